This is an optimization exercise on Yosys and OpenROAD, whose aim is small area, a short achievable clock period and few clock cycles per item, not a production implementation. Where RTL was checked, it was by simulation tests only, not by an equivalence proof against the original. Order is by start time. A run may have started before the one above it ended, and the first run may already hold edits. Some runs may be left out. An edit can pass the tests and still lose a function that they never use. Only the layout flow was run in runs 2 to 12 and 15 to 17; the RTL was not checked for function there. Power is estimated from default activity; no workload was simulated.

[flow/config.mk]
export PLATFORM = sky130hd
export DESIGN_NAME = systolic_top
export DESIGN_NICKNAME = systolic_top
export VERILOG_FILES = /design/flow/design.v
export SDC_FILE = /design/flow/constraint.sdc
export NUM_CORES = 4
export LEC_CHECK = 0
export CAP_MARGIN = 20
export CORE_MARGIN = 2
export CORE_UTILIZATION = 40
export SLEW_MARGIN = 20
[flow/constraint.sdc]
create_clock -name core_clock -period 5.0 [get_ports {clk}]
set_input_delay 1.0000 -clock core_clock [delete_from_list [all_inputs] [get_ports {clk}]]
set_output_delay 1.0000 -clock core_clock [all_outputs]
set_load 0.01 [all_outputs]
[flow/design.v]
`default_nettype none
package systolic_pkg;
	localparam int ELEM_W = 8;  
	localparam int DIM = 4;  
	localparam int WORD_W = DIM * ELEM_W;
	localparam int IDX_W = 8;
	localparam int K_W = 4;
	localparam int ROW_W = $clog2(DIM);  
	typedef logic [ELEM_W-1:0] elem_t;
	typedef elem_t lane_vec_t [DIM];  
	typedef logic [WORD_W-1:0] word_t;
	typedef logic [IDX_W-1:0] idx_t;
	typedef enum logic [2:0] {
		SEQ_IDLE,
		SEQ_FEED,
		SEQ_DRAIN,
		SEQ_WRITE,
		SEQ_DONE
	} seq_state_t;
endpackage
`default_nettype wire
`timescale 1ns/1ns
`default_nettype none
module pe (
	input wire clk,
	input wire rst,
	input logic clear_i,
	input systolic_pkg::elem_t data_i,
	input systolic_pkg::elem_t weight_i,
	output systolic_pkg::elem_t data_o,
	output systolic_pkg::elem_t weight_o,
	output systolic_pkg::elem_t acc_o
);
	systolic_pkg::elem_t acc_q;
	systolic_pkg::elem_t prod;
	assign prod = data_i * weight_i;  
	assign acc_o = acc_q;
	always_ff @(posedge clk or posedge rst) begin
		if (rst) begin
			data_o <= '0;
			weight_o <= '0;
			acc_q <= '0;
		end else begin
			data_o <= data_i;  
			weight_o <= weight_i;  
			if (clear_i) begin
				acc_q <= '0;
			end else begin
				acc_q <= acc_q + prod;
			end
		end
	end
endmodule
`default_nettype wire
`timescale 1ns/1ns
`default_nettype none
module skew_feeder (
	input wire clk,
	input wire rst,
	input logic feed_en_i,
	input systolic_pkg::word_t a_word_i,
	input systolic_pkg::word_t b_word_i,
	output logic [systolic_pkg::WORD_W-1:0] a_lane_o,
	output logic [systolic_pkg::WORD_W-1:0] b_lane_o
);
	localparam int DIM = systolic_pkg::DIM;
	localparam int ELEM_W = systolic_pkg::ELEM_W;
	localparam int WORD_W = systolic_pkg::WORD_W;
	logic [WORD_W-1:0] a_in;
	logic [WORD_W-1:0] b_in;
	always_comb begin
		for (int r = 0; r < DIM; r++) begin
			a_in[r*ELEM_W +: ELEM_W] = feed_en_i ? a_word_i[WORD_W-1-r*ELEM_W -: ELEM_W] : '0;
			b_in[r*ELEM_W +: ELEM_W] = feed_en_i ? b_word_i[WORD_W-1-r*ELEM_W -: ELEM_W] : '0;
		end
	end
	for (genvar r = 0; r < DIM; r++) begin : g_lane
		if (r == 0) begin : g_direct
			assign a_lane_o[r*ELEM_W +: ELEM_W] = a_in[r*ELEM_W +: ELEM_W];  
			assign b_lane_o[r*ELEM_W +: ELEM_W] = b_in[r*ELEM_W +: ELEM_W];
		end else begin : g_delay
			logic [r*ELEM_W-1:0] a_sr;  
			logic [r*ELEM_W-1:0] b_sr;
			always_ff @(posedge clk or posedge rst) begin
				if (rst) begin
					a_sr <= '0;
					b_sr <= '0;
				end else begin
					a_sr[0 +: ELEM_W] <= a_in[r*ELEM_W +: ELEM_W];
					b_sr[0 +: ELEM_W] <= b_in[r*ELEM_W +: ELEM_W];
					for (int i = 1; i < r; i++) begin
						a_sr[i*ELEM_W +: ELEM_W] <= a_sr[(i-1)*ELEM_W +: ELEM_W];
						b_sr[i*ELEM_W +: ELEM_W] <= b_sr[(i-1)*ELEM_W +: ELEM_W];
					end
				end
			end
			assign a_lane_o[r*ELEM_W +: ELEM_W] = a_sr[(r-1)*ELEM_W +: ELEM_W];  
			assign b_lane_o[r*ELEM_W +: ELEM_W] = b_sr[(r-1)*ELEM_W +: ELEM_W];
		end
	end
endmodule
`default_nettype wire
`timescale 1ns/1ns
`default_nettype none
module pe_array (
	input wire clk,
	input wire rst,
	input logic [systolic_pkg::WORD_W-1:0] a_lane_i,  
	input logic [systolic_pkg::WORD_W-1:0] b_lane_i,  
	input logic acc_clear_i,
	input logic [systolic_pkg::ROW_W-1:0] row_sel_i,
	output systolic_pkg::word_t row_data_o  
);
	localparam int DIM = systolic_pkg::DIM;
	localparam int ELEM_W = systolic_pkg::ELEM_W;
	logic [DIM-1:0][DIM:0][ELEM_W-1:0] d_net;
	logic [DIM:0][DIM-1:0][ELEM_W-1:0] w_net;
	logic [DIM-1:0][DIM-1:0][ELEM_W-1:0] acc;
	for (genvar r = 0; r < DIM; r++) begin : g_edge_a
		assign d_net[r][0] = a_lane_i[r*ELEM_W +: ELEM_W];
	end
	for (genvar c = 0; c < DIM; c++) begin : g_edge_b
		assign w_net[0][c] = b_lane_i[c*ELEM_W +: ELEM_W];
	end
	for (genvar r = 0; r < DIM; r++) begin : g_row
		for (genvar c = 0; c < DIM; c++) begin : g_col
			pe pe_inst (
				.clk(clk),
				.rst(rst),
				.clear_i(acc_clear_i),
				.data_i(d_net[r][c]),
				.weight_i(w_net[r][c]),
				.data_o(d_net[r][c+1]),
				.weight_o(w_net[r+1][c]),
				.acc_o(acc[r][c])
			);
		end
	end
	always_comb begin
		row_data_o = '0;
		for (int c = 0; c < DIM; c++) begin
			row_data_o[c*ELEM_W +: ELEM_W] = acc[row_sel_i][c];
		end
	end
endmodule
`default_nettype wire
`timescale 1ns/1ns
`default_nettype none
module array_sequencer #(
	parameter int MAX_K = 9
) (
	input wire clk,
	input wire rst,
	input logic start_i,
	input logic [systolic_pkg::K_W-1:0] k_i,
	output logic acc_clear_o,
	output logic [systolic_pkg::ROW_W-1:0] row_sel_o,
	input systolic_pkg::word_t row_data_i,
	output logic feed_en_o,
	output systolic_pkg::idx_t rd_index_o,
	output logic out_we_o,
	output systolic_pkg::idx_t out_index_o,
	output systolic_pkg::word_t out_wdata_o,
	output logic done_o
);
	localparam int K_W = systolic_pkg::K_W;
	localparam int ROW_W = systolic_pkg::ROW_W;
	localparam int DIM = systolic_pkg::DIM;
	typedef systolic_pkg::idx_t idx_t;
	typedef systolic_pkg::seq_state_t seq_state_t;
	localparam seq_state_t SEQ_IDLE = systolic_pkg::SEQ_IDLE;
	localparam seq_state_t SEQ_FEED = systolic_pkg::SEQ_FEED;
	localparam seq_state_t SEQ_DRAIN = systolic_pkg::SEQ_DRAIN;
	localparam seq_state_t SEQ_WRITE = systolic_pkg::SEQ_WRITE;
	localparam seq_state_t SEQ_DONE = systolic_pkg::SEQ_DONE;
	localparam logic [K_W-1:0] K_MAX = K_W'(MAX_K);
	localparam logic [K_W-1:0] DRAIN_LAST = K_W'(2 * (DIM - 1));
	localparam logic [K_W-1:0] WRITE_LAST = K_W'(DIM - 1);
	seq_state_t state_q;
	seq_state_t state_d;
	logic [K_W-1:0] cnt_q;  
	logic [K_W-1:0] k_q;
	logic [K_W-1:0] k_clamp;
	logic phase_last;
	always_comb begin
		if (k_i > K_MAX) begin
			k_clamp = K_MAX;
		end else if (k_i == '0) begin
			k_clamp = K_W'(1);  
		end else begin
			k_clamp = k_i;
		end
	end
	always_comb begin
		case (state_q)
			SEQ_FEED: phase_last = (cnt_q == k_q - K_W'(1));
			SEQ_DRAIN: phase_last = (cnt_q == DRAIN_LAST);
			SEQ_WRITE: phase_last = (cnt_q == WRITE_LAST);
			default: phase_last = 1'b1;
		endcase
	end
	always_comb begin
		state_d = state_q;
		case (state_q)
			SEQ_IDLE: begin
				if (start_i) begin
					state_d = SEQ_FEED;
				end
			end
			SEQ_FEED: begin
				if (phase_last) begin
					state_d = SEQ_DRAIN;
				end
			end
			SEQ_DRAIN: begin
				if (phase_last) begin
					state_d = SEQ_WRITE;
				end
			end
			SEQ_WRITE: begin
				if (phase_last) begin
					state_d = SEQ_DONE;
				end
			end
			default: state_d = SEQ_IDLE;  
		endcase
	end
	always_ff @(posedge clk or posedge rst) begin
		if (rst) begin
			state_q <= SEQ_IDLE;
			cnt_q <= '0;
			k_q <= '0;
		end else begin
			state_q <= state_d;
			if (state_q == SEQ_IDLE || state_d != state_q) begin
				cnt_q <= '0;
			end else begin
				cnt_q <= cnt_q + K_W'(1);
			end
			if (state_q == SEQ_IDLE && start_i) begin
				k_q <= k_clamp;  
			end
		end
	end
	assign feed_en_o = (state_q == SEQ_FEED);
	assign rd_index_o = feed_en_o ? idx_t'(cnt_q) : '0;
	assign row_sel_o = cnt_q[ROW_W-1:0];
	assign out_we_o = (state_q == SEQ_WRITE);
	assign out_index_o = out_we_o ? idx_t'(cnt_q) : '0;
	assign out_wdata_o = out_we_o ? row_data_i : '0;
	assign done_o = (state_q == SEQ_DONE);
	assign acc_clear_o = done_o;  
endmodule
`default_nettype wire
`timescale 1ns/1ns
`default_nettype none
module systolic_top #(
	parameter int MAX_K = 9
) (
	input wire clk,
	input wire rst,
	input logic start_i,
	input logic [systolic_pkg::K_W-1:0] k_i,
	input systolic_pkg::word_t a_rdata_i,  
	input systolic_pkg::word_t b_rdata_i,  
	output systolic_pkg::idx_t rd_index_o,
	output logic out_we_o,
	output systolic_pkg::idx_t out_index_o,
	output systolic_pkg::word_t out_wdata_o,
	output logic done_o
);
	logic [systolic_pkg::WORD_W-1:0] a_lane;
	logic [systolic_pkg::WORD_W-1:0] b_lane;
	logic acc_clear;
	logic [systolic_pkg::ROW_W-1:0] row_sel;
	systolic_pkg::word_t row_data;
	logic feed_en;
	skew_feeder skew_feeder_inst (
		.clk(clk),
		.rst(rst),
		.feed_en_i(feed_en),
		.a_word_i(a_rdata_i),
		.b_word_i(b_rdata_i),
		.a_lane_o(a_lane),
		.b_lane_o(b_lane)
	);
	pe_array pe_array_inst (
		.clk(clk),
		.rst(rst),
		.a_lane_i(a_lane),
		.b_lane_i(b_lane),
		.acc_clear_i(acc_clear),
		.row_sel_i(row_sel),
		.row_data_o(row_data)
	);
	array_sequencer #(
		.MAX_K(MAX_K)
	) array_sequencer_inst (
		.clk(clk),
		.rst(rst),
		.start_i(start_i),
		.k_i(k_i),
		.acc_clear_o(acc_clear),
		.row_sel_o(row_sel),
		.row_data_i(row_data),
		.feed_en_o(feed_en),
		.rd_index_o(rd_index_o),
		.out_we_o(out_we_o),
		.out_index_o(out_index_o),
		.out_wdata_o(out_wdata_o),
		.done_o(done_o)
	);
endmodule
`default_nettype wire
[flow/run.sh]
#!/bin/bash
# synth_recipe.tcl (not shown) runs the flow's synth.tcl, then flattens the netlist and writes it again
# the make line also repeats each setting of config.mk as NAME=value (left out here)
make -C /OpenROAD-flow-scripts/flow DESIGN_CONFIG=/design/flow/config.mk WORK_HOME=/design/flow/orfs CLKGATE_MAP_FILE= SYNTH_SCRIPT=/design/flow/synth_recipe.tcl finish
==> impl_metrics.csv, run 1 <==
group,metric,value,unit
status,status,"complete, no violations",
timing,setup_viol,0,
logic_synthesis,synth_edf_count,0,
place,globalplace.congestion,0.848,
setup_path,cp-end-kind,"flip-flop",
timing,rsz0062_at_grt,"no",
route,via_count,18657,
logic_synthesis,syn-instance-count,2865,
cts,cts.htree.levels,2,
timing,max_freq,216,MHz
setup_path,worstPathArrival,5.07,ns
logic_synthesis,ys_warn_count,4,
logic_synthesis,yosys.area_share.simple,0.133,
cells_and_area,final_core_util,0.462,
floorplanning,rows,100,
cts,cts_buffer_depth,3,
setup_path,path_max_fanout,9,
timing,hold_viol,0,
logic_synthesis,synth_compound_area_frac,0.0155,
timing,drv_slew,0,
logic_synthesis,synth_fa_ha_area_frac,0.305,
cts,clk_latency,0.59,ns
logic_synthesis,syn_area,0.0302,mm2
grt,first_global_vias,20231,
timing,fin_crit_sh,0.924,
grt,grt_pass1_wl,111000,um
floorplanning,core_area,0.0746,mm2
cts,post-cts-setup-buffers,0,
place,port_buffers,112,
cts,cts_tree,"done",
logic_synthesis,ys.flop_type,"dfrtp_1",
grt,grt_use_total,0.183,
cells_and_area,final_common_cell,"inv_1",
place,dp_hpwl,52300,um
setup_path,cp_slowest_cell,"fa_1",
cells_and_area,final_layout_size_suffix_gt1_frac,0.0562,
logic_synthesis,synth-xor-area-share,0.0864,
cells_and_area,fin_cells,4030,
floorplanning,initial_core_util,0.405,
grt,grt_start_max_net_pins,115,
min_path,min_path_type,"flip-flop to flip-flop",
place,dpl.cell_count,3937,
route,drtAntennaViolNets,0,
setup_path,cp-start-kind,"flip-flop",
setup_path,slowest_delay,0.52,ns
logic_synthesis,netlist-cell-type-count,39,
cts,clockRootBuffer,"clkbuf_16",
route,drt-wirelength-per-cell,16.7,um
cts,clk_pin_slew,0.06,ns
floorplanning,die_area,0.0777,mm2
cells_and_area,nets,3652,
route,finalWirelength,67200,um
logic_synthesis,synth_comb_area_leader,"adder cells",
logic_synthesis,ys_seq_elements,427,
logic_synthesis,yosysSeqAreaShare,0.354,
timing,slew_headroom,0.279,
timing,period_minus_slack,4.62,ns
grt,antenna_found_initial,0,
floorplanning,die_h,279,um
floorplanning,io_pins,121,
cts,cts.repair.resized,0,
route,dr.pass1.iters,5,
route,drt_iter0_markers,881,
logic_synthesis,async_reset_ff_frac,1.00,
run,cap_violations,0,
setup_path,critPathKind,"flip-flop to flip-flop",
cells_and_area,final_cell_mix,"inv_1 (580), dfrtp_1 (425), nand2_1 (418)",
cts,cts_hold_buf,0,
setup_path,crit_chain,"nor3b_4 -> and2_0 -> buf_4 -> nand2_1 -> fa_1 -> inv_1 -> ha_1 -> ha_1 -> inv_1 -> fa_1 -> inv_1 -> ha_1 -> inv_1 -> fa_1 -> inv_1 -> a21o_1 -> a21oi_1 -> xnor3_1 -> xor2_1 -> nor2_1",
logic_synthesis,synth.area.mux_share,0.0246,
route,viasPerCell,4.63,
cts,cts_buffers,49,
grt,grt_overflow_total,0,
timing,fin_skew,0.0159,ns
logic_synthesis,syn_area_per_cell,10.5,um2
setup_path,cp_common_cell,"inv_1",
timing,worst_pin_slew,1.08,ns
cts,clock-sinks,427,
route,drc,0,
cells_and_area,area_delta_synth_final,14.2,%
setup_path,cp.required,5.45,ns
floorplanning,die-width,279,um
state kept, by name, summed over array words and instances (netlist names):
register	flops
pe_array_inst.g_row.g_col.pe_inst.acc_q	128
pe_array_inst.g_row.g_col.pe_inst.data_o	96
pe_array_inst.g_row.g_col.pe_inst.weight_o	96
skew_feeder_inst.g_lane.g_delay.a_sr	48
skew_feeder_inst.g_lane.g_delay.b_sr	48
array_sequencer_inst.cnt_q	4
array_sequencer_inst.k_q	4
array_sequencer_inst.state_q	3
kinds of logic after synthesis:
kind of cell	Yosys count
DFF	427
muxes	34
buffers and inverters	640
xor gates and xnor gates	293
AOI/OAI and AO/OA	72
and+or+nand+nor	836
other	1
adders and majority gates	562
Yosys cell counts (all sizes together) (3+ instances only):
cell type	instances	area, um2
buf	16	106
xor2	70	613
nor3	3	15.0
inv	581	2180
nand3	3	15.0
clkbuf	43	171
nor2b	64	400
nor2	71	267
ha	274	3430
and2	257	1610
and3	12	75.1
a21o	33	249
xnor2	220	1930
o21ai	3	15.0
mux4	32	721
xnor3	3	67.6
fa	288	5770
dfrtp	427	10700
nand2b	3	21.3
nand2	418	1570
a21oi	34	170
area by class of cell:
| type | instances | area (um2) |
|---|---|---|
| antenna | 1 | 2.50 |
| timing repair buffer | 155 | 1510 |
| clock inverter | 27 | 369 |
| inverter | 581 | 2180 |
| fill | 6977 | 40100 |
| tap | 969 | 1210 |
| sequential | 427 | 10700 |
| clock buffer | 65 | 1420 |
| multi-input combinational | 1805 | 17100 |
critical path: cells and delay by family (launching register included):
family          cells  cell delay (ns)
fa+ha+maj           6             2.10
simple gates        4             0.78
xor+xnor            2             0.50
flops               1             0.47
buf+inv             6             0.44
compound gates      2             0.18
metal layers:
layer	routed length, um	part of all wire	global-route usage
met2	33100	0.49	0.309
met3	2480	0.037	0.0227
met5	0	0	0
met4	1950	0.029	0.0551
met1	29600	0.44	0.246
path summary, 6_finish.rpt:
path                       slack, ns                                               end  cells past startpoint                                        from
min in group asynchronous       0.82        skew_feeder_inst.g_lane[3].g_delay.a_sr[1]                      2                                         rst
max in group asynchronous       3.18  pe_array_inst.g_row[3].g_col[1].pe_inst.acc_q[3]                      3                                         rst
hold reg to reg                 0.34       skew_feeder_inst.g_lane[3].g_delay.b_sr[17]                      0  skew_feeder_inst.g_lane[3].g_delay.b_sr[9]
setup / recovery                0.38  pe_array_inst.g_row[0].g_col[0].pe_inst.acc_q[7]                     20             array_sequencer_inst.state_q[1]
setup reg to reg                0.38  pe_array_inst.g_row[0].g_col[0].pe_inst.acc_q[7]                     20             array_sequencer_inst.state_q[1]
hold / removal                  0.34       skew_feeder_inst.g_lane[3].g_delay.b_sr[17]                      0  skew_feeder_inst.g_lane[3].g_delay.b_sr[9]
stage by stage:
step                      worst slack [ns]  hold slack [ns]  area [um2]  TNS [ns]
after floorplan                      -1.76            0.331       30200   -752.98
after global placement              -0.140            0.332       32700    -0.140
after detailed placement            -0.201            0.335       32700    -0.201
after CTS                            0.386            0.346       34400         0
after global routing                 0.131            0.354       34500         0
final                                0.378            0.344       34500         0
Testbench counts, summed over its fixed seeds: cycles 21,536, items 1,200.
Power of run 1 is not shown: the default activity estimate is doubtful for this run.
==> inputs of run 2 (changes only) <==
==> flow/design.v (replaced) <==
`default_nettype none
package systolic_pkg;
	localparam int ELEM_W = 8;  
	localparam int DIM = 4;  
	localparam int WORD_W = DIM * ELEM_W;
	localparam int IDX_W = 8;
	localparam int K_W = 4;
	localparam int ROW_W = $clog2(DIM);  
	typedef logic [ELEM_W-1:0] elem_t;
	typedef elem_t lane_vec_t [DIM];  
	typedef logic [WORD_W-1:0] word_t;
	typedef logic [IDX_W-1:0] idx_t;
	typedef enum logic [2:0] {
		SEQ_IDLE,
		SEQ_FEED,
		SEQ_DRAIN,
		SEQ_WRITE,
		SEQ_DONE
	} seq_state_t;
endpackage
`default_nettype wire
`timescale 1ns/1ns
`default_nettype none
module systolic_top #(
	parameter int MAX_K = 9
) (
	input wire clk,
	input wire rst,
	input logic start_i,
	input logic [systolic_pkg::K_W-1:0] k_i,
	input systolic_pkg::word_t a_rdata_i,  
	input systolic_pkg::word_t b_rdata_i,  
	output systolic_pkg::idx_t rd_index_o,
	output logic out_we_o,
	output systolic_pkg::idx_t out_index_o,
	output systolic_pkg::word_t out_wdata_o,
	output logic done_o
);
	localparam int K_W = systolic_pkg::K_W;
	logic run_q;    
	logic done_q;   
	logic we_q;     
	logic [K_W-1:0] t_q;     
	logic [1:0] r_q;         
	logic [K_W-1:0] klast_q;  
	logic [K_W-1:0] klast_in;
	logic [K_W-1:0] klast;
	logic [7:0] acc_q [4];
	logic idle;
	logic active;
	logic last;
	logic [7:0] a_elem;
	always_comb begin
		if (k_i > K_W'(MAX_K)) begin
			klast_in = K_W'(MAX_K - 1);
		end else if (k_i == '0) begin
			klast_in = '0;
		end else begin
			klast_in = k_i - K_W'(1);
		end
	end
	assign idle = ~run_q & ~done_q;
	assign active = run_q | (idle & start_i);
	assign klast = run_q ? klast_q : klast_in;
	assign last = (t_q == klast);
	always_ff @(posedge clk or posedge rst) begin
		if (rst) begin
			run_q <= 1'b0;
			done_q <= 1'b0;
			we_q <= 1'b0;
			t_q <= '0;
			r_q <= '0;
		end else begin
			we_q <= active & last;
			done_q <= active & last & (r_q == 2'd3);
			if (active) begin
				run_q <= ~(last & (r_q == 2'd3));
				if (last) begin
					t_q <= '0;
					r_q <= r_q + 2'd1;
				end else begin
					t_q <= t_q + K_W'(1);
				end
			end
		end
	end
	always_ff @(posedge clk) begin
		if (idle) begin
			klast_q <= klast_in;
		end
	end
	always_comb begin
		case (r_q)
			2'd0: a_elem = a_rdata_i[31:24];
			2'd1: a_elem = a_rdata_i[23:16];
			2'd2: a_elem = a_rdata_i[15:8];
			default: a_elem = a_rdata_i[7:0];
		endcase
	end
	for (genvar c = 0; c < 4; c++) begin : g_mac
		logic [7:0] b_elem;
		assign b_elem = b_rdata_i[31-8*c -: 8];
		logic [7:0] acc_in;
		assign acc_in = (t_q == '0) ? 8'd0 : acc_q[c];
		always_ff @(posedge clk) begin
			acc_q[c] <= acc_in + a_elem * b_elem;
		end
		assign out_wdata_o[8*c +: 8] = acc_q[c];
	end
	assign rd_index_o = {4'b0, t_q};
	assign out_we_o = we_q;
	assign out_index_o = {6'b0, r_q - 2'd1};
	assign done_o = done_q;
endmodule
`default_nettype wire
==> impl_metrics.csv, run 2 <==
group,metric,value,unit
status,status,"complete, no violations",
logic_synthesis,ys.flop_type,"dfxtp_1",
floorplanning,core_area,0.0152,mm2
grt,grt-busiest-layer,"met2",
setup_path,cp_slowest_cell,"fa_1",
logic_synthesis,netlist-cell-type-count,45,
route,dr.pass1.iters,5,
setup_path,worstPathArrival,5.13,ns
timing,setup_slack,0.0473,ns
cells_and_area,fill_cells,1298,
grt,grt_overflow_total,0,
min_path,min_path_type,"flip-flop to flip-flop",
cells_and_area,n_antenna_cell,0,
logic_synthesis,synth_comb_area_leader,"adder cells",
route,drc,0,
cts,clockRootBuffer,"clkbuf_16",
floorplanning,die-width,129,um
cts,clk_latency,0.30,ns
run,cap_violations,0,
route,via_count,5315,
setup_path,cp-start-kind,"input port",
setup_path,cp_num_buf_inv,5,
place,port_buffers,110,
logic_synthesis,synth.area.mux_share,0.00161,
cells_and_area,final_layout_size_suffix_gt1_frac,0.263,
cts,cts_tree,"done",
cts,clock-sinks,45,
floorplanning,io_pins,121,
route,viasPerCell,4.85,
floorplanning,initial_core_util,0.409,
timing,worst_pin_slew,0.684,ns
setup_path,slowest_delay,0.49,ns
cells_and_area,largest-register,"acc_q",
floorplanning,die_area,0.0166,mm2
route,finalWirelength,17000,um
cts,cts_buffers,5,
cts,cts_hold_buf,0,
route,drt_iter0_markers,216,
grt,met2_usage,0.371,
logic_synthesis,synth-xor-area-share,0.108,
logic_synthesis,ys_warn_count,2,
cells_and_area,final_common_cell,"inv_1",
grt,grt_pass1_wl,27500,um
logic_synthesis,syn_area,0.00622,mm2
timing,rsz0062_at_grt,"yes",
place,dp_hpwl,13000,um
place,globalplace.congestion,0.859,
logic_synthesis,yosysSeqAreaShare,0.158,
route,drtAntennaViolNets,0,
timing,period_minus_slack,4.95,ns
grt,antenna_found_initial,0,
setup_path,path_delay_family,"adder cells",
timing,hold_viol,0,
logic_synthesis,yosys.area_share.simple,0.165,
grt,first_global_vias,5696,
logic_synthesis,syn-instance-count,710,
logic_synthesis,async_reset_ff_frac,0.200,
cells_and_area,final_cell_mix,"inv_1 (114), nand2_1 (107), clkdlybuf4s50_1 (88)",
timing,fin_crit_sh,0.991,
cells_and_area,reg_top3,"acc_q (32), klast_q (4), t_q (4)",
route,drt-wirelength-per-cell,15.5,um
grt,grt_start_max_net_pins,20,
grt,grtUsageMet1,0.267,
setup_path,cp.required,5.17,ns
cts,clk_pin_slew,0.07,ns
logic_synthesis,post-synth-top-area-cell,"fa_1",
logic_synthesis,synth_compound_area_frac,0.0661,
grt,globalRouteMet3Util,0.0370,
logic_synthesis,synth_fa_ha_area_frac,0.384,
cells_and_area,area_delta_synth_final,46.1,%
setup_path,cp-end-kind,"flip-flop",
logic_synthesis,synth_edf_count,4,
logic_synthesis,ys_top_cells_by_area,"fa_1 (23%), ha_1 (15%), dfxtp_1 (10%)",
timing,max_freq,202,MHz
place,place_ws,-0.555,ns
grt,grt_use_total,0.211,
logic_synthesis,yosysMostFrequentCell,"inv_1",
timing,fin_skew,0.00766,ns
floorplanning,rows,45,
cells_and_area,final_core_util,0.598,
timing,drv_slew,0,
setup_path,path_max_fanout,12,
floorplanning,die_h,129,um
logic_synthesis,synth_top_area_share,0.232,
cells_and_area,fin_cells,1097,
place,placed_cell_area,0.00799,mm2
logic_synthesis,syn_area_per_cell,8.77,um2
cts,cts.htree.levels,2,
logic_synthesis,ys_seq_elements,45,
timing,setup_viol,0,
setup_path,crit_chain,"clkdlybuf4s50_1 -> a222oi_1 -> a21oi_2 -> buf_12 -> buf_12 -> and2_4 -> ha_2 -> fa_1 -> ha_1 -> inv_1 -> fa_1 -> inv_2 -> fa_2 -> a21o_1 -> a21oi_2 -> xnor2_1 -> xnor2_1 -> xnor2_1 -> xnor2_1",
cells_and_area,nets,1127,
setup_path,cp_common_cell,"xnor2_1",
timing,slew_headroom,0.544,
setup_path,critPathKind,"input port to flip-flop",
cts,cts_buffer_depth,2,
cells_and_area,stdcell_area,0.00909,mm2
place,dpl.cell_count,1049,
cells_and_area,largest_reg_flops,32,
setup_path,ff2ff_setup_slack,0.14,ns
logic_synthesis,ys_top_cells_by_count,"inv_1 (146), nand2_1 (123), ha_1 (76)",
-- run 2: cell count changes in the layout (fill, tap and decap cells not counted), sizes merged, moves of 55 or more --
cell    previous run  this run
nor2              71         4
nor2b             64         9
dfrtp            427         9
xor2              70        10
and2             257        56
ha               274        76
buf               43       103
inv              582       146
nand2            418       123
clkbuf            65         8
xnor2            220        54
fa               288        72
-- run 2: cells by family (layout without fill, tap and decap cells) --
kind of cell               Yosys count  after routing
and+or+nand+nor                    212            212
buffers and inverters              178            368
adders and majority gates          148            148
xor gates and xnor gates            69             69
AOI/OAI and AO/OA                   56             56
DFF                                 45             45
other                                1             10
muxes                                1              1
-- run 2: final cells by class --
type / instances / area, um2 / area share
multi-input combinational: 496 / 5090 / 0.559
clock inverter: 3 / 65.1 / 0.00716
tap: 188 / 235 / 0.0259
sequential: 45 / 987 / 0.109
timing repair buffer: 213 / 2040 / 0.224
clock buffer: 5 / 125 / 0.0138
inverter: 147 / 556 / 0.0611
-- run 2: stage by stage --
step	hold slack (ns)	setup TNS [ns]
after floorplan	0.497	-0.0346
after global placement	0.557	-2.05
after detailed placement	0.566	-2.38
after CTS	0.585	-0.275
after global routing	0.645	-0.325
final	0.581	0
-- run 2: final timing paths --
check                              start     endpoint  cells after the start
setup / recovery           a_rdata_i[16]  acc_q[1][7]                     19
hold / removal               acc_q[0][0]  acc_q[0][0]                      2
setup reg to reg                  r_q[0]  acc_q[2][7]                     20
hold reg to reg              acc_q[0][0]  acc_q[0][0]                      2
max in group asynchronous            rst       r_q[0]                      2
min in group asynchronous            rst        run_q                      2
-- run 2: metal layers --
layer	routed length [um]	vias up
met5	0	-
met4	351	0
met3	837	24
met2	8400	161
met1	7370	2587
li1	-	2543
-- run 2: worst register-to-register path, delay by kind of cell (launching register included) --
kind / cells / cell delay [ns]
buf+inv: 8 / 0.96
fa+ha+maj: 6 / 2.48
simple gates: 1 / 0.07
compound gates: 2 / 0.32
xor+xnor: 3 / 0.49
flops: 1 / 0.42
-- run 2: repair_timing --
item	CTS	global route
gates resized for setup	65	104
gates cloned	2	1
hold endpoints to repair	0	0
setup endpoints to repair	4	4
pin swaps	49	72
setup buffers	16	21
Power of run 2 is left out: the tool's default activity adds up to more than one toggle a clock period on the data nets, which glitch-free logic cannot reach.
==> inputs of run 3 (changes only) <==
--- a/flow/design.v
+++ b/flow/design.v
@@ -39,7 +39,5 @@
 	localparam int K_W = systolic_pkg::K_W;
-	logic run_q;    
-	logic done_q;   
-	logic we_q;     
-	logic [K_W-1:0] t_q;     
-	logic [1:0] r_q;         
+	logic run_q;              
+	logic [K_W-1:0] t_q;      
+	logic [1:0] r_q;          
 	logic [K_W-1:0] klast_q;  
@@ -47,3 +45,2 @@
 	logic [K_W-1:0] klast;
-	logic [7:0] acc_q [4];
 	logic idle;
@@ -51,3 +48,12 @@
 	logic last;
-	logic [7:0] a_elem;
+	logic [7:0] a_q;          
+	logic [31:0] b_q;         
+	logic first_q;            
+	logic last_q;             
+	logic [1:0] r1_q;
+	logic fin_q;              
+	logic [7:0] acc_q [4];
+	logic we_q;
+	logic [1:0] wrow_q;
+	logic done_q;
 	always_comb begin
@@ -61,3 +67,3 @@
 	end
-	assign idle = ~run_q & ~done_q;
+	assign idle = ~run_q & ~fin_q & ~done_q;
 	assign active = run_q | (idle & start_i);
@@ -68,9 +74,9 @@
 			run_q <= 1'b0;
-			done_q <= 1'b0;
-			we_q <= 1'b0;
 			t_q <= '0;
 			r_q <= '0;
+			last_q <= 1'b0;
+			fin_q <= 1'b0;
+			we_q <= 1'b0;
+			done_q <= 1'b0;
 		end else begin
-			we_q <= active & last;
-			done_q <= active & last & (r_q == 2'd3);
 			if (active) begin
@@ -84,2 +90,6 @@
 			end
+			last_q <= active & last;
+			fin_q <= active & last & (r_q == 2'd3);
+			we_q <= last_q;
+			done_q <= fin_q;
 		end
@@ -90,9 +100,11 @@
 		end
-	end
-	always_comb begin
+		first_q <= (t_q == '0);
+		r1_q <= r_q;
+		wrow_q <= r1_q;
+		b_q <= b_rdata_i;
 		case (r_q)
-			2'd0: a_elem = a_rdata_i[31:24];
-			2'd1: a_elem = a_rdata_i[23:16];
-			2'd2: a_elem = a_rdata_i[15:8];
-			default: a_elem = a_rdata_i[7:0];
+			2'd0: a_q <= a_rdata_i[31:24];
+			2'd1: a_q <= a_rdata_i[23:16];
+			2'd2: a_q <= a_rdata_i[15:8];
+			default: a_q <= a_rdata_i[7:0];
 		endcase
@@ -100,8 +112,6 @@
 	for (genvar c = 0; c < 4; c++) begin : g_mac
-		logic [7:0] b_elem;
-		assign b_elem = b_rdata_i[31-8*c -: 8];
 		logic [7:0] acc_in;
-		assign acc_in = (t_q == '0) ? 8'd0 : acc_q[c];
+		assign acc_in = first_q ? 8'd0 : acc_q[c];
 		always_ff @(posedge clk) begin
-			acc_q[c] <= acc_in + a_elem * b_elem;
+			acc_q[c] <= acc_in + a_q * b_q[31-8*c -: 8];
 		end
@@ -111,3 +121,3 @@
 	assign out_we_o = we_q;
-	assign out_index_o = {6'b0, r_q - 2'd1};
+	assign out_index_o = {6'b0, wrow_q};
 	assign done_o = done_q;
==> impl_metrics.csv, run 3 <==
group,metric,value,unit
setup_path,cp-start-kind,"flip-flop",
min_path,hold_depth,0,
timing,drv_slew,0,
logic_synthesis,synth_top_area_share,0.214,
cts,cts.repair.resized,0,
run,cap_violations,0,
floorplanning,io_pins,121,
cts,cts.htree.levels,3,
cts,clk_latency,0.36,ns
setup_path,cp_common_cell,"fa_1",
cells_and_area,nets,1080,
timing,tns,0,ns
logic_synthesis,yosysSeqAreaShare,0.269,
logic_synthesis,synth_edf_count,4,
setup_path,cp-end-kind,"flip-flop",
route,via_count,5073,
logic_synthesis,ys_top_cells_by_count,"inv_1 (139), nand2_1 (106), ha_1 (78)",
logic_synthesis,syn_area_per_cell,9.51,um2
setup_path,critPathKind,"flip-flop to flip-flop",
setup_path,r2r_cells,13,
cts,cts_hold_buf,0,
grt,antenna_found_initial,0,
route,drt_iter0_markers,188,
cells_and_area,final_common_cell,"inv_1",
logic_synthesis,ys_top_cells_by_area,"dfxtp_1 (21%), fa_1 (20%), ha_1 (14%)",
logic_synthesis,ys_seq_elements,92,
timing,setup_viol,0,
setup_path,slowest_delay,0.66,ns
setup_path,cp_slowest_cell,"dfxtp_1",
timing,slew_headroom,0.412,
cts,clockRootBuffer,"clkbuf_16",
setup_path,ff2ff_setup_slack,0.93,ns
floorplanning,rows,49,
cells_and_area,fill_cells,1712,
route,drtAntennaViolNets,0,
cells_and_area,final_cell_mix,"inv_1 (139), clkdlybuf4s50_1 (110), nand2_1 (106)",
timing,fin_crit_sh,0.813,
setup_path,r2r-start,"a_q[5]",
timing,hold_viol,0,
logic_synthesis,netlist-cell-type-count,44,
logic_synthesis,syn-instance-count,756,
timing,fin_skew,0.0127,ns
cts,clk_pin_slew,0.06,ns
min_path,min_path_type,"flip-flop to flip-flop",
timing,period_minus_slack,4.07,ns
logic_synthesis,ys_warn_count,2,
place,globalplace.congestion,0.835,
logic_synthesis,yosysMostFrequentCell,"inv_1",
grt,grt_use_total,0.167,
floorplanning,initial_core_util,0.405,
cts,clock-sinks,92,
grt,grt_start_max_net_pins,25,
setup_path,worstPathArrival,4.31,ns
timing,rsz0062_at_grt,"no",
route,viasPerCell,4.64,
logic_synthesis,post-synth-top-area-cell,"dfxtp_1",
floorplanning,die-width,138,um
cells_and_area,n_antenna_cell,0,
grt,grt_overflow_total,0,
setup_path,crit_chain,"nand2_1 -> fa_1 -> fa_1 -> inv_1 -> fa_1 -> inv_1 -> fa_1 -> inv_1 -> ha_1 -> a21oi_1 -> xnor2_1 -> xnor2_1 -> xnor2_1",
logic_synthesis,syn_area,0.00719,mm2
timing,worst_pin_slew,0.876,ns
setup_path,path_max_fanout,12,
route,dr.pass1.iters,4,
grt,first_global_vias,5285,
cells_and_area,final_layout_size_suffix_gt1_frac,0.0336,
min_path,hp-start,"r1_q[0]",
setup_path,cp_num_buf_inv,3,
floorplanning,core_area,0.0178,mm2
floorplanning,die_h,138,um
grt,grt_pass1_wl,25800,um
logic_synthesis,ys.flop_type,"dfxtp_1",
setup_path,path_delay_family,"adder cells",
route,drc,0,
floorplanning,die_area,0.0191,mm2
timing,max_freq,246,MHz
cells_and_area,reg_top3,"acc_q (32), b_q (32), a_q (8)",
place,port_buffers,110,
setup_path,cp.required,5.24,ns
logic_synthesis,async_reset_ff_frac,0.120,
route,drt-wirelength-per-cell,14.0,um
place,dp_hpwl,12100,um
cts,cts_buffer_depth,2,
min_path,hold_end,"wrow_q[0]",
setup_path,regToRegEndpoint,"acc_q[2][7]",
status,status,"complete, no violations",
cells_and_area,area_delta_synth_final,22.2,%
cts,post-cts-setup-buffers,0,
cts,cts_buffers,9,
route,finalWirelength,15300,um
cts,cts_tree,"done",
==> run 3: cell types whose count changed after synthesis, moves of 5 or more <==
cell / before / now
nand2b_1: 2 / 24
xor2_1: 10 / 15
mux2i_1: 1 / 8
and2_1: 56 / 47
nand2_1: 123 / 106
a21oi_1: 20 / 15
dfxtp_1: 32 / 77
inv_1: 146 / 139
==> run 3: cell type report <==
class                      instances  area [um2]  area share
tap                              229         287      0.0326
sequential                        92        1940       0.220
clock inverter                     7        75.1     0.00854
timing repair buffer             116        1150       0.130
multi-input combinational        500        4590       0.523
inverter                         140         526      0.0598
clock buffer                       9         225      0.0256
==> run 3: cell families after synthesis <==
| kind of cell | share of synthesized area |
|---|---|
| compound gates | 0.0510 |
| xor+xnor | 0.0889 |
| fa+ha+maj | 0.336 |
| buf+inv | 0.0966 |
| flops | 0.269 |
| mux | 0.0153 |
| other cells | 0.000521 |
| simple gates | 0.142 |
==> run 3: through the flow <==
stage | hold slack (ns) | worst slack (ns) | utilization | area [um2] | std cells
after global routing | 0.335 | 0.672 | 0.494 | 8790 | 1093
after floorplan | 0.310 | 0.969 | - | 7230 | 765
after global placement | 0.311 | 0.916 | 0.477 | 8490 | 1077
final | 0.328 | 0.933 | 0.494 | 8790 | 1093
after detailed placement | 0.315 | 0.920 | 0.477 | 8490 | 1077
after CTS | 0.330 | 0.904 | 0.494 | 8790 | 1093
==> run 3: worst max path at each step <==
stage	from	endpoint	cells past startpoint
after floorplan	first_q	acc_q[2][7]	16
after global placement	a_q[5]	acc_q[2][7]	13
after detailed placement	a_q[2]	acc_q[2][7]	15
after CTS	a_q[5]	acc_q[2][7]	13
after global routing	a_q[2]	acc_q[2][7]	15
final	a_q[5]	acc_q[2][7]	13
==> run 3: layer usage <==
metal,up-vias,track usage,share of wire,routed length (um)
li1,2500,-,-,-
met1,2409,0.214,0.45,6880
met2,138,0.279,0.47,7210
met3,26,0.0426,0.061,935
met4,0,0.0516,0.018,282
met5,-,0,0,0
Power of run 3 is left out for the same reason.
==> inputs of run 4 (changes only) <==
--- a/flow/config.mk
+++ b/flow/config.mk
@@ -7,2 +7,3 @@
 export LEC_CHECK = 0
+export ABC_CLOCK_PERIOD_IN_PS = 2000
 export CAP_MARGIN = 20
==> impl_metrics.csv, run 4 <==
group,metric,value,unit
setup_path,r2r-start,"a_q[5]",
cells_and_area,n_antenna_cell,0,
min_path,hp-start,"r1_q[0]",
cells_and_area,area_delta_synth_final,22.2,%
cts,cts_buffers,9,
logic_synthesis,ys.flop_type,"dfxtp_1",
grt,grt-busiest-layer,"met2",
min_path,hold_depth,0,
min_path,min_path_type,"flip-flop to flip-flop",
cts,clk_latency,0.36,ns
logic_synthesis,ys_seq_elements,92,
logic_synthesis,ys_warn_count,2,
logic_synthesis,yosysSeqAreaShare,0.269,
route,drt-wirelength-per-cell,14.0,um
cells_and_area,nets,1080,
route,drc,0,
cells_and_area,final_layout_size_suffix_gt1_frac,0.0336,
timing,fin_skew,0.0127,ns
place,globalplace.congestion,0.835,
cells_and_area,final_common_cell,"inv_1",
setup_path,worstPathArrival,4.31,ns
min_path,hold_end,"wrow_q[0]",
logic_synthesis,syn_area,0.00719,mm2
setup_path,cp.required,5.24,ns
place,port_buffers,110,
route,via_count,5073,
logic_synthesis,ys_top_cells_by_area,"dfxtp_1 (21%), fa_1 (20%), ha_1 (14%)",
setup_path,r2r_cells,13,
setup_path,ff2ff_setup_slack,0.93,ns
cells_and_area,fill_cells,1712,
grt,antenna_found_initial,0,
place,dp_hpwl,12100,um
setup_path,path_max_fanout,12,
cts,clk_pin_slew,0.06,ns
cts,cts_buffer_depth,2,
setup_path,cp-start-kind,"flip-flop",
floorplanning,die_h,138,um
grt,grt_start_max_net_pins,25,
route,drt_iter0_markers,188,
floorplanning,core_area,0.0178,mm2
route,finalWirelength,15300,um
route,drtAntennaViolNets,0,
status,status,"complete, no violations",
floorplanning,die_area,0.0191,mm2
route,viasPerCell,4.64,
timing,worst_pin_slew,0.876,ns
floorplanning,initial_core_util,0.405,
logic_synthesis,netlist-cell-type-count,44,
cells_and_area,multi_input_area,0.00459,mm2
timing,rsz0062_at_grt,"no",
grt,grt_overflow_total,0,
grt,globalRouteMet3Util,0.0426,
logic_synthesis,yosysMostFrequentCell,"inv_1",
timing,period_minus_slack,4.07,ns
logic_synthesis,post-synth-top-area-cell,"dfxtp_1",
logic_synthesis,syn-instance-count,756,
cts,post-cts-setup-buffers,0,
logic_synthesis,ys_top_cells_by_count,"inv_1 (139), nand2_1 (106), ha_1 (78)",
cts,cts_tree,"done",
timing,max_freq,246,MHz
cells_and_area,final_cell_mix,"inv_1 (139), clkdlybuf4s50_1 (110), nand2_1 (106)",
grt,grt_use_total,0.167,
floorplanning,die-width,138,um
cts,clockRootBuffer,"clkbuf_16",
timing,hold_viol,0,
grt,grt_pass1_wl,25800,um
setup_path,cp-end-kind,"flip-flop",
timing,fin_crit_sh,0.813,
logic_synthesis,async_reset_ff_frac,0.120,
route,dr.pass1.iters,4,
logic_synthesis,synth_edf_count,4,
timing,slew_headroom,0.412,
timing,drv_slew,0,
floorplanning,rows,49,
grt,first_global_vias,5285,
timing,tns,0,ns
floorplanning,io_pins,121,
logic_synthesis,syn_area_per_cell,9.51,um2
cells_and_area,seq_area,0.00194,mm2
cts,clock-sinks,92,
cells_and_area,reg_top3,"acc_q (32), b_q (32), a_q (8)",
grt,grtUsageMet1,0.214,
setup_path,regToRegEndpoint,"acc_q[2][7]",
setup_path,critPathKind,"flip-flop to flip-flop",
cts,cts.htree.levels,3,
logic_synthesis,synth_top_area_share,0.214,
grt,met2_usage,0.279,
run,cap_violations,0,
cts,cts.repair.resized,0,
timing,setup_viol,0,
cts,cts_hold_buf,0,
-- run 4: cell counts after synthesis --
No cell type changed its count.
-- run 4: through the flow --
stage | setup WS, ns | cells | cell area, um2 | hold WS (ns) | utilization
global placement | 0.916 | 1077 | 8490 | 0.311 | 0.477
detailed placement | 0.920 | 1077 | 8490 | 0.315 | 0.477
CTS | 0.904 | 1093 | 8790 | 0.330 | 0.494
finish | 0.933 | 1093 | 8790 | 0.328 | 0.494
floorplan | 0.969 | 765 | 7230 | 0.310 | -
global route | 0.672 | 1093 | 8790 | 0.335 | 0.494
-- run 4: area by class of cell --
type,count,area share
Clock buffer,9,0.0256
Clock inverter,7,0.00854
Inverter,140,0.0598
Multi-Input combinational cell,500,0.523
Sequential cell,92,0.220
Tap cell,229,0.0326
Timing Repair Buffer,116,0.130
-- run 4: critical path: stages (launching register included) --
cell and delay, ns:
dfxtp_1 0.66, nand2_1 0.16, fa_1 0.53, fa_1 0.52, inv_1 0.06, fa_1 0.48
inv_1 0.06, fa_1 0.53, inv_1 0.04, ha_1 0.32, a21oi_1 0.18, xnor2_1 0.16
xnor2_1 0.17, xnor2_1 0.09
-- run 4: worst max path at each step --
stage | startpoint | end | slack (ns) | cells after the start
3_5_place_dp | a_q[2] | acc_q[2][7] | 0.92 | 15
3_3_place_gp | a_q[5] | acc_q[2][7] | 0.92 | 13
2_1_floorplan | first_q | acc_q[2][7] | 0.97 | 16
4_1_cts | a_q[5] | acc_q[2][7] | 0.90 | 13
6_report | a_q[5] | acc_q[2][7] | 0.93 | 13
5_1_grt | a_q[2] | acc_q[2][7] | 0.67 | 15
-- run 4: kinds of logic after synthesis --
logic type,after synthesis,share of synthesized area
AND/OR/NAND/NOR,207,0.142
flip-flops,92,0.269
other,1,0.000521
XOR/XNOR,73,0.0889
AO/OA/AOI/OAI,50,0.0510
buffers and inverters,173,0.0966
adder cells (fa/ha/maj),150,0.336
multiplexers,10,0.0153
-- run 4: routing by layer --
layer	wire length, um	vias up
li1	-	2500
met1	6880	2409
met2	7210	138
met3	935	26
met4	282	0
met5	0	-
Power of run 4 is left out for the same reason.
==> inputs of run 5 (changes only) <==
--- a/flow/config.mk
+++ b/flow/config.mk
@@ -7,3 +7,2 @@
 export LEC_CHECK = 0
-export ABC_CLOCK_PERIOD_IN_PS = 2000
 export CAP_MARGIN = 20
@@ -11,2 +10,3 @@
 export CORE_UTILIZATION = 40
+export SETUP_SLACK_MARGIN = 1.5
 export SLEW_MARGIN = 20
==> impl_metrics.csv, run 5 <==
group,metric,value,unit
status,status,"complete, no violations",
timing,fin_skew,0.0103,ns
logic_synthesis,async_reset_ff_frac,0.120,
grt,grt_use_total,0.178,
route,drt_iter0_markers,201,
place,placed_cell_area,0.00863,mm2
logic_synthesis,syn_area_per_cell,9.51,um2
setup_path,path_max_fanout,6,
floorplanning,die_area,0.0191,mm2
cts,cts_tree,"done",
floorplanning,die_h,138,um
cts,clk_latency,0.35,ns
route,drtAntennaViolNets,0,
grt,grtUsageMet1,0.234,
timing,hold_viol,0,
grt,first_global_vias,5383,
route,drc,0,
floorplanning,initial_core_util,0.405,
logic_synthesis,ys.flop_type,"dfxtp_1",
logic_synthesis,ys_top_cells_by_area,"dfxtp_1 (21%), fa_1 (20%), ha_1 (14%)",
route,drt-wirelength-per-cell,14.2,um
logic_synthesis,ys_warn_count,2,
cells_and_area,nets,1103,
cells_and_area,n_antenna_cell,0,
setup_path,cp-start-kind,"flip-flop",
timing,worst_pin_slew,0.847,ns
timing,fin_crit_sh,0.729,
cts,cts.htree.levels,3,
cts,cts_buffers,9,
floorplanning,die-width,138,um
timing,max_freq,274,MHz
run,cap_violations,0,
timing,period_minus_slack,3.64,ns
setup_path,cp.required,5.24,ns
setup_path,slowest_delay,0.51,ns
floorplanning,rows,49,
timing,rsz0062_at_grt,"yes",
logic_synthesis,netlist-cell-type-count,44,
logic_synthesis,ys_seq_elements,92,
grt,grt_start_max_net_pins,16,
cells_and_area,area_delta_synth_final,31.7,%
timing,setup_viol,0,
route,dr.pass1.iters,4,
cells_and_area,reg_top3,"acc_q (32), b_q (32), a_q (8)",
grt,grt_pass1_wl,27000,um
cells_and_area,fin_cells,1116,
setup_path,cp_slowest_cell,"fa_1",
logic_synthesis,yosysMostFrequentCell,"inv_1",
logic_synthesis,syn-instance-count,756,
min_path,min_path_type,"flip-flop to flip-flop",
cts,cts_buffer_depth,2,
cells_and_area,stdcell_area,0.00947,mm2
logic_synthesis,ys_top_cells_by_count,"inv_1 (139), nand2_1 (106), ha_1 (78)",
place,dpl.cell_count,1076,
grt,grt-busiest-layer,"met2",
cells_and_area,final_cell_mix,"inv_1 (126), clkdlybuf4s50_1 (110), nand2_1 (106)",
timing,slew_headroom,0.431,
timing,tns,0,ns
cells_and_area,final_layout_size_suffix_gt1_frac,0.142,
grt,antenna_found_initial,0,
setup_path,critPathKind,"flip-flop to flip-flop",
logic_synthesis,synth_top_area_share,0.214,
setup_path,crit_chain,"buf_8 -> nand2b_4 -> fa_1 -> fa_1 -> inv_1 -> fa_1 -> inv_1 -> fa_1 -> inv_2 -> ha_4 -> a21oi_2 -> xnor2_1 -> xnor2_1 -> xnor2_1",
grt,grt_overflow_total,0,
timing,drv_slew,0,
setup_path,worstPathArrival,3.89,ns
cts,clk_pin_slew,0.07,ns
grt,met2_usage,0.292,
place,dp_hpwl,11900,um
logic_synthesis,yosysSeqAreaShare,0.269,
route,via_count,5090,
floorplanning,core_area,0.0178,mm2
place,port_buffers,110,
logic_synthesis,syn_area,0.00719,mm2
cts,clock-sinks,92,
place,globalplace.congestion,0.815,
floorplanning,io_pins,121,
grt,globalRouteMet3Util,0.0447,
cells_and_area,final_core_util,0.533,
setup_path,cp-end-kind,"flip-flop",
route,viasPerCell,4.56,
cells_and_area,fill_cells,1589,
cells_and_area,final_common_cell,"inv_1",
setup_path,cp_common_cell,"fa_1",
logic_synthesis,synth_edf_count,4,
route,finalWirelength,15900,um
logic_synthesis,post-synth-top-area-cell,"dfxtp_1",
cts,clockRootBuffer,"clkbuf_16",
run 5: changes by cell type in the layout (fill, tap and decap cells not counted), sizes merged:
cell	previous run	this run
buf	6	29
bufinv	1	4
clkinv	4	1
clkinvlp	0	2
inv	142	140
run 5: critical path, delay by kind of cell, from the launching register on:
family	cells	cell delay (ns)
simple gates	1	0.14
fa+ha+maj	5	2.13
flops	1	0.46
xor+xnor	3	0.37
buf+inv	4	0.31
compound gates	1	0.12
run 5: kinds of logic (layout without fill, tap and decap cells):
family,after synthesis,in the layout,share of synthesized area
fa+ha+maj,150,150,0.336
buf+inv,173,295,0.0966
mux,10,10,0.0153
simple gates,207,207,0.142
other cells,1,10,0.000521
xor+xnor,73,73,0.0889
compound gates,50,50,0.0510
flops,92,92,0.269
run 5: layout make-up:
class | instances | area, um2 | share of cell area
sequential | 92 | 1970 | 0.208
clock buffer | 9 | 225 | 0.0238
multi-input combinational | 500 | 4940 | 0.521
tap | 229 | 287 | 0.0303
inverter | 140 | 526 | 0.0555
clock inverter | 7 | 139 | 0.0147
timing repair buffer | 139 | 1390 | 0.147
run 5: final timing paths:
check                           slack [ns]     endpoint  startpoint  cells after the start
worst max-delay path                  1.36  acc_q[2][7]     first_q                     14
worst min-delay path                  0.33    wrow_q[0]     r1_q[0]                      0
worst max register to register        1.36  acc_q[2][7]     first_q                     14
worst min register to register        0.33    wrow_q[0]     r1_q[0]                      0
max in group asynchronous             3.74       t_q[3]         rst                      2
min in group asynchronous             0.95         we_q         rst                      2
run 5: routing by layer:
layer | wire (um) | vias up
met2 | 7420 | 132
met5 | 0 | -
met3 | 961 | 15
met1 | 7250 | 2400
li1 | - | 2543
met4 | 265 | 0
run 5: what timing repair did:
| item | 4_1_cts | 5_1_grt |
|---|---|---|
| hold buffers | 0 | 0 |
| pin swaps | 43 | 30 |
| endpoints found under the setup margin | 16 | 8 |
| endpoints found under the hold margin | 0 | 0 |
| setup buffers | 22 | 2 |
| gates resized for setup | 50 | 19 |
run 5: through the flow:
step                      worst slack [ns]  hold WS (ns)
after floorplan                       1.33         0.310
after detailed placement             0.863         0.314
after global placement               0.956         0.310
after global routing                  1.22         0.340
after CTS                             1.35         0.329
final                                 1.36         0.325
Power of run 5 is left out for the same reason.
==> inputs of run 6 (changes only) <==
--- a/flow/design.v
+++ b/flow/design.v
@@ -21,2 +21,124 @@
 `default_nettype wire
+`default_nettype none
+module mac_s1 (
+	input wire [7:0] a_i,
+	input wire [7:0] b_i,
+	output wire [20:0] cs_o
+);
+	wire [7:0] pp0 = {8{a_i[0]}} & b_i[7:0];
+	wire [6:0] pp1 = {7{a_i[1]}} & b_i[6:0];
+	wire [5:0] pp2 = {6{a_i[2]}} & b_i[5:0];
+	wire [4:0] pp3 = {5{a_i[3]}} & b_i[4:0];
+	wire [3:0] pp4 = {4{a_i[4]}} & b_i[3:0];
+	wire [2:0] pp5 = {3{a_i[5]}} & b_i[2:0];
+	wire [1:0] pp6 = {2{a_i[6]}} & b_i[1:0];
+	wire [0:0] pp7 = {1{a_i[7]}} & b_i[0:0];
+	wire w1;
+	wire w2;
+	wire w3;
+	wire w4;
+	wire w5;
+	wire w6;
+	wire w7;
+	wire w8;
+	wire w9;
+	wire w10;
+	wire w11;
+	wire w12;
+	wire w13;
+	wire w14;
+	wire w15;
+	wire w16;
+	wire w17;
+	wire w18;
+	wire w19;
+	wire w20;
+	wire w21;
+	wire w22;
+	wire w23;
+	wire w24;
+	wire w25;
+	assign w1 = pp0[6] ^ pp1[5];
+	assign w2 = pp0[6] & pp1[5];
+	assign w3 = pp0[7] ^ pp1[6] ^ pp2[5];
+	assign w4 = pp3[4] ^ pp4[3];
+	assign w5 = pp0[4] ^ pp1[3];
+	assign w6 = pp0[4] & pp1[3];
+	assign w7 = pp0[5] ^ pp1[4] ^ pp2[3];
+	assign w8 = (pp0[5] & pp1[4]) | (pp0[5] & pp2[3]) | (pp1[4] & pp2[3]);
+	assign w9 = pp3[2] ^ pp4[1];
+	assign w10 = pp3[2] & pp4[1];
+	assign w11 = pp2[4] ^ pp3[3] ^ pp4[2];
+	assign w12 = (pp2[4] & pp3[3]) | (pp2[4] & pp4[2]) | (pp3[3] & pp4[2]);
+	assign w13 = pp5[1] ^ pp6[0] ^ w1;
+	assign w14 = (pp5[1] & pp6[0]) | (pp5[1] & w1) | (pp6[0] & w1);
+	assign w15 = pp5[2] ^ pp6[1] ^ pp7[0];
+	assign w16 = w3 ^ w4 ^ w2;
+	assign w17 = pp0[3] ^ pp1[2];
+	assign w18 = pp0[3] & pp1[2];
+	assign w19 = pp2[2] ^ pp3[1] ^ pp4[0];
+	assign w20 = (pp2[2] & pp3[1]) | (pp2[2] & pp4[0]) | (pp3[1] & pp4[0]);
+	assign w21 = pp5[0] ^ w7 ^ w9;
+	assign w22 = (pp5[0] & w7) | (pp5[0] & w9) | (w7 & w9);
+	assign w23 = w11 ^ w13 ^ w8;
+	assign w24 = (w11 & w13) | (w11 & w8) | (w13 & w8);
+	assign w25 = w15 ^ w16 ^ w12;
+	assign cs_o = {w24, w25, w14, w22, w23, w10, w20, w21, w6, w18, w19, w5, w17, pp3[0], pp2[1], pp2[0], pp1[1], pp0[2], pp1[0], pp0[1], pp0[0]};
+endmodule
+module mac_s2 (
+	input wire [20:0] cs_i,
+	input wire [7:0] acc_i,
+	output wire [7:0] y_o
+);
+	wire w1;
+	wire w2;
+	wire w3;
+	wire w4;
+	wire w5;
+	wire w6;
+	wire w7;
+	wire w8;
+	wire w9;
+	wire w10;
+	wire w11;
+	wire w12;
+	wire w13;
+	wire w14;
+	wire w15;
+	wire w16;
+	wire w17;
+	wire w18;
+	wire w19;
+	wire w20;
+	wire w21;
+	wire w22;
+	wire w23;
+	wire w24;
+	assign w1 = cs_i[3] ^ cs_i[4];
+	assign w2 = cs_i[3] & cs_i[4];
+	assign w3 = cs_i[6] ^ cs_i[7] ^ cs_i[8];
+	assign w4 = (cs_i[6] & cs_i[7]) | (cs_i[6] & cs_i[8]) | (cs_i[7] & cs_i[8]);
+	assign w5 = cs_i[9] ^ cs_i[10] ^ cs_i[11];
+	assign w6 = (cs_i[9] & cs_i[10]) | (cs_i[9] & cs_i[11]) | (cs_i[10] & cs_i[11]);
+	assign w7 = cs_i[12] ^ cs_i[13] ^ cs_i[14];
+	assign w8 = (cs_i[12] & cs_i[13]) | (cs_i[12] & cs_i[14]) | (cs_i[13] & cs_i[14]);
+	assign w9 = cs_i[15] ^ cs_i[16] ^ cs_i[17];
+	assign w10 = (cs_i[15] & cs_i[16]) | (cs_i[15] & cs_i[17]) | (cs_i[16] & cs_i[17]);
+	assign w11 = cs_i[18] ^ cs_i[19] ^ cs_i[20];
+	assign w12 = cs_i[1] ^ cs_i[2];
+	assign w13 = cs_i[1] & cs_i[2];
+	assign w14 = cs_i[5] ^ acc_i[2] ^ w1;
+	assign w15 = (cs_i[5] & acc_i[2]) | (cs_i[5] & w1) | (acc_i[2] & w1);
+	assign w16 = acc_i[3] ^ w3 ^ w2;
+	assign w17 = (acc_i[3] & w3) | (acc_i[3] & w2) | (w3 & w2);
+	assign w18 = acc_i[4] ^ w5 ^ w4;
+	assign w19 = (acc_i[4] & w5) | (acc_i[4] & w4) | (w5 & w4);
+	assign w20 = acc_i[5] ^ w7 ^ w6;
+	assign w21 = (acc_i[5] & w7) | (acc_i[5] & w6) | (w7 & w6);
+	assign w22 = acc_i[6] ^ w9 ^ w8;
+	assign w23 = (acc_i[6] & w9) | (acc_i[6] & w8) | (w9 & w8);
+	assign w24 = acc_i[7] ^ w11 ^ w10;
+	assign y_o = {w24, w22, w20, w18, w16, w14, acc_i[1], cs_i[0]} + {w23, w21, w19, w17, w15, w13, w12, acc_i[0]};
+endmodule
+`default_nettype wire
 `timescale 1ns/1ns
@@ -39,2 +161,3 @@
 	localparam int K_W = systolic_pkg::K_W;
+	localparam int CS_W = 21;
 	logic run_q;              
@@ -50,6 +173,11 @@
 	logic [31:0] b_q;         
-	logic first_q;            
-	logic last_q;             
+	logic first1_q;           
+	logic last1_q;            
 	logic [1:0] r1_q;
-	logic fin_q;              
+	logic fin1_q;             
+	logic [CS_W-1:0] cs_q [4];
+	logic first2_q;
+	logic last2_q;
+	logic [1:0] r2_q;
+	logic fin2_q;
 	logic [7:0] acc_q [4];
@@ -67,3 +195,3 @@
 	end
-	assign idle = ~run_q & ~fin_q & ~done_q;
+	assign idle = ~run_q & ~fin1_q & ~fin2_q & ~done_q;
 	assign active = run_q | (idle & start_i);
@@ -76,4 +204,6 @@
 			r_q <= '0;
-			last_q <= 1'b0;
-			fin_q <= 1'b0;
+			last1_q <= 1'b0;
+			fin1_q <= 1'b0;
+			last2_q <= 1'b0;
+			fin2_q <= 1'b0;
 			we_q <= 1'b0;
@@ -90,6 +220,8 @@
 			end
-			last_q <= active & last;
-			fin_q <= active & last & (r_q == 2'd3);
-			we_q <= last_q;
-			done_q <= fin_q;
+			last1_q <= active & last;
+			fin1_q <= active & last & (r_q == 2'd3);
+			last2_q <= last1_q;
+			fin2_q <= fin1_q;
+			we_q <= last2_q;
+			done_q <= fin2_q;
 		end
@@ -100,5 +232,7 @@
 		end
-		first_q <= (t_q == '0);
+		first1_q <= (t_q == '0);
+		first2_q <= first1_q;
 		r1_q <= r_q;
-		wrow_q <= r1_q;
+		r2_q <= r1_q;
+		wrow_q <= r2_q;
 		b_q <= b_rdata_i;
@@ -112,6 +246,19 @@
 	for (genvar c = 0; c < 4; c++) begin : g_mac
+		logic [CS_W-1:0] cs_d;
 		logic [7:0] acc_in;
-		assign acc_in = first_q ? 8'd0 : acc_q[c];
+		logic [7:0] acc_d;
+		mac_s1 s1_inst (
+			.a_i(a_q),
+			.b_i(b_q[31-8*c -: 8]),
+			.cs_o(cs_d)
+		);
+		assign acc_in = first2_q ? 8'd0 : acc_q[c];
+		mac_s2 s2_inst (
+			.cs_i(cs_q[c]),
+			.acc_i(acc_in),
+			.y_o(acc_d)
+		);
 		always_ff @(posedge clk) begin
-			acc_q[c] <= acc_in + a_q * b_q[31-8*c -: 8];
+			cs_q[c] <= cs_d;
+			acc_q[c] <= acc_d;
 		end
--- a/flow/config.mk
+++ b/flow/config.mk
@@ -10,3 +10,3 @@
 export CORE_UTILIZATION = 40
-export SETUP_SLACK_MARGIN = 1.5
+export SETUP_SLACK_MARGIN = 2.5
 export SLEW_MARGIN = 20
==> impl_metrics.csv, run 6 <==
group,metric,value,unit
timing,setup_viol,0,
timing,drv_slew,0,
route,drtAntennaViolNets,0,
grt,antenna_found_initial,2,
route,dr.pass1.iters,7,
grt,grt_start_max_net_pins,26,
cts,clk_pin_slew,0.08,ns
timing,fin_skew,0.0126,ns
logic_synthesis,async_reset_ff_frac,0.0718,
floorplanning,die-width,153,um
logic_synthesis,syn-instance-count,839,
cts,cts_buffer_depth,2,
logic_synthesis,ys_top_cells_by_count,"dfxtp_1 (164), inv_1 (118), and2_1 (92)",
cells_and_area,largest_reg_flops,84,
timing,worst_pin_slew,0.841,ns
grt,first_global_vias,5787,
route,drt_iter0_markers,216,
setup_path,slowest_delay,0.34,ns
min_path,min_path_type,"flip-flop to flip-flop",
floorplanning,io_pins,121,
logic_synthesis,synth_top_area_share,0.368,
route,viasPerCell,4.48,
logic_synthesis,ys_warn_count,5,
cells_and_area,nets,1159,
cells_and_area,multi_input_area,0.00486,mm2
floorplanning,rows,54,
cts,clock-sinks,181,
route,drc,0,
floorplanning,die_area,0.0235,mm2
cells_and_area,fill_cells,2014,
setup_path,cp-end-kind,"flip-flop",
place,dp_hpwl,12200,um
floorplanning,core_area,0.0219,mm2
run,cap_violations,0,
cells_and_area,final_core_util,0.513,
logic_synthesis,yosysMostFrequentCell,"dfxtp_1",
status,status,"complete, no violations",
cts,cts_buffers,17,
logic_synthesis,ys_seq_elements,181,
grt,grt_overflow_total,0,
setup_path,crit_chain,"buf_12 -> inv_6 -> ha_1 -> nor2_2 -> o32a_1 -> a211o_1 -> a32oi_4 -> nand3_4 -> buf_4 -> a21bo_2",
route,via_count,5629,
cells_and_area,largest-register,"cs_q",
cells_and_area,fin_cells,1257,
floorplanning,initial_core_util,0.408,
logic_synthesis,syn_area,0.00893,mm2
logic_synthesis,netlist-cell-type-count,49,
logic_synthesis,ys.flop_type,"dfxtp_1",
place,dpl.cell_count,1210,
logic_synthesis,post-synth-top-area-cell,"dfxtp_1",
logic_synthesis,synth_edf_count,4,
setup_path,cp_slowest_cell,"a211o_1",
timing,hold_viol,0,
cts,cts.htree.levels,4,
cells_and_area,seq_area,0.00374,mm2
cells_and_area,final_cell_mix,"dfxtp_1 (160), inv_1 (115), clkdlybuf4s50_1 (105)",
logic_synthesis,yosysSeqAreaShare,0.417,
timing,slew_headroom,0.439,
setup_path,path_max_fanout,5,
cells_and_area,final_layout_size_suffix_gt1_frac,0.0974,
setup_path,critPathKind,"input port to flip-flop",
floorplanning,die_h,153,um
timing,rsz0062_at_grt,"yes",
cells_and_area,final_common_cell,"dfxtp_1",
cts,cts_tree,"done",
route,finalWirelength,17100,um
logic_synthesis,ys_top_cells_by_area,"dfxtp_1 (37%), fa_1 (14%), ha_1 (8.7%)",
place,port_buffers,110,
logic_synthesis,syn_area_per_cell,10.6,um2
timing,tns,0,ns
grt,grt_use_total,0.151,
setup_path,cp.required,5.32,ns
cts,clockRootBuffer,"clkbuf_16",
setup_path,cp-start-kind,"input port",
grt,grt_pass1_wl,28100,um
setup_path,worstPathArrival,2.84,ns
cells_and_area,area_delta_synth_final,25.7,%
cells_and_area,reg_top3,"cs_q (84), acc_q (32), b_q (32)",
timing,fin_crit_sh,0.504,
cts,clk_latency,0.43,ns
timing,max_freq,397,MHz
timing,period_minus_slack,2.52,ns
place,globalplace.congestion,0.758,
route,drt-wirelength-per-cell,13.6,um
[run 6: cell count changes after synthesis, sizes merged, moves of 10 or more]
cell,before,now
nand2,106,57
and2,47,92
a21oi,15,5
inv,140,118
nor2,4,24
ha,78,62
xnor2,58,69
dfxtp,77,164
nor2b,14,27
[run 6: kinds of logic after synthesis]
logic type / after synthesis / synth area share
simple gates: 241 / 0.148
flops: 181 / 0.417
buf+inv: 149 / 0.0668
fa+ha+maj: 126 / 0.230
xor+xnor: 79 / 0.0775
compound gates: 52 / 0.0483
mux: 10 / 0.0118
other cells: 1 / 0.000420
[run 6: final cells by class]
type,instances,share of cell area
antenna,2,0.000446
clock buffer,17,0.0379
clock inverter,15,0.0127
inverter,118,0.0406
multi-input combinational,518,0.433
sequential,181,0.333
tap,280,0.0312
timing repair buffer,126,0.111
[run 6: worst paths after layout]
kind	startpoint	to	slack, ns	cells after the start
worst max-delay path	k_i[1]	t_q[0]	2.48	10
worst min-delay path	r1_q[0]	r2_q[0]	0.33	0
worst max register to register	cs_q[2][9]	acc_q[2][7]	2.57	8
worst min register to register	r1_q[0]	r2_q[0]	0.33	0
max in group asynchronous	rst	t_q[2]	3.78	2
min in group asynchronous	rst	done_q	0.88	2
[run 6: what timing repair did]
| action | 4_1_cts | 5_1_grt |
|---|---|---|
| setup endpoints to repair | 28 | 25 |
| pin swaps | 15 | 24 |
| setup buffers | 9 | 4 |
| resized for setup | 44 | 35 |
| hold buffers | 0 | 0 |
[run 6: worst max-delay path, delay by kind of cell]
kind / cells / cell delay (ns)
AO/OA/AOI/OAI: 4 / 1.15
buffers and inverters: 3 / 0.34
AND/OR/NAND/NOR: 2 / 0.19
adder cells (fa/ha/maj): 1 / 0.17
[run 6: stage by stage]
stage | setup slack (ns) | cell area (um2) | hold WS (ns)
6_report | 2.48 | 11200 | 0.327
5_1_grt | 2.38 | 11200 | 0.333
4_1_cts | 2.45 | 11100 | 0.329
3_5_place_dp | 1.49 | 10300 | 0.314
3_3_place_gp | 1.59 | 10300 | 0.310
2_1_floorplan | 2.33 | 9020 | 0.310
[run 6: layer usage]
| metal | routed length (um) | track usage | up-vias |
|---|---|---|---|
| li1 | - | - | 2833 |
| met1 | 7660 | 0.189 | 2660 |
| met2 | 8200 | 0.253 | 128 |
| met3 | 1060 | 0.0496 | 8 |
| met4 | 142 | 0.0354 | 0 |
| met5 | 0 | 0 | - |
Power of run 6 is not shown: the default activity estimate is doubtful for this run.
==> inputs of run 7 (changes only) <==
--- a/flow/config.mk
+++ b/flow/config.mk
@@ -10,3 +10,2 @@
 export CORE_UTILIZATION = 40
-export SETUP_SLACK_MARGIN = 2.5
 export SLEW_MARGIN = 20
==> impl_metrics.csv, run 7 <==
group,metric,value,unit
status,status,"complete, no violations",
timing,period_minus_slack,3.13,ns
timing,fin_crit_sh,0.627,
setup_path,cp-start-kind,"input port",
cells_and_area,fill_cells,2051,
route,drt-wirelength-per-cell,13.1,um
setup_path,cp-end-kind,"flip-flop",
setup_path,ff2ff_setup_slack,2.08,ns
place,port_buffers,110,
cells_and_area,seq_area,0.00373,mm2
setup_path,critPathKind,"input port to flip-flop",
logic_synthesis,syn-instance-count,839,
cells_and_area,area_delta_synth_final,21.7,%
setup_path,r2r-start,"first2_q",
cts,cts.htree.levels,4,
cells_and_area,final_cell_mix,"dfxtp_1 (164), inv_1 (118), clkdlybuf4s50_1 (110)",
logic_synthesis,ys.flop_type,"dfxtp_1",
floorplanning,die_h,153,um
cells_and_area,final_common_cell,"dfxtp_1",
cts,clk_pin_slew,0.07,ns
timing,setup_viol,0,
floorplanning,die-width,153,um
logic_synthesis,synth_edf_count,4,
setup_path,slowest_delay,0.54,ns
grt,first_global_vias,5717,
timing,slew_headroom,0.353,
floorplanning,core_area,0.0219,mm2
setup_path,cp.required,5.32,ns
run,cap_violations,0,
cts,clockRootBuffer,"clkbuf_16",
min_path,hold_end,"r2_q[0]",
cells_and_area,reg_top3,"cs_q (84), acc_q (32), b_q (32)",
setup_path,crit_chain,"clkdlybuf4s50_1 -> inv_1 -> ha_1 -> and2b_1 -> o22ai_1 -> a22oi_1 -> xnor2_1 -> nand3_2 -> a311o_1",
timing,worst_pin_slew,0.970,ns
route,drt_iter0_markers,204,
cells_and_area,largest_reg_flops,84,
logic_synthesis,ys_seq_elements,181,
floorplanning,initial_core_util,0.408,
route,drtAntennaViolNets,0,
timing,hold_viol,0,
route,dr.pass1.iters,4,
grt,grt_start_max_net_pins,26,
setup_path,cp_slowest_cell,"clkdlybuf4s50_1",
logic_synthesis,synth_comb_area_leader,"adder cells",
setup_path,r2r_cells,9,
cells_and_area,final_layout_size_suffix_gt1_frac,0.0395,
timing,fin_skew,0.0100,ns
logic_synthesis,synth-xor-area-share,0.0775,
setup_path,path_max_fanout,5,
timing,drv_slew,0,
logic_synthesis,yosysSeqAreaShare,0.417,
route,drc,0,
cts,cts_buffers,17,
floorplanning,rows,54,
timing,rsz0062_at_grt,"no",
logic_synthesis,post-synth-top-area-cell,"dfxtp_1",
logic_synthesis,yosys.area_share.simple,0.148,
logic_synthesis,syn_area,0.00893,mm2
logic_synthesis,ys_top_cells_by_count,"dfxtp_1 (164), inv_1 (118), and2_1 (92)",
timing,max_freq,319,MHz
logic_synthesis,synth_compound_area_frac,0.0483,
logic_synthesis,synth_top_area_share,0.368,
logic_synthesis,ys_warn_count,5,
floorplanning,io_pins,121,
cts,post-cts-setup-buffers,0,
place,dp_hpwl,12300,um
place,globalplace.congestion,0.776,
grt,grt_overflow_total,0,
cells_and_area,nets,1146,
logic_synthesis,synth.area.mux_share,0.0118,
route,viasPerCell,4.48,
timing,tns,0,ns
setup_path,worstPathArrival,3.45,ns
cts,cts_buffer_depth,2,
cells_and_area,fin_cells,1244,
cts,clock-sinks,181,
cts,cts_hold_buf,0,
min_path,min_path_type,"flip-flop to flip-flop",
logic_synthesis,async_reset_ff_frac,0.0718,
min_path,hold_depth,0,
grt,grt_use_total,0.148,
grt,grt_pass1_wl,27800,um
setup_path,critPathLaunch,"k_i[0]",
cells_and_area,multi_input_area,0.00464,mm2
cells_and_area,largest-register,"cs_q",
place,dpl.cell_count,1210,
route,via_count,5569,
min_path,hp-start,"r1_q[0]",
setup_path,regToRegEndpoint,"acc_q[0][7]",
logic_synthesis,netlist-cell-type-count,49,
logic_synthesis,syn_area_per_cell,10.6,um2
logic_synthesis,synth_fa_ha_area_frac,0.230,
route,finalWirelength,16400,um
cts,clk_latency,0.43,ns
grt,antenna_found_initial,3,
logic_synthesis,ys_top_cells_by_area,"dfxtp_1 (37%), fa_1 (14%), ha_1 (8.7%)",
logic_synthesis,yosysMostFrequentCell,"dfxtp_1",
cts,cts_tree,"done",
floorplanning,die_area,0.0235,mm2
cts,cts.repair.resized,0,
## run 7: cell type report
type                    count  share of cell area
multi-input cells         518               0.427
flip-flops and latches    181               0.343
repair buffers            113               0.103
inverters                 118              0.0408
clock buffers              19              0.0398
well taps                 280              0.0322
clock inverters            13              0.0132
diodes                      2            0.000460
## run 7: worst max-delay path, delay by kind of cell
kind,cells,cell delay [ns]
AOI/OAI and AO/OA,3,0.82
buffers and inverters,2,0.64
xor gates and xnor gates,1,0.41
and+or+nand+nor,2,0.36
adders and majority gates,1,0.22
## run 7: cells by family (layout without fill, tap and decap cells)
kind of cell / Yosys count / count (layout)
XOR/XNOR: 79 / 79
AO/OA/AOI/OAI: 52 / 52
buffers and inverters: 149 / 263
other: 1 / 12
multiplexers: 10 / 10
AND/OR/NAND/NOR: 241 / 241
flip-flops: 181 / 181
adder cells (fa/ha/maj): 126 / 126
## run 7: worst max-delay path by stage
stage,depth (start not counted),slack [ns],end
floorplan,8,2.16,t_q[2]
global placement,9,1.47,t_q[2]
detailed placement,9,1.41,t_q[2]
CTS,9,1.87,t_q[2]
global route,9,1.61,t_q[2]
finish,9,1.87,t_q[2]
## run 7: layer usage
| metal | GRT usage | wire, um | up-vias |
|---|---|---|---|
| met2 | 0.242 | 7650 | 110 |
| met5 | 0 | 13 | - |
| met4 | 0.0354 | 134 | 2 |
| met3 | 0.0533 | 988 | 14 |
| li1 | - | - | 2815 |
| met1 | 0.188 | 7560 | 2628 |
## run 7: per-stage QoR
step | setup slack [ns] | cell area, um2 | hold slack [ns] | util
final | 1.87 | 10900 | 0.329 | 0.497
after CTS | 1.87 | 10900 | 0.329 | 0.496
after detailed placement | 1.41 | 10300 | 0.312 | 0.470
after global routing | 1.61 | 10900 | 0.342 | 0.496
after floorplan | 2.16 | 8970 | 0.310 | -
after global placement | 1.47 | 10300 | 0.311 | 0.470
Power of run 7 is not shown: the default activity estimate is doubtful for this run.
==> inputs of run 8 (changes only) <==
--- a/flow/design.v
+++ b/flow/design.v
@@ -166,4 +166,6 @@
 	logic [K_W-1:0] klast_q;  
+	logic k1_q;               
+	logic last_q;             
 	logic [K_W-1:0] klast_in;
-	logic [K_W-1:0] klast;
+	logic k1_in;
 	logic idle;
@@ -171,2 +173,3 @@
 	logic last;
+	logic last_d;
 	logic [7:0] a_q;          
@@ -197,4 +200,13 @@
 	assign active = run_q | (idle & start_i);
-	assign klast = run_q ? klast_q : klast_in;
-	assign last = (t_q == klast);
+	assign k1_in = (k_i[K_W-1:1] == '0);
+	assign last = run_q ? last_q : k1_in;
+	always_comb begin
+		if (last) begin
+			last_d = run_q ? k1_q : k1_in;  
+		end else if (run_q) begin
+			last_d = (t_q + K_W'(1) == klast_q);
+		end else begin
+			last_d = (k_i == K_W'(2));
+		end
+	end
 	always_ff @(posedge clk or posedge rst) begin
@@ -202,2 +214,3 @@
 			run_q <= 1'b0;
+			last_q <= 1'b0;
 			t_q <= '0;
@@ -213,2 +226,3 @@
 				run_q <= ~(last & (r_q == 2'd3));
+				last_q <= last_d;
 				if (last) begin
@@ -231,2 +245,3 @@
 			klast_q <= klast_in;
+			k1_q <= k1_in;
 		end
--- a/flow/config.mk
+++ b/flow/config.mk
@@ -10,2 +10,3 @@
 export CORE_UTILIZATION = 40
+export SETUP_SLACK_MARGIN = 2.5
 export SLEW_MARGIN = 20
==> impl_metrics.csv, run 8 <==
group,metric,value,unit
status,status,"complete, no violations",
logic_synthesis,synth.area.mux_share,0.0114,
timing,hold_ws,0.331,ns
logic_synthesis,synth_fa_ha_area_frac,0.228,
cts,clockRootBuffer,"clkbuf_16",
setup_path,cp_num_buf_inv,2,
setup_path,critPathKind,"flip-flop to flip-flop",
cts,cts_buffers,17,
cells_and_area,nets,1165,
cts,clk_latency,0.44,ns
route,finalWirelength,16800,um
setup_path,cp.required,5.38,ns
logic_synthesis,yosysSeqAreaShare,0.420,
cells_and_area,reg_top3,"cs_q (84), acc_q (32), b_q (32)",
route,drc,0,
place,dpl.cell_count,1227,
grt,grt_start_max_net_pins,25,
logic_synthesis,synth-xor-area-share,0.0757,
floorplanning,die_area,0.0238,mm2
route,via_count,5670,
grt,grtUsageMet1,0.185,
grt,first_global_vias,5952,
logic_synthesis,synth_top_area_share,0.364,
timing,slew_headroom,0.372,
route,drt_iter0_markers,180,
cts,cts_tree,"done",
cts,cts_buffer_depth,2,
cts,cts_hold_buf,0,
grt,grt_use_total,0.152,
cells_and_area,fin_cells,1264,
floorplanning,rows,54,
logic_synthesis,yosysMostFrequentCell,"dfxtp_1",
cells_and_area,final_cell_mix,"dfxtp_1 (158), inv_1 (113), clkdlybuf4s50_1 (109)",
grt,grt-busiest-layer,"met2",
setup_path,cp-start-kind,"flip-flop",
cells_and_area,largest_reg_flops,84,
logic_synthesis,ys_seq_elements,183,
setup_path,path_max_fanout,3,
cells_and_area,stdcell_area,0.0112,mm2
logic_synthesis,ys_top_cells_by_count,"dfxtp_1 (164), inv_1 (119), and2_1 (89)",
timing,worst_pin_slew,0.934,ns
logic_synthesis,netlist-cell-type-count,45,
cells_and_area,final_layout_size_suffix_gt1_frac,0.0846,
logic_synthesis,syn_area,0.00902,mm2
cts,clock-sinks,183,
logic_synthesis,synth_comb_area_leader,"adder cells",
grt,antenna_found_initial,1,
floorplanning,die_h,154,um
logic_synthesis,ys_warn_count,5,
setup_path,crit_chain,"inv_2 -> fa_1 -> fa_1 -> inv_2 -> ha_4 -> o21ai_1 -> a21boi_1 -> or4_1 -> nand3_1",
setup_path,slowest_delay,0.53,ns
logic_synthesis,synth_edf_count,5,
floorplanning,core_area,0.0220,mm2
cts,cts.htree.levels,4,
grt,globalRouteMet3Util,0.0490,
floorplanning,initial_core_util,0.411,
timing,fin_skew,0.00927,ns
logic_synthesis,synth_compound_area_frac,0.0530,
place,dp_hpwl,12500,um
logic_synthesis,async_reset_ff_frac,0.0765,
grt,grt_overflow_total,0,
logic_synthesis,syn_area_per_cell,10.6,um2
route,viasPerCell,4.49,
cells_and_area,area_delta_synth_final,23.9,%
min_path,min_path_type,"flip-flop to flip-flop",
timing,fin_crit_sh,0.489,
timing,hold_viol,0,
logic_synthesis,syn-instance-count,853,
cells_and_area,fill_cells,1951,
timing,setup_viol,0,
logic_synthesis,ys_top_cells_by_area,"dfxtp_1 (36%), fa_1 (14%), ha_1 (8.6%)",
floorplanning,io_pins,121,
setup_path,cp_slowest_cell,"fa_1",
timing,tns,0,ns
grt,grt_pass1_wl,28600,um
place,placed_cell_area,0.0104,mm2
timing,max_freq,409,MHz
run,cap_violations,0,
cells_and_area,largest-register,"cs_q",
timing,rsz0062_at_grt,"yes",
timing,period_minus_slack,2.45,ns
route,drtAntennaViolNets,0,
cts,clk_pin_slew,0.07,ns
timing,drv_slew,0,
grt,met2_usage,0.255,
setup_path,cp-end-kind,"flip-flop",
place,globalplace.congestion,0.775,
route,drt-wirelength-per-cell,13.3,um
logic_synthesis,yosys.area_share.simple,0.145,
logic_synthesis,post-synth-top-area-cell,"dfxtp_1",
floorplanning,die-width,154,um
place,port_buffers,110,
setup_path,worstPathArrival,2.83,ns
cells_and_area,final_common_cell,"dfxtp_1",
logic_synthesis,ys.flop_type,"dfxtp_1",
route,dr.pass1.iters,5,
setup_path,path_delay_family,"adder cells",
==> run 8: cell count changes in the layout (fill, tap and decap cells not counted), sizes merged, moves of 5 or more <==
cell    delta
xnor2      -6
nand2     +11
o21ai      +7
nand2b     -6
xor2       +5
nor3b      -5
a21oi      +7
==> run 8: per-stage QoR <==
stage / utilization / setup WS [ns]
after floorplan: - / 2.50
after CTS: 0.503 / 2.50
final: 0.509 / 2.55
after global routing: 0.509 / 2.45
after detailed placement: 0.473 / 2.03
after global placement: 0.473 / 2.10
==> run 8: metal layers <==
| layer | routed length, um | part of all wire |
|---|---|---|
| met5 | 0 | 0 |
| met4 | 261 | 0.016 |
| met3 | 1080 | 0.064 |
| met2 | 7840 | 0.47 |
| met1 | 7640 | 0.45 |
==> run 8: area by class of cell <==
class                           instances  area (um2)  area share
Antenna cell                            3        7.51    0.000672
Clock buffer                           17         425      0.0381
Clock inverter                         15         161      0.0144
Inverter                              119         447      0.0400
Multi-Input combinational cell        531        4840       0.433
Sequential cell                       183        3800       0.340
Tap cell                              280         350      0.0313
Timing Repair Buffer                  116        1150       0.103
==> run 8: kinds of logic after synthesis <==
group | after synthesis
buffers and inverters | 148
XOR/XNOR | 78
multiplexers | 10
AO/OA/AOI/OAI | 61
AND/OR/NAND/NOR | 246
adder cells (fa/ha/maj) | 126
other | 1
flip-flops | 183
==> run 8: final timing paths <==
path,depth (start not counted),startpoint,slack [ns],to
max in group asynchronous,2,rst,3.71,t_q[3]
worst min-delay path,0,r2_q[1],0.33,wrow_q[1]
worst min register to register,0,r2_q[1],0.33,wrow_q[1]
min in group asynchronous,2,rst,0.90,done_q
worst max-delay path,9,cs_q[2][6],2.55,acc_q[2][6]
worst max register to register,9,cs_q[2][6],2.55,acc_q[2][6]
==> run 8: what timing repair did <==
action | in CTS | in global routing
pin swaps | 11 | 26
gates resized for setup | 13 | 30
setup endpoints to repair | 16 | 15
setup buffers | 2 | 0
==> run 8: worst reg2reg max path: cells and delay by family (launching register included) <==
family	cells	cell delay, ns
AO/OA/AOI/OAI	2	0.26
buffers and inverters	2	0.08
adder cells (fa/ha/maj)	3	1.24
flip-flops	1	0.32
AND/OR/NAND/NOR	2	0.50
Power of run 8 is not shown: the default activity estimate is doubtful for this run.
==> inputs of run 9 (changes only) <==
--- a/flow/config.mk
+++ b/flow/config.mk
@@ -10,3 +10,3 @@
 export CORE_UTILIZATION = 40
-export SETUP_SLACK_MARGIN = 2.5
+export SETUP_SLACK_MARGIN = 2.9
 export SLEW_MARGIN = 20
==> impl_metrics.csv, run 9 <==
group,metric,value,unit
status,status,"complete, no violations",
cts,cts_buffers,17,
cts,cts_hold_buf,0,
logic_synthesis,async_reset_ff_frac,0.0765,
setup_path,cp_slowest_cell,"fa_1",
cells_and_area,reg_top3,"cs_q (84), acc_q (32), b_q (32)",
cells_and_area,final_common_cell,"dfxtp_1",
logic_synthesis,syn_area,0.00902,mm2
route,finalWirelength,17800,um
timing,tns,0,ns
route,drt_iter0_markers,239,
setup_path,crit_chain,"inv_2 -> fa_1 -> fa_1 -> inv_2 -> ha_4 -> o21ai_4 -> a21boi_2 -> or4_1 -> nand3_1",
grt,grt_overflow_total,0,
cts,cts_tree,"done",
setup_path,r2r-start,"cs_q[0][8]",
cells_and_area,final_layout_size_suffix_gt1_frac,0.151,
logic_synthesis,ys_seq_elements,183,
route,drtAntennaViolNets,0,
grt,grt_pass1_wl,29100,um
floorplanning,die-width,154,um
setup_path,cp-end-kind,"flip-flop",
logic_synthesis,ys_top_cells_by_area,"dfxtp_1 (36%), fa_1 (14%), ha_1 (8.6%)",
setup_path,cp-start-kind,"flip-flop",
timing,fin_crit_sh,0.481,
logic_synthesis,yosysMostFrequentCell,"dfxtp_1",
setup_path,path_max_fanout,3,
place,dp_hpwl,12400,um
logic_synthesis,netlist-cell-type-count,45,
timing,setup_viol,0,
grt,grt_use_total,0.157,
timing,setup_slack,2.60,ns
logic_synthesis,syn-instance-count,853,
cts,clk_pin_slew,0.07,ns
timing,slew_headroom,0.400,
cells_and_area,nets,1181,
floorplanning,die_area,0.0238,mm2
floorplanning,rows,54,
setup_path,slowest_delay,0.51,ns
timing,rsz0062_at_grt,"yes",
timing,worst_pin_slew,0.891,ns
place,globalplace.congestion,0.766,
cells_and_area,final_cell_mix,"dfxtp_1 (148), inv_1 (99), and2_1 (88)",
timing,period_minus_slack,2.40,ns
cells_and_area,area_delta_synth_final,26.7,%
min_path,min_path_type,"flip-flop to flip-flop",
cts,cts_buffer_depth,2,
cells_and_area,largest_reg_flops,84,
route,drc,0,
grt,antenna_found_initial,3,
setup_path,critPathLaunch,"cs_q[0][8]",
logic_synthesis,synth_top_area_share,0.364,
logic_synthesis,ys_warn_count,5,
floorplanning,initial_core_util,0.411,
timing,fin_skew,0.00813,ns
cts,clockRootBuffer,"clkbuf_16",
cts,cts.htree.levels,4,
logic_synthesis,synth_edf_count,5,
floorplanning,io_pins,121,
cts,clk_latency,0.44,ns
setup_path,r2r_cells,9,
logic_synthesis,ys.flop_type,"dfxtp_1",
floorplanning,core_area,0.0220,mm2
cts,clock-sinks,183,
timing,drv_slew,0,
logic_synthesis,ys_top_cells_by_count,"dfxtp_1 (164), inv_1 (119), and2_1 (89)",
place,place_ws,2.18,ns
route,viasPerCell,4.55,
cells_and_area,largest-register,"cs_q",
logic_synthesis,post-synth-top-area-cell,"dfxtp_1",
setup_path,critPathKind,"flip-flop to flip-flop",
place,port_buffers,110,
logic_synthesis,syn_area_per_cell,10.6,um2
route,via_count,5818,
grt,grt_start_max_net_pins,33,
route,drt-wirelength-per-cell,13.9,um
floorplanning,die_h,154,um
setup_path,cp.required,5.37,ns
setup_path,ff2ff_setup_slack,2.60,ns
setup_path,regToRegEndpoint,"acc_q[0][6]",
grt,first_global_vias,5970,
run,cap_violations,0,
logic_synthesis,yosysSeqAreaShare,0.420,
setup_path,crit_path_end,"acc_q[0][6]",
setup_path,worstPathArrival,2.78,ns
timing,hold_viol,0,
timing,max_freq,416,MHz
route,dr.pass1.iters,4,
## run 9: cell counts after synthesis
Identical to the previous run, type by type.
## run 9: kinds of logic after synthesis
| family | Yosys count | synth area share |
|---|---|---|
| adders and majority gates | 126 | 0.228 |
| muxes | 10 | 0.0114 |
| buffers and inverters | 148 | 0.0670 |
| AOI/OAI and AO/OA | 61 | 0.0530 |
| DFF | 183 | 0.420 |
| and+or+nand+nor | 246 | 0.145 |
| other | 1 | 0.000416 |
| xor gates and xnor gates | 78 | 0.0757 |
## run 9: critical path: cells and delay by family, from the launching register on
family / cells / cell delay, ns
fa+ha+maj: 3 / 1.24
simple gates: 2 / 0.56
flops: 1 / 0.32
compound gates: 2 / 0.14
buf+inv: 2 / 0.07
## run 9: routing by layer
metal	global-route usage	vias up	routed length [um]
met5	0	-	23
met4	0.0418	4	225
met3	0.0521	20	961
met2	0.266	119	8690
met1	0.191	2766	7910
li1	-	2909	-
## run 9: layout make-up
cell class / count / area (um2)
Tap cell: 280 / 350
Timing Repair Buffer: 132 / 1270
Antenna cell: 1 / 2.50
Fill cell: 1933 / 10500
Inverter: 119 / 447
Sequential cell: 183 / 3820
Multi-Input combinational cell: 531 / 4950
Clock inverter: 15 / 161
Clock buffer: 17 / 425
## run 9: timing repair
action | CTS | global route
setup buffers | 13 | 6
gates cloned | 0 | 1
pin swaps | 29 | 30
setup endpoints to repair | 83 | 48
gates resized for setup | 87 | 70
## run 9: worst min-delay path by stage
stage / endpoint / startpoint / depth (start not counted)
after CTS: first2_q / first1_q / 0
final: wrow_q[1] / r2_q[1] / 0
after global routing: wrow_q[1] / r2_q[1] / 0
after global placement: r2_q[0] / r1_q[0] / 0
after detailed placement: first2_q / first1_q / 0
after floorplan: first2_q / first1_q / 0
## run 9: metrics by stage
stage          cells  area [um2]  utilization  hold slack [ns]
2_1_floorplan    862        9190            -            0.310
3_3_place_gp    1225       10500        0.477            0.312
3_5_place_dp    1225       10500        0.477            0.313
4_1_cts         1270       11200        0.510            0.332
5_1_grt         1277       11400        0.520            0.339
6_report        1278       11400        0.520            0.329
Power of run 9 is not shown: the default activity estimate is doubtful for this run.
==> inputs of run 10 (changes only) <==
==> flow/flow/run.sh (new file) <==
#!/bin/bash
# The standard layout, with buf_1 cells as the port buffers.
export BUFFER_PORTS_ARGS="-buffer_cell sky130_fd_sc_hd__buf_1"
bash standard.sh > standard.log 2>&1
==> flow/standard.sh (new file) <==
#!/bin/bash
# synth_recipe.tcl (not shown) runs the flow's synth.tcl, then flattens the netlist and writes it again
# the make line also repeats each setting of config.mk as NAME=value (left out here)
make -C /OpenROAD-flow-scripts/flow DESIGN_CONFIG=/design/flow/config.mk WORK_HOME=/design/flow/orfs CLKGATE_MAP_FILE= SYNTH_SCRIPT=/design/flow/synth_recipe.tcl "${@:-finish}"
--- a/flow/config.mk
+++ b/flow/config.mk
@@ -10,3 +10,3 @@
 export CORE_UTILIZATION = 40
-export SETUP_SLACK_MARGIN = 2.9
+export SETUP_SLACK_MARGIN = 2.5
 export SLEW_MARGIN = 20
removed: flow/run.sh
==> impl_metrics.csv, run 10 <==
group,metric,value,unit
grt,grt_pass1_wl,28100,um
run,cap_violations,0,
setup_path,cp_slowest_cell,"fa_1",
floorplanning,io_pins,121,
cells_and_area,nets,1167,
floorplanning,die-width,154,um
min_path,hold_end,"r2_q[1]",
cells_and_area,largest_reg_flops,84,
cells_and_area,fill_cells,2054,
timing,hold_viol,0,
grt,met2_usage,0.248,
setup_path,path_max_fanout,3,
cts,cts_buffer_depth,2,
cts,cts_hold_buf,0,
timing,setup_viol,0,
floorplanning,initial_core_util,0.411,
timing,fin_skew,0.00634,ns
cts,cts_tree,"done",
grt,first_global_vias,5700,
logic_synthesis,yosysMostFrequentCell,"dfxtp_1",
logic_synthesis,synth_comb_area_leader,"adder cells",
logic_synthesis,synth_edf_count,5,
logic_synthesis,ys.flop_type,"dfxtp_1",
setup_path,cp-end-kind,"flip-flop",
logic_synthesis,synth_compound_area_frac,0.0530,
setup_path,crit_chain,"inv_2 -> fa_1 -> fa_1 -> inv_2 -> ha_4 -> o21a_1 -> o31a_1 -> o41ai_2 -> xnor2_1",
route,viasPerCell,4.52,
setup_path,ff2ff_setup_slack,2.54,ns
setup_path,r2r-start,"cs_q[1][8]",
logic_synthesis,synth.area.mux_share,0.0114,
logic_synthesis,async_reset_ff_frac,0.0765,
setup_path,path_delay_family,"adder cells",
timing,hold_ws,0.328,ns
grt,grt_overflow_total,0,
setup_path,critPathKind,"flip-flop to flip-flop",
timing,slew_headroom,0.367,
floorplanning,die_area,0.0238,mm2
logic_synthesis,syn_area_per_cell,10.6,um2
route,via_count,5724,
grt,grt-busiest-layer,"met2",
cells_and_area,final_layout_size_suffix_gt1_frac,0.0814,
logic_synthesis,ys_seq_elements,183,
route,drt-wirelength-per-cell,13.5,um
timing,drv_slew,0,
timing,max_freq,406,MHz
route,drtAntennaViolNets,0,
setup_path,r2r_cells,9,
setup_path,cp_num_buf_inv,2,
grt,grtUsageMet1,0.190,
cells_and_area,final_cell_mix,"dfxtp_1 (157), inv_1 (111), buf_1 (110)",
cts,clockRootBuffer,"clkbuf_16",
place,dp_hpwl,12400,um
grt,grt_use_total,0.149,
timing,tns,0,ns
place,port_buffers,110,
route,drc,0,
logic_synthesis,netlist-cell-type-count,45,
setup_path,cp-start-kind,"flip-flop",
logic_synthesis,ys_top_cells_by_area,"dfxtp_1 (36%), fa_1 (14%), ha_1 (8.6%)",
setup_path,critPathLaunch,"cs_q[1][8]",
logic_synthesis,synth-xor-area-share,0.0757,
cts,clock-sinks,183,
timing,worst_pin_slew,0.941,ns
floorplanning,die_h,154,um
min_path,hold_depth,0,
logic_synthesis,synth_top_area_share,0.364,
cts,cts.htree.levels,4,
logic_synthesis,yosysSeqAreaShare,0.420,
floorplanning,core_area,0.0220,mm2
logic_synthesis,syn-instance-count,853,
logic_synthesis,yosys.area_share.simple,0.145,
timing,period_minus_slack,2.46,ns
timing,rsz0062_at_grt,"yes",
cells_and_area,largest-register,"cs_q",
setup_path,cp.required,5.36,ns
logic_synthesis,ys_warn_count,5,
min_path,hp-start,"r1_q[1]",
setup_path,regToRegEndpoint,"acc_q[1][7]",
timing,fin_crit_sh,0.493,
cells_and_area,final_common_cell,"dfxtp_1",
grt,globalRouteMet3Util,0.0445,
grt,grt_start_max_net_pins,33,
cells_and_area,reg_top3,"cs_q (84), acc_q (32), b_q (32)",
cells_and_area,area_delta_synth_final,16.5,%
grt,antenna_found_initial,3,
logic_synthesis,ys_top_cells_by_count,"dfxtp_1 (164), inv_1 (119), and2_1 (89)",
logic_synthesis,post-synth-top-area-cell,"dfxtp_1",
route,drt_iter0_markers,192,
logic_synthesis,synth_fa_ha_area_frac,0.228,
route,dr.pass1.iters,4,
cts,clk_pin_slew,0.07,ns
place,place_ws,2.40,ns
cts,clk_latency,0.42,ns
min_path,min_path_type,"flip-flop to flip-flop",
logic_synthesis,syn_area,0.00902,mm2
cts,cts_buffers,17,
floorplanning,rows,54,
route,finalWirelength,17000,um
timing,setup_slack,2.54,ns
place,globalplace.congestion,0.755,
setup_path,worstPathArrival,2.82,ns
status,status,"complete, no violations",
setup_path,slowest_delay,0.50,ns
-- run 10: cell counts after synthesis --
Identical to the previous run, type by type.
-- run 10: worst max-delay path by stage --
stage,end,depth (start not counted)
5_1_grt,acc_q[1][7],9
6_report,acc_q[1][7],9
3_5_place_dp,acc_q[3][6],9
2_1_floorplan,acc_q[3][6],10
4_1_cts,acc_q[2][7],9
3_3_place_gp,acc_q[0][6],9
-- run 10: layout make-up --
cell class                      count  area, um2  area share
Clock inverter                     13        169      0.0161
Antenna cell                        2       5.00    0.000476
Clock buffer                       19        433      0.0412
Sequential cell                   183       3790       0.361
Inverter                          119        447      0.0425
Multi-Input combinational cell    531       4810       0.457
Tap cell                          280        350      0.0333
Timing Repair Buffer              118        503      0.0479
-- run 10: cells by family after synthesis --
family,Yosys count
compound gates,61
xor+xnor,78
fa+ha+maj,126
buf+inv,148
flops,183
mux,10
other cells,1
simple gates,246
-- run 10: metal layers --
layer / up-vias / share of wire
li1: 2879 / -
met5: - / 0.00076
met4: 2 / 0.013
met3: 17 / 0.056
met2: 126 / 0.46
met1: 2700 / 0.47
-- run 10: timing repair --
item,CTS,global route
setup endpoints to repair,6,14
cloned,0,1
endpoints found under the hold margin,0,0
setup buffers,0,4
pin swaps,9,25
resized for setup,11,32
-- run 10: through the flow --
| stage | utilization | instance area, um2 | std cells |
|---|---|---|---|
| after detailed placement | 0.441 | 9680 | 1226 |
| after global placement | 0.441 | 9680 | 1226 |
| final | 0.479 | 10500 | 1265 |
| after CTS | 0.471 | 10300 | 1258 |
| after global routing | 0.478 | 10500 | 1263 |
| after floorplan | - | 9060 | 862 |
Power of run 10 is not shown: the default activity estimate is doubtful for this run.
==> inputs of run 11 (changes only) <==
==> flow/design.v (replaced) <==
`default_nettype none
package systolic_pkg;
	localparam int ELEM_W = 8;  
	localparam int DIM = 4;  
	localparam int WORD_W = DIM * ELEM_W;
	localparam int IDX_W = 8;
	localparam int K_W = 4;
	localparam int ROW_W = $clog2(DIM);  
	typedef logic [ELEM_W-1:0] elem_t;
	typedef elem_t lane_vec_t [DIM];  
	typedef logic [WORD_W-1:0] word_t;
	typedef logic [IDX_W-1:0] idx_t;
	typedef enum logic [2:0] {
		SEQ_IDLE,
		SEQ_FEED,
		SEQ_DRAIN,
		SEQ_WRITE,
		SEQ_DONE
	} seq_state_t;
endpackage
`default_nettype wire
`default_nettype none
module mac_s1 (
	input wire [7:0] a_i,
	input wire [7:0] a3_i,  
	input wire [7:0] b_i,
	output wire [13:0] cs_o
);
	wire [8:0] a2 = {a_i, 1'b0};
	wire [7:0] m0;
	assign m0 = ({8{b_i[0] & ~b_i[1]}} & a_i[7:0])
		| ({8{~b_i[0] & b_i[1]}} & a2[7:0])
		| ({8{b_i[0] & b_i[1]}} & a3_i[7:0]);
	wire [5:0] m1;
	assign m1 = ({6{b_i[2] & ~b_i[3]}} & a_i[5:0])
		| ({6{~b_i[2] & b_i[3]}} & a2[5:0])
		| ({6{b_i[2] & b_i[3]}} & a3_i[5:0]);
	wire [3:0] m2;
	assign m2 = ({4{b_i[4] & ~b_i[5]}} & a_i[3:0])
		| ({4{~b_i[4] & b_i[5]}} & a2[3:0])
		| ({4{b_i[4] & b_i[5]}} & a3_i[3:0]);
	wire [1:0] m3;
	assign m3 = ({2{b_i[6] & ~b_i[7]}} & a_i[1:0])
		| ({2{~b_i[6] & b_i[7]}} & a2[1:0])
		| ({2{b_i[6] & b_i[7]}} & a3_i[1:0]);
	wire w1;
	wire w2;
	wire w3;
	wire w4;
	wire w5;
	wire w6;
	wire w7;
	wire w8;
	wire w9;
	wire w10;
	assign w1 = m0[6] ^ m1[4];
	assign w2 = m0[6] & m1[4];
	assign w3 = m0[7] ^ m1[5] ^ m2[3];
	assign w4 = m0[4] ^ m1[2];
	assign w5 = m0[4] & m1[2];
	assign w6 = m0[5] ^ m1[3] ^ m2[1];
	assign w7 = (m0[5] & m1[3]) | (m0[5] & m2[1]) | (m1[3] & m2[1]);
	assign w8 = m2[2] ^ m3[0] ^ w1;
	assign w9 = (m2[2] & m3[0]) | (m2[2] & w1) | (m3[0] & w1);
	assign w10 = m3[1] ^ w3 ^ w2;
	assign cs_o = {w9, w10, w7, w8, w5, w6, w4, m2[0], m1[1], m0[3], m1[0], m0[2], m0[1], m0[0]};
endmodule
module mac_s2 (
	input wire [13:0] cs_i,
	input wire [7:0] acc_i,
	output wire [7:0] y_o
);
	wire w1;
	wire w2;
	wire w3;
	wire w4;
	wire w5;
	wire w6;
	wire w7;
	wire w8;
	wire w9;
	wire w10;
	wire w11;
	assign w1 = cs_i[2] ^ cs_i[3];
	assign w2 = cs_i[2] & cs_i[3];
	assign w3 = cs_i[4] ^ cs_i[5] ^ acc_i[3];
	assign w4 = (cs_i[4] & cs_i[5]) | (cs_i[4] & acc_i[3]) | (cs_i[5] & acc_i[3]);
	assign w5 = cs_i[6] ^ cs_i[7] ^ acc_i[4];
	assign w6 = (cs_i[6] & cs_i[7]) | (cs_i[6] & acc_i[4]) | (cs_i[7] & acc_i[4]);
	assign w7 = cs_i[8] ^ cs_i[9] ^ acc_i[5];
	assign w8 = (cs_i[8] & cs_i[9]) | (cs_i[8] & acc_i[5]) | (cs_i[9] & acc_i[5]);
	assign w9 = cs_i[10] ^ cs_i[11] ^ acc_i[6];
	assign w10 = (cs_i[10] & cs_i[11]) | (cs_i[10] & acc_i[6]) | (cs_i[11] & acc_i[6]);
	assign w11 = cs_i[12] ^ cs_i[13] ^ acc_i[7];
	assign y_o = {w11, w9, w7, w5, w3, acc_i[2], cs_i[1], cs_i[0]} + {w10, w8, w6, w4, w2, w1, acc_i[1], acc_i[0]};
endmodule
`default_nettype wire
`timescale 1ns/1ns
`default_nettype none
module systolic_top #(
	parameter int MAX_K = 9
) (
	input wire clk,
	input wire rst,
	input logic start_i,
	input logic [systolic_pkg::K_W-1:0] k_i,
	input systolic_pkg::word_t a_rdata_i,  
	input systolic_pkg::word_t b_rdata_i,  
	output systolic_pkg::idx_t rd_index_o,
	output logic out_we_o,
	output systolic_pkg::idx_t out_index_o,
	output systolic_pkg::word_t out_wdata_o,
	output logic done_o
);
	localparam int K_W = systolic_pkg::K_W;
	localparam int CS_W = 14;
	logic run_q;              
	logic [K_W-1:0] t_q;      
	logic [1:0] r_q;          
	logic [K_W-1:0] klast_q;  
	logic k1_q;               
	logic last_q;             
	logic [K_W-1:0] klast_in;
	logic k1_in;
	logic idle;
	logic active;
	logic last;
	logic last_d;
	logic [7:0] a_sel;
	logic [7:0] a_q;          
	logic [7:0] a3_q;         
	logic [31:0] b_q;         
	logic first1_q;           
	logic last1_q;            
	logic [1:0] r1_q;
	logic fin1_q;             
	logic [CS_W-1:0] cs_q [4];
	logic first2_q;
	logic last2_q;
	logic [1:0] r2_q;
	logic fin2_q;
	logic [7:0] acc_q [4];
	logic we_q;
	logic [1:0] wrow_q;
	logic done_q;
	always_comb begin
		if (k_i > K_W'(MAX_K)) begin
			klast_in = K_W'(MAX_K - 1);
		end else if (k_i == '0) begin
			klast_in = '0;
		end else begin
			klast_in = k_i - K_W'(1);
		end
	end
	assign idle = ~run_q & ~fin1_q & ~fin2_q & ~done_q;
	assign active = run_q | (idle & start_i);
	assign k1_in = (k_i[K_W-1:1] == '0);
	assign last = run_q ? last_q : k1_in;
	always_comb begin
		if (last) begin
			last_d = run_q ? k1_q : k1_in;  
		end else if (run_q) begin
			last_d = (t_q + K_W'(1) == klast_q);
		end else begin
			last_d = (k_i == K_W'(2));
		end
	end
	always_ff @(posedge clk or posedge rst) begin
		if (rst) begin
			run_q <= 1'b0;
			last_q <= 1'b0;
			t_q <= '0;
			r_q <= '0;
			last1_q <= 1'b0;
			fin1_q <= 1'b0;
			last2_q <= 1'b0;
			fin2_q <= 1'b0;
			we_q <= 1'b0;
			done_q <= 1'b0;
		end else begin
			if (active) begin
				run_q <= ~(last & (r_q == 2'd3));
				last_q <= last_d;
				if (last) begin
					t_q <= '0;
					r_q <= r_q + 2'd1;
				end else begin
					t_q <= t_q + K_W'(1);
				end
			end
			last1_q <= active & last;
			fin1_q <= active & last & (r_q == 2'd3);
			last2_q <= last1_q;
			fin2_q <= fin1_q;
			we_q <= last2_q;
			done_q <= fin2_q;
		end
	end
	always_ff @(posedge clk) begin
		if (idle) begin
			klast_q <= klast_in;
			k1_q <= k1_in;
		end
		first1_q <= (t_q == '0);
		first2_q <= first1_q;
		r1_q <= r_q;
		r2_q <= r1_q;
		wrow_q <= r2_q;
		b_q <= b_rdata_i;
		a_q <= a_sel;
		a3_q <= a_sel + {a_sel[6:0], 1'b0};
	end
	always_comb begin
		case (r_q)
			2'd0: a_sel = a_rdata_i[31:24];
			2'd1: a_sel = a_rdata_i[23:16];
			2'd2: a_sel = a_rdata_i[15:8];
			default: a_sel = a_rdata_i[7:0];
		endcase
	end
	for (genvar c = 0; c < 4; c++) begin : g_mac
		logic [CS_W-1:0] cs_d;
		logic [7:0] acc_in;
		logic [7:0] acc_d;
		mac_s1 s1_inst (
			.a_i(a_q),
			.a3_i(a3_q),
			.b_i(b_q[31-8*c -: 8]),
			.cs_o(cs_d)
		);
		assign acc_in = first2_q ? 8'd0 : acc_q[c];
		mac_s2 s2_inst (
			.cs_i(cs_q[c]),
			.acc_i(acc_in),
			.y_o(acc_d)
		);
		always_ff @(posedge clk) begin
			cs_q[c] <= cs_d;
			acc_q[c] <= acc_d;
		end
		assign out_wdata_o[8*c +: 8] = acc_q[c];
	end
	assign rd_index_o = {4'b0, t_q};
	assign out_we_o = we_q;
	assign out_index_o = {6'b0, wrow_q};
	assign done_o = done_q;
endmodule
`default_nettype wire
==> impl_metrics.csv, run 11 <==
group,metric,value,unit
cells_and_area,fill_cells,1912,
min_path,min_path_type,"flip-flop to flip-flop",
logic_synthesis,ys.flop_type,"dfxtp_1",
timing,fin_crit_sh,0.480,
logic_synthesis,ys_warn_count,5,
logic_synthesis,syn_area_per_cell,10.7,um2
floorplanning,initial_core_util,0.411,
timing,hold_viol,0,
cts,clock-sinks,162,
cts,cts.htree.levels,4,
setup_path,path_max_fanout,6,
route,drt-wirelength-per-cell,13.9,um
logic_synthesis,synth_edf_count,5,
logic_synthesis,ys_top_cells_by_count,"dfxtp_1 (143), inv_1 (82), mux2_2 (62)",
cells_and_area,largest_reg_flops,56,
cts,clk_pin_slew,0.07,ns
cells_and_area,largest-register,"cs_q",
cells_and_area,nets,1041,
logic_synthesis,synth_top_area_share,0.342,
timing,fin_skew,0.00792,ns
route,drtAntennaViolNets,0,
cts,clk_latency,0.43,ns
setup_path,worstPathArrival,2.71,ns
grt,grt_pass1_wl,26500,um
setup_path,cp_num_buf_inv,3,
cells_and_area,reg_top3,"cs_q (56), acc_q (32), b_q (32)",
status,status,"complete, no violations",
route,via_count,5489,
timing,drv_slew,0,
floorplanning,core_area,0.0204,mm2
setup_path,path_delay_family,"compound AO/OA/AOI/OAI gates",
timing,max_freq,417,MHz
cells_and_area,final_layout_size_suffix_gt1_frac,0.149,
timing,tns,0,ns
cts,cts_buffers,17,
floorplanning,rows,52,
grt,grt_overflow_total,0,
logic_synthesis,syn-instance-count,786,
cts,cts_hold_buf,0,
setup_path,critPathKind,"flip-flop to flip-flop",
setup_path,cp-start-kind,"flip-flop",
grt,grt_use_total,0.152,
floorplanning,die-width,149,um
logic_synthesis,yosysMostFrequentCell,"dfxtp_1",
cells_and_area,final_cell_mix,"dfxtp_1 (142), buf_1 (110), inv_1 (79)",
grt,antenna_found_initial,0,
setup_path,cp.required,5.32,ns
cts,clockRootBuffer,"clkbuf_16",
setup_path,cp_slowest_cell,"dfrtp_2",
logic_synthesis,syn_area,0.00838,mm2
timing,setup_viol,0,
route,drc,0,
timing,slew_headroom,0.353,
logic_synthesis,ys_seq_elements,162,
cts,cts_buffer_depth,2,
run,cap_violations,0,
place,port_buffers,110,
cells_and_area,n_antenna_cell,0,
floorplanning,die_h,149,um
setup_path,ff2ff_setup_slack,2.60,ns
logic_synthesis,yosysSeqAreaShare,0.401,
floorplanning,die_area,0.0221,mm2
setup_path,crit_chain,"inv_2 -> ha_4 -> a22oi_2 -> nand2_1 -> mux2_4 -> ha_2 -> inv_2 -> fa_2 -> inv_1 -> a21o_1 -> a21oi_2 -> o21ai_1 -> xnor2_1",
timing,rsz0062_at_grt,"yes",
setup_path,cp-end-kind,"flip-flop",
floorplanning,io_pins,121,
setup_path,cp_common_cell,"inv_2",
logic_synthesis,netlist-cell-type-count,51,
setup_path,slowest_delay,0.44,ns
place,globalplace.congestion,0.771,
grt,grt_start_max_net_pins,33,
cts,cts_tree,"done",
logic_synthesis,ys_top_cells_by_area,"dfxtp_1 (34%), ha_1 (8.4%), mux2_2 (8.3%)",
route,drt_iter0_markers,184,
route,finalWirelength,16300,um
logic_synthesis,async_reset_ff_frac,0.0864,
cells_and_area,area_delta_synth_final,15.4,%
timing,period_minus_slack,2.40,ns
place,dp_hpwl,11800,um
logic_synthesis,post-synth-top-area-cell,"dfxtp_1",
timing,worst_pin_slew,0.962,ns
grt,first_global_vias,5352,
route,dr.pass1.iters,5,
cells_and_area,final_common_cell,"dfxtp_1",
route,viasPerCell,4.70,
[run 11: final timing paths]
check,cells after the start,to,start
worst min-delay path,0,r2_q[0],r1_q[0]
max in group asynchronous,2,r_q[0],rst
worst max register to register,13,a3_q[7],r_q[1]
worst min register to register,0,r2_q[0],r1_q[0]
worst max-delay path,13,a3_q[7],r_q[1]
min in group asynchronous,2,last_q,rst
[run 11: timing repair]
action	in CTS	in global routing
pin swaps	0	3
setup buffers	1	6
setup endpoints to repair	14	8
gates resized for setup	4	16
[run 11: metal layers]
metal,wire length (um),GRT usage,vias up
met5,0,0,-
met4,185,0.0443,0
met3,682,0.0391,13
met2,7690,0.256,101
met1,7710,0.193,2535
li1,-,-,2840
[run 11: stage by stage]
| step | worst slack (ns) | cells | area, um2 | utilization | hold slack [ns] |
|---|---|---|---|---|---|
| floorplan | 2.45 | 795 | 8430 | - | 0.310 |
| global placement | 2.28 | 1129 | 8930 | 0.438 | 0.312 |
| detailed placement | 2.20 | 1129 | 8930 | 0.438 | 0.315 |
| CTS | 2.50 | 1162 | 9540 | 0.468 | 0.332 |
| global route | 2.47 | 1168 | 9670 | 0.475 | 0.334 |
| finish | 2.60 | 1168 | 9670 | 0.475 | 0.330 |
[run 11: cell families after synthesis]
kind of cell	synth area share
and+or+nand+nor	0.0938
DFF	0.401
muxes	0.101
AOI/OAI and AO/OA	0.121
xor gates and xnor gates	0.0602
other	0.000448
adders and majority gates	0.153
buffers and inverters	0.0693
[run 11: layout make-up]
type / count / area (um2) / area share
clock buffers: 17 / 425 / 0.0440
clock inverters: 15 / 168 / 0.0173
inverters: 82 / 308 / 0.0318
multi-input cells: 502 / 4550 / 0.471
flip-flops and latches: 162 / 3370 / 0.349
well taps: 270 / 338 / 0.0349
repair buffers: 120 / 504 / 0.0522
[run 11: worst register-to-register path, delay by kind of cell, from the launching register on]
family	cells	cell delay, ns
AOI/OAI and AO/OA	4	0.59
adders and majority gates	3	0.57
DFF	1	0.44
muxes	1	0.29
buffers and inverters	3	0.18
xor gates and xnor gates	1	0.13
and+or+nand+nor	1	0.07
Power of run 11 is not shown: the default activity estimate is doubtful for this run.
==> inputs of run 12 (changes only) <==
--- a/flow/config.mk
+++ b/flow/config.mk
@@ -10,3 +10,3 @@
 export CORE_UTILIZATION = 40
-export SETUP_SLACK_MARGIN = 2.5
+export SETUP_SLACK_MARGIN = 2.8
 export SLEW_MARGIN = 20
==> impl_metrics.csv, run 12 <==
group,metric,value,unit
floorplanning,die_h,149,um
floorplanning,die_area,0.0221,mm2
route,viasPerCell,4.77,
route,via_count,5690,
setup_path,cp-end-kind,"flip-flop",
route,drc,0,
floorplanning,core_area,0.0204,mm2
route,drt-wirelength-per-cell,15.0,um
setup_path,ff2ff_setup_slack,2.61,ns
timing,rsz0062_at_grt,"yes",
logic_synthesis,netlist-cell-type-count,51,
logic_synthesis,syn-instance-count,786,
run,cap_violations,0,
timing,fin_crit_sh,0.477,
timing,period_minus_slack,2.39,ns
place,dpl.cell_count,1128,
timing,setup_viol,0,
logic_synthesis,async_reset_ff_frac,0.0864,
timing,worst_pin_slew,0.989,ns
logic_synthesis,yosysSeqAreaShare,0.401,
cells_and_area,final_cell_mix,"dfxtp_1 (142), buf_1 (110), inv_1 (75)",
grt,grt_start_max_net_pins,33,
cts,cts_tree,"done",
cells_and_area,final_layout_size_suffix_gt1_frac,0.236,
cells_and_area,nets,1065,
timing,max_freq,419,MHz
setup_path,worstPathArrival,2.70,ns
grt,antenna_found_initial,0,
cells_and_area,stdcell_area,0.0103,mm2
cells_and_area,n_antenna_cell,0,
logic_synthesis,syn_area_per_cell,10.7,um2
place,port_buffers,110,
route,drt_iter0_markers,247,
logic_synthesis,synth_edf_count,5,
logic_synthesis,ys_seq_elements,162,
cts,cts.htree.levels,4,
logic_synthesis,ys_top_cells_by_count,"dfxtp_1 (143), inv_1 (82), mux2_2 (62)",
setup_path,path_max_fanout,8,
setup_path,r2r-start,"r_q[1]",
setup_path,cp-start-kind,"flip-flop",
grt,grt_pass1_wl,27300,um
timing,slew_headroom,0.335,
route,finalWirelength,17900,um
place,placed_cell_area,0.00902,mm2
floorplanning,rows,52,
cts,clock-sinks,162,
logic_synthesis,ys_warn_count,5,
timing,hold_viol,0,
logic_synthesis,post-synth-top-area-cell,"dfxtp_1",
timing,fin_skew,0.00729,ns
cells_and_area,reg_top3,"cs_q (56), acc_q (32), b_q (32)",
timing,drv_slew,0,
logic_synthesis,yosysMostFrequentCell,"dfxtp_1",
min_path,min_path_type,"flip-flop to flip-flop",
cts,cts_buffers,17,
grt,grt_use_total,0.158,
cells_and_area,fin_cells,1192,
cts,cts_buffer_depth,2,
route,dr.pass1.iters,5,
setup_path,cp.required,5.31,ns
cts,clk_latency,0.42,ns
cts,clockRootBuffer,"clkbuf_16",
timing,hold_ws,0.332,ns
route,drtAntennaViolNets,0,
cells_and_area,largest_reg_flops,56,
setup_path,critPathKind,"flip-flop to flip-flop",
status,status,"complete, no violations",
place,dp_hpwl,11700,um
setup_path,critPathLaunch,"r_q[1]",
cts,clk_pin_slew,0.07,ns
grt,first_global_vias,5522,
logic_synthesis,ys_top_cells_by_area,"dfxtp_1 (34%), ha_1 (8.4%), mux2_2 (8.3%)",
logic_synthesis,ys.flop_type,"dfxtp_1",
floorplanning,die-width,149,um
place,globalplace.congestion,0.757,
timing,tns,0,ns
cells_and_area,area_delta_synth_final,23.4,%
floorplanning,initial_core_util,0.411,
logic_synthesis,syn_area,0.00838,mm2
floorplanning,io_pins,121,
cells_and_area,largest-register,"cs_q",
cells_and_area,final_common_cell,"dfxtp_1",
min_path,hp-start,"first1_q",
grt,grt_overflow_total,0,
logic_synthesis,synth_top_area_share,0.342,
## run 12: cell counts after synthesis
No cell type changed its count.
## run 12: cells by family after synthesis
group / synth area share
DFF: 0.401
and+or+nand+nor: 0.0938
AOI/OAI and AO/OA: 0.121
buffers and inverters: 0.0693
adders and majority gates: 0.153
muxes: 0.101
xor gates and xnor gates: 0.0602
other: 0.000448
## run 12: critical path: stages, from the launching register on
cell     delay (ns)
dfrtp_2        0.45
buf_4          0.15
buf_4          0.13
ha_4           0.20
mux2_4         0.35
ha_4           0.17
inv_2          0.04
fa_2           0.19
inv_1          0.05
a21o_1         0.16
a21oi_2        0.19
buf_4          0.14
xnor2_2        0.05
## run 12: worst paths after layout
path / cells after the start / end
max: 12 / a3_q[5]
min: 0 / first2_q
max reg2reg: 12 / a3_q[5]
min reg2reg: 0 / first2_q
max in group asynchronous: 2 / r_q[0]
min in group asynchronous: 2 / last_q
## run 12: metrics by stage
stage                      util  setup WS, ns
after detailed placement  0.443          2.26
after floorplan               -          2.47
final                     0.508          2.61
after CTS                 0.486          2.64
after global routing      0.508          2.47
after global placement    0.443          2.29
## run 12: metal layers
layer | GRT usage | share of wire
met5 | 0 | 0
met4 | 0.0500 | 0.0072
met3 | 0.0425 | 0.044
met2 | 0.261 | 0.49
met1 | 0.202 | 0.46
## run 12: timing repair
item,in CTS,in global routing
setup buffers,10,20
pin swaps,2,43
cloned,0,2
hold buffers,0,0
setup endpoints to repair,21,16
resized for setup,29,50
## run 12: final cells by class
cell class	instances	area [um2]
Fill cell	1840	10000
Multi-Input combinational cell	502	4950
Sequential cell	162	3370
Timing Repair Buffer	144	757
Clock buffer	19	443
Tap cell	270	338
Inverter	82	310
Clock inverter	13	173
Power of run 12 is not shown: the default activity estimate is doubtful for this run.
==> inputs of run 13 (changes only) <==
--- a/flow/design.v
+++ b/flow/design.v
@@ -119,2 +119,3 @@
 	logic [1:0] r_q;          
+	logic [3:0] roh_q;        
 	logic [K_W-1:0] klast_q;  
@@ -173,2 +174,3 @@
 			r_q <= '0;
+			roh_q <= 4'b0001;
 			last1_q <= 1'b0;
@@ -186,2 +188,3 @@
 					r_q <= r_q + 2'd1;
+					roh_q <= {roh_q[2:0], roh_q[3]};
 				end else begin
@@ -210,11 +213,39 @@
 		a_q <= a_sel;
-		a3_q <= a_sel + {a_sel[6:0], 1'b0};
-	end
+		a3_q <= a3_sel;
+	end
+	assign a_sel = ({8{roh_q[0]}} & a_rdata_i[31:24])
+		| ({8{roh_q[1]}} & a_rdata_i[23:16])
+		| ({8{roh_q[2]}} & a_rdata_i[15:8])
+		| ({8{roh_q[3]}} & a_rdata_i[7:0]);
+	logic [7:0] a3_sel;
+	logic [7:0] a3_g;
+	logic [7:0] a3_p;
+	logic [7:0] a3_c;
 	always_comb begin
-		case (r_q)
-			2'd0: a_sel = a_rdata_i[31:24];
-			2'd1: a_sel = a_rdata_i[23:16];
-			2'd2: a_sel = a_rdata_i[15:8];
-			default: a_sel = a_rdata_i[7:0];
-		endcase
+		logic [7:0] g1, p1, g2, p2, g4;
+		a3_g = 8'd0;
+		a3_p = 8'd0;
+		for (int i = 1; i < 8; i++) begin
+			a3_g[i] = a_sel[i] & a_sel[i-1];
+			a3_p[i] = a_sel[i] ^ a_sel[i-1];
+		end
+		g1 = a3_g;
+		p1 = a3_p;
+		for (int i = 1; i < 8; i++) begin
+			g1[i] = a3_g[i] | (a3_p[i] & a3_g[i-1]);
+			p1[i] = a3_p[i] & a3_p[i-1];
+		end
+		g2 = g1;
+		p2 = p1;
+		for (int i = 2; i < 8; i++) begin
+			g2[i] = g1[i] | (p1[i] & g1[i-2]);
+			p2[i] = p1[i] & p1[i-2];
+		end
+		g4 = g2;
+		for (int i = 4; i < 8; i++) begin
+			g4[i] = g2[i] | (p2[i] & g2[i-4]);
+		end
+		a3_c = {g4[6:0], 1'b0};  
+		a3_sel = a3_p ^ a3_c;
+		a3_sel[0] = a_sel[0];
 	end
--- a/flow/config.mk
+++ b/flow/config.mk
@@ -10,3 +10,3 @@
 export CORE_UTILIZATION = 40
-export SETUP_SLACK_MARGIN = 2.8
+export SETUP_SLACK_MARGIN = 2.5
 export SLEW_MARGIN = 20
==> impl_metrics.csv, run 13 <==
group,metric,value,unit
setup_path,cp_num_buf_inv,1,
cells_and_area,nets,986,
cts,cts_buffers,17,
grt,grt_start_max_net_pins,29,
pwr,p_total,3.15,mW
floorplanning,initial_core_util,0.411,
grt,first_global_vias,5498,
floorplanning,die_h,149,um
floorplanning,rows,52,
setup_path,cp-end-kind,"flip-flop",
floorplanning,io_pins,121,
logic_synthesis,yosysSeqAreaShare,0.414,
logic_synthesis,synth_top_area_share,0.342,
cells_and_area,largest-register,"cs_q",
timing,period_minus_slack,2.33,ns
cells_and_area,n_antenna_cell,0,
cells_and_area,largest_reg_flops,56,
setup_path,worstPathArrival,2.63,ns
pwr,powerDensity,332,mW/mm2
grt,grt_overflow_total,0,
route,drt-wirelength-per-cell,14.6,um
route,drc,0,
timing,fin_skew,0.00764,ns
min_path,hp-start,"first1_q",
cts,clk_pin_slew,0.06,ns
route,drt_iter0_markers,206,
timing,max_freq,430,MHz
logic_synthesis,ys_seq_elements,166,
setup_path,crit_chain,"buf_4 -> nor2b_1 -> fa_1 -> ha_1 -> o21ai_0 -> nor2_1 -> o41ai_2 -> xnor2_1",
floorplanning,die_area,0.0221,mm2
logic_synthesis,synth_fa_ha_area_frac,0.147,
setup_path,critPathKind,"flip-flop to flip-flop",
route,via_count,5359,
run,cap_violations,0,
timing,fin_crit_sh,0.465,
logic_synthesis,syn-instance-count,741,
min_path,hold_depth,0,
place,dp_hpwl,11800,um
setup_path,path_max_fanout,18,
route,finalWirelength,16300,um
setup_path,cp_slowest_cell,"dfxtp_4",
grt,grt_pass1_wl,27300,um
route,met2_length,7720,um
cts,cts.htree.levels,4,
setup_path,regToRegEndpoint,"acc_q[1][7]",
logic_synthesis,ys_warn_count,5,
min_path,min_path_type,"flip-flop to flip-flop",
cells_and_area,seq_area,0.00347,mm2
timing,slew_headroom,0.367,
cts,cts_tree,"done",
cells_and_area,final_cell_mix,"dfxtp_1 (142), buf_1 (110), mux2_2 (62)",
logic_synthesis,ys.flop_type,"dfxtp_1",
pwr,p_leak,4.24,nW
logic_synthesis,synth_compound_area_frac,0.127,
grt,antenna_found_initial,0,
timing,tns,0,ns
cts,clk_latency,0.42,ns
timing,setup_viol,0,
cells_and_area,area_delta_synth_final,13.4,%
setup_path,cp.required,5.30,ns
timing,worst_pin_slew,0.941,ns
cells_and_area,final_layout_size_suffix_gt1_frac,0.169,
logic_synthesis,syn_area_per_cell,11.3,um2
cells_and_area,multi_input_area,0.00449,mm2
timing,hold_viol,0,
cts,cts_buffer_depth,2,
logic_synthesis,synth-xor-area-share,0.0679,
setup_path,r2r-start,"first2_q",
grt,grt_use_total,0.157,
cells_and_area,fill_cells,1921,
place,globalplace.congestion,0.777,
logic_synthesis,synth_comb_area_leader,"adder cells",
pwr,ir_worst_vdd,270,uV
logic_synthesis,post-synth-top-area-cell,"dfxtp_1",
cts,clock-sinks,166,
setup_path,slowest_delay,0.48,ns
route,dr.pass1.iters,6,
logic_synthesis,synth.area.mux_share,0.102,
logic_synthesis,ys_top_cells_by_count,"dfxtp_1 (143), mux2_2 (62), xnor2_1 (53)",
logic_synthesis,netlist-cell-type-count,52,
logic_synthesis,syn_area,0.00836,mm2
min_path,hold_end,"first2_q",
status,status,"complete, no violations",
route,met3_length,821,um
cells_and_area,final_common_cell,"dfxtp_1",
pwr,clock_power_share,0.400,
pwr,p_int,2.32,mW
logic_synthesis,ys_top_cells_by_area,"dfxtp_1 (34%), mux2_2 (8.3%), ha_1 (7.8%)",
route,drtAntennaViolNets,0,
logic_synthesis,async_reset_ff_frac,0.108,
floorplanning,die-width,149,um
cts,clockRootBuffer,"clkbuf_16",
setup_path,r2r_cells,8,
pwr,p_sw,0.827,mW
pwr,power_frac_seq,0.493,
logic_synthesis,synth_edf_count,5,
timing,drv_slew,0,
setup_path,path_delay_family,"adder cells",
setup_path,cp-start-kind,"flip-flop",
logic_synthesis,yosys.area_share.simple,0.0850,
pwr,sw_frac_of_total,0.263,
cells_and_area,reg_top3,"cs_q (56), acc_q (32), b_q (32)",
timing,rsz0062_at_grt,"no",
route,wl_met1,7480,um
setup_path,ff2ff_setup_slack,2.67,ns
floorplanning,core_area,0.0204,mm2
route,viasPerCell,4.80,
place,port_buffers,110,
route,top_layer,"met4",
pwr,pwr-share-comb,0.108,
logic_synthesis,yosysMostFrequentCell,"dfxtp_1",
-- run 13: changes by cell type after synthesis, sizes merged, moves of 4 or more --
cell | before | now
nor3 | 11 | 7
nand3 | 6 | 1
inv | 82 | 47
a222oi | 6 | 0
ha | 56 | 52
a21oi | 16 | 20
a21boi | 4 | 0
or4 | 4 | 0
o21ai | 18 | 9
nand2b | 18 | 14
xnor2 | 49 | 53
a22oi | 14 | 28
xor2 | 6 | 11
o211ai | 4 | 0
-- run 13: worst reg2reg max path, stage by stage (launching register included) --
cell and delay [ns]:
dfxtp_4 0.48, buf_4 0.24, nor2b_1 0.08, fa_1 0.44
ha_1 0.33, o21ai_0 0.19, nor2_1 0.09, o41ai_2 0.25
xnor2_1 0.11
-- run 13: per-layer routing --
metal  track usage  vias up
met5             0        -
met3        0.0399       17
met2         0.259      117
met4        0.0524        0
met1         0.202     2522
li1              -     2703
-- run 13: logic make-up (layout without fill, tap and decap cells) --
family                   count (synthesis)  after routing
flip-flops                             166            166
AO/OA/AOI/OAI                          131            131
buffers and inverters                   96            193
other                                    1             10
XOR/XNOR                                64             64
adder cells (fa/ha/maj)                 81             81
AND/OR/NAND/NOR                        127            127
multiplexers                            75             75
-- run 13: what timing repair did --
item | in CTS | in global routing
gates resized for setup | 2 | 2
setup buffers | 0 | 1
setup endpoints to repair | 8 | 3
endpoints found under the hold margin | 0 | 0
gates cloned | 0 | 0
hold buffers | 0 | 0
-- run 13: worst max path at each step --
stage / from / endpoint / cells past startpoint
3_3_place_gp: first2_q / acc_q[1][7] / 8
4_1_cts: first2_q / acc_q[1][7] / 8
5_1_grt: first2_q / acc_q[0][6] / 9
6_report: first2_q / acc_q[1][7] / 8
2_1_floorplan: first2_q / acc_q[3][7] / 10
3_5_place_dp: first2_q / acc_q[1][7] / 8
-- run 13: layout make-up --
cell class,count,area share
inverter,47,0.0186
sequential,166,0.366
clock buffer,19,0.0478
multi-input combinational,488,0.473
tap,270,0.0356
clock inverter,13,0.0127
timing repair buffer,114,0.0467
-- run 13: metrics by stage --
step                area [um2]  setup WS [ns]  instances  hold WS [ns]   util
floorplan                 8410           2.50        750         0.310      -
global placement          8890           2.26       1084         0.310  0.436
detailed placement        8890           2.18       1084         0.314  0.436
CTS                       9460           2.58       1116         0.330  0.465
global route              9490           2.51       1117         0.331  0.466
finish                    9490           2.67       1117         0.327  0.466
-- run 13: power groups by stage --
stage               Combinational, mW  Sequential [mW]  Clock [mW]
global placement                0.329             1.58           0
detailed placement              0.333             1.58           0
finish                          0.338             1.55        1.26
CTS                             0.336             1.55        1.29
global route                    0.380             1.57        1.35
floorplan                       0.264             1.54           0
Testbench counts for the RTL of run 13, summed over its fixed seeds: cycles 27,344, items 1,200.
==> inputs of run 14 (changes only) <==
--- a/flow/config.mk
+++ b/flow/config.mk
@@ -10,2 +10,3 @@
 export CORE_UTILIZATION = 40
+export CTS_BUF_LIST = sky130_fd_sc_hd__clkbuf_4 sky130_fd_sc_hd__clkbuf_8
 export SETUP_SLACK_MARGIN = 2.5
==> impl_metrics.csv, run 14 <==
group,metric,value,unit
status,status,"complete, no violations",
route,viasPerCell,4.77,
grt,antenna_found_initial,0,
timing,hold_viol,0,
logic_synthesis,ys_top_cells_by_area,"dfxtp_1 (34%), mux2_2 (8.3%), ha_1 (7.8%)",
setup_path,critPathLaunch,"first2_q",
pwr,clock_power_share,0.329,
cts,cts_tree,"done",
floorplanning,core_area,0.0204,mm2
place,globalplace.congestion,0.777,
grt,grt_overflow_total,0,
timing,setup_viol,0,
setup_path,critPathKind,"flip-flop to flip-flop",
floorplanning,initial_core_util,0.411,
cts,clk_pin_slew,0.08,ns
floorplanning,io_pins,121,
logic_synthesis,synth_fa_ha_area_frac,0.147,
logic_synthesis,synth_compound_area_frac,0.127,
cts,clockRootBuffer,"clkbuf_8",
grt,first_global_vias,5445,
grt,grt_start_max_net_pins,29,
setup_path,cp.required,5.34,ns
timing,max_freq,425,MHz
logic_synthesis,async_reset_ff_frac,0.108,
pwr,p_leak,4.15,nW
logic_synthesis,ys_top_cells_by_count,"dfxtp_1 (143), mux2_2 (62), xnor2_1 (53)",
setup_path,r2r_cells,9,
timing,drv_slew,0,
grt,grt_pass1_wl,27200,um
place,dp_hpwl,11800,um
place,dpl.cell_count,1084,
cts,clock-sinks,166,
timing,rsz0062_at_grt,"yes",
cells_and_area,largest_reg_flops,56,
cells_and_area,fin_cells,1118,
logic_synthesis,synth_top_area_share,0.342,
cells_and_area,final_layout_size_suffix_gt1_frac,0.169,
logic_synthesis,netlist-cell-type-count,52,
floorplanning,rows,52,
pwr,pwr-share-comb,0.127,
logic_synthesis,ys.flop_type,"dfxtp_1",
pwr,powerDensity,304,mW/mm2
pwr,p_sw,0.793,mW
cells_and_area,area_delta_synth_final,11.3,%
timing,tns,0,ns
logic_synthesis,synth_comb_area_leader,"adder cells",
logic_synthesis,yosys.area_share.simple,0.0850,
grt,grt_use_total,0.157,
floorplanning,die-width,149,um
route,finalWirelength,16300,um
cells_and_area,stdcell_area,0.00931,mm2
place,port_buffers,110,
route,drt_iter0_markers,176,
route,drc,0,
route,drtAntennaViolNets,0,
logic_synthesis,yosysMostFrequentCell,"dfxtp_1",
cells_and_area,final_core_util,0.457,
cells_and_area,seq_area,0.00347,mm2
route,drt-wirelength-per-cell,14.6,um
setup_path,cp-start-kind,"flip-flop",
setup_path,r2r-start,"first2_q",
cts,clk_latency,0.46,ns
timing,slew_headroom,0.348,
setup_path,crit_path_end,"acc_q[1][7]",
cells_and_area,reg_top3,"cs_q (56), acc_q (32), b_q (32)",
pwr,ir_worst_vdd,245,uV
route,dr.pass1.iters,4,
setup_path,ff2ff_setup_slack,2.64,ns
logic_synthesis,ys_warn_count,5,
cts,cts_hold_buf,0,
logic_synthesis,ys_seq_elements,166,
timing,period_minus_slack,2.36,ns
timing,fin_crit_sh,0.471,
logic_synthesis,synth_edf_count,5,
cells_and_area,n_antenna_cell,0,
logic_synthesis,post-synth-top-area-cell,"dfxtp_1",
pwr,power_frac_seq,0.544,
min_path,min_path_type,"flip-flop to flip-flop",
cells_and_area,multi_input_area,0.00448,mm2
timing,worst_pin_slew,0.969,ns
pwr,sw_frac_of_total,0.280,
run,cap_violations,0,
logic_synthesis,yosysSeqAreaShare,0.414,
place,placed_cell_area,0.00889,mm2
cts,cts.htree.levels,4,
cells_and_area,nets,987,
setup_path,worstPathArrival,2.69,ns
pwr,p_total,2.83,mW
logic_synthesis,synth.area.mux_share,0.102,
logic_synthesis,syn-instance-count,741,
setup_path,regToRegEndpoint,"acc_q[1][7]",
setup_path,cp-end-kind,"flip-flop",
route,via_count,5333,
cells_and_area,final_common_cell,"dfxtp_1",
floorplanning,die_area,0.0221,mm2
cells_and_area,largest-register,"cs_q",
min_path,hp-start,"first1_q",
logic_synthesis,syn_area_per_cell,11.3,um2
setup_path,path_max_fanout,14,
cts,cts_buffers,17,
pwr,p_int,2.04,mW
cells_and_area,fill_cells,1946,
logic_synthesis,syn_area,0.00836,mm2
floorplanning,die_h,149,um
timing,fin_skew,0.0149,ns
logic_synthesis,synth-xor-area-share,0.0679,
cells_and_area,final_cell_mix,"dfxtp_1 (142), buf_1 (110), mux2_2 (62)",
cts,cts_buffer_depth,2,
-- run 14: cell counts after synthesis --
Identical to the previous run, type by type.
-- run 14: worst min-delay path by stage --
stage,endpoint,cells after the start
3_5_place_dp,wrow_q[1],0
3_3_place_gp,first2_q,0
6_report,first2_q,0
2_1_floorplan,first2_q,0
5_1_grt,first2_q,0
4_1_cts,first2_q,0
-- run 14: layer usage --
| layer | share of wire | up-vias | routed length [um] | GRT usage |
|---|---|---|---|---|
| met2 | 0.47 | 113 | 7630 | 0.257 |
| met5 | 0 | - | 0 | 0 |
| li1 | - | 2701 | - | - |
| met4 | 0.018 | 0 | 286 | 0.0552 |
| met1 | 0.47 | 2503 | 7590 | 0.203 |
| met3 | 0.049 | 16 | 805 | 0.0408 |
-- run 14: area by class of cell --
class | instances | share of cell area
Multi-Input combinational cell | 488 | 0.481
Sequential cell | 166 | 0.373
Timing Repair Buffer | 115 | 0.0497
Tap cell | 270 | 0.0363
Inverter | 47 | 0.0190
Clock inverter | 13 | 0.0129
Clock buffer | 19 | 0.0281
-- run 14: power by group through the flow --
stage,sequential (mW),combinational [mW],clock [mW]
6_report,1.54,0.361,0.931
5_1_grt,1.56,0.405,1.02
4_1_cts,1.55,0.336,0.968
3_5_place_dp,1.58,0.333,0
3_3_place_gp,1.58,0.329,0
2_1_floorplan,1.54,0.264,0
-- run 14: timing repair --
item,CTS,global route
gates resized for setup,2,1
setup buffers,0,2
endpoints found under the setup margin,9,3
-- run 14: cells by family after synthesis --
logic type	after synthesis
buffers and inverters	96
DFF	166
xor gates and xnor gates	64
muxes	75
AOI/OAI and AO/OA	131
adders and majority gates	81
other	1
and+or+nand+nor	127
-- run 14: through the flow --
step,setup slack (ns),hold WS [ns]
floorplan,2.50,0.310
finish,2.64,0.330
global route,2.49,0.336
global placement,2.26,0.310
detailed placement,2.18,0.314
CTS,2.58,0.334
-- run 14: worst max-delay path, stage by stage (launching register included) --
cell      delay (ns)
dfxtp_4         0.40
buf_4           0.20
nand2b_1        0.17
fa_1            0.48
inv_1           0.04
ha_1            0.31
o21ai_0         0.10
nor2_1          0.08
o41ai_1         0.34
xnor2_1         0.12
==> inputs of run 15 (changes only) <==
--- a/flow/design.v
+++ b/flow/design.v
@@ -25,3 +25,5 @@
 	input wire [7:0] a3_i,  
-	input wire [7:0] b_i,
+	input wire [3:0] e1_i,  
+	input wire [3:0] e2_i,  
+	input wire [3:0] e3_i,  
 	output wire [13:0] cs_o
@@ -30,17 +32,17 @@
 	wire [7:0] m0;
-	assign m0 = ({8{b_i[0] & ~b_i[1]}} & a_i[7:0])
-		| ({8{~b_i[0] & b_i[1]}} & a2[7:0])
-		| ({8{b_i[0] & b_i[1]}} & a3_i[7:0]);
+	assign m0 = ({8{e1_i[0]}} & a_i[7:0])
+		| ({8{e2_i[0]}} & a2[7:0])
+		| ({8{e3_i[0]}} & a3_i[7:0]);
 	wire [5:0] m1;
-	assign m1 = ({6{b_i[2] & ~b_i[3]}} & a_i[5:0])
-		| ({6{~b_i[2] & b_i[3]}} & a2[5:0])
-		| ({6{b_i[2] & b_i[3]}} & a3_i[5:0]);
+	assign m1 = ({6{e1_i[1]}} & a_i[5:0])
+		| ({6{e2_i[1]}} & a2[5:0])
+		| ({6{e3_i[1]}} & a3_i[5:0]);
 	wire [3:0] m2;
-	assign m2 = ({4{b_i[4] & ~b_i[5]}} & a_i[3:0])
-		| ({4{~b_i[4] & b_i[5]}} & a2[3:0])
-		| ({4{b_i[4] & b_i[5]}} & a3_i[3:0]);
+	assign m2 = ({4{e1_i[2]}} & a_i[3:0])
+		| ({4{e2_i[2]}} & a2[3:0])
+		| ({4{e3_i[2]}} & a3_i[3:0]);
 	wire [1:0] m3;
-	assign m3 = ({2{b_i[6] & ~b_i[7]}} & a_i[1:0])
-		| ({2{~b_i[6] & b_i[7]}} & a2[1:0])
-		| ({2{b_i[6] & b_i[7]}} & a3_i[1:0]);
+	assign m3 = ({2{e1_i[3]}} & a_i[1:0])
+		| ({2{e2_i[3]}} & a2[1:0])
+		| ({2{e3_i[3]}} & a3_i[1:0]);
 	wire w1;
@@ -132,3 +134,5 @@
 	logic [7:0] a3_q;         
-	logic [31:0] b_q;         
+	logic [3:0] e1_q [4];     
+	logic [3:0] e2_q [4];     
+	logic [3:0] e3_q [4];     
 	logic first1_q;           
@@ -211,3 +215,2 @@
 		wrow_q <= r2_q;
-		b_q <= b_rdata_i;
 		a_q <= a_sel;
@@ -255,2 +258,11 @@
 		logic [7:0] acc_d;
+		logic [7:0] b_elem;
+		assign b_elem = b_rdata_i[31-8*c -: 8];
+		always_ff @(posedge clk) begin
+			for (int i = 0; i < 4; i++) begin
+				e1_q[c][i] <= (b_elem[2*i+1 -: 2] == 2'd1);
+				e2_q[c][i] <= (b_elem[2*i+1 -: 2] == 2'd2);
+				e3_q[c][i] <= (b_elem[2*i+1 -: 2] == 2'd3);
+			end
+		end
 		mac_s1 s1_inst (
@@ -258,3 +270,5 @@
 			.a3_i(a3_q),
-			.b_i(b_q[31-8*c -: 8]),
+			.e1_i(e1_q[c]),
+			.e2_i(e2_q[c]),
+			.e3_i(e3_q[c]),
 			.cs_o(cs_d)
==> impl_metrics.csv, run 15 <==
group,metric,value,unit
status,status,"complete, no violations",
logic_synthesis,yosysSeqAreaShare,0.456,
cells_and_area,largest_reg_flops,56,
cells_and_area,area_delta_synth_final,12.5,%
setup_path,cp.required,5.36,ns
cells_and_area,reg_top3,"cs_q (56), acc_q (32)",
timing,drv_slew,0,
cells_and_area,nets,1023,
setup_path,path_delay_family,"adder cells",
cts,clk_latency,0.46,ns
route,drt_iter0_markers,615,
route,drtAntennaViolNets,0,
pwr,p_total,3.10,mW
timing,max_freq,444,MHz
logic_synthesis,syn_area,0.00830,mm2
route,finalWirelength,16800,um
logic_synthesis,ys_seq_elements,182,
setup_path,r2r-start,"first2_q",
place,placed_cell_area,0.00888,mm2
logic_synthesis,syn-instance-count,775,
cts,clockRootBuffer,"clkbuf_8",
pwr,power_frac_seq,0.543,
pwr,pwr-share-comb,0.108,
pwr,p_leak,4.30,nW
setup_path,crit_chain,"buf_1 -> a22oi_1 -> nand2_1 -> ha_2 -> fa_2 -> a21oi_2 -> nor2_1 -> nor2_1 -> o21ai_1 -> xnor2_1",
timing,fin_crit_sh,0.451,
place,dp_hpwl,12100,um
setup_path,worstPathArrival,2.62,ns
pwr,ir_worst_vdd,264,uV
place,globalplace.congestion,0.770,
logic_synthesis,ys_warn_count,11,
logic_synthesis,ys_top_cells_by_count,"dfxtp_1 (159), inv_1 (99), a222oi_1 (64)",
setup_path,path_max_fanout,4,
grt,grt_overflow_total,0,
route,dr.pass1.iters,12,
timing,setup_viol,0,
timing,slew_headroom,0.329,
cells_and_area,fill_cells,1964,
logic_synthesis,ys_top_cells_by_area,"dfxtp_1 (38%), ha_1 (7.8%), a222oi_1 (7.7%)",
floorplanning,die-width,148,um
timing,period_minus_slack,2.25,ns
cts,cts.htree.levels,4,
grt,grt_start_max_net_pins,33,
min_path,min_path_type,"flip-flop to flip-flop",
setup_path,cp_slowest_cell,"fa_2",
grt,first_global_vias,5549,
min_path,hp-start,"first1_q",
cells_and_area,largest-register,"cs_q",
pwr,p_sw,0.816,mW
cts,cts_tree,"done",
grt,grt_pass1_wl,27500,um
floorplanning,die_area,0.0219,mm2
route,viasPerCell,4.94,
place,port_buffers,110,
setup_path,cp_num_buf_inv,1,
setup_path,slowest_delay,0.36,ns
timing,tns,0,ns
floorplanning,core_area,0.0203,mm2
cells_and_area,stdcell_area,0.00934,mm2
pwr,clock_power_share,0.349,
logic_synthesis,post-synth-top-area-cell,"dfxtp_1",
floorplanning,initial_core_util,0.409,
pwr,sw_frac_of_total,0.263,
cts,clock-sinks,182,
logic_synthesis,synth_top_area_share,0.383,
logic_synthesis,ys.flop_type,"dfxtp_1",
cts,cts_buffers,17,
cts,cts_buffer_depth,2,
timing,worst_pin_slew,1.00,ns
place,place_ws,2.12,ns
setup_path,critPathKind,"input port to flip-flop",
route,drc,0,
cells_and_area,final_common_cell,"dfxtp_1",
logic_synthesis,netlist-cell-type-count,45,
timing,setup_slack,2.75,ns
timing,fin_skew,0.0118,ns
floorplanning,rows,52,
grt,grt_use_total,0.158,
grt,antenna_found_initial,2,
floorplanning,die_h,148,um
floorplanning,io_pins,121,
cells_and_area,final_cell_mix,"dfxtp_1 (158), buf_1 (110), inv_1 (99)",
logic_synthesis,async_reset_ff_frac,0.0989,
setup_path,cp-start-kind,"input port",
cts,clk_pin_slew,0.09,ns
pwr,p_int,2.29,mW
logic_synthesis,yosysMostFrequentCell,"dfxtp_1",
setup_path,cp_common_cell,"nor2_1",
cells_and_area,final_core_util,0.460,
setup_path,cp-end-kind,"flip-flop",
setup_path,critPathLaunch,"a_rdata_i[25]",
logic_synthesis,synth_edf_count,5,
cts,cts_hold_buf,0,
timing,hold_viol,0,
cells_and_area,final_layout_size_suffix_gt1_frac,0.0543,
timing,rsz0062_at_grt,"no",
route,drt-wirelength-per-cell,14.5,um
logic_synthesis,syn_area_per_cell,10.7,um2
pwr,powerDensity,332,mW/mm2
run,cap_violations,0,
route,via_count,5707,
## run 15: cell count changes in the layout (fill, tap and decap cells not counted), moves of 16 or more
cell,change
a222oi_1,+64
nor2b_1,+26
a22o_1,-31
inv_1,+52
mux2_2,-55
dfxtp_1,+16
a22o_2,-17
o21a_1,+16
## run 15: area by class of cell
class                           count  area, um2  share of cell area
Antenna cell                        2       5.00            0.000536
Clock inverter                     14        198              0.0212
Timing Repair Buffer              113        443              0.0474
Sequential cell                   182       3790               0.406
Inverter                           99        372              0.0398
Tap cell                          270        338              0.0362
Multi-Input combinational cell    458       3960               0.423
Clock buffer                       18        241              0.0259
## run 15: cell families (layout without fill, tap and decap cells)
| kind of cell | after synthesis | after routing | share of synthesized area |
|---|---|---|---|
| xor+xnor | 62 | 62 | 0.0654 |
| flops | 182 | 182 | 0.456 |
| mux | 7 | 7 | 0.00950 |
| compound gates | 153 | 153 | 0.152 |
| other cells | 1 | 12 | 0.000452 |
| buf+inv | 144 | 244 | 0.0727 |
| simple gates | 145 | 145 | 0.0957 |
| fa+ha+maj | 81 | 81 | 0.148 |
## run 15: power groups by stage
stage | Combinational, mW | Clock, mW | Sequential, mW
floorplan | 0.243 | 0 | 1.68
global placement | 0.305 | 0 | 1.72
detailed placement | 0.312 | 0 | 1.73
CTS | 0.311 | 1.12 | 1.70
global route | 0.380 | 1.19 | 1.71
finish | 0.335 | 1.08 | 1.68
## run 15: metrics by stage
step	cells	hold slack [ns]
floorplan	784	0.310
global placement	1121	0.310
detailed placement	1121	0.317
CTS	1153	0.337
global route	1154	0.341
finish	1156	0.332
## run 15: worst paths after layout
kind	slack, ns	depth (start not counted)	end
setup / recovery	2.75	10	a3_q[7]
hold / removal	0.33	0	first2_q
setup reg to reg	2.78	9	acc_q[1][7]
hold reg to reg	0.33	0	first2_q
max in group asynchronous	3.96	2	t_q[3]
min in group asynchronous	0.60	2	r_q[1]
## run 15: timing repair
action,4_1_cts,5_1_grt
endpoints found under the hold margin,0,0
endpoints found under the setup margin,16,2
setup buffers,0,1
resized for setup,2,0
## run 15: layer usage
layer / vias up / global-route usage / part of all wire
li1: 2854 / - / -
met1: 2631 / 0.207 / 0.44
met2: 204 / 0.256 / 0.46
met3: 18 / 0.0433 / 0.079
met4: 0 / 0.0495 / 0.015
met5: - / 0 / 0
==> inputs of run 16 (changes only) <==
--- a/flow/config.mk
+++ b/flow/config.mk
@@ -9,3 +9,3 @@
 export CORE_MARGIN = 2
-export CORE_UTILIZATION = 40
+export CORE_UTILIZATION = 60
 export CTS_BUF_LIST = sky130_fd_sc_hd__clkbuf_4 sky130_fd_sc_hd__clkbuf_8
==> impl_metrics.csv, run 16 <==
group,metric,value,unit
grt,antenna_found_initial,0,
setup_path,worstPathArrival,2.72,ns
pwr,power_frac_seq,0.564,
pwr,sw_frac_of_total,0.255,
logic_synthesis,ys_seq_elements,182,
cells_and_area,area_delta_synth_final,10.4,%
logic_synthesis,yosysSeqAreaShare,0.456,
pwr,powerDensity,328,mW/mm2
route,drtAntennaViolNets,0,
status,status,"complete, no violations",
cts,clock-sinks,182,
place,globalplace.congestion,0.825,
setup_path,regToRegEndpoint,"acc_q[0][6]",
floorplanning,io_pins,121,
route,dr.pass1.iters,9,
cts,cts_buffer_depth,2,
place,port_buffers,110,
timing,tns,0,ns
logic_synthesis,synth_top_area_share,0.383,
route,drc,0,
pwr,p_sw,0.767,mW
place,place_ws,2.13,ns
cells_and_area,final_cell_mix,"dfxtp_1 (158), buf_1 (110), inv_1 (99)",
floorplanning,die_h,122,um
timing,period_minus_slack,2.32,ns
cts,cts_buffers,17,
place,dp_hpwl,11600,um
logic_synthesis,syn-instance-count,775,
cells_and_area,final_core_util,0.684,
logic_synthesis,ys.flop_type,"dfxtp_1",
setup_path,cp.required,5.40,ns
grt,grt_start_max_net_pins,33,
cts,clk_latency,0.46,ns
pwr,pwr-share-comb,0.102,
grt,grt_overflow_total,0,
route,via_count,5837,
timing,setup_slack,2.68,ns
logic_synthesis,netlist-cell-type-count,45,
min_path,hp-start,"first1_q",
cells_and_area,n_antenna_cell,0,
logic_synthesis,ys_top_cells_by_count,"dfxtp_1 (159), inv_1 (99), a222oi_1 (64)",
setup_path,cp-start-kind,"flip-flop",
cells_and_area,nets,1022,
logic_synthesis,ys_warn_count,11,
cells_and_area,reg_top3,"cs_q (56), acc_q (32)",
floorplanning,core_area,0.0134,mm2
pwr,ir_worst_vdd,372,uV
grt,grt_pass1_wl,27000,um
pwr,p_int,2.24,mW
timing,slew_headroom,0.307,
setup_path,r2r_cells,7,
logic_synthesis,post-synth-top-area-cell,"dfxtp_1",
route,drt-wirelength-per-cell,15.4,um
pwr,clock_power_share,0.335,
cells_and_area,largest-register,"cs_q",
cts,clk_pin_slew,0.09,ns
min_path,hold_end,"first2_q",
cts,cts_hold_buf,0,
timing,fin_skew,0.0119,ns
floorplanning,die_area,0.0148,mm2
timing,worst_pin_slew,1.04,ns
timing,rsz0062_at_grt,"no",
route,viasPerCell,5.51,
cells_and_area,final_common_cell,"dfxtp_1",
cts,cts.htree.levels,4,
grt,first_global_vias,5746,
route,finalWirelength,16300,um
logic_synthesis,async_reset_ff_frac,0.0989,
timing,fin_crit_sh,0.464,
min_path,hold_depth,0,
setup_path,path_max_fanout,32,
setup_path,cp-end-kind,"flip-flop",
place,dpl.cell_count,1027,
cells_and_area,final_layout_size_suffix_gt1_frac,0.0544,
cells_and_area,largest_reg_flops,56,
logic_synthesis,syn_area_per_cell,10.7,um2
logic_synthesis,yosysMostFrequentCell,"dfxtp_1",
grt,grt_use_total,0.233,
pwr,p_leak,4.30,nW
min_path,min_path_type,"flip-flop to flip-flop",
timing,drv_slew,0,
timing,hold_ws,0.330,ns
logic_synthesis,syn_area,0.00830,mm2
setup_path,critPathKind,"flip-flop to flip-flop",
route,drt_iter0_markers,778,
logic_synthesis,ys_top_cells_by_area,"dfxtp_1 (38%), ha_1 (7.8%), a222oi_1 (7.7%)",
floorplanning,initial_core_util,0.619,
timing,hold_viol,0,
floorplanning,die-width,122,um
setup_path,r2r-start,"first2_q",
floorplanning,rows,42,
timing,setup_viol,0,
cts,clockRootBuffer,"clkbuf_8",
run,cap_violations,0,
cells_and_area,fin_cells,1059,
setup_path,ff2ff_setup_slack,2.68,ns
timing,max_freq,431,MHz
logic_synthesis,synth_edf_count,5,
cts,cts_tree,"done",
run 16: cell counts after synthesis:
No cell type changed its count.
run 16: cells by family (layout without fill, tap and decap cells):
| group | after synthesis | after routing | synth area share |
|---|---|---|---|
| adders and majority gates | 81 | 81 | 0.148 |
| AOI/OAI and AO/OA | 153 | 153 | 0.152 |
| and+or+nand+nor | 145 | 145 | 0.0957 |
| xor gates and xnor gates | 62 | 62 | 0.0654 |
| other | 1 | 10 | 0.000452 |
| DFF | 182 | 182 | 0.456 |
| buffers and inverters | 144 | 243 | 0.0727 |
| muxes | 7 | 7 | 0.00950 |
run 16: area by class of cell:
type / instances / area, um2
Fill cell: 1078 / 4230
Clock buffer: 21 / 270
Inverter: 99 / 372
Multi-Input combinational cell: 458 / 3960
Tap cell: 176 / 220
Timing Repair Buffer: 112 / 428
Sequential cell: 182 / 3790
Clock inverter: 11 / 133
run 16: power groups by stage:
stage	logic [mW]	clock network [mW]	registers [mW]
global placement	0.298	0	1.72
finish	0.305	1.01	1.70
CTS	0.308	1.03	1.70
global route	0.349	1.10	1.71
detailed placement	0.307	0	1.72
floorplan	0.243	0	1.68
run 16: timing repair:
action | 4_1_cts | 5_1_grt
resized for setup | 2 | 0
setup endpoints to repair | 16 | 0
setup buffers | 0 | 0
hold endpoints to repair | 0 | 0
run 16: per-stage QoR:
step | power (mW) | cell area [um2]
6_report | 3.01 | 9170
5_1_grt | 3.17 | 9170
3_5_place_dp | 2.03 | 8760
2_1_floorplan | 1.92 | 8340
3_3_place_gp | 2.02 | 8760
4_1_cts | 3.04 | 9170
run 16: worst max-delay path by stage:
stage | slack (ns) | depth (start not counted) | endpoint | from
2_1_floorplan | 2.50 | 9 | acc_q[0][6] | first2_q
3_3_place_gp | 2.22 | 7 | acc_q[0][6] | first2_q
3_5_place_dp | 2.13 | 7 | acc_q[0][6] | first2_q
4_1_cts | 2.63 | 7 | acc_q[0][6] | first2_q
5_1_grt | 2.53 | 7 | acc_q[0][6] | first2_q
6_report | 2.68 | 7 | acc_q[0][6] | first2_q
run 16: worst max-delay path, cell delays in order, from the launching register on:
cell,delay (ns)
dfxtp_4,0.56
nor2b_1,0.10
fa_1,0.44
ha_1,0.33
o21ai_0,0.11
a21boi_0,0.18
or4_1,0.42
nand3_1,0.09
run 16: routing by layer:
metal | global-route usage | up-vias | wire [um]
li1 | - | 2853 | -
met1 | 0.306 | 2732 | 7140
met2 | 0.377 | 229 | 7660
met3 | 0.0618 | 23 | 1210
met4 | 0.0776 | 0 | 267
met5 | 0 | - | 0
==> inputs of run 17 (changes only) <==
--- a/flow/config.mk
+++ b/flow/config.mk
@@ -9,5 +9,5 @@
 export CORE_MARGIN = 2
-export CORE_UTILIZATION = 60
+export CORE_UTILIZATION = 40
 export CTS_BUF_LIST = sky130_fd_sc_hd__clkbuf_4 sky130_fd_sc_hd__clkbuf_8
-export SETUP_SLACK_MARGIN = 2.5
+export SETUP_SLACK_MARGIN = 2.75
 export SLEW_MARGIN = 20
==> impl_metrics.csv, run 17 <==
group,metric,value,unit
pwr,p_total,3.11,mW
timing,hold_viol,0,
setup_path,worstSetupPathDepth,10,
setup_path,slowest_delay,0.49,ns
logic_synthesis,syn-instance-count,775,
min_path,hold_depth,0,
floorplanning,die_area,0.0219,mm2
place,port_buffers,110,
route,finalWirelength,17500,um
place,globalplace.congestion,0.769,
place,dp_hpwl,12000,um
route,viasPerCell,5.01,
route,via_count,5804,
grt,first_global_vias,5681,
timing,rsz0062_at_grt,"yes",
cells_and_area,final_common_cell,"dfxtp_1",
cells_and_area,final_cell_mix,"dfxtp_1 (158), buf_1 (110), inv_1 (98)",
logic_synthesis,yosysMostFrequentCell,"dfxtp_1",
cts,cts_hold_buf,0,
timing,max_freq,459,MHz
setup_path,path_delay_family,"adder cells",
floorplanning,io_pins,121,
cts,clk_latency,0.47,ns
pwr,powerDensity,326,mW/mm2
floorplanning,die-width,148,um
grt,antenna_found_initial,2,
floorplanning,initial_core_util,0.409,
timing,worst_pin_slew,1.04,ns
cts,cts_buffers,17,
timing,period_minus_slack,2.18,ns
setup_path,cp_slowest_cell,"fa_1",
setup_path,cp-end-kind,"flip-flop",
grt,grt_overflow_total,0,
logic_synthesis,ys_seq_elements,182,
logic_synthesis,syn_area_per_cell,10.7,um2
floorplanning,die_h,148,um
timing,fin_skew,0.0138,ns
cells_and_area,nets,1027,
status,status,"complete, no violations",
timing,fin_crit_sh,0.436,
logic_synthesis,ys.flop_type,"dfxtp_1",
timing,setup_slack,2.82,ns
cts,cts_tree,"done",
logic_synthesis,post-synth-top-area-cell,"dfxtp_1",
pwr,p_leak,4.36,nW
route,drc,0,
timing,tns,0,ns
logic_synthesis,async_reset_ff_frac,0.0989,
setup_path,cp.required,5.40,ns
floorplanning,core_area,0.0203,mm2
cts,clock-sinks,182,
timing,drv_slew,0,
logic_synthesis,syn_area,0.00830,mm2
setup_path,cp-start-kind,"flip-flop",
route,drt-wirelength-per-cell,15.1,um
logic_synthesis,synth_top_area_share,0.383,
cts,clockRootBuffer,"clkbuf_8",
logic_synthesis,ys_top_cells_by_count,"dfxtp_1 (159), inv_1 (99), a222oi_1 (64)",
cts,clk_pin_slew,0.10,ns
pwr,ir_worst_vdd,264,uV
cells_and_area,largest_reg_flops,56,
timing,setup_viol,0,
min_path,min_path_type,"flip-flop to flip-flop",
setup_path,path_max_fanout,8,
setup_path,crit_chain,"buf_8 -> nand2b_4 -> fa_1 -> inv_2 -> ha_4 -> inv_1 -> nor2_1 -> o31a_1 -> o41ai_2 -> xnor2_1",
logic_synthesis,yosysSeqAreaShare,0.456,
route,drt_iter0_markers,585,
cts,cts_buffer_depth,2,
timing,slew_headroom,0.308,
cells_and_area,reg_top3,"cs_q (56), acc_q (32)",
cells_and_area,final_layout_size_suffix_gt1_frac,0.0890,
cells_and_area,largest-register,"cs_q",
cells_and_area,area_delta_synth_final,15.1,%
place,place_ws,2.05,ns
grt,grt_start_max_net_pins,33,
cells_and_area,fill_cells,1934,
logic_synthesis,synth_edf_count,5,
floorplanning,rows,52,
grt,grt_use_total,0.161,
setup_path,cp_num_buf_inv,3,
logic_synthesis,ys_warn_count,11,
logic_synthesis,ys_top_cells_by_area,"dfxtp_1 (38%), ha_1 (7.8%), a222oi_1 (7.7%)",
grt,grt_pass1_wl,27900,um
setup_path,worstPathArrival,2.58,ns
route,drtAntennaViolNets,0,
setup_path,r2r_cells,10,
cts,cts.htree.levels,4,
logic_synthesis,netlist-cell-type-count,45,
setup_path,critPathKind,"flip-flop to flip-flop",
run,cap_violations,0,
route,dr.pass1.iters,7,
timing,hold_ws,0.333,ns
[run 17: per-layer routing]
layer,routed length (um),GRT usage,up-vias,share of wire
li1,-,-,2870,-
met1,7650,0.211,2716,0.44
met2,8370,0.262,196,0.48
met3,1240,0.0442,22,0.071
met4,243,0.0467,0,0.014
met5,0,0,-,0
[run 17: path summary, 6_finish.rpt]
kind	end	slack [ns]	from
max in group asynchronous	t_q[3]	3.99	rst
hold reg to reg	first2_q	0.33	first1_q
hold / removal	first2_q	0.33	first1_q
setup reg to reg	acc_q[1][7]	2.82	first2_q
setup / recovery	acc_q[1][7]	2.82	first2_q
min in group asynchronous	fin2_q	0.58	rst
[run 17: cells by family (layout without fill, tap and decap cells)]
| kind of cell | after synthesis | in the layout | share of synthesized area |
|---|---|---|---|
| flip-flops | 182 | 182 | 0.456 |
| AO/OA/AOI/OAI | 153 | 153 | 0.152 |
| AND/OR/NAND/NOR | 145 | 145 | 0.0957 |
| buffers and inverters | 144 | 248 | 0.0727 |
| adder cells (fa/ha/maj) | 81 | 81 | 0.148 |
| XOR/XNOR | 62 | 62 | 0.0654 |
| multiplexers | 7 | 7 | 0.00950 |
| other | 1 | 11 | 0.000452 |
[run 17: through the flow]
step           instances   util  instance area (um2)
2_1_floorplan        784      -                 8380
3_3_place_gp        1121  0.439                 8910
3_5_place_dp        1121  0.439                 8910
4_1_cts             1154  0.461                 9350
5_1_grt             1158  0.470                 9550
6_report            1159  0.470                 9550
[run 17: layout make-up]
class | count | area [um2] | area share
Antenna cell | 1 | 2.50 | 0.000262
Tap cell | 270 | 338 | 0.0354
Sequential cell | 182 | 3790 | 0.397
Timing Repair Buffer | 117 | 497 | 0.0520
Inverter | 99 | 372 | 0.0389
Multi-Input combinational cell | 458 | 4130 | 0.432
Clock inverter | 13 | 168 | 0.0176
Clock buffer | 19 | 255 | 0.0267
[run 17: repair_timing]
action | CTS | global route
setup buffers | 1 | 4
gates resized for setup | 2 | 29
endpoints found under the setup margin | 23 | 9
pin swaps | 0 | 8
hold endpoints to repair | 0 | 0
[run 17: report_power, final]
| group | switching (mW) | leakage, nW | internal [mW] | total (mW) |
|---|---|---|---|---|
| sequential | 0.0946 | 1.57 | 1.58 | 1.67 |
| combinational | 0.220 | 2.58 | 0.191 | 0.411 |
| clock | 0.549 | 0.211 | 0.481 | 1.03 |
[run 17: worst reg2reg max path, cell delays in order (launching register included)]
cell      delay (ns)
dfxtp_4         0.39
buf_8           0.15
nand2b_4        0.14
fa_1            0.49
inv_2           0.05
ha_4            0.21
inv_1           0.07
nor2_1          0.04
o31a_1          0.11
o41ai_2         0.32
xnor2_1         0.15
==> inputs of run 18 (changes only) <==
--- a/flow/design.v
+++ b/flow/design.v
@@ -120,3 +120,2 @@
 	logic [K_W-1:0] t_q;      
-	logic [1:0] r_q;          
 	logic [3:0] roh_q;        
@@ -139,3 +138,2 @@
 	logic last1_q;            
-	logic [1:0] r1_q;
 	logic fin1_q;             
@@ -144,3 +142,2 @@
 	logic last2_q;
-	logic [1:0] r2_q;
 	logic fin2_q;
@@ -148,3 +145,3 @@
 	logic we_q;
-	logic [1:0] wrow_q;
+	logic [1:0] wrow_q;       
 	logic done_q;
@@ -177,3 +174,2 @@
 			t_q <= '0;
-			r_q <= '0;
 			roh_q <= 4'b0001;
@@ -184,2 +180,3 @@
 			we_q <= 1'b0;
+			wrow_q <= '0;
 			done_q <= 1'b0;
@@ -187,3 +184,3 @@
 			if (active) begin
-				run_q <= ~(last & (r_q == 2'd3));
+				run_q <= ~(last & roh_q[3]);
 				last_q <= last_d;
@@ -191,3 +188,2 @@
 					t_q <= '0;
-					r_q <= r_q + 2'd1;
 					roh_q <= {roh_q[2:0], roh_q[3]};
@@ -198,3 +194,3 @@
 			last1_q <= active & last;
-			fin1_q <= active & last & (r_q == 2'd3);
+			fin1_q <= active & last & roh_q[3];
 			last2_q <= last1_q;
@@ -202,2 +198,5 @@
 			we_q <= last2_q;
+			if (we_q) begin
+				wrow_q <= wrow_q + 2'd1;
+			end
 			done_q <= fin2_q;
@@ -212,5 +211,2 @@
 		first2_q <= first1_q;
-		r1_q <= r_q;
-		r2_q <= r1_q;
-		wrow_q <= r2_q;
 		a_q <= a_sel;
--- a/flow/config.mk
+++ b/flow/config.mk
@@ -11,3 +11,3 @@
 export CTS_BUF_LIST = sky130_fd_sc_hd__clkbuf_4 sky130_fd_sc_hd__clkbuf_8
-export SETUP_SLACK_MARGIN = 2.75
+export SETUP_SLACK_MARGIN = 3.0
 export SLEW_MARGIN = 20
==> impl_metrics.csv, run 18 <==
group,metric,value,unit
pwr,clock_power_share,0.374,
pwr,power_frac_seq,0.480,
pwr,ir_worst_vdd,281,uV
cells_and_area,final_common_cell,"dfxtp_1",
timing,hold_viol,0,
setup_path,cp-end-kind,"flip-flop",
cells_and_area,largest-register,"cs_q",
floorplanning,die-width,147,um
logic_synthesis,syn_area,0.00820,mm2
setup_path,critPathKind,"flip-flop to flip-flop",
timing,setup_slack,2.85,ns
timing,fin_crit_sh,0.430,
cells_and_area,reg_top3,"cs_q (56), acc_q (32)",
place,port_buffers,110,
cells_and_area,largest_reg_flops,56,
logic_synthesis,synth_edf_count,5,
cts,cts_buffer_depth,2,
route,finalWirelength,18000,um
logic_synthesis,ys.flop_type,"dfxtp_1",
cells_and_area,area_delta_synth_final,24.3,%
setup_path,path_max_fanout,5,
floorplanning,io_pins,121,
logic_synthesis,ys_warn_count,11,
setup_path,worstPathArrival,2.49,ns
cts,clock-sinks,176,
floorplanning,initial_core_util,0.407,
route,drc,0,
setup_path,crit_chain,"buf_12 -> nor2b_2 -> fa_1 -> ha_4 -> nor2_2 -> nor2_4 -> o31a_1 -> o41ai_2 -> xnor2_1",
logic_synthesis,yosysSeqAreaShare,0.447,
grt,grt_start_max_net_pins,33,
cells_and_area,final_layout_size_suffix_gt1_frac,0.237,
place,place_ws,2.39,ns
cts,clockRootBuffer,"clkbuf_8",
route,top_layer,"met5",
logic_synthesis,ys_seq_elements,176,
grt,antenna_found_initial,2,
timing,fin_skew,0.0145,ns
logic_synthesis,async_reset_ff_frac,0.102,
run,cap_violations,0,
floorplanning,die_area,0.0217,mm2
min_path,min_path_type,"flip-flop to flip-flop",
grt,grt_use_total,0.170,
timing,worst_pin_slew,1.02,ns
route,via_count,5926,
pwr,p_int,2.42,mW
route,drt-wirelength-per-cell,15.1,um
route,drtAntennaViolNets,0,
pwr,sw_frac_of_total,0.242,
pwr,powerDensity,313,mW/mm2
status,status,"complete, no violations",
pwr,p_sw,0.771,mW
min_path,hold_depth,0,
logic_synthesis,synth_top_area_share,0.374,
logic_synthesis,ys_top_cells_by_area,"dfxtp_1 (37%), a222oi_1 (7.8%), ha_1 (7.8%)",
grt,first_global_vias,5905,
route,met3_length,1120,um
timing,setup_viol,0,
timing,slew_headroom,0.312,
timing,max_freq,465,MHz
route,viasPerCell,4.98,
logic_synthesis,yosysMostFrequentCell,"dfxtp_1",
cts,cts.htree.levels,4,
grt,grt_overflow_total,0,
timing,drv_slew,0,
setup_path,cp.required,5.34,ns
route,wl_met1,7510,um
grt,grt_pass1_wl,29100,um
cells_and_area,nets,1058,
setup_path,slowest_delay,0.45,ns
setup_path,cp-start-kind,"flip-flop",
route,dr.pass1.iters,12,
place,globalplace.congestion,0.759,
logic_synthesis,netlist-cell-type-count,46,
logic_synthesis,ys_top_cells_by_count,"dfxtp_1 (153), inv_1 (101), a222oi_1 (64)",
cts,clk_latency,0.47,ns
floorplanning,core_area,0.0202,mm2
setup_path,cp_slowest_cell,"fa_1",
logic_synthesis,syn_area_per_cell,10.6,um2
route,drt_iter0_markers,463,
logic_synthesis,syn-instance-count,773,
timing,rsz0062_at_grt,"yes",
pwr,pwr-share-comb,0.146,
floorplanning,die_h,147,um
logic_synthesis,post-synth-top-area-cell,"dfxtp_1",
timing,period_minus_slack,2.15,ns
cts,cts_buffers,17,
timing,tns,0,ns
setup_path,r2r_cells,9,
cts,clk_pin_slew,0.09,ns
floorplanning,rows,52,
route,met2_length,9080,um
cells_and_area,final_cell_mix,"dfxtp_1 (136), inv_1 (94), buf_1 (72)",
cts,cts_tree,"done",
pwr,p_leak,4.68,nW
place,dp_hpwl,11900,um
-- run 18: path summary, 6_finish.rpt --
path | startpoint | end | slack, ns
max | first2_q | acc_q[1][7] | 2.85
min | first1_q | first2_q | 0.33
max reg2reg | first2_q | acc_q[1][7] | 2.85
min reg2reg | first1_q | first2_q | 0.33
max in group asynchronous | rst | roh_q[3] | 3.90
min in group asynchronous | rst | fin1_q | 0.60
-- run 18: layout make-up --
class	count	area [um2]
repair buffers	149	836
flip-flops and latches	176	3690
inverters	101	382
clock buffers	22	290
well taps	270	338
clock inverters	10	205
fillers	1894	9980
multi-input cells	462	4440
diodes	1	2.50
-- run 18: critical path: cells and delay by family, from the launching register on --
family                     cells  cell delay (ns)
AOI/OAI and AO/OA              2             0.40
DFF                            1             0.37
and+or+nand+nor                3             0.29
xor gates and xnor gates       1             0.11
adders and majority gates      2             0.71
buffers and inverters          1             0.14
-- run 18: per-stage QoR --
step | util | hold WS, ns | cells | power (mW) | instance area [um2]
6_report | 0.505 | 0.329 | 1191 | 3.19 | 10200
4_1_cts | 0.489 | 0.332 | 1173 | 3.19 | 9860
3_3_place_gp | 0.446 | 0.312 | 1121 | 1.84 | 8990
5_1_grt | 0.505 | 0.337 | 1190 | 3.33 | 10200
3_5_place_dp | 0.446 | 0.315 | 1121 | 1.85 | 8990
2_1_floorplan | - | 0.310 | 782 | 1.78 | 8500
-- run 18: power groups by stage --
stage / logic, mW / registers, mW / clock network [mW]
final: 0.465 / 1.53 / 1.19
after global routing: 0.507 / 1.54 / 1.29
after CTS: 0.439 / 1.53 / 1.22
after detailed placement: 0.234 / 1.61 / 0
after global placement: 0.231 / 1.61 / 0
after floorplan: 0.219 / 1.56 / 0
-- run 18: metal layers --
metal,up-vias,global-route usage
li1,2925,-
met1,2803,0.210
met2,175,0.293
met3,21,0.0419
met4,2,0.0572
met5,-,0
-- run 18: logic make-up (layout without fill, tap and decap cells) --
| family | count (synthesis) | after routing | synth area share |
|---|---|---|---|
| DFF | 176 | 176 | 0.447 |
| AOI/OAI and AO/OA | 154 | 154 | 0.156 |
| and+or+nand+nor | 152 | 152 | 0.101 |
| buffers and inverters | 144 | 282 | 0.0745 |
| adders and majority gates | 80 | 80 | 0.149 |
| xor gates and xnor gates | 61 | 61 | 0.0652 |
| muxes | 5 | 5 | 0.00687 |
| other | 1 | 11 | 0.000457 |
-- run 18: what timing repair did --
action                                  CTS  global route
gates resized for setup                  54            69
endpoints found under the setup margin   43            51
hold buffers                              0             0
setup buffers                            19            17
pin swaps                                33            24
cloned                                    1             0
Testbench counts for the RTL of run 18, summed over its fixed seeds: cycles 27,344, items 1,200.
==> inputs of run 19 (changes only) <==
--- a/flow/config.mk
+++ b/flow/config.mk
@@ -11,3 +11,3 @@
 export CTS_BUF_LIST = sky130_fd_sc_hd__clkbuf_4 sky130_fd_sc_hd__clkbuf_8
-export SETUP_SLACK_MARGIN = 3.0
+export SETUP_SLACK_MARGIN = 2.75
 export SLEW_MARGIN = 20
==> impl_metrics.csv, run 19 <==
group,metric,value,unit
logic_synthesis,synth_top_area_share,0.374,
route,dr.pass1.iters,12,
setup_path,path_max_fanout,32,
setup_path,worstPathArrival,2.59,ns
logic_synthesis,ys_top_cells_by_area,"dfxtp_1 (37%), a222oi_1 (7.8%), ha_1 (7.8%)",
route,finalWirelength,16600,um
timing,rsz0062_at_grt,"yes",
logic_synthesis,yosysMostFrequentCell,"dfxtp_1",
timing,fin_skew,0.0101,ns
grt,first_global_vias,5342,
setup_path,slowest_delay,0.47,ns
route,drt_iter0_markers,500,
timing,setup_viol,0,
route,viasPerCell,4.96,
cts,clock-sinks,176,
cts,cts_tree,"done",
status,status,"complete, no violations",
route,drt-wirelength-per-cell,14.4,um
logic_synthesis,post-synth-top-area-cell,"dfxtp_1",
cts,clk_latency,0.46,ns
place,placed_cell_area,0.00882,mm2
logic_synthesis,netlist-cell-type-count,46,
grt,antenna_found_initial,1,
cts,clockRootBuffer,"clkbuf_8",
pwr,ir_worst_vdd,194,uV
grt,grt_pass1_wl,26500,um
cells_and_area,n_antenna_cell,0,
logic_synthesis,ys.flop_type,"dfxtp_1",
logic_synthesis,syn-instance-count,773,
setup_path,cp_slowest_cell,"fa_1",
logic_synthesis,async_reset_ff_frac,0.102,
timing,period_minus_slack,2.19,ns
route,via_count,5726,
floorplanning,core_area,0.0202,mm2
floorplanning,die_h,147,um
setup_path,cp-end-kind,"flip-flop",
min_path,min_path_type,"flip-flop to flip-flop",
cells_and_area,fill_cells,1963,
setup_path,critPathKind,"flip-flop to flip-flop",
cells_and_area,final_common_cell,"dfxtp_1",
setup_path,cp.required,5.39,ns
floorplanning,initial_core_util,0.407,
cells_and_area,final_cell_mix,"dfxtp_1 (152), buf_1 (110), inv_1 (101)",
place,port_buffers,110,
logic_synthesis,synth_edf_count,5,
place,dp_hpwl,11900,um
cells_and_area,reg_top3,"cs_q (56), acc_q (32)",
setup_path,cp_num_buf_inv,3,
route,drc,0,
pwr,powerDensity,291,mW/mm2
timing,hold_viol,0,
timing,tns,0,ns
timing,drv_slew,0,
cells_and_area,largest_reg_flops,56,
timing,worst_pin_slew,1.11,ns
logic_synthesis,ys_seq_elements,176,
route,drtAntennaViolNets,0,
cells_and_area,largest-register,"cs_q",
cells_and_area,final_layout_size_suffix_gt1_frac,0.0860,
cts,cts.htree.levels,4,
cts,cts_buffers,17,
setup_path,cp_common_cell,"inv_1",
floorplanning,rows,52,
logic_synthesis,syn_area_per_cell,10.6,um2
timing,slew_headroom,0.260,
timing,fin_crit_sh,0.439,
cells_and_area,final_core_util,0.463,
floorplanning,die_area,0.0217,mm2
cells_and_area,stdcell_area,0.00935,mm2
logic_synthesis,ys_warn_count,11,
grt,grt_use_total,0.155,
setup_path,crit_chain,"buf_12 -> nand2b_4 -> fa_1 -> inv_1 -> ha_4 -> inv_1 -> nor2_1 -> o31a_1 -> o41ai_2 -> xnor2_1",
place,globalplace.congestion,0.735,
logic_synthesis,syn_area,0.00820,mm2
floorplanning,io_pins,121,
floorplanning,die-width,147,um
grt,grt_overflow_total,0,
grt,grt_start_max_net_pins,33,
setup_path,cp-start-kind,"flip-flop",
run,cap_violations,0,
pwr,p_leak,4.24,nW
timing,max_freq,456,MHz
cts,clk_pin_slew,0.09,ns
pwr,p_total,2.72,mW
logic_synthesis,ys_top_cells_by_count,"dfxtp_1 (153), inv_1 (101), a222oi_1 (64)",
cells_and_area,area_delta_synth_final,14.0,%
timing,hold_ws,0.330,ns
setup_path,path_delay_family,"adder cells",
cells_and_area,nets,1022,
cts,cts_buffer_depth,2,
logic_synthesis,yosysSeqAreaShare,0.447,
run 19: cell counts after synthesis:
Identical to the previous run, type by type.
run 19: path summary, 6_finish.rpt:
check	from	endpoint	slack, ns	depth (start not counted)
setup / recovery	first2_q	acc_q[1][7]	2.81	10
max in group asynchronous	rst	roh_q[3]	3.94	2
hold reg to reg	first1_q	first2_q	0.33	0
hold / removal	first1_q	first2_q	0.33	0
setup reg to reg	first2_q	acc_q[1][7]	2.81	10
min in group asynchronous	rst	wrow_q[0]	0.59	2
run 19: worst reg2reg max path, delay by kind of cell, from the launching register on:
kind	cells	cell delay, ns
AOI/OAI and AO/OA	2	0.45
DFF	1	0.33
xor gates and xnor gates	1	0.16
adders and majority gates	2	0.69
and+or+nand+nor	2	0.22
buffers and inverters	3	0.28
run 19: kinds of logic after synthesis:
logic type | Yosys count | share of synthesized area
compound gates | 154 | 0.156
xor+xnor | 61 | 0.0652
fa+ha+maj | 80 | 0.149
buf+inv | 144 | 0.0745
flops | 176 | 0.447
mux | 5 | 0.00687
other cells | 1 | 0.000457
simple gates | 152 | 0.101
run 19: final cells by class:
cell class,instances,area (um2),area share
clock buffer,21,283,0.0303
clock inverter,11,80.1,0.00857
inverter,101,379,0.0406
multi-input combinational,462,4150,0.444
sequential,176,3670,0.392
tap,270,338,0.0361
timing repair buffer,113,448,0.0479
run 19: where the power goes:
part	internal (mW)	total, mW	switching, mW	leakage, nW
Clock	0.391	0.904	0.513	0.175
Combinational	0.127	0.273	0.146	2.55
Sequential	1.47	1.54	0.0654	1.52
Total	1.99	2.72	0.725	4.24
run 19: repair_timing:
item,in CTS,in global routing
pin swaps,1,8
setup endpoints to repair,9,10
gates resized for setup,4,25
setup buffers,1,0
hold buffers,0,0
endpoints found under the hold margin,0,0
run 19: metrics by stage:
step                      instances  worst slack (ns)
after floorplan                 782              2.57
after global placement         1121              2.41
after detailed placement       1121              2.37
after CTS                      1154              2.73
after global routing           1154              2.68
final                          1154              2.81
run 19: metal layers:
layer  vias to the layer above  track usage  routed length (um)
met5                         -            0                  13
li1                       2845            -                   -
met3                        18       0.0466                1250
met2                       195        0.245                7660
met4                         2       0.0510                 205
met1                      2666        0.203                7450
==> inputs of run 20 (changes only) <==
--- a/flow/config.mk
+++ b/flow/config.mk
@@ -7,2 +7,3 @@
 export LEC_CHECK = 0
+export ABC_AREA = 1
 export CAP_MARGIN = 20
==> impl_metrics.csv, run 20 <==
group,metric,value,unit
setup_path,regToRegEndpoint,"acc_q[3][7]",
timing,fin_skew,0.0187,ns
min_path,min_path_type,"flip-flop to flip-flop",
floorplanning,die_area,0.0236,mm2
timing,max_freq,465,MHz
timing,setup_viol,0,
floorplanning,initial_core_util,0.409,
setup_path,ff2ff_setup_slack,2.85,ns
route,dr.pass1.iters,5,
route,finalWirelength,19700,um
cts,clk_latency,0.47,ns
floorplanning,die-width,154,um
logic_synthesis,synth_edf_count,5,
logic_synthesis,ys.flop_type,"dfxtp_1",
timing,worst_pin_slew,0.974,ns
cells_and_area,final_layout_size_suffix_gt1_frac,0.0602,
cts,clk_pin_slew,0.11,ns
logic_synthesis,post-synth-top-area-cell,"dfxtp_1",
logic_synthesis,synth_top_area_share,0.342,
grt,met2_usage,0.294,
cells_and_area,largest_reg_flops,56,
setup_path,cp-start-kind,"flip-flop",
route,drt_iter0_markers,431,
route,viasPerCell,4.60,
timing,slew_headroom,0.350,
setup_path,cp.required,5.37,ns
cells_and_area,reg_top3,"cs_q (56), acc_q (32)",
grt,grt_use_total,0.176,
grt,grt_overflow_total,0,
setup_path,cp-end-kind,"flip-flop",
logic_synthesis,syn-instance-count,1150,
cells_and_area,nets,1400,
min_path,hold_depth,0,
cells_and_area,largest-register,"cs_q",
cells_and_area,fill_cells,2225,
setup_path,critPathLaunch,"first2_q",
cells_and_area,n_antenna_cell,0,
timing,tns,0,ns
status,status,"complete, no violations",
run,cap_violations,0,
cts,clockRootBuffer,"clkbuf_8",
grt,first_global_vias,6931,
floorplanning,io_pins,121,
floorplanning,die_h,154,um
cts,cts_tree,"done",
route,drtAntennaViolNets,0,
timing,hold_viol,0,
setup_path,r2r_cells,10,
route,drc,0,
logic_synthesis,yosysSeqAreaShare,0.410,
timing,drv_slew,0,
logic_synthesis,syn_area,0.00895,mm2
timing,rsz0062_at_grt,"yes",
place,dp_hpwl,14700,um
timing,fin_crit_sh,0.430,
logic_synthesis,yosysMostFrequentCell,"nand2_1",
logic_synthesis,ys_top_cells_by_count,"nand2_1 (347), inv_1 (172), dfxtp_1 (153)",
logic_synthesis,ys_warn_count,11,
cells_and_area,final_cell_mix,"nand2_1 (347), inv_1 (172), dfxtp_1 (152)",
logic_synthesis,ys_seq_elements,176,
place,port_buffers,110,
setup_path,path_max_fanout,13,
logic_synthesis,syn_area_per_cell,7.78,um2
logic_synthesis,netlist-cell-type-count,41,
logic_synthesis,async_reset_ff_frac,0.102,
cts,cts.htree.levels,4,
cells_and_area,area_delta_synth_final,12.0,%
place,globalplace.congestion,0.826,
grt,antenna_found_initial,0,
setup_path,r2r-start,"first2_q",
cts,cts_hold_buf,0,
cts,cts_buffer_depth,2,
grt,globalRouteMet3Util,0.0409,
route,via_count,7086,
grt,grt_pass1_wl,33400,um
setup_path,crit_path_end,"acc_q[3][7]",
cts,cts_buffers,17,
floorplanning,core_area,0.0219,mm2
grt,grt-busiest-layer,"met2",
timing,period_minus_slack,2.15,ns
logic_synthesis,ys_top_cells_by_area,"dfxtp_1 (34%), nand2_1 (15%), inv_1 (7.2%)",
cells_and_area,final_common_cell,"nand2_1",
cts,clock-sinks,176,
setup_path,worstPathArrival,2.52,ns
route,drt-wirelength-per-cell,12.8,um
setup_path,critPathKind,"flip-flop to flip-flop",
grt,grt_start_max_net_pins,25,
grt,grtUsageMet1,0.227,
floorplanning,rows,54,
## run 20: changes by cell type after synthesis, sizes merged, moves of 39 or more
cell / change
xnor2: -39
nand3: +89
a222oi: -64
nand2: +333
nor2b: -56
inv: +78
nor2: +74
## run 20: layout make-up
| class | count | area (um2) | area share |
|---|---|---|---|
| multi-input cells | 760 | 4450 | 0.445 |
| clock inverters | 15 | 168 | 0.0167 |
| well taps | 280 | 350 | 0.0350 |
| inverters | 179 | 684 | 0.0683 |
| flip-flops and latches | 176 | 3670 | 0.366 |
| clock buffers | 17 | 234 | 0.0234 |
| repair buffers | 115 | 458 | 0.0457 |
## run 20: worst min-delay path by stage
stage | start | endpoint
floorplan | first1_q | first2_q
global placement | last1_q | last2_q
detailed placement | last1_q | last2_q
CTS | last1_q | last2_q
global route | last1_q | last2_q
finish | last2_q | we_q
## run 20: critical path: stages (launching register included)
cell and delay, ns:
dfxtp_4 0.40, buf_8 0.16, nor2_1 0.15, fa_1 0.44
ha_1 0.35, nand2_1 0.13, nor2_1 0.06, a21oi_1 0.19
inv_1 0.06, nand2_1 0.06, nand2_1 0.04
## run 20: per-stage QoR
| step | utilization | worst slack (ns) | hold WS (ns) | area, um2 | instances |
|---|---|---|---|---|---|
| 2_1_floorplan | - | 2.75 | 0.310 | 8990 | 1159 |
| 6_report | 0.458 | 2.85 | 0.366 | 10000 | 1542 |
| 3_5_place_dp | 0.435 | 2.52 | 0.342 | 9510 | 1508 |
| 5_1_grt | 0.458 | 2.72 | 0.390 | 10000 | 1542 |
| 3_3_place_gp | 0.435 | 2.57 | 0.334 | 9510 | 1508 |
| 4_1_cts | 0.453 | 2.75 | 0.369 | 9920 | 1540 |
## run 20: what timing repair did
action	4_1_cts	5_1_grt
resized for setup	3	13
setup buffers	0	2
gates cloned	0	0
endpoints found under the hold margin	0	0
pin swaps	0	1
setup endpoints to repair	12	10
## run 20: metal layers
metal,up-vias,share of wire
met5,-,0
met4,0,0.016
met3,19,0.058
met2,192,0.47
met1,3159,0.46
li1,3716,-
## run 20: kinds of logic after synthesis
group | Yosys count | share of synthesized area
other cells | 1 | 0.000419
fa+ha+maj | 80 | 0.136
compound gates | 54 | 0.0369
flops | 176 | 0.410
buf+inv | 223 | 0.105
xor+xnor | 43 | 0.0454
simple gates | 573 | 0.267
Power of run 20 is not shown: the default activity estimate is doubtful for this run.
==> inputs of run 21 (changes only) <==
--- a/flow/config.mk
+++ b/flow/config.mk
@@ -7,3 +7,2 @@
 export LEC_CHECK = 0
-export ABC_AREA = 1
 export CAP_MARGIN = 20
@@ -12,2 +11,4 @@
 export CTS_BUF_LIST = sky130_fd_sc_hd__clkbuf_4 sky130_fd_sc_hd__clkbuf_8
+export CTS_CLUSTER_DIAMETER = 100
+export CTS_CLUSTER_SIZE = 30
 export SETUP_SLACK_MARGIN = 2.75
==> impl_metrics.csv, run 21 <==
group,metric,value,unit
min_path,min_path_type,"flip-flop to flip-flop",
grt,antenna_found_initial,1,
cells_and_area,final_cell_mix,"dfxtp_1 (152), buf_1 (110), inv_1 (101)",
pwr,p_int,1.99,mW
logic_synthesis,syn-instance-count,773,
logic_synthesis,ys_top_cells_by_area,"dfxtp_1 (37%), a222oi_1 (7.8%), ha_1 (7.8%)",
logic_synthesis,synth_top_area_share,0.374,
route,via_count,5726,
cells_and_area,n_antenna_cell,0,
logic_synthesis,ys_top_cells_by_count,"dfxtp_1 (153), inv_1 (101), a222oi_1 (64)",
cells_and_area,largest_reg_flops,56,
setup_path,cp-end-kind,"flip-flop",
floorplanning,die_h,147,um
cells_and_area,fill_cells,1963,
logic_synthesis,syn_area_per_cell,10.6,um2
timing,max_freq,456,MHz
logic_synthesis,netlist-cell-type-count,46,
route,drt_iter0_markers,500,
status,status,"complete, no violations",
setup_path,critPathLaunch,"first2_q",
timing,fin_crit_sh,0.439,
cells_and_area,fin_cells,1154,
place,place_ws,2.37,ns
floorplanning,rows,52,
setup_path,critPathKind,"flip-flop to flip-flop",
logic_synthesis,synth_edf_count,5,
grt,grt_use_total,0.155,
cells_and_area,nets,1022,
logic_synthesis,async_reset_ff_frac,0.102,
floorplanning,die_area,0.0217,mm2
timing,setup_viol,0,
setup_path,ff2ff_setup_slack,2.81,ns
cts,clockRootBuffer,"clkbuf_8",
cts,clock-sinks,176,
setup_path,regToRegEndpoint,"acc_q[1][7]",
setup_path,crit_path_end,"acc_q[1][7]",
setup_path,cp.required,5.39,ns
timing,worst_pin_slew,1.11,ns
pwr,pwr-share-comb,0.101,
logic_synthesis,ys_seq_elements,176,
logic_synthesis,post-synth-top-area-cell,"dfxtp_1",
route,viasPerCell,4.96,
pwr,powerDensity,291,mW/mm2
logic_synthesis,yosysSeqAreaShare,0.447,
grt,first_global_vias,5342,
logic_synthesis,ys.flop_type,"dfxtp_1",
cells_and_area,final_common_cell,"dfxtp_1",
route,drc,0,
timing,slew_headroom,0.260,
pwr,sw_frac_of_total,0.267,
cells_and_area,reg_top3,"cs_q (56), acc_q (32)",
pwr,clock_power_share,0.333,
route,finalWirelength,16600,um
route,dr.pass1.iters,12,
place,port_buffers,110,
floorplanning,initial_core_util,0.407,
place,dpl.cell_count,1121,
timing,period_minus_slack,2.19,ns
cts,clk_pin_slew,0.09,ns
setup_path,r2r_cells,10,
cells_and_area,area_delta_synth_final,14.0,%
pwr,p_leak,4.24,nW
cts,clk_latency,0.46,ns
setup_path,worstPathArrival,2.59,ns
grt,grt_start_max_net_pins,33,
floorplanning,io_pins,121,
logic_synthesis,syn_area,0.00820,mm2
timing,setup_slack,2.81,ns
cts,cts_tree,"done",
cts,cts_buffer_depth,2,
pwr,ir_worst_vdd,194,uV
place,globalplace.congestion,0.735,
setup_path,path_max_fanout,32,
timing,rsz0062_at_grt,"yes",
setup_path,r2r-start,"first2_q",
grt,grt_overflow_total,0,
route,drtAntennaViolNets,0,
run,cap_violations,0,
grt,grt_pass1_wl,26500,um
cts,cts.htree.levels,4,
route,drt-wirelength-per-cell,14.4,um
floorplanning,core_area,0.0202,mm2
timing,hold_viol,0,
setup_path,cp-start-kind,"flip-flop",
timing,tns,0,ns
logic_synthesis,ys_warn_count,11,
cells_and_area,final_layout_size_suffix_gt1_frac,0.0860,
timing,fin_skew,0.0101,ns
cts,cts_hold_buf,0,
pwr,p_sw,0.725,mW
place,dp_hpwl,11900,um
timing,drv_slew,0,
cells_and_area,largest-register,"cs_q",
logic_synthesis,yosysMostFrequentCell,"dfxtp_1",
cells_and_area,final_core_util,0.463,
pwr,power_frac_seq,0.567,
cts,cts_buffers,17,
floorplanning,die-width,147,um
==> run 21: critical path, stage by stage, from the launching register on <==
cell and delay [ns]:
dfxtp_2 0.33, buf_12 0.15, nand2b_4 0.15, fa_1 0.47, inv_1 0.06, ha_4 0.22
inv_1 0.07, nor2_1 0.05, o31a_1 0.12, o41ai_2 0.33, xnor2_1 0.16
==> run 21: routing by layer <==
layer,track usage,part of all wire,vias up
li1,-,-,2845
met2,0.245,0.46,195
met3,0.0466,0.075,18
met5,0,0.00078,-
met1,0.203,0.45,2666
met4,0.0510,0.012,2
==> run 21: kinds of logic (layout without fill, tap and decap cells) <==
kind of cell,after synthesis,after routing,synth area share
buffers and inverters,144,246,0.0745
adders and majority gates,80,80,0.149
AOI/OAI and AO/OA,154,154,0.156
xor gates and xnor gates,61,61,0.0652
and+or+nand+nor,152,152,0.101
other,1,10,0.000457
muxes,5,5,0.00687
DFF,176,176,0.447
==> run 21: final cells by class <==
cell class	count	area, um2	share of cell area
clock buffers	21	283	0.0303
repair buffers	113	448	0.0479
clock inverters	11	80.1	0.00857
flip-flops and latches	176	3670	0.392
well taps	270	338	0.0361
multi-input cells	462	4150	0.444
inverters	101	379	0.0406
==> run 21: worst min-delay path by stage <==
stage	startpoint	endpoint	slack, ns	depth (start not counted)
3_3_place_gp	first1_q	first2_q	0.31	0
4_1_cts	first1_q	first2_q	0.34	0
5_1_grt	first1_q	first2_q	0.35	0
6_report	first1_q	first2_q	0.33	0
2_1_floorplan	first1_q	first2_q	0.31	0
3_5_place_dp	first1_q	first2_q	0.32	0
==> run 21: stage by stage <==
step	cell area (um2)	hold WS, ns	power [mW]
CTS	9210	0.339	2.76
floorplan	8290	0.310	1.74
global placement	8820	0.313	1.83
global route	9350	0.347	2.85
finish	9350	0.330	2.72
detailed placement	8820	0.316	1.84
==> run 21: power by group through the flow <==
stage | registers, mW | clock network (mW) | logic, mW
2_1_floorplan | 1.56 | 0 | 0.180
3_3_place_gp | 1.57 | 0 | 0.267
3_5_place_dp | 1.57 | 0 | 0.270
4_1_cts | 1.54 | 0.943 | 0.279
5_1_grt | 1.55 | 0.996 | 0.306
6_report | 1.54 | 0.904 | 0.273
==> run 21: repair_timing <==
item,in CTS,in global routing
resized for setup,4,25
setup buffers,1,0
setup endpoints to repair,9,10
pin swaps,1,8
==> inputs of run 22 (changes only) <==
--- a/flow/config.mk
+++ b/flow/config.mk
@@ -11,5 +11,3 @@
 export CTS_BUF_LIST = sky130_fd_sc_hd__clkbuf_4 sky130_fd_sc_hd__clkbuf_8
-export CTS_CLUSTER_DIAMETER = 100
-export CTS_CLUSTER_SIZE = 30
-export SETUP_SLACK_MARGIN = 2.75
+export SETUP_SLACK_MARGIN = 2.9
 export SLEW_MARGIN = 20
==> impl_metrics.csv, run 22 <==
group,metric,value,unit
status,status,"complete, no violations",
logic_synthesis,synth_top_area_share,0.374,
route,drt-wirelength-per-cell,15.1,um
route,finalWirelength,17700,um
cts,clock-sinks,176,
run,cap_violations,0,
place,placed_cell_area,0.00897,mm2
place,dp_hpwl,12100,um
logic_synthesis,yosysSeqAreaShare,0.447,
setup_path,worstPathArrival,2.57,ns
route,drt_iter0_markers,539,
floorplanning,rows,52,
cells_and_area,area_delta_synth_final,18.6,%
cells_and_area,nets,1037,
cts,cts_tree,"done",
setup_path,cp.required,5.42,ns
pwr,power_frac_seq,0.524,
logic_synthesis,yosysMostFrequentCell,"dfxtp_1",
logic_synthesis,syn-instance-count,773,
route,via_count,5830,
grt,grt_use_total,0.167,
cells_and_area,final_layout_size_suffix_gt1_frac,0.145,
timing,max_freq,465,MHz
setup_path,crit_chain,"buf_6 -> buf_12 -> nand2b_4 -> fa_1 -> inv_2 -> ha_4 -> or4_4 -> nand3_2",
logic_synthesis,netlist-cell-type-count,46,
setup_path,critPathKind,"flip-flop to flip-flop",
pwr,ir_worst_vdd,244,uV
place,globalplace.congestion,0.745,
grt,grt_overflow_total,0,
pwr,powerDensity,301,mW/mm2
logic_synthesis,post-synth-top-area-cell,"dfxtp_1",
pwr,pwr-share-comb,0.137,
logic_synthesis,ys_top_cells_by_area,"dfxtp_1 (37%), a222oi_1 (7.8%), ha_1 (7.8%)",
cells_and_area,final_core_util,0.482,
floorplanning,die-width,147,um
timing,tns,0,ns
setup_path,cp_slowest_cell,"fa_1",
setup_path,path_delay_family,"simple AND/OR/NAND/NOR gates",
timing,fin_crit_sh,0.430,
timing,setup_viol,0,
pwr,p_sw,0.798,mW
cells_and_area,largest-register,"cs_q",
floorplanning,core_area,0.0202,mm2
pwr,p_total,2.92,mW
logic_synthesis,async_reset_ff_frac,0.102,
logic_synthesis,ys_warn_count,11,
route,viasPerCell,4.99,
cts,cts.htree.levels,4,
cells_and_area,largest_reg_flops,56,
cts,cts_buffer_depth,2,
cts,clockRootBuffer,"clkbuf_8",
cells_and_area,n_antenna_cell,0,
timing,rsz0062_at_grt,"yes",
floorplanning,die_h,147,um
timing,drv_slew,0,
pwr,clock_power_share,0.339,
logic_synthesis,syn_area,0.00820,mm2
route,dr.pass1.iters,9,
cts,cts_buffers,17,
place,port_buffers,110,
logic_synthesis,synth_edf_count,5,
pwr,p_int,2.13,mW
timing,fin_skew,0.0114,ns
grt,antenna_found_initial,0,
grt,first_global_vias,5770,
setup_path,path_max_fanout,8,
setup_path,slowest_delay,0.52,ns
route,drc,0,
cts,clk_pin_slew,0.09,ns
floorplanning,initial_core_util,0.407,
setup_path,cp-end-kind,"flip-flop",
setup_path,cp-start-kind,"flip-flop",
floorplanning,io_pins,121,
logic_synthesis,syn_area_per_cell,10.6,um2
timing,period_minus_slack,2.15,ns
cells_and_area,fill_cells,1958,
logic_synthesis,ys_seq_elements,176,
cells_and_area,reg_top3,"cs_q (56), acc_q (32)",
logic_synthesis,ys.flop_type,"dfxtp_1",
floorplanning,die_area,0.0217,mm2
logic_synthesis,ys_top_cells_by_count,"dfxtp_1 (153), inv_1 (101), a222oi_1 (64)",
grt,grt_start_max_net_pins,33,
cts,clk_latency,0.47,ns
min_path,min_path_type,"flip-flop to flip-flop",
grt,grt_pass1_wl,28500,um
cells_and_area,stdcell_area,0.00973,mm2
timing,hold_viol,0,
cells_and_area,final_common_cell,"dfxtp_1",
pwr,p_leak,4.37,nW
timing,worst_pin_slew,0.991,ns
setup_path,cp_num_buf_inv,3,
pwr,sw_frac_of_total,0.273,
route,drtAntennaViolNets,0,
timing,slew_headroom,0.338,
cells_and_area,final_cell_mix,"dfxtp_1 (148), buf_1 (108), inv_1 (99)",
cts,cts_hold_buf,0,
run 22: cell count changes in the layout (fill, tap and decap cells not counted), sizes merged:
cell | before | now
clkinvlp | 5 | 2
clkinv | 2 | 6
clkbuf | 21 | 19
buf | 113 | 126
bufinv | 0 | 2
inv | 105 | 106
run 22: path summary, 6_finish.rpt:
path | slack (ns) | endpoint | start | depth (start not counted)
min in group asynchronous | 0.59 | wrow_q[1] | rst | 2
worst max register to register | 2.85 | acc_q[0][6] | first2_q | 8
max in group asynchronous | 3.93 | t_q[2] | rst | 2
worst min register to register | 0.33 | first2_q | first1_q | 0
worst max-delay path | 2.85 | acc_q[0][6] | first2_q | 8
worst min-delay path | 0.33 | first2_q | first1_q | 0
run 22: logic make-up after synthesis:
kind of cell / synth area share
multiplexers: 0.00687
adder cells (fa/ha/maj): 0.149
AO/OA/AOI/OAI: 0.156
other: 0.000457
XOR/XNOR: 0.0652
flip-flops: 0.447
AND/OR/NAND/NOR: 0.101
buffers and inverters: 0.0745
run 22: timing repair:
action                     in CTS  in global routing
setup buffers                   8                  7
pin swaps                       7                 17
setup endpoints to repair      20                 26
gates cloned                    0                  1
gates resized for setup        23                 29
run 22: layer usage:
metal / GRT usage / vias up / share of wire
met5: 0 / - / 0
met4: 0.0606 / 0 / 0.020
met3: 0.0429 / 21 / 0.075
met2: 0.278 / 197 / 0.47
met1: 0.210 / 2724 / 0.44
li1: - / 2888 / -
run 22: per-stage QoR:
step | worst slack [ns] | hold WS [ns] | std cells
final | 2.85 | 0.330 | 1169
after global routing | 2.77 | 0.342 | 1169
after CTS | 2.87 | 0.334 | 1161
after detailed placement | 2.36 | 0.319 | 1121
after global placement | 2.41 | 0.313 | 1121
after floorplan | 2.57 | 0.310 | 782
run 22: layout make-up:
| class | count | area [um2] | area share |
|---|---|---|---|
| clock buffers | 17 | 234 | 0.0241 |
| clock inverters | 15 | 160 | 0.0165 |
| inverters | 101 | 379 | 0.0390 |
| multi-input cells | 462 | 4340 | 0.446 |
| flip-flops and latches | 176 | 3680 | 0.378 |
| well taps | 270 | 338 | 0.0347 |
| repair buffers | 128 | 597 | 0.0614 |
run 22: worst reg2reg max path: stages, from the launching register on:
cell	delay [ns]
dfxtp_4	0.36
buf_6	0.13
buf_12	0.15
nand2b_4	0.14
fa_1	0.52
inv_2	0.05
ha_4	0.17
or4_4	0.51
nand3_2	0.08
run 22: power groups by stage:
stage,Combinational (mW),Clock (mW),Sequential [mW]
2_1_floorplan,0.218,0,1.56
3_3_place_gp,0.230,0,1.61
3_5_place_dp,0.233,0,1.61
4_1_cts,0.350,1.01,1.54
5_1_grt,0.437,1.07,1.54
6_report,0.401,0.991,1.53
==> inputs of run 23 (changes only) <==
--- a/flow/design.v
+++ b/flow/design.v
@@ -122,3 +122,2 @@
 	logic [K_W-1:0] klast_q;  
-	logic k1_q;               
 	logic last_q;             
@@ -138,3 +137,2 @@
 	logic last1_q;            
-	logic fin1_q;             
 	logic [CS_W-1:0] cs_q [4];
@@ -142,3 +140,2 @@
 	logic last2_q;
-	logic fin2_q;
 	logic [7:0] acc_q [4];
@@ -146,3 +143,2 @@
 	logic [1:0] wrow_q;       
-	logic done_q;
 	always_comb begin
@@ -156,3 +152,3 @@
 	end
-	assign idle = ~run_q & ~fin1_q & ~fin2_q & ~done_q;
+	assign idle = ~run_q & ~last1_q & ~last2_q & ~we_q;
 	assign active = run_q | (idle & start_i);
@@ -162,3 +158,3 @@
 		if (last) begin
-			last_d = run_q ? k1_q : k1_in;  
+			last_d = run_q ? (klast_q == '0) : k1_in;  
 		end else if (run_q) begin
@@ -176,8 +172,5 @@
 			last1_q <= 1'b0;
-			fin1_q <= 1'b0;
 			last2_q <= 1'b0;
-			fin2_q <= 1'b0;
 			we_q <= 1'b0;
 			wrow_q <= '0;
-			done_q <= 1'b0;
 		end else begin
@@ -194,5 +187,3 @@
 			last1_q <= active & last;
-			fin1_q <= active & last & roh_q[3];
 			last2_q <= last1_q;
-			fin2_q <= fin1_q;
 			we_q <= last2_q;
@@ -201,3 +192,2 @@
 			end
-			done_q <= fin2_q;
 		end
@@ -207,3 +197,2 @@
 			klast_q <= klast_in;
-			k1_q <= k1_in;
 		end
@@ -286,3 +275,3 @@
 	assign out_index_o = {6'b0, wrow_q};
-	assign done_o = done_q;
+	assign done_o = we_q & (wrow_q == 2'd3);  
 endmodule
--- a/flow/config.mk
+++ b/flow/config.mk
@@ -11,3 +11,3 @@
 export CTS_BUF_LIST = sky130_fd_sc_hd__clkbuf_4 sky130_fd_sc_hd__clkbuf_8
-export SETUP_SLACK_MARGIN = 2.9
+export SETUP_SLACK_MARGIN = 2.75
 export SLEW_MARGIN = 20
==> impl_metrics.csv, run 23 <==
group,metric,value,unit
timing,slew_headroom,0.352,
cts,cts_buffers,17,
floorplanning,die_h,146,um
cts,clock-sinks,172,
logic_synthesis,syn-instance-count,762,
cells_and_area,final_layout_size_suffix_gt1_frac,0.101,
logic_synthesis,yosysMostFrequentCell,"dfxtp_1",
floorplanning,rows,52,
status,status,"complete, no violations",
timing,drv_slew,0,
cells_and_area,area_delta_synth_final,16.1,%
route,drt-wirelength-per-cell,14.8,um
cells_and_area,largest_reg_flops,56,
cts,cts_tree,"done",
place,port_buffers,110,
cts,cts_buffer_depth,2,
timing,hold_viol,0,
route,wl_met1,7870,um
setup_path,path_max_fanout,2,
route,viasPerCell,4.97,
grt,grt_overflow_total,0,
floorplanning,initial_core_util,0.404,
floorplanning,die-width,146,um
floorplanning,die_area,0.0214,mm2
route,drc,0,
route,via_count,5700,
route,drtAntennaViolNets,0,
setup_path,r2r-start,"first2_q",
timing,hold_ws,0.340,ns
logic_synthesis,async_reset_ff_frac,0.0872,
logic_synthesis,ys_top_cells_by_area,"dfxtp_1 (38%), ha_1 (8.0%), a222oi_1 (7.9%)",
cells_and_area,final_cell_mix,"dfxtp_1 (152), buf_1 (109), inv_1 (98)",
grt,grt_pass1_wl,27000,um
route,finalWirelength,17000,um
timing,tns,0,ns
route,met3_length,998,um
cells_and_area,reg_top3,"cs_q (56), acc_q (32)",
cells_and_area,fill_cells,1943,
cells_and_area,final_common_cell,"dfxtp_1",
cells_and_area,nets,1020,
run,cap_violations,0,
grt,grt_use_total,0.159,
cells_and_area,final_core_util,0.469,
logic_synthesis,ys_top_cells_by_count,"dfxtp_1 (153), inv_1 (99), a222oi_1 (64)",
timing,fin_crit_sh,0.455,
setup_path,critPathLaunch,"wrow_q[1]",
setup_path,cp-start-kind,"flip-flop",
logic_synthesis,synth_top_area_share,0.378,
route,dr.pass1.iters,10,
cells_and_area,largest-register,"cs_q",
logic_synthesis,yosysSeqAreaShare,0.440,
setup_path,ff2ff_setup_slack,2.73,ns
cts,clockRootBuffer,"clkbuf_8",
cts,clk_pin_slew,0.09,ns
timing,setup_viol,0,
route,drt_iter0_markers,552,
min_path,min_path_type,"flip-flop to flip-flop",
logic_synthesis,syn_area_per_cell,10.6,um2
timing,rsz0062_at_grt,"yes",
cts,cts.htree.levels,4,
pwr,ir_worst_vdd,259,uV
pwr,p_leak,4.26,nW
setup_path,critPathKind,"flip-flop to output pin",
setup_path,regToRegEndpoint,"acc_q[0][7]",
logic_synthesis,syn_area,0.00810,mm2
logic_synthesis,ys_seq_elements,172,
cts,clk_latency,0.44,ns
cts,cts_hold_buf,0,
floorplanning,core_area,0.0200,mm2
logic_synthesis,ys_warn_count,11,
pwr,powerDensity,302,mW/mm2
grt,antenna_found_initial,0,
place,dp_hpwl,11900,um
setup_path,r2r_cells,8,
cells_and_area,n_antenna_cell,0,
route,top_layer,"met4",
timing,worst_pin_slew,0.970,ns
timing,fin_skew,0.0149,ns
floorplanning,io_pins,121,
timing,period_minus_slack,2.27,ns
logic_synthesis,synth_edf_count,4,
setup_path,cp.required,4.00,ns
timing,max_freq,440,MHz
grt,first_global_vias,5537,
logic_synthesis,post-synth-top-area-cell,"dfxtp_1",
setup_path,crit_path_end,"done_o",
grt,grt_start_max_net_pins,25,
route,met2_length,8050,um
logic_synthesis,netlist-cell-type-count,48,
place,globalplace.congestion,0.745,
setup_path,worstPathArrival,1.27,ns
setup_path,cp-end-kind,"output pin",
logic_synthesis,ys.flop_type,"dfxtp_1",
-- run 23: cell count changes in the layout (fill, tap and decap cells not counted), moves of 4 or more --
| cell | change |
|---|---|
| dfrtp_2 | -5 |
| o21ai_0 | +4 |
| nand2b_4 | -6 |
| nand2_1 | -5 |
| dfxtp_1 | +4 |
| nand2b_1 | +7 |
| ha_1 | +4 |
| nor2b_1 | +5 |
| dfxtp_2 | -4 |
| buf_4 | -5 |
-- run 23: final cells by class --
type,instances,area (um2),share of cell area
Clock inverter,9,124,0.0132
Inverter,99,372,0.0395
Tap cell,270,338,0.0360
Sequential cell,172,3560,0.379
Multi-Input combinational cell,456,4220,0.449
Clock buffer,20,263,0.0280
Timing Repair Buffer,122,519,0.0553
-- run 23: stage by stage --
step	power [mW]	std cells	setup slack [ns]	area [um2]
after detailed placement	1.82	1110	2.12	8740
after global placement	1.82	1110	2.18	8740
after floorplan	1.72	771	2.57	8200
after global routing	2.97	1148	2.64	9400
final	2.83	1148	2.73	9400
after CTS	2.83	1142	2.69	9160
-- run 23: logic make-up after synthesis --
| family | Yosys count | share of synthesized area |
|---|---|---|
| flops | 172 | 0.440 |
| compound gates | 153 | 0.156 |
| simple gates | 143 | 0.0988 |
| buf+inv | 143 | 0.0742 |
| fa+ha+maj | 81 | 0.152 |
| xor+xnor | 62 | 0.0688 |
| mux | 7 | 0.00958 |
| other cells | 1 | 0.000463 |
-- run 23: report_power, final --
part	leakage, nW	total [mW]	internal [mW]	switching (mW)
clock network	0.205	0.974	0.507	0.467
logic	2.59	0.341	0.177	0.163
registers	1.47	1.52	1.44	0.0780
total	4.26	2.83	2.12	0.709
-- run 23: timing repair --
item / CTS / global route
pin swaps: 1 / 15
setup buffers: 3 / 6
resized for setup: 5 / 31
endpoints found under the setup margin: 20 / 13
-- run 23: worst min path at each step --
stage	startpoint	to	slack, ns	cells past startpoint
floorplan	first1_q	first2_q	0.31	0
global placement	first1_q	first2_q	0.31	0
detailed placement	first1_q	first2_q	0.32	0
CTS	first1_q	first2_q	0.34	0
global route	first1_q	first2_q	0.36	0
finish	first1_q	first2_q	0.34	0
-- run 23: critical path, cell delays in order, from the launching register on --
cell	delay, ns
dfrtp_1	0.39
ha_2	0.17
and2_1	0.14
buf_2	0.13
-- run 23: metal layers --
metal  GRT usage  vias up
met5           0        -
met4      0.0403        0
met3      0.0409        7
met2       0.259      167
met1       0.211     2698
li1            -     2828
Testbench counts for the RTL of run 23, summed over its fixed seeds: cycles 27,344, items 1,200.
==> inputs of run 24 (changes only) <==
--- a/flow/config.mk
+++ b/flow/config.mk
@@ -7,3 +7,3 @@
 export LEC_CHECK = 0
-export CAP_MARGIN = 20
+export CAP_MARGIN = 5
 export CORE_MARGIN = 2
@@ -12,2 +12,2 @@
 export SETUP_SLACK_MARGIN = 2.75
-export SLEW_MARGIN = 20
+export SLEW_MARGIN = 5
==> impl_metrics.csv, run 24 <==
group,metric,value,unit
timing,hold_viol,0,
run,cap_violations,0,
floorplanning,core_area,0.0200,mm2
setup_path,r2r-start,"first2_q",
logic_synthesis,syn_area_per_cell,10.6,um2
timing,period_minus_slack,2.27,ns
min_path,min_path_type,"flip-flop to flip-flop",
setup_path,path_max_fanout,2,
grt,first_global_vias,5537,
timing,rsz0062_at_grt,"yes",
place,place_ws,2.12,ns
cells_and_area,final_common_cell,"dfxtp_1",
grt,grt_use_total,0.159,
cts,cts_tree,"done",
logic_synthesis,ys.flop_type,"dfxtp_1",
cts,cts.htree.levels,4,
timing,hold_ws,0.340,ns
route,drt-wirelength-per-cell,14.8,um
logic_synthesis,yosys.area_share.simple,0.0988,
timing,setup_slack,2.73,ns
cells_and_area,nets,1020,
floorplanning,die_area,0.0214,mm2
pwr,powerDensity,302,mW/mm2
route,dr.pass1.iters,10,
logic_synthesis,synth.area.mux_share,0.00958,
cells_and_area,final_cell_mix,"dfxtp_1 (152), buf_1 (109), inv_1 (98)",
logic_synthesis,syn-instance-count,762,
place,dp_hpwl,11900,um
cells_and_area,largest-register,"cs_q",
place,port_buffers,110,
floorplanning,rows,52,
logic_synthesis,ys_top_cells_by_count,"dfxtp_1 (153), inv_1 (99), a222oi_1 (64)",
grt,grt_start_max_net_pins,25,
setup_path,r2r_cells,8,
cts,cts_buffer_depth,2,
cts,clock-sinks,172,
setup_path,crit_path_end,"done_o",
cells_and_area,n_antenna_cell,0,
cells_and_area,reg_top3,"cs_q (56), acc_q (32)",
logic_synthesis,ys_top_cells_by_area,"dfxtp_1 (38%), ha_1 (8.0%), a222oi_1 (7.9%)",
logic_synthesis,ys_warn_count,11,
setup_path,critPathKind,"flip-flop to output pin",
cts,clk_pin_slew,0.09,ns
floorplanning,io_pins,121,
route,finalWirelength,17000,um
setup_path,cp-end-kind,"output pin",
grt,grt_overflow_total,0,
cts,clk_latency,0.44,ns
logic_synthesis,ys_seq_elements,172,
logic_synthesis,post-synth-top-area-cell,"dfxtp_1",
timing,fin_crit_sh,0.455,
status,status,"complete, no violations",
timing,setup_viol,0,
grt,grtUsageMet1,0.211,
floorplanning,die_h,146,um
grt,grt-busiest-layer,"met2",
logic_synthesis,synth_fa_ha_area_frac,0.152,
timing,fin_skew,0.0149,ns
setup_path,critPathLaunch,"wrow_q[1]",
route,drtAntennaViolNets,0,
timing,slew_headroom,0.352,
logic_synthesis,netlist-cell-type-count,48,
pwr,p_total,2.83,mW
pwr,p_leak,4.26,nW
logic_synthesis,synth_comb_area_leader,"compound AO/OA/AOI/OAI gates",
timing,max_freq,440,MHz
timing,worst_pin_slew,0.970,ns
logic_synthesis,synth_edf_count,4,
cts,cts_buffers,17,
cts,clockRootBuffer,"clkbuf_8",
setup_path,ff2ff_setup_slack,2.73,ns
grt,met2_usage,0.259,
route,viasPerCell,4.97,
grt,antenna_found_initial,0,
place,globalplace.congestion,0.745,
pwr,ir_worst_vdd,259,uV
timing,drv_slew,0,
setup_path,cp-start-kind,"flip-flop",
timing,tns,0,ns
cts,cts_hold_buf,0,
min_path,hold_depth,0,
grt,globalRouteMet3Util,0.0409,
cells_and_area,final_layout_size_suffix_gt1_frac,0.101,
route,drc,0,
grt,grt_pass1_wl,27000,um
route,drt_iter0_markers,552,
cells_and_area,final_core_util,0.469,
logic_synthesis,async_reset_ff_frac,0.0872,
setup_path,regToRegEndpoint,"acc_q[0][7]",
logic_synthesis,synth_top_area_share,0.378,
setup_path,cp.required,4.00,ns
logic_synthesis,yosysMostFrequentCell,"dfxtp_1",
floorplanning,die-width,146,um
floorplanning,initial_core_util,0.404,
setup_path,worstPathArrival,1.27,ns
route,via_count,5700,
cells_and_area,area_delta_synth_final,16.1,%
logic_synthesis,synth-xor-area-share,0.0688,
logic_synthesis,syn_area,0.00810,mm2
logic_synthesis,yosysSeqAreaShare,0.440,
logic_synthesis,synth_compound_area_frac,0.156,
cells_and_area,largest_reg_flops,56,
## run 24: cell counts in the layout (fill, tap and decap cells not counted)
No cell type changed its count.
## run 24: report_power, final
part	switching, mW	internal (mW)
clock network	0.467	0.507
logic	0.163	0.177
registers	0.0780	1.44
total	0.709	2.12
## run 24: worst min-delay path by stage
| stage | from | to | slack (ns) |
|---|---|---|---|
| finish | first1_q | first2_q | 0.34 |
| CTS | first1_q | first2_q | 0.34 |
| detailed placement | first1_q | first2_q | 0.32 |
| global placement | first1_q | first2_q | 0.31 |
| global route | first1_q | first2_q | 0.36 |
| floorplan | first1_q | first2_q | 0.31 |
## run 24: cell families (layout without fill, tap and decap cells)
kind of cell,Yosys count,count (layout)
compound gates,153,153
xor+xnor,62,62
fa+ha+maj,81,81
buf+inv,143,250
flops,172,172
mux,7,7
other cells,1,10
simple gates,143,143
## run 24: through the flow
stage,area [um2],std cells
floorplan,8200,771
global placement,8740,1110
detailed placement,8740,1110
CTS,9160,1142
global route,9400,1148
finish,9400,1148
## run 24: worst max-delay path, cell delays in order (launching register included)
cell     delay, ns
dfrtp_1       0.39
ha_2          0.17
and2_1        0.14
buf_2         0.13
## run 24: area by class of cell
| cell class | count | area (um2) |
|---|---|---|
| inverters | 99 | 372 |
| clock inverters | 9 | 124 |
| repair buffers | 122 | 519 |
| multi-input cells | 456 | 4220 |
| well taps | 270 | 338 |
| flip-flops and latches | 172 | 3560 |
| fillers | 1943 | 10600 |
| clock buffers | 20 | 263 |
## run 24: timing repair
item	in CTS	in global routing
setup endpoints to repair	20	13
gates resized for setup	5	31
pin swaps	1	15
hold endpoints to repair	0	0
setup buffers	3	6
## run 24: layer usage
layer,vias up,wire [um]
li1,2828,-
met1,2698,7870
met2,167,8050
met3,7,998
met4,0,102
met5,-,0

port drivers added, routing unchanged:
No port has a modelled driver above. Below, the same layouts with a new extraction and two added sets of constraints.
Step 1: set_driving_cell puts a clkbuf_16 on clk and a buf_2 on each other input, an assumption about the parent block.
Step 2 times the ports against the registers' clock, not the clock port: input delays grow and output delays shrink by t, the midpoint of the rising clock arrivals with the driver on.
Slacks: ideal ports / drivers / drivers and shift; pairs: ideal ports / drivers.
| run | t, ns | setup slack, ns | latest minus earliest clock arrival (ns) | slew at the worst register clock pin (ns) |
|---|---|---|---|---|
| run 1 | 0.650 | 0.378 / 0.378 / -0.229 | 0.020 / 0.020 | 0.07 / 0.07 |
| run 2 | 0.335 | 0.047 / 0.065 / -0.270 | 0.008 / 0.008 | 0.07 / 0.07 |
| run 3 | 0.399 | 0.933 / 0.933 / 0.933 | 0.014 / 0.013 | 0.08 / 0.08 |
| run 4 | 0.399 | 0.933 / 0.933 / 0.933 | 0.014 / 0.013 | 0.08 / 0.08 |
| run 5 | 0.392 | 1.355 / 1.355 / 1.355 | 0.011 / 0.012 | 0.07 / 0.07 |
| run 6 | 0.468 | 2.480 / 2.481 / 2.013 | 0.014 / 0.014 | 0.08 / 0.08 |
| run 7 | 0.466 | 1.865 / 1.884 / 1.419 | 0.013 / 0.013 | 0.07 / 0.07 |
| run 8 | 0.480 | 2.553 / 2.512 / 2.386 | 0.011 / 0.010 | 0.07 / 0.07 |
| run 9 | 0.474 | 2.597 / 2.597 / 2.549 | 0.014 / 0.013 | 0.08 / 0.08 |
| run 10 | 0.469 | 2.535 / 2.535 / 2.535 | 0.009 / 0.009 | 0.07 / 0.07 |
| run 11 | 0.473 | 2.602 / 2.602 / 2.254 | 0.008 / 0.008 | 0.07 / 0.07 |
| run 12 | 0.463 | 2.614 / 2.614 / 2.249 | 0.010 / 0.010 | 0.07 / 0.07 |
| run 13 | 0.460 | 2.673 / 2.673 / 2.283 | 0.010 / 0.010 | 0.07 / 0.07 |
| run 14 | 0.494 | 2.645 / 2.645 / 2.278 | 0.017 / 0.017 | 0.09 / 0.09 |
| run 15 | 0.495 | 2.745 / 2.763 / 2.268 | 0.014 / 0.014 | 0.09 / 0.09 |
| run 16 | 0.488 | 2.682 / 2.682 / 2.283 | 0.012 / 0.013 | 0.09 / 0.09 |
| run 17 | 0.496 | 2.821 / 2.821 / 2.410 | 0.016 / 0.016 | 0.10 / 0.10 |
| run 18 | 0.498 | 2.849 / 2.849 / 2.429 | 0.016 / 0.016 | 0.10 / 0.10 |
| run 19 | 0.498 | 2.806 / 2.806 / 2.429 | 0.011 / 0.011 | 0.09 / 0.09 |
| run 20 | 0.506 | 2.850 / 2.850 / 2.532 | 0.021 / 0.021 | 0.11 / 0.11 |
| run 21 | 0.498 | 2.806 / 2.806 / 2.429 | 0.011 / 0.011 | 0.09 / 0.09 |
| run 22 | 0.505 | 2.850 / 2.850 / 2.454 | 0.013 / 0.014 | 0.10 / 0.10 |
| run 23 | 0.472 | 2.726 / 2.687 / 2.358 | 0.016 / 0.016 | 0.09 / 0.09 |
| run 24 | 0.472 | 2.726 / 2.687 / 2.358 | 0.016 / 0.016 | 0.09 / 0.09 |
With both steps, setup timing fails in run 1 and run 2, where it was met with ideal ports. For run 1, which loses most, drivers alone change the setup slack by 0.000 ns; drivers and shift together by -0.607 ns.
